Source: an optimization exercise on an open RTL-to-GDS flow (aim: small area, a short achievable clock period and few clock cycles per item). Production flows keep margins and buffers that such runs may drop.
Only simulation tests tie the RTL to the original design; equivalence was not proved.
The runs stand in the order in which they began. Some may have run side by side, so a run need not build on the results above it, and the first need not be the original design.
The series may have gaps, and a smaller design here may also do less where the tests do not look.
Power figures rest on the tool's default switching activity, not on a simulated workload.

$ cat flow/design.v
package accelbrot_pkg;
  typedef enum logic [1:0] {
    IDLE,
    ARM,
    BURST
  } state_e;
  function automatic int widx_bits(input int n);
    widx_bits = (n > 1) ? $clog2(n) : 1;
  endfunction
endpackage
module accelbrot_serial_addsub #(
  parameter int WWIDTH = 34
) (
  input  logic              clk,
  input  logic              rstn,
  input  logic              en_i,
  input  logic              first_i,
  input  logic              sub_i,
  input  logic [WWIDTH-1:0] x_i,
  input  logic [WWIDTH-1:0] y_i,
  output logic [WWIDTH-1:0] s_o
);
  logic              c_q;
  logic              cin;
  logic              co;
  logic [WWIDTH-1:0] y_op;
  assign y_op = sub_i ? ~y_i : y_i;
  assign cin  = first_i ? sub_i : c_q;
  assign {co, s_o} = {1'b0, x_i} + {1'b0, y_op}
                   + {{WWIDTH{1'b0}}, cin};
  always_ff @(posedge clk or negedge rstn) begin
    if (!rstn) c_q <= 1'b0;
    else if (en_i) c_q <= co;
  end
endmodule
module accelbrot_scan_gen #(
  parameter int NWORDS = 8,
  parameter int WWIDTH = 34,
  parameter int TWIDTH = 24,
  parameter int XWIDTH = 12,
  parameter int YWIDTH = 12
) (
  input  logic                     clk,
  input  logic                     rstn,
  input  logic [NWORDS*WWIDTH-1:0] cfg_a0,
  input  logic [NWORDS*WWIDTH-1:0] cfg_b0,
  input  logic [NWORDS*WWIDTH-1:0] cfg_step,
  input  logic [XWIDTH-1:0]        cfg_width,
  input  logic [YWIDTH-1:0]        cfg_height,
  input  logic                     ctl_start,
  output logic                     ctl_busy,
  output logic                     ctl_done,
  output logic [31:0]              sts_num_issued,
  output logic [WWIDTH-1:0]        enter_a,
  output logic [WWIDTH-1:0]        enter_b,
  output logic [TWIDTH-1:0]        enter_tag,
  output logic                     enter_start,
  output logic                     enter_valid,
  input  logic                     enter_bp
);
  localparam int NB = NWORDS * WWIDTH;
  localparam int WB = accelbrot_pkg::widx_bits(NWORDS);
  localparam logic [WB-1:0] WLAST = WB'(NWORDS - 1);
  localparam int CW = XWIDTH + YWIDTH;
  logic [NB-1:0]     a_cur_q, a_row0_q, b_cur_q, step_q;
  logic              ca_q, cb_q;
  logic [XWIDTH-1:0] width_q, xrem_q;
  logic [YWIDTH-1:0] yrem_q;
  logic              eor_q, lrow_q, first_q;
  logic [WB-1:0]     ph_q;
  logic [CW-1:0]     issued_q;
  logic              busy_q, done_q, valid_q, estart_q;
  logic              load, empty, go, wend, last_px, more, begin_b;
  logic [WWIDTH-1:0] a_lo, b_lo, s_lo, r_lo, a0w, a_ent, b_ent;
  logic [WWIDTH:0]   a_sum, b_dif;
  assign load    = !busy_q;
  assign empty   = (cfg_width == '0) || (cfg_height == '0);
  assign go      = ctl_start && !busy_q;
  assign wend    = valid_q && (ph_q == WLAST);
  assign last_px = eor_q && lrow_q;
  assign more    = busy_q && (ph_q == WLAST) && !(wend && last_px);
  assign begin_b = !enter_bp && ((go && !empty) || more);
  assign a_lo = a_cur_q[WWIDTH-1:0];
  assign b_lo = b_cur_q[WWIDTH-1:0];
  assign s_lo = step_q[WWIDTH-1:0];
  assign r_lo = a_row0_q[WWIDTH-1:0];
  assign a0w   = first_q ? a_lo : r_lo;
  assign a_sum = {1'b0, a_lo} + {1'b0, s_lo} + {{WWIDTH{1'b0}}, (!estart_q && ca_q)};
  assign b_dif = {1'b0, b_lo} + {1'b0, ~s_lo} + {{WWIDTH{1'b0}}, (estart_q || cb_q)};
  assign a_ent = !valid_q ? a_lo : eor_q ? a0w : a_sum[WWIDTH-1:0];
  assign b_ent = (valid_q && eor_q) ? b_dif[WWIDTH-1:0] : b_lo;
  always_ff @(posedge clk) begin
    a_cur_q  <= load ? cfg_a0   : {a_ent, a_cur_q[NB-1:WWIDTH]};
    b_cur_q  <= load ? cfg_b0   : {b_ent, b_cur_q[NB-1:WWIDTH]};
    step_q   <= load ? cfg_step : {s_lo,  step_q[NB-1:WWIDTH]};
    a_row0_q <= {a0w, a_row0_q[NB-1:WWIDTH]};
    ca_q     <= a_sum[WWIDTH];
    cb_q     <= b_dif[WWIDTH];
    if (load) begin
      width_q <= cfg_width;
      xrem_q  <= cfg_width;
      yrem_q  <= cfg_height;
      eor_q   <= (cfg_width == XWIDTH'(1));
      lrow_q  <= (cfg_height == YWIDTH'(1));
      first_q <= 1'b1;
    end else if (wend) begin
      first_q <= 1'b0;
      if (eor_q) begin
        xrem_q <= width_q;
        eor_q  <= (width_q == XWIDTH'(1));
        yrem_q <= yrem_q - YWIDTH'(1);
        lrow_q <= (yrem_q == YWIDTH'(2));
      end else begin
        xrem_q <= xrem_q - XWIDTH'(1);
        eor_q  <= (xrem_q == XWIDTH'(2));
      end
    end
  end
  always_ff @(posedge clk or negedge rstn) begin
    if (!rstn) begin
      ph_q     <= '0;
      issued_q <= '0;
      busy_q   <= 1'b0;
      done_q   <= 1'b0;
      valid_q  <= 1'b0;
      estart_q <= 1'b0;
    end else begin
      ph_q     <= busy_q ? ph_q + WB'(1) : '0;
      done_q   <= (go && empty) || (wend && last_px);
      estart_q <= begin_b;
      if (begin_b) valid_q <= 1'b1;
      else if (ph_q == WLAST) valid_q <= 1'b0;
      if (go && !empty) begin
        busy_q   <= 1'b1;
        issued_q <= '0;
      end else if (wend) begin
        issued_q <= issued_q + CW'(1);
        if (last_px) busy_q <= 1'b0;
      end
    end
  end
  assign ctl_busy       = busy_q;
  assign ctl_done       = done_q;
  assign sts_num_issued = 32'(issued_q);
  assign enter_a        = a_lo;
  assign enter_b        = b_lo;
  assign enter_tag      = issued_q[TWIDTH-1:0];
  assign enter_start    = estart_q;
  assign enter_valid    = valid_q;
endmodule
$ cat flow/run.sh
#!/bin/bash
# synth_recipe.tcl (not shown) runs the flow's synth.tcl, then flattens the netlist and writes it again
# the make line also repeats each setting of config.mk as NAME=value (left out here)
make -C /OpenROAD-flow-scripts/flow DESIGN_CONFIG=/design/flow/config.mk WORK_HOME=/design/flow/orfs CLKGATE_MAP_FILE= SYNTH_SCRIPT=/design/flow/synth_recipe.tcl finish
$ cat flow/config.mk
export PLATFORM = sky130hd
export DESIGN_NAME = accelbrot_scan_gen
export DESIGN_NICKNAME = accelbrot_scan_gen
export VERILOG_FILES = /design/flow/design.v
export SDC_FILE = /design/flow/constraint.sdc
export NUM_CORES = 4
export LEC_CHECK = 0
export CAP_MARGIN = 20
export CORE_MARGIN = 2
export CORE_UTILIZATION = 40
export SLEW_MARGIN = 20
$ cat flow/constraint.sdc
create_clock -name core_clock -period 5.0 [get_ports {clk}]
set_input_delay 1.0000 -clock core_clock [delete_from_list [all_inputs] [get_ports {clk}]]
set_output_delay 1.0000 -clock core_clock [all_outputs]
set_load 0.01 [all_outputs]
==> summary.txt, run 1 <==
* Slew @ Worst Pin at 1193 ps
* NumNets Final at 4,984
* Critical path's top delay family: compound AO/OA/AOI/OAI gates
* Share of layout cells above drive strength 1 at 25.04%
* Worst relative slew slack at between 20% and 30%
* Final period utilization at approximately four fifths
* Avg WL per Cell at approximately 24 um
* Post-synth top area share at between 50% and 60%
* CTS H-Tree Depth at 3
* Max IR drop VDD at between 0.0003 and 0.0004 V
* Final Cell Area at 0.05473 mm2
* Worst-path cell with the longest stage delay: fa_1
* Gr usage total at 25.09%
* Final WL at 133,200 um
* Initial DRT Pass Iterations at 5
* GRT busiest layer: met2
* Met2 Resource Use GR at between 40% and 50%
* Initial DRC Count at around 1,500
* Setup slack at placement at 1081 ps
* Max stage delay on crit path at 440 ps
* Synth warnings at 1
* Static Leakage at 22.08 nW
* Crit path max fanout at 4
* CP Capture Type: flop
* Cell Area, Synth at around 0.04 mm2
* Met3 usage at 8.600%
* R2R cell count at 13
* Vias per cell at roughly 4.8
* CTS sink count at between 1,000 and 1,500
* Max-cap viol count at 0
* Hold endpoint: a_row0_q[135]$_DFF_P_
* Row count at ~120
* WP data required at 5620 ps
* Final hold slack at ~320 ps
* Critical path type: flop to flop
* Yosys reg bits at approximately 1,200
* Cts repair resizes at 0
* Reg2Reg Launch Point: estart_q$_DFF_PN0_
* Total CTS buffers at roughly 120
* CTS Buffer Depth at 3
* Post-route ant nets at 0
* CP Launch Type: flop
* XOR/XNOR Fraction of Synth Area at 2.076%
* Most frequent cell after synthesis: dfxtp_1
* Total vias in the final route at 26,297
* Ys async rst share at 2.672%
* Final Wtd Congestion at 0.8765
* Proportion of synthesized area in mux cells at a little under a quarter
* Post-synthesis cell type count at 72
* Die area at 0.1028 mm2
* Post-synth EDFFs at 38
* First-pass GRT wire length at about 180,000 um
* Worst-path clk slew at about 60 ps
* RSZ-0062 raised after global routing: no
* Post-synthesis compound-gate area fraction at under 10%
* CTS tree: built
* Mean Syn Cell Area at approximately 13 um2
* Die Wd at between 300 and 400 um
* Hold Path Depth at 0
* Sequential share of the synthesized area at between 50% and 60%
* Adder-Cell Fraction of Synth Area at 2.478%
* Yosys top cell by area: dfxtp_1
* Final setup TNS at 0 ps
* Synth area leaders: dfxtp_1 (54%), mux2_2 (22%), edfxtp_1 (2.8%), ha_1 (2.3%), dfrtp_1 (1.9%)
* Largest net degree at the start of global routing at 192
* Die height at approximately 320 um
* Bufs and invs on worst path at 0
* Port Buffers at roughly 960
* Initial Utilization at between 40% and 50%
* Post-cts hold buffer count at 0
* Final hold vios at 0
* Core Area at between 0.09 and 0.1 mm2
* Hold/Removal Path Class: flop to flop
* Area Growth Syn to Fin at 36.52%
* Placed Area at about 0.050 mm2
* Setup bufs post-CTS at 0
* Critical Path, Cell by Cell: or2_2 > fa_1 > fa_1 > a211oi_1 > o21ai_0 > a21oi_1 > o21ai_1 > a311oi_2 > o41ai_1 > o41ai_2 > xnor2_1 > nand2_1 > a21oi_1
* Post-synthesis simple-gate area fraction at approximately 4.4%
* Commonest cells post-synth: dfxtp_1 (1,091), mux2_2 (794), nor2_1 (153)
* Largest family of logic cells by synthesized area: multiplexers
* Synth Instances at between 3,000 and 4,000
* Flop-to-flop setup slack at just over 1000 ps
* Drt drc at 0
* Terminus of the critical flop-to-flop path: b_cur_q[270]$_DFF_P_
* DP HPWL at ~110,000 um
* Minimum clock period at between 3000 and 4000 ps
* GRT Residual Overflow at 0
* Initial antenna violation count at a little under 80
* Worst Path Arrival at 4600 ps
* Worst clock skew at between 20 and 30 ps
* Final Max Slew Viols at 0
* IO Count at 972
* Setup WS post-layout at between 1000 and 1500 ps
* Synth Flop Type: dfxtp_1
* Worst hold path startpoint: a_row0_q[169]$_DFF_P_
* GR Util met1 at a little under a third
* Vias in the first global route at about 26,000
* Clock tree root buffer cell: clkbuf_16
* Cell Pwr Density at 745.0 mW/mm2
* Run status: no timing/DRC/antenna violations
* Max frequency at roughly 250 MHz
* Final setup viols at 0
* Total power at approximately 41 mW
* Worst-Skew Late Latency at a little over 700 ps
==> how the worst max path moves through the flow <==
stage	startpoint	to	depth (start not counted)
floorplan	estart_q$_DFF_PN0_	b_cur_q[270]$_DFF_P_	13
global placement	estart_q$_DFF_PN0_	b_cur_q[270]$_DFF_P_	13
detailed placement	estart_q$_DFF_PN0_	b_cur_q[270]$_DFF_P_	13
CTS	estart_q$_DFF_PN0_	b_cur_q[270]$_DFF_P_	13
global route	estart_q$_DFF_PN0_	b_cur_q[270]$_DFF_P_	13
finish	estart_q$_DFF_PN0_	b_cur_q[270]$_DFF_P_	13
==> layout make-up <==
cell class / count / area, um2
timing repair buffer: 988 / 9864
antenna: 31 / 77.57
multi-input combinational: 1731 / 14870
clock inverter: 61 / 858.3
clock buffer: 165 / 3436
sequential: 1160 / 23760
inverter: 61 / 229.0
tap: 1298 / 1624
fill: 8658 / 44990
==> stage by stage <==
step                      util (%)  cells
after floorplan                  -   3189
after global placement       50.50   5238
after detailed placement     50.50   5238
after CTS                    54.81   5464
after global routing         54.86   5487
final                        54.88   5495
==> kinds of logic after synthesis <==
kind of cell | after synthesis
flip-flops | 1160
multiplexers | 802
AND/OR/NAND/NOR | 395
AO/OA/AOI/OAI | 354
buffers and inverters | 298
XOR/XNOR | 95
adder cells (fa/ha/maj) | 77
other | 1
==> routing by layer <==
layer / vias to the layer above / wire length [um]
met1: 12419 / 56000
li1: 12790 / -
met4: 60 / 3639
met3: 212 / 10650
met2: 816 / 62480
met5: - / 474
==> flip-flops by register name, summed over array words and instances, names as in the netlist, 3 cells and up <==
name	flops
a_row0_q	272
a_cur_q	272
issued_q	24
width_q	12
yrem_q	12
ph_q	3
b_cur_q	272
xrem_q	12
step_q	272
==> cells in the final DEF (no fill, tap or decap), types with 39 or more instances in the layout <==
cell             instances
inv_1                   58
clkdlybuf4s50_1        963
a21oi_1                136
nand2_1                113
clkbuf_16              123
mux2_2                 794
xor2_1                  39
ha_1                    73
dfxtp_1               1090
nor2_1                 152
o21ai_0                 67
xnor2_1                 56
==> where the power goes <==
group | internal, mW | switching [mW] | total [mW]
clock network | 5.79 | 3.81 | 9.60
logic | 7.64 | 6.74 | 14.4
registers | 14.4 | 2.42 | 16.8
total | 27.8 | 13.0 | 40.8
Testbench counts, summed over its fixed seeds: cycles 280,648, pixels 35,068.
==> inputs of run 2 (changes only) <==
--- a/flow/design.v
+++ b/flow/design.v
@@ -63,39 +63,51 @@
   localparam logic [WB-1:0] WLAST = WB'(NWORDS - 1);
   localparam int CW = XWIDTH + YWIDTH;
   logic [NB-1:0]     a_cur_q, a_row0_q, b_cur_q, step_q;
+  logic [WWIDTH:0]   pa_q, pb_q;
   logic              ca_q, cb_q;
   logic [XWIDTH-1:0] width_q, xrem_q;
   logic [YWIDTH-1:0] yrem_q;
   logic              eor_q, lrow_q, first_q;
   logic [WB-1:0]     ph_q;
   logic [CW-1:0]     issued_q;
-  logic              busy_q, done_q, valid_q, estart_q;
-  logic              load, empty, go, wend, last_px, more, begin_b;
-  logic [WWIDTH-1:0] a_lo, b_lo, s_lo, r_lo, a0w, a_ent, b_ent;
-  logic [WWIDTH:0]   a_sum, b_dif;
-  assign load    = !busy_q;
+  logic              busy_q, run_q, done_q, valid_q, vld_q, estart_q;
+  logic              load, empty, go, wlast, wend, last_px, begin_b, ag, bg;
+  logic              ca_n, cb_n;
+  logic [WWIDTH-1:0] a_lo, b_lo, r_lo, a0w, a_sum, b_dif, a_ent, b_ent;
+  assign load    = !run_q;
   assign empty   = (cfg_width == '0) || (cfg_height == '0);
   assign go      = ctl_start && !busy_q;
-  assign wend    = valid_q && (ph_q == WLAST);
+  assign wlast   = (ph_q == WLAST);
+  assign wend    = valid_q && wlast;
   assign last_px = eor_q && lrow_q;
-  assign more    = busy_q && (ph_q == WLAST) && !(wend && last_px);
-  assign begin_b = !enter_bp && ((go && !empty) || more);
+  assign begin_b = !enter_bp && busy_q && wlast && !(wend && last_px);
   assign a_lo = a_cur_q[WWIDTH-1:0];
   assign b_lo = b_cur_q[WWIDTH-1:0];
-  assign s_lo = step_q[WWIDTH-1:0];
   assign r_lo = a_row0_q[WWIDTH-1:0];
-  assign a0w   = first_q ? a_lo : r_lo;
-  assign a_sum = {1'b0, a_lo} + {1'b0, s_lo} + {{WWIDTH{1'b0}}, (!estart_q && ca_q)};
-  assign b_dif = {1'b0, b_lo} + {1'b0, ~s_lo} + {{WWIDTH{1'b0}}, (estart_q || cb_q)};
-  assign a_ent = !valid_q ? a_lo : eor_q ? a0w : a_sum[WWIDTH-1:0];
-  assign b_ent = (valid_q && eor_q) ? b_dif[WWIDTH-1:0] : b_lo;
+  assign ag  = vld_q && !eor_q;
+  assign bg  = vld_q && eor_q;
+  assign a0w = first_q ? a_lo : r_lo;
+  assign a_sum = pa_q[WWIDTH-1:0] + WWIDTH'(ca_q);
+  assign b_dif = pb_q[WWIDTH-1:0] + WWIDTH'(cb_q);
+  assign ca_n  = pa_q[WWIDTH] || (ca_q && (&pa_q[WWIDTH-1:0]));
+  assign cb_n  = pb_q[WWIDTH] || (cb_q && (&pb_q[WWIDTH-1:0]));
+  assign a_ent = ag ? a_sum : bg ? a0w : a_lo;
+  assign b_ent = bg ? b_dif : b_lo;
   always_ff @(posedge clk) begin
-    a_cur_q  <= load ? cfg_a0   : {a_ent, a_cur_q[NB-1:WWIDTH]};
-    b_cur_q  <= load ? cfg_b0   : {b_ent, b_cur_q[NB-1:WWIDTH]};
-    step_q   <= load ? cfg_step : {s_lo,  step_q[NB-1:WWIDTH]};
+    if (load) begin
+      a_cur_q <= {cfg_a0[NB-WWIDTH-1:0], cfg_a0[NB-1:NB-WWIDTH]};
+      b_cur_q <= {cfg_b0[NB-WWIDTH-1:0], cfg_b0[NB-1:NB-WWIDTH]};
+      step_q  <= {cfg_step[NB-WWIDTH-1:0], cfg_step[NB-1:NB-WWIDTH]};
+    end else begin
+      a_cur_q <= {a_ent, a_cur_q[NB-1:WWIDTH]};
+      b_cur_q <= {b_ent, b_cur_q[NB-1:WWIDTH]};
+      step_q  <= {step_q[WWIDTH-1:0], step_q[NB-1:WWIDTH]};
+    end
     a_row0_q <= {a0w, a_row0_q[NB-1:WWIDTH]};
-    ca_q     <= a_sum[WWIDTH];
-    cb_q     <= b_dif[WWIDTH];
+    pa_q     <= {1'b0, a_cur_q[2*WWIDTH-1:WWIDTH]} + {1'b0, step_q[2*WWIDTH-1:WWIDTH]};
+    pb_q     <= {1'b0, b_cur_q[2*WWIDTH-1:WWIDTH]} + {1'b0, ~step_q[2*WWIDTH-1:WWIDTH]};
+    ca_q     <= ca_n && !wlast;
+    cb_q     <= cb_n || wlast;
     if (load) begin
       width_q <= cfg_width;
       xrem_q  <= cfg_width;
@@ -121,21 +133,32 @@
       ph_q     <= '0;
       issued_q <= '0;
       busy_q   <= 1'b0;
+      run_q    <= 1'b0;
       done_q   <= 1'b0;
       valid_q  <= 1'b0;
+      vld_q    <= 1'b0;
       estart_q <= 1'b0;
     end else begin
-      ph_q     <= busy_q ? ph_q + WB'(1) : '0;
+      ph_q     <= busy_q ? ph_q + WB'(1) : WLAST;
       done_q   <= (go && empty) || (wend && last_px);
       estart_q <= begin_b;
-      if (begin_b) valid_q <= 1'b1;
-      else if (ph_q == WLAST) valid_q <= 1'b0;
+      if (begin_b) begin
+        valid_q <= 1'b1;
+        vld_q   <= 1'b1;
+      end else if (wlast) begin
+        valid_q <= 1'b0;
+        vld_q   <= 1'b0;
+      end
       if (go && !empty) begin
         busy_q   <= 1'b1;
+        run_q    <= 1'b1;
         issued_q <= '0;
       end else if (wend) begin
         issued_q <= issued_q + CW'(1);
-        if (last_px) busy_q <= 1'b0;
+        if (last_px) begin
+          busy_q <= 1'b0;
+          run_q  <= 1'b0;
+        end
       end
     end
   end
==> flow/flow/run.sh (new file) <==
#!/bin/bash
# Standard ORFS layout (standard.sh), but with plain buffers on the
# ports instead of the delay cells buffer_ports picks by default.
set -euo pipefail
bash standard.sh "BUFFER_PORTS_ARGS=-buffer_cell sky130_fd_sc_hd__buf_2" finish > standard_make.log 2>&1
==> flow/standard.sh (new file) <==
#!/bin/bash
# synth_recipe.tcl (not shown) runs the flow's synth.tcl, then flattens the netlist and writes it again
# the make line also repeats each setting of config.mk as NAME=value (left out here)
make -C /OpenROAD-flow-scripts/flow DESIGN_CONFIG=/design/flow/config.mk WORK_HOME=/design/flow/orfs CLKGATE_MAP_FILE= SYNTH_SCRIPT=/design/flow/synth_recipe.tcl "${@:-finish}"
removed: flow/run.sh
==> summary.txt, run 2 <==
* Run status: no timing/DRC/antenna violations (unchanged)
* GRT Residual Overflow at 0 (unchanged)
* CP Capture Type: primary output (was flop)
* Max-cap viol count at 0 (unchanged)
* Post-route insts no fill at 5,923 (was 5,495)
* Gr usage total at 24.11% (was 25.09%)
* Final period utilization at 59.42% (was 79.58%)
* Share of layout cells above drive strength 1 at 45.84% (was 25.04%)
* Total power at 43.17 mW (was 40.77 mW)
* First-pass GRT wire length at 194,400 um (was 184,500 um)
* Worst Setup SP: valid_q$_DFFE_PN0P_ (was estart_q$_DFF_PN0_)
* Initial Utilization at 40.36% (was 40.20%)
* Terminus of the critical flop-to-flop path: pb_q[34]$_DFF_P_ (was b_cur_q[270]$_DFF_P_)
* Post-synth top area share at 53.72% (was 54.49%)
* Worst Path Arrival at 1970 ps (was 4600 ps)
* Cts repair resizes at 0 (unchanged)
* Max frequency at 336.6 MHz (was 251.3 MHz)
* Setup slack at placement at 2145 ps (was 1081 ps)
* Net switching power at 14.38 mW (was 12.97 mW)
* Commonest non-fill, non-tap cell in the layout: dfxtp_1 (unchanged)
* Worst-Skew Late Latency at 740 ps (was 710 ps)
* Post-synth EDFFs at 38 (unchanged)
* Commonest cells after routing, fill and taps aside: dfxtp_1 (1,160), buf_2 (963), mux2_2 (820), nor2_1 (160), nand2_1 (149) (was dfxtp_1 (1,090), clkdlybuf4s50_1 (963), mux2_2 (794), nor2_1 (152), a21oi_1 (136))
* Final hold vios at 0 (unchanged)
* Vias per cell at 4.821 (was 4.786)
* Final Cell Area at 0.05350 mm2 (was 0.05473 mm2)
* Post-synthesis cell type count at 81 (was 72)
* Clock power share at 23.3% (was 23.6%)
* Sequential share of the synthesized area at 58.15% (was 59.27%)
* DP HPWL at 107,800 um (was 105,200 um)
* Sw frac at 33.32% (was 31.81%)
* Crit path max fanout at 25 (was 4)
* Stages on the worst setup path at 1 (was 13)
* Worst clock skew at 20.29 ps (was 29.72 ps)
* Bufs and invs on worst path at 1 (was 0)
* Critical path's top delay family: flip-flops (was compound AO/OA/AOI/OAI gates)
* Final Max Slew Viols at 0 (unchanged)
* Avg WL per Cell at 23.15 um (was 24.25 um)
* Port Buffers at 963 (unchanged)
* Inst Count DP at 5,656 (was 5,238)
* Worst-path cell with the longest stage delay: dfrtp_2 (was fa_1)
* Worst relative slew slack at 28.46% (was 20.45%)
* Synth Flop Type: dfxtp_1 (unchanged)
* Comb pwr share at 34.4% (was 35.3%)
* Initial antenna violation count at 63 (was 79)
* Static Leakage at 23.60 nW (was 22.08 nW)
* Fillers at 9,765 (was 8,658)
* Clock tree root buffer cell: clkbuf_16 (unchanged)
* Critical Path, Cell by Cell: buf_2 (was or2_2 > fa_1 > fa_1 > a211oi_1 > o21ai_0 > a21oi_1 > o21ai_1 > a311oi_2 > o41ai_1 > o41ai_2 > xnor2_1 > nand2_1 > a21oi_1)
* Commonest cells post-synth: dfxtp_1 (1,161), mux2_2 (820), nor2_1 (160) (was dfxtp_1 (1,091), mux2_2 (794), nor2_1 (153))
* RSZ-0062 raised after global routing: no (unchanged)
* Area Growth Syn to Fin at 23.67% (was 36.52%)
* Most frequent cell after synthesis: dfxtp_1 (unchanged)
* Total CTS buffers at 132 (was 121)
* R2R cell count at 11 (was 13)
* Vias in the first global route at 28,968 (was 26,448)
* Final Wtd Congestion at 0.9087 (was 0.8765)
* Die height at 332.9 um (was 320.6 um)
* NumNets Final at 5,312 (was 4,984)
* Synth warnings at 1 (unchanged)
* Largest net degree at the start of global routing at 173 (was 192)
* WP data required at 4000 ps (was 5620 ps)
* Initial DRT Pass Iterations at 5 (unchanged)
* Die Wd at 332.9 um (was 320.6 um)
* Synth area leaders: dfxtp_1 (54%), mux2_2 (21%), edfxtp_1 (2.6%), ha_1 (2.3%), dfrtp_1 (1.8%) (was dfxtp_1 (54%), mux2_2 (22%), edfxtp_1 (2.8%), ha_1 (2.3%), dfrtp_1 (1.9%))
* Share of the core filled with cells at 49.91% (was 54.88%)
* Drt drc at 0 (unchanged)
* Final setup viols at 0 (unchanged)
* Synth Instances at 3,504 (was 3,182)
* CTS H-Tree Depth at 4 (was 3)
* Max IR drop VDD at 0.0004338 V (was 0.0003690 V)
* Internal at 28.78 mW (was 27.80 mW)
* Cell Pwr Density at 806.8 mW/mm2 (was 745.0 mW/mm2)
* Total vias in the final route at 28,556 (was 26,297)
* CTS Buffer Depth at 3 (unchanged)
* Ys async rst share at 2.520% (was 2.672%)
* Reg2Reg Launch Point: step_q[34]$_DFF_P_ (was estart_q$_DFF_PN0_)
* Critical path type: flop to primary output (was flop to flop)
* Yosys top cell by area: dfxtp_1 (unchanged)
* Slew @ Worst Pin at 1073 ps (was 1193 ps)
* IO Count at 972 (unchanged)
* Post-route ant nets at 0 (unchanged)
* CTS tree: built (unchanged)
* Placed Area at 0.04886 mm2 (was 0.05035 mm2)
* Hold/Removal Path Class: input pin to async pin (was flop to flop)
* Die area at 0.1108 mm2 (was 0.1028 mm2)
* CTS sink count at 1,230 (was 1,160)
* Final WL at 137,100 um (was 133,200 um)
* Setup bufs post-CTS at 0 (unchanged)
* Worst-path clk slew at 60 ps (about the same)
* Cell Area, Synth at 0.04326 mm2 (was 0.04009 mm2)
* Minimum clock period at 2971 ps (was 3979 ps)
* Seq pwr share at 42.3% (was 41.2%)
* Flop-to-flop setup slack at 2120 ps (was 1020 ps)
* Core Area at 0.1072 mm2 (was 0.09971 mm2)
* Yosys reg bits at 1,230 (was 1,160)
* Mean Syn Cell Area at 12.35 um2 (was 12.60 um2)
* CP Launch Type: flop (unchanged)
* Initial DRC Count at 1,533 (was 1,508)
* Final hold slack at 310.2 ps (was 319.9 ps)
* Setup WS post-layout at 2029 ps (was 1021 ps)
* Post-cts hold buffer count at 0 (unchanged)
* Max stage delay on crit path at 940 ps (was 440 ps)
* Row count at 120 (was 116)
* CP endpoint: enter_valid (was b_cur_q[270]$_DFF_P_)
* Final setup TNS at 0 ps (unchanged)
-- run 2: cell types whose count changed after synthesis, moves of 29 or more --
cell	change
xor2_1	+36
nand2_1	+36
nand3_1	+35
o21ai_0	+29
a21oi_1	-29
dfxtp_1	+70
-- run 2: cell families after synthesis --
family,count (synthesis),share of synthesized area [%]
AOI/OAI and AO/OA,366,5.284
xor gates and xnor gates,156,3.158
adders and majority gates,81,2.377
buffers and inverters,304,3.514
DFF,1230,58.15
muxes,836,21.71
other,1,0.008668
and+or+nand+nor,530,5.790
-- run 2: worst min-delay path by stage --
| stage | from | cells after the start | slack (ps) | to |
|---|---|---|---|---|
| global route | a_row0_q[121]$_DFF_P_ | 0 | 320 | a_row0_q[87]$_DFF_P_ |
| detailed placement | a_row0_q[161]$_DFF_P_ | 0 | 310 | a_row0_q[127]$_DFF_P_ |
| CTS | rstn | 1 | 280 | issued_q[7]$_DFFE_PN0P_ |
| floorplan | a_row0_q[34]$_DFF_P_ | 0 | 310 | a_row0_q[0]$_DFF_P_ |
| global placement | a_row0_q[263]$_DFF_P_ | 0 | 310 | a_row0_q[229]$_DFF_P_ |
| finish | rstn | 1 | 310 | issued_q[6]$_DFFE_PN0P_ |
-- run 2: power groups by stage --
stage / logic [mW] / registers (mW) / clock network, mW
after CTS: 15.0 / 18.3 / 10.3
final: 14.8 / 18.3 / 10.1
after detailed placement: 14.8 / 18.5 / 0
after global placement: 14.8 / 18.4 / 0
after floorplan: 11.5 / 16.7 / 0
after global routing: 16.3 / 18.8 / 10.7
-- run 2: cell type report --
type                    instances  area, um2  area share [%]
clock buffers                 186       3901           7.292
flip-flops and latches       1230      25170           47.04
repair buffers                983       5082           9.499
well taps                    1403       1755           3.281
multi-input cells            1977      16620           31.07
clock inverters                55      674.4           1.260
diodes                         26      65.06          0.1216
inverters                      63      236.5          0.4420
-- run 2: worst reg2reg max path: stages (launching register included) --
cell and delay [ps]:
dfxtp_1 370, inv_1 60, ha_1 220, fa_1 440, a211oi_1 320, o211ai_1 200, a31oi_1 250, a21oi_1 200
a21oi_2 280, o21ai_0 170, nor4_1 190, a21oi_1 70
-- run 2: routing by layer --
layer / part of all wire [%] / up-vias / GRT usage [%]
met5: 0.14 / - / 0
met4: 2.4 / 30 / 7.615
met3: 6.2 / 210 / 6.215
met2: 48 / 820 / 40.30
met1: 43 / 13573 / 30.37
li1: - / 13923 / -
Testbench counts for the RTL of run 2, summed over its fixed seeds: cycles 280,744, pixels 35,068.
==> inputs of run 3 (changes only) <==
--- a/flow/config.mk
+++ b/flow/config.mk
@@ -8,4 +8,5 @@
 export CAP_MARGIN = 20
 export CORE_MARGIN = 2
 export CORE_UTILIZATION = 40
+export SETUP_SLACK_MARGIN = 2.6
 export SLEW_MARGIN = 20
==> summary.txt, run 3 <==
* Clock tree root buffer cell: clkbuf_16 (unchanged)
* Worst Path Arrival at 3130 ps (was 1970 ps)
* CTS tree: built (unchanged)
* Area Growth Syn to Fin at 27.24% (was 23.67%)
* Commonest cells after routing, fill and taps aside: dfxtp_1 (1,099), buf_2 (952), mux2_2 (820), nor2_1 (156), nand2_1 (149) (was dfxtp_1 (1,160), buf_2 (963), mux2_2 (820), nor2_1 (160), nand2_1 (149))
* Max frequency at 398.7 MHz (was 336.6 MHz)
* Flop-to-flop setup slack at 2490 ps (was 2120 ps)
* WP data required at 5630 ps (was 4000 ps)
* Reg area at 0.02531 mm2 (was 0.02517 mm2)
* Worst-Skew Late Latency at 740 ps (about the same)
* Die height at 332.9 um (unchanged)
* First-pass GRT wire length at 196,900 um (was 194,400 um)
* Final Cell Area at 0.05505 mm2 (was 0.05350 mm2)
* Final hold vios at 0 (unchanged)
* Crit path max fanout at 3 (was 25)
* Largest net degree at the start of global routing at 173 (unchanged)
* Vias per cell at 4.864 (was 4.821)
* CP Capture Type: flop (was primary output)
* Die area at 0.1108 mm2 (unchanged)
* NumNets Final at 5,366 (was 5,312)
* Mean Syn Cell Area at 12.35 um2 (unchanged)
* Row count at 120 (unchanged)
* Avg WL per Cell at 23.38 um (was 23.15 um)
* Total power at 44.98 mW (was 43.17 mW)
* RSZ-0062 raised after global routing: yes (was no)
* Final setup TNS at 0 ps (unchanged)
* Commonest non-fill, non-tap cell in the layout: dfxtp_1 (unchanged)
* Cell Pwr Density at 817.1 mW/mm2 (was 806.8 mW/mm2)
* Yosys reg bits at 1,230 (unchanged)
* Final period utilization at 50.16% (was 59.42%)
* Post-cts hold buffer count at 0 (unchanged)
* Final hold slack at 310.4 ps (was 310.2 ps)
* GRT Residual Overflow at 0 (unchanged)
* Most frequent cell after synthesis: dfxtp_1 (unchanged)
* CTS H-Tree Depth at 4 (unchanged)
* Max-cap viol count at 0 (unchanged)
* Met3 WL at 8251 um (was 8513 um)
* Drt drc at 0 (unchanged)
* Static Leakage at 24.04 nW (was 23.60 nW)
* DP HPWL at 107,800 um (unchanged)
* Worst-path clk slew at 70 ps (was 60 ps)
* Final WL at 139,700 um (was 137,100 um)
* CTS Buffer Depth at 3 (unchanged)
* Worst clock skew at 23.82 ps (was 20.29 ps)
* Core Area at 0.1072 mm2 (unchanged)
* Post-synth EDFFs at 38 (unchanged)
* Post-route ant nets at 0 (unchanged)
* Sequential share of the synthesized area at 58.15% (unchanged)
* Synth warnings at 1 (unchanged)
* CP Launch Type: flop (unchanged)
* Final Max Slew Viols at 0 (unchanged)
* Gr usage total at 24.42% (was 24.11%)
* Terminus of the critical flop-to-flop path: pa_q[32]$_DFF_P_ (was pb_q[34]$_DFF_P_)
* Final setup viols at 0 (unchanged)
* IO Count at 972 (unchanged)
* Commonest cells post-synth: dfxtp_1 (1,161), mux2_2 (820), nor2_1 (160) (unchanged)
* Reg2Reg Launch Point: step_q[34]$_DFF_P_ (unchanged)
* Area of the multi-input gates at 0.01752 mm2 (was 0.01662 mm2)
* Max IR drop VDD at 0.0004357 V (was 0.0004338 V)
* CTS sink count at 1,230 (unchanged)
* Initial DRC Count at 1,486 (was 1,533)
* Critical path type: flop to flop (was flop to primary output)
* Synth area leaders: dfxtp_1 (54%), mux2_2 (21%), edfxtp_1 (2.6%), ha_1 (2.3%), dfrtp_1 (1.8%) (unchanged)
* Ys async rst share at 2.520% (unchanged)
* Share of layout cells above drive strength 1 at 50.73% (was 45.84%)
* Post-synthesis cell type count at 81 (unchanged)
* Worst relative slew slack at 24.45% (was 28.46%)
* Cell Area, Synth at 0.04326 mm2 (unchanged)
* Initial antenna violation count at 63 (unchanged)
* Fillers at 9,621 (was 9,765)
* Run status: no timing/DRC/antenna violations (unchanged)
* Port Buffers at 963 (unchanged)
* Hold/Removal Path Class: input pin to async pin (unchanged)
* Yosys top cell by area: dfxtp_1 (unchanged)
* Slew @ Worst Pin at 1133 ps (was 1073 ps)
* WL met2 at 67,920 um (was 65,890 um)
* Minimum clock period at 2508 ps (was 2971 ps)
* Synth Instances at 3,504 (unchanged)
* Final Wtd Congestion at 0.9087 (unchanged)
* Placed Area at 0.04886 mm2 (unchanged)
* DR top layer: met5 (unchanged)
* R2R cell count at 12 (was 11)
* Total vias in the final route at 29,071 (was 28,556)
* Initial DRT Pass Iterations at 5 (unchanged)
* Die Wd at 332.9 um (unchanged)
* Metal1 wirelength at 60,170 um (was 59,270 um)
* Vias in the first global route at 29,315 (was 28,968)
* Synth Flop Type: dfxtp_1 (unchanged)
* Post-synth top area share at 53.72% (unchanged)
* Total CTS buffers at 132 (unchanged)
* Initial Utilization at 40.36% (unchanged)
run 3: cell count changes in the layout (fill, tap and decap cells not counted), moves of 11 or more:
cell / previous run / this run
dfxtp_1: 1160 / 1099
a21oi_1: 107 / 93
ha_4: 0 / 24
dfxtp_4: 0 / 15
buf_2: 963 / 952
dfrtp_1: 29 / 10
ha_2: 0 / 11
dfrtp_2: 1 / 19
dfxtp_2: 1 / 47
buf_4: 11 / 64
ha_1: 79 / 44
run 3: layer usage:
metal  track usage [%]  vias up
li1                  -    14038
met1             30.87    13954
met2             41.32      826
met3             5.883      219
met4             7.057       34
met5                 0        -
run 3: area by class of cell:
cell class                      count  share of cell area (%)
Inverter                           63                  0.4387
Antenna cell                       26                  0.1182
Clock buffer                      186                   7.087
Tap cell                         1403                   3.189
Timing Repair Buffer             1037                   10.15
Sequential cell                  1230                   45.97
Clock inverter                     55                   1.225
Multi-Input combinational cell   1977                   31.82
run 3: worst max-delay path by stage:
| stage | depth (start not counted) | to | startpoint | slack (ps) |
|---|---|---|---|---|
| global route | 12 | pa_q[32]$_DFF_P_ | step_q[34]$_DFF_P_ | 2360 |
| finish | 12 | pa_q[32]$_DFF_P_ | step_q[34]$_DFF_P_ | 2490 |
| floorplan | 11 | pb_q[22]$_DFF_P_ | step_q[34]$_DFF_P_ | 2600 |
| global placement | 3 | b_cur_q[238]$_DFF_P_ | eor_q$_DFFE_PP_ | 2170 |
| detailed placement | 3 | b_cur_q[238]$_DFF_P_ | eor_q$_DFFE_PP_ | 2140 |
| CTS | 11 | pb_q[34]$_DFF_P_ | step_q[34]$_DFF_P_ | 2460 |
run 3: worst max-delay path, stage by stage (launching register included):
cell and delay [ps]:
dfxtp_4 370, ha_2 190, inv_2 40, fa_2 380, nor2b_2 140, o31a_1 210, o31ai_4 80, a21oi_2 220
o2111ai_2 200, buf_4 190, a31oi_4 170, nor2_1 80, xnor2_1 120
run 3: power breakdown:
part / leakage [nW] / internal, mW / switching (mW)
sequential: 10.5 / 15.5 / 2.88
combinational: 11.2 / 8.44 / 8.12
clock: 2.26 / 5.94 / 4.15
total: 24.0 / 29.8 / 15.1
run 3: repair_timing:
action | 4_1_cts | 5_1_grt
endpoints found under the hold margin | 0 | 0
gates resized for setup | 141 | 133
setup endpoints to repair | 209 | 68
setup buffers | 35 | 19
gates cloned | 0 | 0
pin swaps | 34 | 55
run 3: cell families after synthesis:
family	after synthesis	synth area share, %
multiplexers	836	21.71
flip-flops	1230	58.15
buffers and inverters	304	3.514
AO/OA/AOI/OAI	366	5.284
AND/OR/NAND/NOR	530	5.790
XOR/XNOR	156	3.158
other	1	0.008668
adder cells (fa/ha/maj)	81	2.377
run 3: per-stage QoR:
step / util [%] / cells / setup slack [ps]
detailed placement: 45.57 / 5656 / 2145
finish: 51.35 / 5977 / 2492
CTS: 50.61 / 5932 / 2456
floorplan: - / 3511 / 2605
global route: 51.32 / 5964 / 2357
global placement: 45.57 / 5656 / 2173
==> inputs of run 4 (changes only) <==
==> flow/flow/run.sh (replaced) <==
#!/bin/bash
# Standard ORFS layout (standard.sh) with plain buffers on the ports,
# smaller clock-tree buffers and no dummy clock loads.
set -euo pipefail
bash standard.sh "BUFFER_PORTS_ARGS=-buffer_cell sky130_fd_sc_hd__buf_1" \
  "CTS_ARGS=-sink_clustering_enable -repair_clock_nets -dont_use_dummy_load -buf_list {sky130_fd_sc_hd__clkbuf_4 sky130_fd_sc_hd__clkbuf_8 sky130_fd_sc_hd__clkbuf_16}" \
  finish > standard_make.log 2>&1
==> summary.txt, run 4 <==
* Run status: no timing/DRC/antenna violations (unchanged)
* Critical Path, Cell by Cell: inv_1 > ha_2 > a21o_1 > a211o_1 > o22ai_1 > a21oi_4 > a21oi_4 > o21ai_2 > nor4_1 > a21oi_1 (was ha_2 > inv_2 > fa_2 > nor2b_2 > o31a_1 > o31ai_4 > a21oi_2 > o2111ai_2 > buf_4 > a31oi_4 > nor2_1 > xnor2_1)
* Worst clock skew at 68.21 ps (was 23.82 ps)
* Post-cts hold buffer count at 0 (unchanged)
* Inst Count DP at 5,659 (was 5,656)
* Synth warnings at 1 (unchanged)
* Commonest cells after routing, fill and taps aside: dfxtp_1 (1,106), buf_1 (951), mux2_2 (820), nor2_1 (152), nand2_1 (145) (was dfxtp_1 (1,099), buf_2 (952), mux2_2 (820), nor2_1 (156), nand2_1 (149))
* Die area at 0.1108 mm2 (unchanged)
* Final setup viols at 0 (unchanged)
* DP HPWL at 107,700 um (was 107,800 um)
* Max frequency at 393.2 MHz (was 398.7 MHz)
* Post-synth top area share at 53.72% (unchanged)
* Total power at 43.13 mW (was 44.98 mW)
* Max-cap viol count at 0 (unchanged)
* Commonest cells post-synth: dfxtp_1 (1,161), mux2_2 (820), nor2_1 (160) (unchanged)
* Initial Utilization at 40.36% (unchanged)
* CP Launch Type: flop (unchanged)
* CTS sink count at 1,230 (unchanged)
* Mean Syn Cell Area at 12.35 um2 (unchanged)
* Vias per cell at 4.908 (was 4.864)
* Hold/Removal Path Class: flop to flop (was input pin to async pin)
* NumNets Final at 5,374 (was 5,366)
* Sequential share of the synthesized area at 58.15% (unchanged)
* Core Area at 0.1072 mm2 (unchanged)
* Post-synth EDFFs at 38 (unchanged)
* IO Count at 972 (unchanged)
* Synth area leaders: dfxtp_1 (54%), mux2_2 (21%), edfxtp_1 (2.6%), ha_1 (2.3%), dfrtp_1 (1.8%) (unchanged)
* Total CTS buffers at 133 (was 132)
* Bufs and invs on worst path at 1 (was 2)
* Cell Pwr Density at 820.0 mW/mm2 (was 817.1 mW/mm2)
* Initial antenna violation count at 31 (was 63)
* Ys async rst share at 2.520% (unchanged)
* Die height at 332.9 um (unchanged)
* Final Max Slew Viols at 0 (unchanged)
* Crit path max fanout at 8 (was 3)
* Max IR drop VDD at 0.0004129 V (was 0.0004357 V)
* Most used cell, CP: a21oi_4
* CP Capture Type: flop (unchanged)
* Post-route ant nets at 0 (unchanged)
* Initial DRC Count at 1,502 (was 1,486)
* Initial DRT Pass Iterations at 6 (was 5)
* Gr usage total at 24.31% (was 24.42%)
* CTS H-Tree Depth at 4 (unchanged)
* Final Wtd Congestion at 0.9072 (was 0.9087)
* Max stage delay on crit path at 400 ps (was 380 ps)
* Clock tree root buffer cell: clkbuf_16 (unchanged)
* Final WL at 138,600 um (was 139,700 um)
* Worst relative slew slack at 42.99% (was 24.45%)
* Critical path's top delay family: compound AO/OA/AOI/OAI gates (unchanged)
* Port Buffers at 963 (unchanged)
* Critical path type: flop to flop (unchanged)
* Worst-Skew Late Latency at 740 ps (about the same)
* Synth Flop Type: dfxtp_1 (unchanged)
* Cell Area, Synth at 0.04326 mm2 (unchanged)
* Final hold slack at 281.1 ps (was 310.4 ps)
* Most frequent cell after synthesis: dfxtp_1 (unchanged)
* Die Wd at 332.9 um (unchanged)
* Static Leakage at 20.76 nW (was 24.04 nW)
* Final hold vios at 0 (unchanged)
* Worst-path clk slew at 60 ps (was 70 ps)
* RSZ-0062 raised after global routing: yes (unchanged)
* Yosys reg bits at 1,230 (unchanged)
* Drt drc at 0 (unchanged)
* Worst Path Arrival at 3110 ps (was 3130 ps)
* Minimum clock period at 2543 ps (was 2508 ps)
* Commonest non-fill, non-tap cell in the layout: dfxtp_1 (unchanged)
* Yosys top cell by area: dfxtp_1 (unchanged)
* Total vias in the final route at 28,788 (was 29,071)
* Vias in the first global route at 29,120 (was 29,315)
* GRT Residual Overflow at 0 (unchanged)
* Post-route insts no fill at 5,866 (was 5,977)
* Largest net degree at the start of global routing at 144 (was 173)
* Synth Instances at 3,504 (unchanged)
* Post-synthesis cell type count at 81 (unchanged)
* First-pass GRT wire length at 195,300 um (was 196,900 um)
* Final setup TNS at 0 ps (unchanged)
* Setup slack at placement at 2128 ps (was 2145 ps)
* Avg WL per Cell at 23.64 um (was 23.38 um)
* Slew @ Worst Pin at 855.2 ps (was 1133 ps)
* CTS Buffer Depth at 3 (unchanged)
* Final period utilization at 50.86% (was 50.16%)
* Area Growth Syn to Fin at 21.56% (was 27.24%)
* CTS tree: built (unchanged)
* Worst-path cell with the longest stage delay: dfxtp_2 (was fa_2)
* WP data required at 5570 ps (was 5630 ps)
* Share of layout cells above drive strength 1 at 28.49% (was 50.73%)
* Row count at 120 (unchanged)
* Setup WS post-layout at 2457 ps (was 2492 ps)
## run 4: logic make-up (layout without fill, tap and decap cells)
group                      after synthesis  count (layout)  synth area share, %
adders and majority gates               81              81                2.377
muxes                                  836             836                21.71
other                                    1              24             0.008668
DFF                                   1230            1230                58.15
buffers and inverters                  304            1240                3.514
AOI/OAI and AO/OA                      366             366                5.284
xor gates and xnor gates               156             156                3.158
and+or+nand+nor                        530             530                5.790
## run 4: where the power goes
part / leakage, nW / switching, mW / total, mW / internal [mW]
registers: 10.5 / 2.85 / 18.3 / 15.4
clock network: 1.64 / 3.57 / 8.21 / 4.65
logic: 8.58 / 8.25 / 16.6 / 8.37
## run 4: final cells by class
cell class	count	area [um2]
inverter	63	242.7
tap	1403	1755
multi-input combinational	1977	17490
antenna	16	40.04
timing repair buffer	1044	4447
sequential	1230	25290
clock buffer	133	3328
fill	9899	54610
## run 4: stage by stage
step / utilization, % / cell area, um2
global route: 49.04 / 52570
finish: 49.06 / 52590
global placement: 44.45 / 47650
detailed placement: 44.45 / 47650
CTS: 48.43 / 51920
floorplan: - / 43290
## run 4: worst reg2reg max path, stage by stage, from the launching register on
cell and delay [ps]:
dfxtp_2 400, inv_1 130, ha_2 350, a21o_1 200, a211o_1 310, o22ai_1 300, a21oi_4 90, a21oi_4 200
o21ai_2 90, nor4_1 230, a21oi_1 70
## run 4: timing repair
| action | CTS | global route |
|---|---|---|
| setup endpoints to repair | 165 | 75 |
| hold endpoints to repair | 0 | 0 |
| cloned | 2 | 0 |
| setup buffers | 33 | 23 |
| pin swaps | 57 | 63 |
| resized for setup | 175 | 104 |
## run 4: worst paths after layout
path,startpoint,endpoint,slack [ps],cells past startpoint
max,step_q[51]$_DFF_P_,pb_q[34]$_DFF_P_,2460,10
min,a_row0_q[111]$_DFF_P_,a_row0_q[77]$_DFF_P_,280,0
max in group asynchronous,rstn,run_q$_DFFE_PN0P_,4360,2
min reg2reg,a_row0_q[111]$_DFF_P_,a_row0_q[77]$_DFF_P_,280,0
max reg2reg,step_q[51]$_DFF_P_,pb_q[34]$_DFF_P_,2460,10
min in group asynchronous,rstn,ph_q[2]$_DFF_PN0_,300,2
## run 4: layer usage
metal	track usage, %	routed length (um)	up-vias
met1	30.48	59690	13816
li1	-	-	13944
met3	6.262	8624	189
met5	0	72	-
met2	41.34	67100	827
met4	6.595	3162	12
==> inputs of run 5 (changes only) <==
--- a/flow/config.mk
+++ b/flow/config.mk
@@ -7,6 +7,6 @@
 export LEC_CHECK = 0
 export CAP_MARGIN = 20
 export CORE_MARGIN = 2
-export CORE_UTILIZATION = 40
+export CORE_UTILIZATION = 60
 export SETUP_SLACK_MARGIN = 2.6
 export SLEW_MARGIN = 20
==> summary.txt, run 5 <==
* WP data required at 5600 ps (was 5570 ps)
* Worst Path Arrival at 3120 ps (was 3110 ps)
* Clock tree root buffer cell: clkbuf_16 (unchanged)
* R2R cell count at 12 (was 10)
* Post-route ant nets at 0 (unchanged)
* Yosys top cell by area: dfxtp_1 (unchanged)
* Share of layout cells above drive strength 1 at 27.36% (was 28.49%)
* Area Growth Syn to Fin at 18.69% (was 21.56%)
* Fillers at 5,362 (was 9,899)
* CTS H-Tree Depth at 3 (was 4)
* Vias in the first global route at 28,277 (was 29,120)
* Final Wtd Congestion at 0.9135 (was 0.9072)
* Synth Flop Type: dfxtp_1 (unchanged)
* Final setup TNS at 0 ps (unchanged)
* IO Count at 972 (unchanged)
* CTS Buffer Depth at 3 (unchanged)
* Yosys reg bits at 1,230 (unchanged)
* Most used cell, CP: a21oi_2 (was a21oi_4)
* CTS sink count at 1,230 (unchanged)
* DP HPWL at 98,620 um (was 107,700 um)
* Synth warnings at 1 (unchanged)
* Setup WS post-layout at 2474 ps (was 2457 ps)
* First-pass GRT wire length at 181,000 um (was 195,300 um)
* GRT Residual Overflow at 0 (unchanged)
* Synth Instances at 3,504 (unchanged)
* Die area at 0.07427 mm2 (was 0.1108 mm2)
* Core Area at 0.07149 mm2 (was 0.1072 mm2)
* Die height at 272.5 um (was 332.9 um)
* Cell Pwr Density at 815.2 mW/mm2 (was 820.0 mW/mm2)
* Max IR drop VDD at 0.0004404 V (was 0.0004129 V)
* Reg2Reg Launch Point: step_q[34]$_DFF_P_ (was step_q[51]$_DFF_P_)
* Initial DRT Pass Iterations at 5 (was 6)
* NumNets Final at 5,346 (was 5,374)
* Commonest cells after routing, fill and taps aside: dfxtp_1 (1,114), buf_1 (952), mux2_2 (820), nor2_1 (155), nand2_1 (147) (was dfxtp_1 (1,106), buf_1 (951), mux2_2 (820), nor2_1 (152), nand2_1 (145))
* Initial DRC Count at 1,964 (was 1,502)
* Flop-to-flop setup slack at 2470 ps (was 2460 ps)
* Slew @ Worst Pin at 1020 ps (was 855.2 ps)
* Post-synth EDFFs at 38 (unchanged)
* Synth area leaders: dfxtp_1 (54%), mux2_2 (21%), edfxtp_1 (2.6%), ha_1 (2.3%), dfrtp_1 (1.8%) (unchanged)
* Max frequency at 395.8 MHz (was 393.2 MHz)
* Commonest non-fill, non-tap cell in the layout: dfxtp_1 (unchanged)
* Final period utilization at 50.53% (was 50.86%)
* Avg WL per Cell at 23.85 um (was 23.64 um)
* CP Capture Type: flop (unchanged)
* Vias per cell at 5.384 (was 4.908)
* Final setup viols at 0 (unchanged)
* Terminus of the critical flop-to-flop path: pb_q[30]$_DFF_P_ (was pb_q[34]$_DFF_P_)
* CTS tree: built (unchanged)
* Worst-Skew Late Latency at 690 ps (was 740 ps)
* Critical path type: flop to flop (unchanged)
* Bufs and invs on worst path at 2 (was 1)
* Mean Syn Cell Area at 12.35 um2 (unchanged)
* Hold endpoint: a_row0_q[167]$_DFF_P_ (was a_row0_q[77]$_DFF_P_)
* Post-synthesis cell type count at 81 (unchanged)
* Met3 usage at 9.621% (was 6.262%)
* Total power at 41.86 mW (was 43.13 mW)
* Final Max Slew Viols at 0 (unchanged)
* Largest net degree at the start of global routing at 161 (was 144)
* GR Util met1 at 41.51% (was 30.48%)
* Critical Path, Cell by Cell: inv_4 > ha_4 > fa_2 > a211oi_4 > o211ai_1 > a31oi_2 > a21oi_2 > a21oi_2 > buf_4 > o21bai_1 > a21oi_2 > xnor2_1 (was inv_1 > ha_2 > a21o_1 > a211o_1 > o22ai_1 > a21oi_4 > a21oi_4 > o21ai_2 > nor4_1 > a21oi_1)
* Gr usage total at 33.02% (was 24.31%)
* Setup slack at placement at 2022 ps (was 2128 ps)
* Static Leakage at 20.42 nW (was 20.76 nW)
* Drt drc at 0 (unchanged)
* Post-synth top area share at 53.72% (unchanged)
* Row count at 98 (was 120)
* Total vias in the final route at 29,007 (was 28,788)
* Ys async rst share at 2.520% (unchanged)
* Critical path's top delay family: compound AO/OA/AOI/OAI gates (unchanged)
* Worst relative slew slack at 31.96% (was 42.99%)
* Worst-path clk slew at 60 ps (about the same)
* Worst-path cell with the longest stage delay: dfxtp_4 (was dfxtp_2)
* Cell Area, Synth at 0.04326 mm2 (unchanged)
* Worst hold path startpoint: a_row0_q[201]$_DFF_P_ (was a_row0_q[111]$_DFF_P_)
* Most frequent cell after synthesis: dfxtp_1 (unchanged)
* Initial Utilization at 60.52% (was 40.36%)
* Total CTS buffers at 117 (was 133)
* Met2 Resource Use GR at 55.15% (was 41.34%)
* Minimum clock period at 2527 ps (was 2543 ps)
* Initial antenna violation count at 39 (was 31)
* Hold/Removal Path Class: flop to flop (unchanged)
* Die Wd at 272.5 um (was 332.9 um)
* Commonest cells post-synth: dfxtp_1 (1,161), mux2_2 (820), nor2_1 (160) (unchanged)
* Port Buffers at 963 (unchanged)
* Sequential share of the synthesized area at 58.15% (unchanged)
* CP Launch Type: flop (unchanged)
* GRT busiest layer: met2 (unchanged)
* Max stage delay on crit path at 390 ps (was 400 ps)
* Hold Path Depth at 0 (unchanged)
* Final hold vios at 0 (unchanged)
* Max-cap viol count at 0 (unchanged)
* Run status: no timing/DRC/antenna violations (unchanged)
* Crit path max fanout at 3 (was 8)
* Worst clock skew at 88.60 ps (was 68.21 ps)
* Final WL at 128,500 um (was 138,600 um)
* RSZ-0062 raised after global routing: yes (unchanged)
-- run 5: cell counts after synthesis --
Identical to the previous run, type by type.
-- run 5: per-layer routing --
layer	share of wire [%]	wire, um	vias up
met5	0.13	173	-
met4	2.6	3391	30
met3	7.4	9547	206
met2	49	62410	994
met1	41	52960	13911
li1	-	-	13866
-- run 5: what timing repair did --
action | in CTS | in global routing
resized for setup | 112 | 119
hold endpoints to repair | 0 | 0
endpoints found under the setup margin | 164 | 64
setup buffers | 30 | 20
pin swaps | 32 | 56
hold buffers | 0 | 0
-- run 5: area by class of cell --
class	instances	area, um2	share of cell area (%)
tap	950	1189	2.315
multi-input combinational	1977	17410	33.91
timing repair buffer	1032	4272	8.319
sequential	1230	25250	49.18
antenna	19	47.55	0.09259
inverter	63	246.5	0.4800
clock buffer	117	2928	5.702
-- run 5: stage by stage --
stage          util [%]  area [um2]  hold WS [ps]  std cells
3_5_place_dp      65.78       47020         312.1       5202
4_1_cts           70.82       50630         282.6       5349
2_1_floorplan         -       43290         309.6       3511
6_report          71.83       51350         292.4       5388
3_3_place_gp      65.78       47020         309.6       5202
5_1_grt           71.82       51340         290.0       5384
-- run 5: worst max path at each step --
stage / from / end / slack [ps] / cells after the start
floorplan: step_q[34]$_DFF_P_ / pb_q[22]$_DFF_P_ / 2600 / 11
global placement: step_q[34]$_DFF_P_ / pb_q[22]$_DFF_P_ / 2130 / 11
detailed placement: step_q[34]$_DFF_P_ / pb_q[22]$_DFF_P_ / 2020 / 11
CTS: step_q[34]$_DFF_P_ / pb_q[30]$_DFF_P_ / 2450 / 12
global route: step_q[34]$_DFF_P_ / pb_q[30]$_DFF_P_ / 2390 / 12
finish: step_q[34]$_DFF_P_ / pb_q[30]$_DFF_P_ / 2470 / 12
-- run 5: logic make-up (layout without fill, tap and decap cells) --
logic type               Yosys count  in the layout  share of synthesized area, %
multiplexers                     836            836                         21.71
AND/OR/NAND/NOR                  530            530                         5.790
AO/OA/AOI/OAI                    366            366                         5.284
XOR/XNOR                         156            156                         3.158
other                              1             27                      0.008668
flip-flops                      1230           1230                         58.15
adder cells (fa/ha/maj)           81             81                         2.377
buffers and inverters            304           1212                         3.514
-- run 5: where the power goes --
group	total [mW]	switching [mW]	internal, mW
clock	7.43	3.36	4.07
sequential	18.1	2.71	15.4
combinational	16.3	7.98	8.31
total	41.9	14.1	27.8
==> inputs of run 6 (changes only) <==
--- a/flow/design.v
+++ b/flow/design.v
@@ -61,20 +61,25 @@
   localparam int NB = NWORDS * WWIDTH;
   localparam int WB = accelbrot_pkg::widx_bits(NWORDS);
   localparam logic [WB-1:0] WLAST = WB'(NWORDS - 1);
+  localparam logic [WB-1:0] WLOAD = WB'(NWORDS - 2);
+  localparam int RB = 2 * WWIDTH;             
+  localparam int HL = WWIDTH / 2;             
+  localparam int HH = WWIDTH - HL;            
   localparam int CW = XWIDTH + YWIDTH;
   logic [NB-1:0]     a_cur_q, a_row0_q, b_cur_q, step_q;
   logic [WWIDTH:0]   pa_q, pb_q;
+  logic [HL:0]       la_q, lb_q;
   logic              ca_q, cb_q;
   logic [XWIDTH-1:0] width_q, xrem_q;
   logic [YWIDTH-1:0] yrem_q;
   logic              eor_q, lrow_q, first_q;
   logic [WB-1:0]     ph_q;
   logic [CW-1:0]     issued_q;
-  logic              busy_q, run_q, done_q, valid_q, vld_q, estart_q;
+  logic              busy_q, run_q, idle_q, done_q, valid_q, vld_q, estart_q;
   logic              load, empty, go, wlast, wend, last_px, begin_b, ag, bg;
   logic              ca_n, cb_n;
   logic [WWIDTH-1:0] a_lo, b_lo, r_lo, a0w, a_sum, b_dif, a_ent, b_ent;
-  assign load    = !run_q;
+  assign load    = idle_q;
   assign empty   = (cfg_width == '0) || (cfg_height == '0);
   assign go      = ctl_start && !busy_q;
   assign wlast   = (ph_q == WLAST);
@@ -94,18 +99,23 @@
   assign a_ent = ag ? a_sum : bg ? a0w : a_lo;
   assign b_ent = bg ? b_dif : b_lo;
   always_ff @(posedge clk) begin
-    if (load) begin
-      a_cur_q <= {cfg_a0[NB-WWIDTH-1:0], cfg_a0[NB-1:NB-WWIDTH]};
-      b_cur_q <= {cfg_b0[NB-WWIDTH-1:0], cfg_b0[NB-1:NB-WWIDTH]};
-      step_q  <= {cfg_step[NB-WWIDTH-1:0], cfg_step[NB-1:NB-WWIDTH]};
-    end else begin
-      a_cur_q <= {a_ent, a_cur_q[NB-1:WWIDTH]};
-      b_cur_q <= {b_ent, b_cur_q[NB-1:WWIDTH]};
-      step_q  <= {step_q[WWIDTH-1:0], step_q[NB-1:WWIDTH]};
-    end
+    a_cur_q <= {cfg_a0[NB-RB-1:0], cfg_a0[NB-1:NB-RB]} & {NB{idle_q}}
+             | {a_ent, a_cur_q[NB-1:WWIDTH]} & {NB{run_q}};
+    b_cur_q <= {cfg_b0[NB-RB-1:0], cfg_b0[NB-1:NB-RB]} & {NB{idle_q}}
+             | {b_ent, b_cur_q[NB-1:WWIDTH]} & {NB{run_q}};
+    step_q  <= {cfg_step[NB-RB-1:0], cfg_step[NB-1:NB-RB]} & {NB{idle_q}}
+             | {step_q[WWIDTH-1:0], step_q[NB-1:WWIDTH]} & {NB{run_q}};
     a_row0_q <= {a0w, a_row0_q[NB-1:WWIDTH]};
-    pa_q     <= {1'b0, a_cur_q[2*WWIDTH-1:WWIDTH]} + {1'b0, step_q[2*WWIDTH-1:WWIDTH]};
-    pb_q     <= {1'b0, b_cur_q[2*WWIDTH-1:WWIDTH]} + {1'b0, ~step_q[2*WWIDTH-1:WWIDTH]};
+    la_q     <= {1'b0, a_cur_q[2*WWIDTH+HL-1:2*WWIDTH]}
+              + {1'b0, step_q[2*WWIDTH+HL-1:2*WWIDTH]};
+    lb_q     <= {1'b0, b_cur_q[2*WWIDTH+HL-1:2*WWIDTH]}
+              + {1'b0, ~step_q[2*WWIDTH+HL-1:2*WWIDTH]};
+    pa_q     <= {{1'b0, a_cur_q[2*WWIDTH-1:WWIDTH+HL]}
+                 + {1'b0, step_q[2*WWIDTH-1:WWIDTH+HL]} + (HH+1)'(la_q[HL]),
+                 la_q[HL-1:0]};
+    pb_q     <= {{1'b0, b_cur_q[2*WWIDTH-1:WWIDTH+HL]}
+                 + {1'b0, ~step_q[2*WWIDTH-1:WWIDTH+HL]} + (HH+1)'(lb_q[HL]),
+                 lb_q[HL-1:0]};
     ca_q     <= ca_n && !wlast;
     cb_q     <= cb_n || wlast;
     if (load) begin
@@ -134,12 +144,13 @@
       issued_q <= '0;
       busy_q   <= 1'b0;
       run_q    <= 1'b0;
+      idle_q   <= 1'b1;
       done_q   <= 1'b0;
       valid_q  <= 1'b0;
       vld_q    <= 1'b0;
       estart_q <= 1'b0;
     end else begin
-      ph_q     <= busy_q ? ph_q + WB'(1) : WLAST;
+      ph_q     <= busy_q ? ph_q + WB'(1) : WLOAD;
       done_q   <= (go && empty) || (wend && last_px);
       estart_q <= begin_b;
       if (begin_b) begin
@@ -152,12 +163,14 @@
       if (go && !empty) begin
         busy_q   <= 1'b1;
         run_q    <= 1'b1;
+        idle_q   <= 1'b0;
         issued_q <= '0;
       end else if (wend) begin
         issued_q <= issued_q + CW'(1);
         if (last_px) begin
           busy_q <= 1'b0;
           run_q  <= 1'b0;
+          idle_q <= 1'b1;
         end
       end
     end
--- a/flow/config.mk
+++ b/flow/config.mk
@@ -8,5 +8,5 @@
 export CAP_MARGIN = 20
 export CORE_MARGIN = 2
 export CORE_UTILIZATION = 60
-export SETUP_SLACK_MARGIN = 2.6
+export SETUP_SLACK_MARGIN = 2.7
 export SLEW_MARGIN = 20
==> summary.txt, run 6 <==
* Run status: aborted with a tool error (was no timing/DRC/antenna violations)
* Fail Step: 3_2_place_iop
* Error: [ERROR PPL-0024] Number of IO pins (972) exceeds maximum number of available positions (964). Increase the die perimeter from 1071.10um to 1321.92um.
* Commonest cells post-synth: dfxtp_1 (1,197), a22o_1 (715), clkbuf_1 (196) (was dfxtp_1 (1,161), mux2_2 (820), nor2_1 (160))
* Synth Instances at 3,500 (was 3,504)
* Ys async rst share at 2.526% (was 2.520%)
* Sequential share of the synthesized area at 62.06% (was 58.15%)
* Row count at 96 (was 98)
* Die Wd at 267.8 um (was 272.5 um)
* Yosys reg bits at 1,267 (was 1,230)
* Mean Syn Cell Area at 11.93 um2 (was 12.35 um2)
* Yosys top cell by area: dfxtp_1 (unchanged)
* Die height at 267.8 um (was 272.5 um)
* Synth warnings at 1 (unchanged)
* Most frequent cell after synthesis: dfxtp_1 (unchanged)
* Post-synth EDFFs at 38 (unchanged)
* Synth area leaders: dfxtp_1 (57%), a22o_1 (15%), edfxtp_1 (2.7%), ha_1 (2.3%), dfrtp_1 (1.9%) (was dfxtp_1 (54%), mux2_2 (21%), edfxtp_1 (2.6%), ha_1 (2.3%), dfrtp_1 (1.8%))
* Post-synth top area share at 57.40% (was 53.72%)
* Initial Utilization at 60.76% (was 60.52%)
* Synth Flop Type: dfxtp_1 (unchanged)
* Post-synthesis cell type count at 83 (was 81)
* Cell Area, Synth at 0.04175 mm2 (was 0.04326 mm2)
[run 6: logic make-up after synthesis]
family / Yosys count / synth area share, %
compound gates: 1095 / 20.87
xor+xnor: 144 / 3.021
fa+ha+maj: 83 / 2.596
buf+inv: 387 / 4.430
flops: 1267 / 62.06
mux: 57 / 1.475
other cells: 1 / 0.008983
simple gates: 466 / 5.542
Testbench counts for the RTL of run 6, summed over its fixed seeds: cycles 280,840, pixels 35,068.
==> inputs of run 7 (changes only) <==
==> flow/flow/run.sh (replaced) <==
#!/bin/bash
# Standard ORFS layout (standard.sh) with plain buffers on the ports,
# small clock-tree leaf buffers and no dummy clock loads.
set -euo pipefail
bash standard.sh "BUFFER_PORTS_ARGS=-buffer_cell sky130_fd_sc_hd__buf_1" \
  "CTS_ARGS=-sink_clustering_enable -repair_clock_nets -dont_use_dummy_load -root_buf sky130_fd_sc_hd__clkbuf_16 -sink_clustering_buffer sky130_fd_sc_hd__clkbuf_4 -buf_list {sky130_fd_sc_hd__clkbuf_4 sky130_fd_sc_hd__clkbuf_8 sky130_fd_sc_hd__clkbuf_16}" \
  finish > standard_make.log 2>&1
==> summary.txt, run 7 <==
* Run status: aborted with a tool error (unchanged)
* Fail Step: 3_2_place_iop (unchanged)
* Error: [ERROR PPL-0024] Number of IO pins (972) exceeds maximum number of available positions (964). Increase the die perimeter from 1071.10um to 1321.92um. (unchanged)
* Most frequent cell after synthesis: dfxtp_1 (unchanged)
* Yosys top cell by area: dfxtp_1 (unchanged)
* Post-synthesis cell type count at 83 (unchanged)
* Post-synth top area share at 57.40% (unchanged)
* Die Wd at 267.8 um (unchanged)
* Sequential share of the synthesized area at 62.06% (unchanged)
* Synth area leaders: dfxtp_1 (57%), a22o_1 (15%), edfxtp_1 (2.7%), ha_1 (2.3%), dfrtp_1 (1.9%) (unchanged)
* Mean Syn Cell Area at 11.93 um2 (unchanged)
* Ys async rst share at 2.526% (unchanged)
* Die height at 267.8 um (unchanged)
* Post-synth EDFFs at 38 (unchanged)
* Cell Area, Synth at 0.04175 mm2 (unchanged)
* Initial Utilization at 60.76% (unchanged)
* Yosys reg bits at 1,267 (unchanged)
* Synth Instances at 3,500 (unchanged)
* Synth Flop Type: dfxtp_1 (unchanged)
* Commonest cells post-synth: dfxtp_1 (1,197), a22o_1 (715), clkbuf_1 (196) (unchanged)
* Synth warnings at 1 (unchanged)
* Row count at 96 (unchanged)
[run 7: cell counts after synthesis]
No cell type changed its count.
[run 7: cells by family after synthesis]
family          count (synthesis)  share of synthesized area (%)
flops                        1267                          62.06
compound gates               1095                          20.87
simple gates                  466                          5.542
buf+inv                       387                          4.430
xor+xnor                      144                          3.021
fa+ha+maj                      83                          2.596
mux                            57                          1.475
other cells                     1                       0.008983
==> inputs of run 8 (changes only) <==
==> flow/flow/run.sh (replaced) <==
#!/bin/bash
# Standard ORFS layout (standard.sh) with plain buffers on the ports,
# smaller clock-tree buffers and no dummy clock loads.
set -euo pipefail
bash standard.sh "BUFFER_PORTS_ARGS=-buffer_cell sky130_fd_sc_hd__buf_1" \
  "CTS_ARGS=-sink_clustering_enable -repair_clock_nets -dont_use_dummy_load -buf_list {sky130_fd_sc_hd__clkbuf_4 sky130_fd_sc_hd__clkbuf_8 sky130_fd_sc_hd__clkbuf_16}" \
  finish > standard_make.log 2>&1
--- a/flow/config.mk
+++ b/flow/config.mk
@@ -7,6 +7,6 @@
 export LEC_CHECK = 0
 export CAP_MARGIN = 20
 export CORE_MARGIN = 2
-export CORE_UTILIZATION = 60
+export CORE_UTILIZATION = 55
 export SETUP_SLACK_MARGIN = 2.7
 export SLEW_MARGIN = 20
==> summary.txt, run 8 <==
* Synth Flop Type: dfxtp_1 (unchanged)
* Mean Syn Cell Area at 11.93 um2 (unchanged)
* Initial Utilization at 55.24% (was 60.76%)
* Avg WL per Cell at 26.74 um
* Worst clock skew at between 60 and 70 ps
* Run status: no timing/DRC/antenna violations (was aborted with a tool error)
* RSZ-0062 raised after global routing: yes
* Hold endpoint: a_row0_q[110]$_DFF_P_
* Worst hold path startpoint: a_row0_q[144]$_DFF_P_
* WP data required at 5540 ps
* R2R cell count at 8
* Hold Path Depth at 0
* Core Area at approximately 0.076 mm2
* Vias per cell at 5.695
* Final hold vios at 0
* Ys async rst share at 2.526% (unchanged)
* Area Growth Syn to Fin at 18.82%
* Row count at 101 (was 96)
* Post-route ant nets at 0
* CP Launch Type: flop
* Synth Instances at 3,500 (unchanged)
* Initial antenna violation count at 43
* DP HPWL at 108,300 um
* Area of the multi-input gates at between 0.01 and 0.015 mm2
* Minimum clock period at approximately 2400 ps
* Worst-Skew Late Latency at between 700 and 800 ps
* Cell Pwr Density at around 800 mW/mm2
* CTS tree: built
* IO Count at roughly 1,000
* Reg area at 0.02601 mm2
* Vias in the first global route at 28,972
* Drt drc at 0
* Die area at a little under 0.08 mm2
* Gr usage total at 34.99%
* Post-route insts no fill at roughly 5,400
* Hold/Removal Path Class: flop to flop
* Final WL at 143,500 um
* Yosys top cell by area: dfxtp_1 (unchanged)
* Synth warnings at 1 (unchanged)
* Final period utilization at approximately 47%
* Initial DRC Count at roughly 2,600
* Terminus of the critical flop-to-flop path: lb_q[14]$_DFF_P_
* Max IR drop VDD at between 0.0004 and 0.0005 V
* Most frequent cell after synthesis: dfxtp_1 (unchanged)
* Total CTS buffers at 130
* Final setup viols at 0
* CTS H-Tree Depth at 4
* Yosys reg bits at 1,267 (unchanged)
* Sequential share of the synthesized area at 62.06% (unchanged)
* Max stage delay on crit path at roughly 370 ps
* Setup WS post-layout at around 2600 ps
* Commonest cells after routing, fill and taps aside: dfxtp_1 (1,150), buf_1 (896), a22o_1 (715), nand2_1 (151), o21ai_0 (141)
* Static Leakage at between 20 and 25 nW
* Critical Path, Cell by Cell: ha_4 > fa_2 > a211o_1 > a211oi_2 > o21bai_2 > a2111oi_4 > or4_1 > o221ai_1
* CP Capture Type: flop
* Commonest cells post-synth: dfxtp_1 (1,197), a22o_1 (715), clkbuf_1 (196) (unchanged)
* Inst Count DP at around 5,200
* GRT Residual Overflow at 0
* Max-cap viol count at 0
* Max frequency at between 400 and 500 MHz
* Die Wd at 279.5 um (was 267.8 um)
* CTS Buffer Depth at 3
* Critical path type: flop to flop
* Worst-path cell with the longest stage delay: fa_2
* Setup slack at placement at 2270 ps
* NumNets Final at between 5,000 and 6,000
* Worst-path clk slew at about 60 ps
* Final Wtd Congestion at 0.9419
* Final hold slack at 285.0 ps
* Port Buffers at 963
* Slew @ Worst Pin at 1067 ps
* Largest net degree at the start of global routing at 209
* Worst Path Arrival at ~2900 ps
* Cell Area, Synth at 0.04175 mm2 (unchanged)
* Commonest non-fill, non-tap cell in the layout: dfxtp_1
* Clock tree root buffer cell: clkbuf_16
* Final setup TNS at 0 ps
* Post-synth EDFFs at 38 (unchanged)
* Die height at 279.5 um (was 267.8 um)
* Initial DRT Pass Iterations at 8
* Share of layout cells above drive strength 1 at between 10% and 20%
* Worst relative slew slack at around 29%
* Total power at around 40 mW
* First-pass GRT wire length at a little under 200,000 um
* CTS sink count at between 1,000 and 1,500
* Post-synthesis cell type count at 83 (unchanged)
* Post-synth top area share at 57.40% (unchanged)
* Fillers at 6,274
* Reg2Reg Launch Point: b_cur_q[68]$_DFF_P_
* Total vias in the final route at slightly above 30,000
* Flop-to-flop setup slack at roughly 2600 ps
* Crit path max fanout at 3
* Worst Setup SP: b_cur_q[68]$_DFF_P_
* Final Max Slew Viols at 0
* Synth area leaders: dfxtp_1 (57%), a22o_1 (15%), edfxtp_1 (2.7%), ha_1 (2.3%), dfrtp_1 (1.9%) (unchanged)
[run 8: cell counts after synthesis]
Identical to the previous run, type by type.
[run 8: worst max-delay path: cells and delay by family (launching register included)]
family / cells / cell delay (ps)
AOI/OAI and AO/OA: 5 / 1130
DFF: 1 / 360
adders and majority gates: 2 / 530
and+or+nand+nor: 1 / 170
[run 8: power breakdown]
part           switching [mW]  internal (mW)  total (mW)
sequential               2.75           15.5        18.2
combinational            7.20           6.03        13.2
clock                    3.58           4.55        8.13
[run 8: area by class of cell]
type | count | area share, %
Tap cell | 978 | 2.467
Multi-Input combinational cell | 1853 | 28.82
Sequential cell | 1267 | 52.43
Inverter | 72 | 0.5574
Timing Repair Buffer | 1036 | 9.005
Clock buffer | 130 | 6.558
Antenna cell | 31 | 0.1564
[run 8: metal layers]
metal | vias up | part of all wire (%) | GRT usage, %
met5 | - | 0.15 | 0
met4 | 32 | 3.3 | 12.85
met3 | 263 | 8.4 | 9.550
met2 | 1169 | 47 | 57.16
met1 | 14761 | 41 | 44.51
li1 | 14340 | - | -
[run 8: cell families (layout without fill, tap and decap cells)]
logic type      count (synthesis)  in the layout  share of synthesized area (%)
flops                        1267           1267                          62.06
compound gates               1095           1095                          20.87
simple gates                  466            466                          5.542
buf+inv                       387           1238                          4.430
xor+xnor                      144            144                          3.021
fa+ha+maj                      83             83                          2.596
mux                            57             57                          1.475
other cells                     1             39                       0.008983
[run 8: worst max-delay path by stage]
| stage | cells past startpoint | slack (ps) | end |
|---|---|---|---|
| floorplan | 9 | 2710 | lb_q[14]$_DFF_P_ |
| global placement | 2 | 2100 | yrem_q[5]$_DFFE_PP_ |
| detailed placement | 2 | 2270 | xrem_q[4]$_DFFE_PP_ |
| CTS | 8 | 2530 | lb_q[14]$_DFF_P_ |
| global route | 8 | 2570 | lb_q[14]$_DFF_P_ |
| finish | 8 | 2630 | lb_q[14]$_DFF_P_ |
[run 8: stage by stage]
step           utilization, %  instance area, um2
2_1_floorplan               -               41780
3_3_place_gp            59.95               45300
3_5_place_dp            59.96               45310
4_1_cts                 65.06               49170
5_1_grt                 65.60               49570
6_report                65.64               49600
[run 8: repair_timing]
action,4_1_cts,5_1_grt
setup endpoints to repair,702,225
pin swaps,21,23
cloned,0,1
hold buffers,0,0
resized for setup,151,80
setup buffers,33,14
==> inputs of run 9 (changes only) <==
==> flow/flow/run.sh (replaced) <==
#!/bin/bash
# Standard ORFS layout (standard.sh) with plain buffers on the ports,
# small clock-tree leaf buffers and no dummy clock loads.
set -euo pipefail
bash standard.sh "BUFFER_PORTS_ARGS=-buffer_cell sky130_fd_sc_hd__buf_1" \
  "CTS_ARGS=-sink_clustering_enable -repair_clock_nets -dont_use_dummy_load -root_buf sky130_fd_sc_hd__clkbuf_16 -sink_clustering_buffer sky130_fd_sc_hd__clkbuf_4 -buf_list {sky130_fd_sc_hd__clkbuf_4 sky130_fd_sc_hd__clkbuf_8 sky130_fd_sc_hd__clkbuf_16}" \
  finish > standard_make.log 2>&1
==> summary.txt, run 9 <==
* Worst-Skew Late Latency at 810 ps (was 720 ps)
* Final Wtd Congestion at 0.9419 (unchanged)
* Flop-to-flop setup slack at 2660 ps (was 2630 ps)
* CTS H-Tree Depth at 5 (was 4)
* Synth warnings at 1 (unchanged)
* IO Count at 972 (unchanged)
* CP Launch Type: flop (unchanged)
* Run status: no timing/DRC/antenna violations (unchanged)
* Initial DRC Count at 2,641 (was 2,636)
* Synth Flop Type: dfxtp_1 (unchanged)
* Commonest cells post-synth: dfxtp_1 (1,197), a22o_1 (715), clkbuf_1 (196) (unchanged)
* Worst relative slew slack at 31.90% (was 28.88%)
* Final period utilization at 49.10% (was 47.46%)
* Most frequent cell after synthesis: dfxtp_1 (unchanged)
* NumNets Final at 5,534 (was 5,287)
* DP HPWL at 108,300 um (unchanged)
* Reg2Reg Launch Point: step_q[68]$_DFF_P_ (was b_cur_q[68]$_DFF_P_)
* WP data required at 4000 ps (was 5540 ps)
* Commonest cells after routing, fill and taps aside: dfxtp_1 (1,110), buf_1 (842), a22o_1 (715), clkbuf_4 (283), nand2_1 (151) (was dfxtp_1 (1,150), buf_1 (896), a22o_1 (715), nand2_1 (151), o21ai_0 (141))
* CTS Buffer Depth at 4 (was 3)
* RSZ-0062 raised after global routing: yes (unchanged)
* Synth area leaders: dfxtp_1 (57%), a22o_1 (15%), edfxtp_1 (2.7%), ha_1 (2.3%), dfrtp_1 (1.9%) (unchanged)
* Gr usage total at 35.63% (was 34.99%)
* Max frequency at 407.3 MHz (was 421.4 MHz)
* Critical path type: flop to primary output (was flop to flop)
* Vias in the first global route at 30,978 (was 28,972)
* CTS tree: built (unchanged)
* Hold endpoint: a_row0_q[100]$_DFF_P_ (was a_row0_q[110]$_DFF_P_)
* Hold/Removal Path Class: flop to flop (unchanged)
* Core Area at 0.07557 mm2 (unchanged)
* GRT Residual Overflow at 0 (unchanged)
* Drt drc at 0 (unchanged)
* Area Growth Syn to Fin at 21.55% (was 18.82%)
* Post-cts hold buffer count at 0 (unchanged)
* Share of layout cells above drive strength 1 at 17.22% (was 10.30%)
* Clock tree root buffer cell: clkbuf_16 (unchanged)
* Slew @ Worst Pin at 1022 ps (was 1067 ps)
* Max-cap viol count at 0 (unchanged)
* Worst hold path startpoint: a_row0_q[134]$_DFF_P_ (was a_row0_q[144]$_DFF_P_)
* Initial Utilization at 55.24% (unchanged)
* Initial DRT Pass Iterations at 7 (was 8)
* Final hold vios at 0 (unchanged)
* Crit path max fanout at 2 (was 3)
* Total vias in the final route at 31,939 (was 30,565)
* Synth Instances at 3,500 (unchanged)
* Sequential share of the synthesized area at 62.06% (unchanged)
* Mean Syn Cell Area at 11.93 um2 (unchanged)
* Yosys reg bits at 1,267 (unchanged)
* Static Leakage at 21.76 nW (was 20.90 nW)
* Yosys top cell by area: dfxtp_1 (unchanged)
* Commonest non-fill, non-tap cell in the layout: dfxtp_1 (unchanged)
* Initial antenna violation count at 47 (was 43)
* CP Capture Type: primary output (was flop)
* Final hold slack at 287.3 ps (was 285.0 ps)
* R2R cell count at 9 (was 8)
* Largest net degree at the start of global routing at 209 (unchanged)
* Die height at 279.5 um (unchanged)
* Ys async rst share at 2.526% (unchanged)
* Final WL at 145,400 um (was 143,500 um)
* First-pass GRT wire length at 201,100 um (was 196,500 um)
* Cell Area, Synth at 0.04175 mm2 (unchanged)
* Final Max Slew Viols at 0 (unchanged)
* Max IR drop VDD at 0.0004652 V (was 0.0004846 V)
* Post-route ant nets at 0 (unchanged)
* Worst clock skew at 67.65 ps (was 67.16 ps)
* Minimum clock period at 2455 ps (was 2373 ps)
* CTS sink count at 1,267 (unchanged)
* Die area at 0.07812 mm2 (unchanged)
* Port Buffers at 963 (unchanged)
* Worst Path Arrival at 1460 ps (was 2910 ps)
* Vias per cell at 5.683 (was 5.695)
* Post-synth top area share at 57.40% (unchanged)
* Final setup viols at 0 (unchanged)
* Post-synthesis cell type count at 83 (unchanged)
* Row count at 101 (unchanged)
* Cell Pwr Density at 792.1 mW/mm2 (was 797.9 mW/mm2)
* Final setup TNS at 0 ps (unchanged)
* Avg WL per Cell at 25.87 um (was 26.74 um)
* Worst-path clk slew at 60 ps (about the same)
* Post-synth EDFFs at 38 (unchanged)
* Total CTS buffers at 332 (was 130)
* Hold Path Depth at 0 (unchanged)
* Die Wd at 279.5 um (unchanged)
* Terminus of the critical flop-to-flop path: lb_q[14]$_DFF_P_ (unchanged)
-- run 9: cell counts after synthesis --
No cell type changed its count.
-- run 9: where the power goes --
group          switching [mW]  total [mW]  internal (mW)
Sequential               2.70        18.2           15.5
Combinational            7.34        13.9           6.52
Clock                    3.80        8.11           4.31
-- run 9: per-layer routing --
layer,vias up,GRT usage [%],wire (um)
met1,15370,43.96,58100
met5,-,0,150
li1,14887,-,-
met3,274,11.76,13290
met2,1384,57.35,68820
met4,24,14.99,5017
-- run 9: layout make-up --
type / count / area (um2)
antenna: 37 / 92.59
clock buffer: 332 / 3351
fill: 6224 / 24830
inverter: 72 / 276.5
multi-input combinational: 1853 / 14300
sequential: 1267 / 26090
tap: 978 / 1224
timing repair buffer: 1081 / 5409
-- run 9: how the worst max path moves through the flow --
stage,from,endpoint,slack [ps],cells past startpoint
after floorplan,step_q[68]$_DFF_P_,lb_q[14]$_DFF_P_,2710,9
after global placement,idle_q$_DFFE_PN1P_,yrem_q[5]$_DFFE_PP_,2100,2
after detailed placement,idle_q$_DFFE_PN1P_,xrem_q[4]$_DFFE_PP_,2270,2
after CTS,valid_q$_DFFE_PN0P_,enter_valid,2510,2
after global routing,valid_q$_DFFE_PN0P_,enter_valid,2500,2
final,valid_q$_DFFE_PN0P_,enter_valid,2540,2
-- run 9: worst max-delay path, cell delays in order (launching register included) --
cell,delay [ps]
dfrtp_1,410
buf_12,150
buf_6,120
-- run 9: through the flow --
step	total power, mW	std cells	util [%]	setup slack [ps]	area (um2)
floorplan	26.23	3507	-	2705	41780
global placement	30.29	5158	59.95	2101	45300
detailed placement	30.50	5158	59.96	2270	45310
CTS	39.71	5566	66.26	2508	50070
global route	42.37	5609	67.11	2504	50710
finish	40.19	5620	67.14	2545	50740
-- run 9: what timing repair did --
item	in CTS	in global routing
setup buffers	76	17
resized for setup	338	152
setup endpoints to repair	661	227
pin swaps	19	28
hold endpoints to repair	0	0
-- run 9: logic make-up (layout without fill, tap and decap cells) --
| logic type | count (synthesis) | after routing | share of synthesized area [%] |
|---|---|---|---|
| flops | 1267 | 1267 | 62.06 |
| compound gates | 1095 | 1095 | 20.87 |
| simple gates | 466 | 466 | 5.542 |
| buf+inv | 387 | 1485 | 4.430 |
| xor+xnor | 144 | 144 | 3.021 |
| fa+ha+maj | 83 | 83 | 2.596 |
| mux | 57 | 57 | 1.475 |
| other cells | 1 | 45 | 0.008983 |
==> inputs of run 10 (changes only) <==
--- a/flow/design.v
+++ b/flow/design.v
@@ -61,25 +61,27 @@
   localparam int NB = NWORDS * WWIDTH;
   localparam int WB = accelbrot_pkg::widx_bits(NWORDS);
   localparam logic [WB-1:0] WLAST = WB'(NWORDS - 1);
-  localparam logic [WB-1:0] WLOAD = WB'(NWORDS - 2);
-  localparam int RB = 2 * WWIDTH;             
+  localparam logic [WB-1:0] WLOAD = WB'(NWORDS - 3);
+  localparam logic [WB-1:0] WPRE0 = WB'(NWORDS - 2);
+  localparam int RB = 3 * WWIDTH;             
   localparam int HL = WWIDTH / 2;             
   localparam int HH = WWIDTH - HL;            
   localparam int CW = XWIDTH + YWIDTH;
   logic [NB-1:0]     a_cur_q, a_row0_q, b_cur_q, step_q;
-  logic [WWIDTH:0]   pa_q, pb_q;
-  logic [HL:0]       la_q, lb_q;
-  logic              ca_q, cb_q;
+  logic [HL:0]       lo_q;
+  logic [WWIDTH:0]   p_q;
+  logic              c_q, sel1_q, sel2_q;
   logic [XWIDTH-1:0] width_q, xrem_q;
   logic [YWIDTH-1:0] yrem_q;
-  logic              eor_q, lrow_q, first_q;
+  logic              w1_q, w12_q, eor_q, eorn_q, lrow_q, first_q;
   logic [WB-1:0]     ph_q;
   logic [CW-1:0]     issued_q;
   logic              busy_q, run_q, idle_q, done_q, valid_q, vld_q, estart_q;
-  logic              load, empty, go, wlast, wend, last_px, begin_b, ag, bg;
-  logic              ca_n, cb_n;
-  logic [WWIDTH-1:0] a_lo, b_lo, r_lo, a0w, a_sum, b_dif, a_ent, b_ent;
-  assign load    = idle_q;
+  logic              empty, go, wlast, wend, last_px, begin_b, ag, bg;
+  logic              c_n;
+  logic [HL-1:0]     x1, y1;
+  logic [HH-1:0]     x2, y2;
+  logic [WWIDTH-1:0] a_lo, b_lo, r_lo, a0w, sum, a_ent, b_ent;
   assign empty   = (cfg_width == '0) || (cfg_height == '0);
   assign go      = ctl_start && !busy_q;
   assign wlast   = (ph_q == WLAST);
@@ -92,49 +94,48 @@
   assign ag  = vld_q && !eor_q;
   assign bg  = vld_q && eor_q;
   assign a0w = first_q ? a_lo : r_lo;
-  assign a_sum = pa_q[WWIDTH-1:0] + WWIDTH'(ca_q);
-  assign b_dif = pb_q[WWIDTH-1:0] + WWIDTH'(cb_q);
-  assign ca_n  = pa_q[WWIDTH] || (ca_q && (&pa_q[WWIDTH-1:0]));
-  assign cb_n  = pb_q[WWIDTH] || (cb_q && (&pb_q[WWIDTH-1:0]));
-  assign a_ent = ag ? a_sum : bg ? a0w : a_lo;
-  assign b_ent = bg ? b_dif : b_lo;
+  assign x1   = sel1_q ? b_cur_q[2*WWIDTH +: HL] : a_cur_q[2*WWIDTH +: HL];
+  assign y1   = step_q[2*WWIDTH +: HL] ^ {HL{sel1_q}};
+  assign x2   = sel2_q ? b_cur_q[WWIDTH+HL +: HH] : a_cur_q[WWIDTH+HL +: HH];
+  assign y2   = step_q[WWIDTH+HL +: HH] ^ {HH{sel2_q}};
+  assign sum   = p_q[WWIDTH-1:0] + WWIDTH'(c_q);
+  assign c_n   = p_q[WWIDTH] || (c_q && (&p_q[WWIDTH-1:0]));
+  assign a_ent = ag ? sum : bg ? a0w : a_lo;
+  assign b_ent = bg ? sum : b_lo;
   always_ff @(posedge clk) begin
-    a_cur_q <= {cfg_a0[NB-RB-1:0], cfg_a0[NB-1:NB-RB]} & {NB{idle_q}}
-             | {a_ent, a_cur_q[NB-1:WWIDTH]} & {NB{run_q}};
-    b_cur_q <= {cfg_b0[NB-RB-1:0], cfg_b0[NB-1:NB-RB]} & {NB{idle_q}}
-             | {b_ent, b_cur_q[NB-1:WWIDTH]} & {NB{run_q}};
-    step_q  <= {cfg_step[NB-RB-1:0], cfg_step[NB-1:NB-RB]} & {NB{idle_q}}
-             | {step_q[WWIDTH-1:0], step_q[NB-1:WWIDTH]} & {NB{run_q}};
+    a_cur_q  <= {cfg_a0[NB-RB-1:0], cfg_a0[NB-1:NB-RB]} & {NB{idle_q}}
+              | {a_ent, a_cur_q[NB-1:WWIDTH]} & {NB{run_q}};
+    b_cur_q  <= {cfg_b0[NB-RB-1:0], cfg_b0[NB-1:NB-RB]} & {NB{idle_q}}
+              | {b_ent, b_cur_q[NB-1:WWIDTH]} & {NB{run_q}};
+    step_q   <= {cfg_step[NB-RB-1:0], cfg_step[NB-1:NB-RB]} & {NB{idle_q}}
+              | {step_q[WWIDTH-1:0], step_q[NB-1:WWIDTH]} & {NB{run_q}};
     a_row0_q <= {a0w, a_row0_q[NB-1:WWIDTH]};
-    la_q     <= {1'b0, a_cur_q[2*WWIDTH+HL-1:2*WWIDTH]}
-              + {1'b0, step_q[2*WWIDTH+HL-1:2*WWIDTH]};
-    lb_q     <= {1'b0, b_cur_q[2*WWIDTH+HL-1:2*WWIDTH]}
-              + {1'b0, ~step_q[2*WWIDTH+HL-1:2*WWIDTH]};
-    pa_q     <= {{1'b0, a_cur_q[2*WWIDTH-1:WWIDTH+HL]}
-                 + {1'b0, step_q[2*WWIDTH-1:WWIDTH+HL]} + (HH+1)'(la_q[HL]),
-                 la_q[HL-1:0]};
-    pb_q     <= {{1'b0, b_cur_q[2*WWIDTH-1:WWIDTH+HL]}
-                 + {1'b0, ~step_q[2*WWIDTH-1:WWIDTH+HL]} + (HH+1)'(lb_q[HL]),
-                 lb_q[HL-1:0]};
-    ca_q     <= ca_n && !wlast;
-    cb_q     <= cb_n || wlast;
-    if (load) begin
+    lo_q     <= {1'b0, x1} + {1'b0, y1} + (HL+1)'(sel1_q && ph_q == WPRE0);
+    p_q      <= {{1'b0, x2} + {1'b0, y2} + (HH+1)'(lo_q[HL]), lo_q[HL-1:0]};
+    if (ph_q == WLOAD || ph_q == WLAST) sel1_q <= vld_q ? eorn_q : eor_q;
+    sel2_q   <= sel1_q;
+    c_q      <= c_n && !wlast;
+    if (idle_q) begin
       width_q <= cfg_width;
       xrem_q  <= cfg_width;
       yrem_q  <= cfg_height;
+      w1_q    <= (cfg_width == XWIDTH'(1));
+      w12_q   <= (cfg_width == XWIDTH'(1)) || (cfg_width == XWIDTH'(2));
       eor_q   <= (cfg_width == XWIDTH'(1));
+      eorn_q  <= (cfg_width == XWIDTH'(1)) || (cfg_width == XWIDTH'(2));
       lrow_q  <= (cfg_height == YWIDTH'(1));
       first_q <= 1'b1;
     end else if (wend) begin
       first_q <= 1'b0;
+      eor_q   <= eorn_q;
       if (eor_q) begin
         xrem_q <= width_q;
-        eor_q  <= (width_q == XWIDTH'(1));
+        eorn_q <= w12_q;
         yrem_q <= yrem_q - YWIDTH'(1);
         lrow_q <= (yrem_q == YWIDTH'(2));
       end else begin
         xrem_q <= xrem_q - XWIDTH'(1);
-        eor_q  <= (xrem_q == XWIDTH'(2));
+        eorn_q <= (xrem_q == XWIDTH'(3)) || (xrem_q == XWIDTH'(2) && w1_q);
       end
     end
   end
==> flow/flow/run.sh (replaced) <==
#!/bin/bash
# Standard ORFS layout (standard.sh) with plain buffers on the ports,
# smaller clock-tree buffers and no dummy clock loads.
set -euo pipefail
bash standard.sh "BUFFER_PORTS_ARGS=-buffer_cell sky130_fd_sc_hd__buf_1" \
  "CTS_ARGS=-sink_clustering_enable -repair_clock_nets -dont_use_dummy_load -buf_list {sky130_fd_sc_hd__clkbuf_4 sky130_fd_sc_hd__clkbuf_8 sky130_fd_sc_hd__clkbuf_16}" \
  finish > standard_make.log 2>&1
==> summary.txt, run 10 <==
* Total power at 40.46 mW (was 40.19 mW)
* Post-synthesis cell type count at 71 (was 83)
* WP data required at 5510 ps (was 4000 ps)
* Final Wtd Congestion at 1.015 (was 0.9419)
* CTS H-Tree Depth at 3 (was 5)
* Clock tree root buffer cell: clkbuf_16 (unchanged)
* Final period utilization at 58.53% (was 49.10%)
* Gr usage total at 36.74% (was 35.63%)
* Most frequent cell after synthesis: dfxtp_1 (unchanged)
* Commonest cells post-synth: dfxtp_1 (1,144), a22o_1 (752), clkbuf_1 (195) (was dfxtp_1 (1,197), a22o_1 (715), clkbuf_1 (196))
* Critical path type: flop to flop (was flop to primary output)
* Total CTS buffers at 115 (was 332)
* CTS tree: built (unchanged)
* Net switching power at 14.18 mW (was 13.84 mW)
* Post-synth EDFFs at 42 (was 38)
* Vias per cell at 5.831 (was 5.683)
* Area Growth Syn to Fin at 20.34% (was 21.55%)
* Cell Pwr Density at 858.6 mW/mm2 (was 792.1 mW/mm2)
* Final hold vios at 0 (unchanged)
* Max IR drop VDD at 0.0005410 V (was 0.0004652 V)
* First-pass GRT wire length at 196,300 um (was 201,100 um)
* Seq pwr share at 43.7% (was 45.3%)
* Commonest non-fill, non-tap cell in the layout: dfxtp_1 (unchanged)
* Fillers at 5,496 (was 6,224)
* Hold/Removal Path Class: flop to flop (unchanged)
* Initial DRT Pass Iterations at 6 (was 7)
* Vias in the first global route at 28,617 (was 30,978)
* Internal at 26.28 mW (was 26.35 mW)
* Synth Flop Type: dfxtp_1 (unchanged)
* RSZ-0062 raised after global routing: yes (unchanged)
* Total vias in the final route at 29,021 (was 31,939)
* Die Wd at 270.8 um (was 279.5 um)
* Final setup viols at 0 (unchanged)
* Max frequency at 341.7 MHz (was 407.3 MHz)
* Reg area at 0.02502 mm2 (was 0.02609 mm2)
* Crit path max fanout at 3 (was 2)
* Die area at 0.07335 mm2 (was 0.07812 mm2)
* Final hold slack at 293.0 ps (was 287.3 ps)
* Synth Instances at 3,155 (was 3,500)
* NumNets Final at 4,902 (was 5,534)
* Worst-Skew Late Latency at 680 ps (was 810 ps)
* Yosys reg bits at 1,218 (was 1,267)
* CTS Buffer Depth at 3 (was 4)
* Synth area leaders: dfxtp_1 (58%), a22o_1 (17%), edfxtp_1 (3.2%), mux2_2 (2.0%), dfrtp_1 (2.0%) (was dfxtp_1 (57%), a22o_1 (15%), edfxtp_1 (2.7%), ha_1 (2.3%), dfrtp_1 (1.9%))
* Sequential share of the synthesized area at 63.75% (was 62.06%)
* DP HPWL at 104,900 um (was 108,300 um)
* Share of layout cells above drive strength 1 at 11.25% (was 17.22%)
* Static Leakage at 19.59 nW (was 21.76 nW)
* Clock power share at 18.2% (was 20.2%)
* Post-route ant nets at 0 (unchanged)
* Sw frac at 35.04% (was 34.43%)
* CP Capture Type: flop (was primary output)
* Initial Utilization at 55.73% (was 55.24%)
* Worst relative slew slack at 29.95% (was 31.90%)
* Worst-path clk slew at 60 ps (about the same)
* Worst clock skew at 64.53 ps (was 67.65 ps)
* Final WL at 140,000 um (was 145,400 um)
* Ys async rst share at 2.627% (was 2.526%)
* Initial DRC Count at 2,580 (was 2,641)
* Worst Path Arrival at 3430 ps (was 1460 ps)
* Most used cell, CP: fa_2
* Max-cap viol count at 0 (unchanged)
* Commonest cells after routing, fill and taps aside: dfxtp_1 (1,124), buf_1 (927), a22o_1 (752), clkbuf_16 (115), nand2_1 (92) (was dfxtp_1 (1,110), buf_1 (842), a22o_1 (715), clkbuf_4 (283), nand2_1 (151))
* Minimum clock period at 2927 ps (was 2455 ps)
* Mean Syn Cell Area at 12.41 um2 (was 11.93 um2)
* Initial antenna violation count at 52 (was 47)
* Largest net degree at the start of global routing at 217 (was 209)
* Die height at 270.8 um (was 279.5 um)
* Post-synth top area share at 58.48% (was 57.40%)
* IO Count at 972 (unchanged)
* Area of the multi-input gates at 0.01316 mm2 (was 0.01430 mm2)
* GRT Residual Overflow at 0 (unchanged)
* Worst-path cell with the longest stage delay: edfxtp_1 (was dfrtp_1)
* Max stage delay on crit path at 440 ps (was 410 ps)
* Run status: no timing/DRC/antenna violations (unchanged)
* Avg WL per Cell at 28.13 um (was 25.87 um)
* Final setup TNS at 0 ps (unchanged)
* Core Area at 0.07027 mm2 (was 0.07557 mm2)
* Final Max Slew Viols at 0 (unchanged)
* Cell Area, Synth at 0.03916 mm2 (was 0.04175 mm2)
* Row count at 97 (was 101)
* CTS sink count at 1,218 (was 1,267)
* CP Launch Type: flop (unchanged)
* Comb pwr share at 38.1% (was 34.5%)
* Yosys top cell by area: dfxtp_1 (unchanged)
* Flop-to-flop setup slack at 2070 ps (was 2660 ps)
* Critical Path, Cell by Cell: buf_12 > mux2_4 > fa_2 > fa_2 > a211o_1 > o211ai_1 > a21oi_2 > nor3_2 > buf_4 > o21ai_2 > xnor2_1 (was buf_12 > buf_6)
* Port Buffers at 963 (unchanged)
* Synth warnings at 1 (unchanged)
* Drt drc at 0 (unchanged)
* Slew @ Worst Pin at 1051 ps (was 1022 ps)
==> run 10: changes by cell type in the layout (fill, tap and decap cells not counted), moves of 51 or more <==
cell / previous run / this run
clkbuf_16: 49 / 115
dfxtp_2: 68 / 17
buf_6: 89 / 18
buf_1: 842 / 927
clkbuf_4: 283 / 1
o21ai_0: 142 / 69
nand2_1: 151 / 92
buf_4: 113 / 60
==> run 10: path summary, 6_finish.rpt <==
kind	cells past startpoint	endpoint	start
worst max-delay path	11	lo_q[12]$_DFF_P_	sel1_q$_DFFE_PP_
worst min-delay path	0	p_q[8]$_DFF_P_	lo_q[8]$_DFF_P_
worst max register to register	11	lo_q[12]$_DFF_P_	sel1_q$_DFFE_PP_
worst min register to register	0	p_q[8]$_DFF_P_	lo_q[8]$_DFF_P_
max in group asynchronous	1	run_q$_DFFE_PN0P_	rstn
min in group asynchronous	1	vld_q$_DFFE_PN0P_	rstn
==> run 10: timing repair <==
action / 4_1_cts / 5_1_grt
endpoints found under the setup margin: 678 / 237
pin swaps: 25 / 30
hold buffers: 0 / 0
setup buffers: 44 / 20
gates resized for setup: 110 / 85
gates cloned: 4 / 0
==> run 10: kinds of logic (layout without fill, tap and decap cells) <==
group | after synthesis | after routing | synth area share, %
AOI/OAI and AO/OA | 1015 | 1016 | 21.09
other | 1 | 37 | 0.009576
adders and majority gates | 48 | 48 | 1.610
DFF | 1218 | 1218 | 63.75
and+or+nand+nor | 311 | 311 | 3.981
muxes | 80 | 80 | 2.265
xor gates and xnor gates | 131 | 131 | 2.930
buffers and inverters | 351 | 1196 | 4.364
==> run 10: area by class of cell <==
| type | instances | area share [%] |
|---|---|---|
| Tap cell | 940 | 2.496 |
| Multi-Input combinational cell | 1594 | 27.92 |
| Sequential cell | 1218 | 53.09 |
| Clock buffer | 115 | 6.107 |
| Antenna cell | 29 | 0.1540 |
| Inverter | 32 | 0.2629 |
| Timing Repair Buffer | 1049 | 9.970 |
==> run 10: power by group through the flow <==
stage                     Combinational [mW]  Sequential (mW)  Clock (mW)
after CTS                               14.2             17.6        7.42
after detailed placement                12.9             17.9           0
after floorplan                         10.4             16.3           0
after global routing                    16.6             18.0        7.80
final                                   15.4             17.7        7.38
after global placement                  12.6             17.8           0
==> run 10: per-layer routing <==
layer  track usage, %  vias to the layer above  routed length (um)
met5                0                        -                 208
met4            15.12                       30                6114
met3            9.488                      305               10610
met2            63.35                     1268               69250
met1            43.45                    14275               53820
li1                 -                    13143                   -
==> run 10: critical path, delay by kind of cell, from the launching register on <==
family          cells  cell delay (ps)
compound gates      4              660
simple gates        1              160
buf+inv             2              330
xor+xnor            1              140
mux                 1              300
fa+ha+maj           2              770
flops               1              440
==> run 10: per-stage QoR <==
step	util [%]	worst slack (ps)	cell area (um2)	instances
floorplan	-	2270	39440	3162
global placement	60.93	1780	42820	4765
detailed placement	60.94	1726	42820	4765
CTS	66.23	2022	46540	4928
global route	67.04	1997	47110	4970
finish	67.06	2073	47130	4977
Testbench counts for the RTL of run 10, summed over its fixed seeds: cycles 280,936, pixels 35,068.
==> inputs of run 11 (changes only) <==
--- a/flow/config.mk
+++ b/flow/config.mk
@@ -8,5 +8,5 @@
 export CAP_MARGIN = 20
 export CORE_MARGIN = 2
 export CORE_UTILIZATION = 55
-export SETUP_SLACK_MARGIN = 2.7
+export SETUP_SLACK_MARGIN = 2.9
 export SLEW_MARGIN = 20
==> summary.txt, run 11 <==
* Setup slack at placement at 1887 ps (was 1726 ps)
* Sw frac at 35.11% (was 35.04%)
* Die area at 0.07335 mm2 (unchanged)
* Final WL at 148,800 um (was 140,000 um)
* Comb pwr share at 41.1% (was 38.1%)
* Internal at 27.79 mW (was 26.28 mW)
* Crit path max fanout at 4 (was 3)
* Max stage delay on crit path at 460 ps (was 440 ps)
* Drt drc at 0 (unchanged)
* Post-synthesis cell type count at 71 (unchanged)
* Mean Syn Cell Area at 12.41 um2 (unchanged)
* Largest net degree at the start of global routing at 229 (was 217)
* WP data required at 5510 ps (about the same)
* GRT Residual Overflow at 0 (unchanged)
* Commonest cells post-synth: dfxtp_1 (1,144), a22o_1 (752), clkbuf_1 (195) (unchanged)
* Share of layout cells above drive strength 1 at 18.36% (was 11.25%)
* Max-cap viol count at 0 (unchanged)
* Critical path's top delay family: adder cells (unchanged)
* Worst Setup SP: sel1_q$_DFFE_PP_ (unchanged)
* Post-synth EDFFs at 42 (unchanged)
* Commonest cells after routing, fill and taps aside: dfxtp_1 (1,069), buf_1 (842), a22o_1 (752), buf_4 (154), buf_6 (121) (was dfxtp_1 (1,124), buf_1 (927), a22o_1 (752), clkbuf_16 (115), nand2_1 (92))
* Cell Pwr Density at 863.9 mW/mm2 (was 858.6 mW/mm2)
* Cell Area, Synth at 0.03916 mm2 (unchanged)
* Final hold vios at 0 (unchanged)
* Total vias in the final route at 30,402 (was 29,021)
* Vias in the first global route at 29,850 (was 28,617)
* Synth Flop Type: dfxtp_1 (unchanged)
* Net switching power at 15.04 mW (was 14.18 mW)
* Critical path type: flop to flop (unchanged)
* RSZ-0062 raised after global routing: yes (unchanged)
* CTS sink count at 1,218 (unchanged)
* Area Growth Syn to Fin at 26.58% (was 20.34%)
* Die height at 270.8 um (unchanged)
* CTS H-Tree Depth at 3 (unchanged)
* CP Capture Type: flop (unchanged)
* Worst-path cell with the longest stage delay: edfxtp_1 (unchanged)
* Final period utilization at 59.26% (was 58.53%)
* Final hold slack at 286.7 ps (was 293.0 ps)
* Die Wd at 270.8 um (unchanged)
* GRT busiest layer: met2 (unchanged)
* Seq pwr share at 41.6% (was 43.7%)
* Hold/Removal Path Class: flop to flop (unchanged)
* Static Leakage at 20.81 nW (was 19.59 nW)
* Final Cell Area at 0.04957 mm2 (was 0.04713 mm2)
* Yosys top cell by area: dfxtp_1 (unchanged)
* Vias per cell at 5.946 (was 5.831)
* CP Launch Type: flop (unchanged)
* Row count at 97 (unchanged)
* Port Buffers at 963 (unchanged)
* Yosys reg bits at 1,218 (unchanged)
* Total CTS buffers at 115 (unchanged)
* Max frequency at 337.5 MHz (was 341.7 MHz)
* IO Count at 972 (unchanged)
* Post-cts hold buffer count at 0 (unchanged)
* Met3 usage at 9.452% (was 9.488%)
* Critical Path, Cell by Cell: mux2_4 > fa_2 > fa_2 > a211o_1 > o211ai_1 > a21oi_2 > nor3_4 > buf_4 > a21oi_2 > xor2_1 (was buf_12 > mux2_4 > fa_2 > fa_2 > a211o_1 > o211ai_1 > a21oi_2 > nor3_2 > buf_4 > o21ai_2 > xnor2_1)
* Synth Instances at 3,155 (unchanged)
* NumNets Final at 5,018 (was 4,902)
* GR Util met1 at 45.31% (was 43.45%)
* Run status: no timing/DRC/antenna violations (unchanged)
* Post-route ant nets at 0 (unchanged)
* Initial antenna violation count at 67 (was 52)
* Worst relative slew slack at 39.22% (was 29.95%)
* Bufs and invs on worst path at 1 (was 2)
* Worst Path Arrival at 3480 ps (was 3430 ps)
* Sequential share of the synthesized area at 63.75% (unchanged)
* Initial DRC Count at 2,925 (was 2,580)
* Synth area leaders: dfxtp_1 (58%), a22o_1 (17%), edfxtp_1 (3.2%), mux2_2 (2.0%), dfrtp_1 (2.0%) (unchanged)
* Clock power share at 17.3% (was 18.2%)
* Synth warnings at 1 (unchanged)
* Reg2Reg Launch Point: sel1_q$_DFFE_PP_ (unchanged)
* Final setup TNS at 0 ps (unchanged)
* DP HPWL at 107,400 um (was 104,900 um)
* Slew @ Worst Pin at 905.6 ps (was 1051 ps)
* Worst hold path startpoint: a_row0_q[176]$_DFF_P_ (was lo_q[8]$_DFF_P_)
* First-pass GRT wire length at 201,500 um (was 196,300 um)
* Avg WL per Cell at 29.10 um (was 28.13 um)
* Placed Area at 0.04286 mm2 (was 0.04282 mm2)
* Flop-to-flop setup slack at 2040 ps (was 2070 ps)
* Clock tree root buffer cell: clkbuf_16 (unchanged)
* Initial DRT Pass Iterations at 6 (unchanged)
* Setup WS post-layout at 2037 ps (was 2073 ps)
* Gr usage total at 37.87% (was 36.74%)
* Final Wtd Congestion at 1.026 (was 1.015)
* Core Area at 0.07027 mm2 (unchanged)
* Final Max Slew Viols at 0 (unchanged)
* Met2 Resource Use GR at 63.20% (was 63.35%)
* Ys async rst share at 2.627% (unchanged)
* Initial Utilization at 55.73% (unchanged)
* CTS tree: built (unchanged)
* Final setup viols at 0 (unchanged)
* Post-synth top area share at 58.48% (unchanged)
* Total power at 42.83 mW (was 40.46 mW)
* Max IR drop VDD at 0.0004254 V (was 0.0005410 V)
* Commonest non-fill, non-tap cell in the layout: dfxtp_1 (unchanged)
* CTS Buffer Depth at 3 (unchanged)
* Worst clock skew at 58.23 ps (was 64.53 ps)
* Worst-path clk slew at 60 ps (about the same)
* Minimum clock period at 2963 ps (was 2927 ps)
* Most frequent cell after synthesis: dfxtp_1 (unchanged)
* Worst-Skew Late Latency at 680 ps (about the same)
[run 11: cell families after synthesis]
family | count (synthesis) | share of synthesized area, %
compound gates | 1015 | 21.09
xor+xnor | 131 | 2.930
fa+ha+maj | 48 | 1.610
buf+inv | 351 | 4.364
flops | 1218 | 63.75
mux | 80 | 2.265
other cells | 1 | 0.009576
simple gates | 311 | 3.981
[run 11: routing by layer]
metal  vias up  share of wire (%)
li1      13396                  -
met1     14947                 37
met2      1618                 48
met3       413                8.8
met4        28                5.6
met5         -               0.13
[run 11: worst paths after layout]
check	end	depth (start not counted)
max in group asynchronous	vld_q$_DFFE_PN0P_	1
max reg2reg	lo_q[16]$_DFF_P_	10
min in group asynchronous	issued_q[7]$_DFFE_PN0P_	1
max	lo_q[16]$_DFF_P_	10
min reg2reg	a_row0_q[142]$_DFF_P_	0
min	a_row0_q[142]$_DFF_P_	0
[run 11: metrics by stage]
stage | cells | util (%)
finish | 5113 | 70.54
global route | 5101 | 70.50
CTS | 5021 | 68.98
detailed placement | 4764 | 60.99
global placement | 4764 | 60.99
floorplan | 3162 | -
[run 11: final cells by class]
| type | count | area, um2 |
|---|---|---|
| diodes | 49 | 122.6 |
| clock buffers | 115 | 2878 |
| well taps | 940 | 1176 |
| repair buffers | 1165 | 6497 |
| flip-flops and latches | 1218 | 25160 |
| fillers | 5116 | 20700 |
| multi-input cells | 1594 | 13600 |
| inverters | 32 | 127.6 |
[run 11: power groups by stage]
stage	Combinational, mW	Clock [mW]	Sequential [mW]
floorplan	10.5	0	16.3
global placement	12.6	0	17.9
detailed placement	13.0	0	18.0
CTS	15.9	7.42	17.7
global route	18.7	7.81	18.1
finish	17.6	7.39	17.8
[run 11: worst register-to-register path, stage by stage, from the launching register on]
cell      delay, ps
edfxtp_1        460
mux2_4          350
fa_2            390
fa_2            410
a211o_1         290
o211ai_1        200
a21oi_2         140
nor3_4          270
buf_4           150
a21oi_2          50
xor2_1          140
[run 11: what timing repair did]
action                                 CTS  global route
resized for setup                      444           118
endpoints found under the hold margin    0             0
setup buffers                          138            38
pin swaps                               49            47
setup endpoints to repair              907           274
gates cloned                             4             5
==> inputs of run 12 (changes only) <==
--- a/flow/design.v
+++ b/flow/design.v
@@ -61,16 +61,18 @@
   localparam int NB = NWORDS * WWIDTH;
   localparam int WB = accelbrot_pkg::widx_bits(NWORDS);
   localparam logic [WB-1:0] WLAST = WB'(NWORDS - 1);
-  localparam logic [WB-1:0] WLOAD = WB'(NWORDS - 3);
-  localparam logic [WB-1:0] WPRE0 = WB'(NWORDS - 2);
-  localparam int RB = 3 * WWIDTH;             
-  localparam int HL = WWIDTH / 2;             
-  localparam int HH = WWIDTH - HL;            
+  localparam logic [WB-1:0] WLOAD = WB'(NWORDS - 4);
+  localparam logic [WB-1:0] WPRE0 = WB'(NWORDS - 3);
+  localparam int RB = 4 * WWIDTH;             
+  localparam int S1 = (WWIDTH + 2) / 3;       
+  localparam int S2 = (WWIDTH - S1) / 2;
+  localparam int S3 = WWIDTH - S1 - S2;
   localparam int CW = XWIDTH + YWIDTH;
   logic [NB-1:0]     a_cur_q, a_row0_q, b_cur_q, step_q;
-  logic [HL:0]       lo_q;
+  logic [S1:0]       l1_q;
+  logic [S1+S2:0]    l2_q;
   logic [WWIDTH:0]   p_q;
-  logic              c_q, sel1_q, sel2_q;
+  logic              c_q, sel1_q, sel2_q, sel3_q, nsel1_q, nsel2_q, nsel3_q;
   logic [XWIDTH-1:0] width_q, xrem_q;
   logic [YWIDTH-1:0] yrem_q;
   logic              w1_q, w12_q, eor_q, eorn_q, lrow_q, first_q;
@@ -79,8 +81,9 @@
   logic              busy_q, run_q, idle_q, done_q, valid_q, vld_q, estart_q;
   logic              empty, go, wlast, wend, last_px, begin_b, ag, bg;
   logic              c_n;
-  logic [HL-1:0]     x1, y1;
-  logic [HH-1:0]     x2, y2;
+  logic [S1-1:0]     x1, y1;
+  logic [S2-1:0]     x2, y2;
+  logic [S3-1:0]     x3, y3;
   logic [WWIDTH-1:0] a_lo, b_lo, r_lo, a0w, sum, a_ent, b_ent;
   assign empty   = (cfg_width == '0) || (cfg_height == '0);
   assign go      = ctl_start && !busy_q;
@@ -94,10 +97,12 @@
   assign ag  = vld_q && !eor_q;
   assign bg  = vld_q && eor_q;
   assign a0w = first_q ? a_lo : r_lo;
-  assign x1   = sel1_q ? b_cur_q[2*WWIDTH +: HL] : a_cur_q[2*WWIDTH +: HL];
-  assign y1   = step_q[2*WWIDTH +: HL] ^ {HL{sel1_q}};
-  assign x2   = sel2_q ? b_cur_q[WWIDTH+HL +: HH] : a_cur_q[WWIDTH+HL +: HH];
-  assign y2   = step_q[WWIDTH+HL +: HH] ^ {HH{sel2_q}};
+  assign x1 = sel1_q ? b_cur_q[3*WWIDTH +: S1] : a_cur_q[3*WWIDTH +: S1];
+  assign y1 = step_q[3*WWIDTH +: S1] ^ {S1{!nsel1_q}};
+  assign x2 = sel2_q ? b_cur_q[2*WWIDTH+S1 +: S2] : a_cur_q[2*WWIDTH+S1 +: S2];
+  assign y2 = step_q[2*WWIDTH+S1 +: S2] ^ {S2{!nsel2_q}};
+  assign x3 = sel3_q ? b_cur_q[WWIDTH+S1+S2 +: S3] : a_cur_q[WWIDTH+S1+S2 +: S3];
+  assign y3 = step_q[WWIDTH+S1+S2 +: S3] ^ {S3{!nsel3_q}};
   assign sum   = p_q[WWIDTH-1:0] + WWIDTH'(c_q);
   assign c_n   = p_q[WWIDTH] || (c_q && (&p_q[WWIDTH-1:0]));
   assign a_ent = ag ? sum : bg ? a0w : a_lo;
@@ -110,10 +115,17 @@
     step_q   <= {cfg_step[NB-RB-1:0], cfg_step[NB-1:NB-RB]} & {NB{idle_q}}
               | {step_q[WWIDTH-1:0], step_q[NB-1:WWIDTH]} & {NB{run_q}};
     a_row0_q <= {a0w, a_row0_q[NB-1:WWIDTH]};
-    lo_q     <= {1'b0, x1} + {1'b0, y1} + (HL+1)'(sel1_q && ph_q == WPRE0);
-    p_q      <= {{1'b0, x2} + {1'b0, y2} + (HH+1)'(lo_q[HL]), lo_q[HL-1:0]};
-    if (ph_q == WLOAD || ph_q == WLAST) sel1_q <= vld_q ? eorn_q : eor_q;
+    l1_q     <= {1'b0, x1} + {1'b0, y1} + (S1+1)'(sel1_q && ph_q == WPRE0);
+    l2_q     <= {{1'b0, x2} + {1'b0, y2} + (S2+1)'(l1_q[S1]), l1_q[S1-1:0]};
+    p_q      <= {{1'b0, x3} + {1'b0, y3} + (S3+1)'(l2_q[S1+S2]), l2_q[S1+S2-1:0]};
+    if (ph_q == WLOAD || ph_q == WLAST) begin
+      sel1_q  <= vld_q ? eorn_q : eor_q;
+      nsel1_q <= !(vld_q ? eorn_q : eor_q);
+    end
     sel2_q   <= sel1_q;
+    nsel2_q  <= nsel1_q;
+    sel3_q   <= sel2_q;
+    nsel3_q  <= nsel2_q;
     c_q      <= c_n && !wlast;
     if (idle_q) begin
       width_q <= cfg_width;
--- a/flow/config.mk
+++ b/flow/config.mk
@@ -8,5 +8,5 @@
 export CAP_MARGIN = 20
 export CORE_MARGIN = 2
 export CORE_UTILIZATION = 55
-export SETUP_SLACK_MARGIN = 2.9
+export SETUP_SLACK_MARGIN = 2.7
 export SLEW_MARGIN = 20
==> summary.txt, run 12 <==
* Run status: no timing/DRC/antenna violations (unchanged)
* Slew @ Worst Pin at 1190 ps (was 905.6 ps)
* Initial DRC Count at 3,273 (was 2,925)
* Commonest cells post-synth: dfxtp_1 (1,166), a22o_1 (753), clkbuf_1 (178) (was dfxtp_1 (1,144), a22o_1 (752), clkbuf_1 (195))
* Cell Pwr Density at 794.0 mW/mm2 (was 863.9 mW/mm2)
* Vias per cell at 5.925 (was 5.946)
* Static Leakage at 19.67 nW (was 20.81 nW)
* Fillers at 5,584 (was 5,116)
* GRT Residual Overflow at 0 (unchanged)
* NumNets Final at 4,889 (was 5,018)
* Total CTS buffers at 118 (was 115)
* Share of layout cells above drive strength 1 at 11.27% (was 18.36%)
* CTS H-Tree Depth at 3 (unchanged)
* CP Capture Type: flop (unchanged)
* Final period utilization at 47.37% (was 59.26%)
* Total vias in the final route at 29,679 (was 30,402)
* Sw frac at 33.50% (was 35.11%)
* Critical Path, Cell by Cell: buf_4 > mux2i_4 > fa_2 > inv_1 > fa_2 > a211oi_4 > o21ai_2 > a31o_2 > a21oi_2 > xnor2_1 (was mux2_4 > fa_2 > fa_2 > a211o_1 > o211ai_1 > a21oi_2 > nor3_4 > buf_4 > a21oi_2 > xor2_1)
* Post-route ant nets at 0 (unchanged)
* Sequential share of the synthesized area at 64.19% (was 63.75%)
* Max IR drop VDD at 0.0003896 V (was 0.0004254 V)
* Terminus of the critical flop-to-flop path: l1_q[10]$_DFF_P_ (was lo_q[16]$_DFF_P_)
* Net switching power at 12.61 mW (was 15.04 mW)
* Post-synth EDFFs at 43 (was 42)
* Final hold vios at 0 (unchanged)
* Ys async rst share at 2.579% (was 2.627%)
* Clock power share at 20.0% (was 17.3%)
* Synth area leaders: dfxtp_1 (59%), a22o_1 (17%), edfxtp_1 (3.3%), dfrtp_1 (2.0%), mux2_2 (1.9%) (was dfxtp_1 (58%), a22o_1 (17%), edfxtp_1 (3.2%), mux2_2 (2.0%), dfrtp_1 (2.0%))
* Setup slack at placement at 2091 ps (was 1887 ps)
* Worst clock skew at 57.22 ps (was 58.23 ps)
* Most frequent cell after synthesis: dfxtp_1 (unchanged)
* Bufs and invs on worst path at 2 (was 1)
* Worst hold path startpoint: a_row0_q[106]$_DFF_P_ (was a_row0_q[176]$_DFF_P_)
* Die height at 272.4 um (was 270.8 um)
* Reg2Reg Launch Point: sel1_q$_DFFE_PP_ (unchanged)
* Clock tree root buffer cell: clkbuf_16 (unchanged)
* DP HPWL at 111,100 um (was 107,400 um)
* Minimum clock period at 2369 ps (was 2963 ps)
* Row count at 98 (was 97)
* Max stage delay on crit path at 430 ps (was 460 ps)
* Worst-path clk slew at 70 ps (was 60 ps)
* WP data required at 5570 ps (was 5510 ps)
* Final setup TNS at 0 ps (unchanged)
* Hold/Removal Path Class: flop to flop (unchanged)
* Yosys top cell by area: dfxtp_1 (unchanged)
* Post-synthesis cell type count at 71 (unchanged)
* Synth warnings at 1 (unchanged)
* Synth Flop Type: dfxtp_1 (unchanged)
* Die area at 0.07421 mm2 (was 0.07335 mm2)
* IO Count at 972 (unchanged)
* Cell Area, Synth at 0.03962 mm2 (was 0.03916 mm2)
* Flop-to-flop setup slack at 2630 ps (was 2040 ps)
* Seq pwr share at 47.3% (was 41.6%)
* Area of the multi-input gates at 0.01292 mm2 (was 0.01360 mm2)
* RSZ-0062 raised after global routing: yes (unchanged)
* Initial Utilization at 55.52% (was 55.73%)
* Hold endpoint: a_row0_q[72]$_DFF_P_ (was a_row0_q[142]$_DFF_P_)
* Worst-path cell with the longest stage delay: edfxtp_1 (unchanged)
* Post-synth top area share at 58.91% (was 58.48%)
* Most used cell, CP: fa_2
* Core Area at 0.07136 mm2 (was 0.07027 mm2)
* Max-cap viol count at 0 (unchanged)
* Commonest cells after routing, fill and taps aside: dfxtp_1 (1,138), buf_1 (914), a22o_1 (753), clkbuf_16 (121), xnor2_1 (83) (was dfxtp_1 (1,069), buf_1 (842), a22o_1 (752), buf_4 (154), buf_6 (121))
* Internal at 25.03 mW (was 27.79 mW)
* Initial antenna violation count at 88 (was 67)
* Setup WS post-layout at 2631 ps (was 2037 ps)
* Worst relative slew slack at 20.68% (was 39.22%)
* Port Buffers at 963 (unchanged)
* Comb pwr share at 32.6% (was 41.1%)
* CTS tree: built (unchanged)
* Synth Instances at 3,143 (was 3,155)
* Worst Path Arrival at 2940 ps (was 3480 ps)
* Drt drc at 0 (unchanged)
* Vias in the first global route at 28,839 (was 29,850)
* Reg area at 0.02552 mm2 (was 0.02516 mm2)
* Final setup viols at 0 (unchanged)
* Mean Syn Cell Area at 12.61 um2 (was 12.41 um2)
* Gr usage total at 37.77% (was 37.87%)
* Hold Path Depth at 0 (unchanged)
* Crit path max fanout at 3 (was 4)
* Commonest non-fill, non-tap cell in the layout: dfxtp_1 (unchanged)
* Max frequency at 422.2 MHz (was 337.5 MHz)
* First-pass GRT wire length at 200,400 um (was 201,500 um)
* Area Growth Syn to Fin at 19.63% (was 26.58%)
* Avg WL per Cell at 29.45 um (was 29.10 um)
* Critical path's top delay family: compound AO/OA/AOI/OAI gates (was adder cells)
* Worst-Skew Late Latency at 690 ps (was 680 ps)
* Final Max Slew Viols at 0 (unchanged)
* Largest net degree at the start of global routing at 255 (was 229)
* Final WL at 147,500 um (was 148,800 um)
* Critical path type: flop to flop (unchanged)
* Initial DRT Pass Iterations at 6 (unchanged)
* Die Wd at 272.4 um (was 270.8 um)
* CP Launch Type: flop (unchanged)
* CTS sink count at 1,241 (was 1,218)
* Final Wtd Congestion at 1.031 (was 1.026)
* R2R cell count at 10 (unchanged)
* Yosys reg bits at 1,241 (was 1,218)
* CTS Buffer Depth at 3 (unchanged)
[run 12: cell types whose count changed in the layout (fill, tap and decap cells not counted), sizes merged, moves of 9 or more]
cell,change
o21ai,-9
buf,-120
nor2,-11
dfxtp,+22
xor2,-29
a21oi,-15
nand2,-26
diode,+16
xnor2,+24
[run 12: power by group through the flow]
stage / Sequential, mW / Combinational [mW] / Clock (mW)
4_1_cts: 17.7 / 11.5 / 7.58
2_1_floorplan: 16.3 / 8.59 / 0
3_5_place_dp: 17.9 / 10.8 / 0
6_report: 17.8 / 12.3 / 7.54
3_3_place_gp: 17.9 / 10.5 / 0
5_1_grt: 18.1 / 13.2 / 8.00
[run 12: per-stage QoR]
step | cell area (um2) | hold slack [ps] | power (mW) | instances | util, %
2_1_floorplan | 39710 | 309.6 | 24.91 | 3150 | -
3_3_place_gp | 43130 | 310.2 | 28.30 | 4761 | 60.44
3_5_place_dp | 43140 | 312.1 | 28.76 | 4761 | 60.45
4_1_cts | 46670 | 268.9 | 36.80 | 4914 | 65.40
5_1_grt | 47360 | 261.7 | 39.35 | 4993 | 66.37
6_report | 47400 | 270.0 | 37.64 | 5009 | 66.42
[run 12: repair_timing]
action	in CTS	in global routing
pin swaps	10	15
resized for setup	125	72
gates cloned	1	4
endpoints found under the setup margin	393	188
setup buffers	34	25
hold buffers	0	0
[run 12: how the worst max path moves through the flow]
stage / endpoint / from / cells after the start / slack [ps]
after global routing: l1_q[10]$_DFF_P_ / sel1_q$_DFFE_PP_ / 10 / 2520
after detailed placement: l2_q[22]$_DFF_P_ / sel2_q$_DFF_P_ / 7 / 2090
after floorplan: l1_q[10]$_DFF_P_ / sel1_q$_DFFE_PP_ / 10 / 2630
after CTS: l1_q[10]$_DFF_P_ / sel1_q$_DFFE_PP_ / 10 / 2600
final: l1_q[10]$_DFF_P_ / sel1_q$_DFFE_PP_ / 10 / 2630
after global placement: l2_q[22]$_DFF_P_ / sel2_q$_DFF_P_ / 7 / 2210
[run 12: layout make-up]
class                      count  area share [%]
sequential                  1241           53.83
multi-input combinational   1565           27.25
tap                          950           2.508
clock buffer                 118           6.229
timing repair buffer        1042           9.600
inverter                      28          0.2376
antenna                       65          0.3431
[run 12: cells by family (layout without fill, tap and decap cells)]
kind of cell | Yosys count | after routing | synth area share (%)
AOI/OAI and AO/OA | 1006 | 1007 | 20.82
xor gates and xnor gates | 126 | 126 | 2.785
adders and majority gates | 49 | 49 | 1.661
buffers and inverters | 346 | 1188 | 4.272
DFF | 1241 | 1241 | 64.19
muxes | 79 | 79 | 2.210
other | 1 | 73 | 0.009464
and+or+nand+nor | 295 | 296 | 4.045
[run 12: worst reg2reg max path: cells and delay by family (launching register included)]
kind,cells,cell delay [ps]
buffers and inverters,2,220
multiplexers,1,170
flip-flops,1,430
adder cells (fa/ha/maj),2,590
XOR/XNOR,1,130
AO/OA/AOI/OAI,4,760
[run 12: per-layer routing]
layer / global-route usage [%] / up-vias / wire [um]
met5: 0 / - / 201
met4: 23.24 / 30 / 9660
met3: 10.99 / 389 / 13760
met2: 61.38 / 1585 / 69870
met1: 44.11 / 14458 / 54020
li1: - / 13217 / -
Testbench counts for the RTL of run 12, summed over its fixed seeds: cycles 281,032, pixels 35,068.
==> inputs of run 13 (changes only) <==
==> flow/design.v: back to that of run 6 <==
==> flow/flow/run.sh (replaced) <==
#!/bin/bash
# Standard ORFS layout (standard.sh) with plain buffers on the ports,
# larger clock-tree leaf clusters driven by smaller buffers, and no dummy
# clock loads.
set -euo pipefail
bash standard.sh "BUFFER_PORTS_ARGS=-buffer_cell sky130_fd_sc_hd__buf_1" \
  "CTS_ARGS=-sink_clustering_enable -repair_clock_nets -dont_use_dummy_load -root_buf sky130_fd_sc_hd__clkbuf_16 -sink_clustering_buffer sky130_fd_sc_hd__clkbuf_8 -sink_clustering_size 14 -sink_clustering_max_diameter 50 -buf_list {sky130_fd_sc_hd__clkbuf_8 sky130_fd_sc_hd__clkbuf_16}" \
  finish > standard_make.log 2>&1
==> summary.txt, run 13 <==
* Commonest cells after routing, fill and taps aside: dfxtp_1 (1,162), buf_1 (922), a22o_1 (715), nand2_1 (152), o21ai_0 (142) (was dfxtp_1 (1,138), buf_1 (914), a22o_1 (753), clkbuf_16 (121), xnor2_1 (83))
* Hold/Removal Path Class: flop to flop (unchanged)
* Flop-to-flop setup slack at 2620 ps (was 2630 ps)
* Worst-path clk slew at 90 ps (was 70 ps)
* Reg area at 0.02598 mm2 (was 0.02552 mm2)
* Reg2Reg Launch Point: idle_q$_DFFE_PN1P_ (was sel1_q$_DFFE_PP_)
* Total CTS buffers at 116 (was 118)
* Final setup viols at 0 (unchanged)
* First-pass GRT wire length at 194,500 um (was 200,400 um)
* Hold endpoint: a_row0_q[149]$_DFF_P_ (was a_row0_q[72]$_DFF_P_)
* CP Launch Type: flop (unchanged)
* Die height at 279.5 um (was 272.4 um)
* Final Max Slew Viols at 0 (unchanged)
* Static Leakage at 20.05 nW (was 19.67 nW)
* Worst relative slew slack at 31.35% (was 20.68%)
* Fillers at 6,420 (was 5,584)
* Yosys top cell by area: dfxtp_1 (unchanged)
* Worst Path Arrival at 2890 ps (was 2940 ps)
* Final Cell Area at 0.04787 mm2 (was 0.04740 mm2)
* Critical Path, Cell by Cell: buf_16 > a22o_1 (was buf_4 > mux2i_4 > fa_2 > inv_1 > fa_2 > a211oi_4 > o21ai_2 > a31o_2 > a21oi_2 > xnor2_1)
* GRT Residual Overflow at 0 (unchanged)
* Minimum clock period at 2379 ps (was 2369 ps)
* Synth warnings at 1 (unchanged)
* Initial Utilization at 55.24% (was 55.52%)
* Max stage delay on crit path at 1090 ps (was 430 ps)
* Final setup TNS at 0 ps (unchanged)
* Synth area leaders: dfxtp_1 (57%), a22o_1 (15%), edfxtp_1 (2.7%), ha_1 (2.3%), dfrtp_1 (1.9%) (was dfxtp_1 (59%), a22o_1 (17%), edfxtp_1 (3.3%), dfrtp_1 (2.0%), mux2_2 (1.9%))
* Max IR drop VDD at 0.0004281 V (was 0.0003896 V)
* Total vias in the final route at 30,422 (was 29,679)
* Clock tree root buffer cell: clkbuf_16 (unchanged)
* Initial antenna violation count at 44 (was 88)
* Die area at 0.07812 mm2 (was 0.07421 mm2)
* Final hold vios at 0 (unchanged)
* Largest net degree at the start of global routing at 209 (was 255)
* Critical path type: flop to flop (unchanged)
* Synth Instances at 3,500 (was 3,143)
* Sequential share of the synthesized area at 62.06% (was 64.19%)
* Synth Flop Type: dfxtp_1 (unchanged)
* Placed Area at 0.04531 mm2 (was 0.04314 mm2)
* CTS H-Tree Depth at 3 (unchanged)
* IO Count at 972 (unchanged)
* Hold Path Depth at 0 (unchanged)
* Vias per cell at 5.691 (was 5.925)
* Worst-Skew Late Latency at 640 ps (was 690 ps)
* Port Buffers at 963 (unchanged)
* Terminus of the critical flop-to-flop path: step_q[201]$_DFF_P_ (was l1_q[10]$_DFF_P_)
* Cell Pwr Density at 767.4 mW/mm2 (was 794.0 mW/mm2)
* CTS tree: built (unchanged)
* WP data required at 5510 ps (was 5570 ps)
* Post-synthesis cell type count at 83 (was 71)
* Most frequent cell after synthesis: dfxtp_1 (unchanged)
* Post-synth EDFFs at 38 (was 43)
* Max frequency at 420.3 MHz (was 422.2 MHz)
* Mean Syn Cell Area at 11.93 um2 (was 12.61 um2)
* Worst hold path startpoint: a_row0_q[183]$_DFF_P_ (was a_row0_q[106]$_DFF_P_)
* CTS Buffer Depth at 3 (unchanged)
* Share of layout cells above drive strength 1 at 8.850% (was 11.27%)
* Max-cap viol count at 0 (unchanged)
* Avg WL per Cell at 26.64 um (was 29.45 um)
* DP HPWL at 108,300 um (was 111,100 um)
* CTS sink count at 1,267 (was 1,241)
* Crit path max fanout at 202 (was 3)
* Cell Area, Synth at 0.04175 mm2 (was 0.03962 mm2)
* Ys async rst share at 2.526% (was 2.579%)
* Commonest cells post-synth: dfxtp_1 (1,197), a22o_1 (715), clkbuf_1 (196) (was dfxtp_1 (1,166), a22o_1 (753), clkbuf_1 (178))
* Run status: no timing/DRC/antenna violations (unchanged)
* Initial DRC Count at 2,635 (was 3,273)
* Final WL at 142,400 um (was 147,500 um)
* Die Wd at 279.5 um (was 272.4 um)
* Initial DRT Pass Iterations at 6 (unchanged)
* NumNets Final at 5,268 (was 4,889)
* Area Growth Syn to Fin at 14.68% (was 19.63%)
* Row count at 101 (was 98)
* Final Wtd Congestion at 0.9419 (was 1.031)
* Post-cts hold buffer count at 0 (unchanged)
* Post-route ant nets at 0 (unchanged)
* Drt drc at 0 (unchanged)
* Gr usage total at 34.57% (was 37.77%)
* Critical path's top delay family: flip-flops (was compound AO/OA/AOI/OAI gates)
* Yosys reg bits at 1,267 (was 1,241)
* Bufs and invs on worst path at 1 (was 2)
* Core Area at 0.07557 mm2 (was 0.07136 mm2)
* Post-synth top area share at 57.40% (was 58.91%)
* Worst clock skew at 76.72 ps (was 57.22 ps)
* Area of the multi-input gates at 0.01428 mm2 (was 0.01292 mm2)
* Commonest non-fill, non-tap cell in the layout: dfxtp_1 (unchanged)
* CP Capture Type: flop (unchanged)
* Slew @ Worst Pin at 1030 ps (was 1190 ps)
* Worst-path cell with the longest stage delay: dfstp_4 (was edfxtp_1)
* Final period utilization at 47.58% (was 47.37%)
* Vias in the first global route at 28,446 (was 28,839)
* R2R cell count at 2 (was 10)
* RSZ-0062 raised after global routing: yes (unchanged)
run 13: area by class of cell:
type,count,area share [%]
inverters,72,0.5724
flip-flops and latches,1267,54.27
multi-input cells,1853,29.82
well taps,978,2.556
clock buffers,116,3.547
repair buffers,1031,9.082
diodes,29,0.1516
run 13: logic make-up (layout without fill, tap and decap cells):
family	count (synthesis)	after routing	synth area share (%)
and+or+nand+nor	466	466	5.542
other	1	37	0.008983
adders and majority gates	83	83	2.596
AOI/OAI and AO/OA	1095	1095	20.87
xor gates and xnor gates	144	144	3.021
muxes	57	57	1.475
DFF	1267	1267	62.06
buffers and inverters	387	1219	4.430
run 13: where the power goes:
| group | internal, mW | switching, mW | total (mW) |
|---|---|---|---|
| sequential | 15.4 | 2.77 | 18.2 |
| clock | 2.24 | 3.22 | 5.45 |
| combinational | 5.96 | 7.14 | 13.1 |
run 13: routing by layer:
metal	routed length (um)	up-vias	part of all wire, %	GRT usage [%]
li1	-	14264	-	-
met1	57850	14704	41	44.07
met2	67370	1177	47	56.98
met3	12690	249	8.9	9.900
met4	4336	28	3.0	10.57
met5	171	-	0.12	0
run 13: what timing repair did:
action / 4_1_cts / 5_1_grt
gates cloned: 0 / 1
endpoints found under the setup margin: 673 / 112
setup buffers: 21 / 21
gates resized for setup: 106 / 59
pin swaps: 18 / 21
run 13: how the worst max path moves through the flow:
stage                        start                   to  slack [ps]  cells after the start
2_1_floorplan   step_q[68]$_DFF_P_     lb_q[14]$_DFF_P_        2710                      9
3_3_place_gp    idle_q$_DFFE_PN1P_  yrem_q[5]$_DFFE_PP_        2100                      2
3_5_place_dp    idle_q$_DFFE_PN1P_  xrem_q[4]$_DFFE_PP_        2270                      2
4_1_cts        b_cur_q[68]$_DFF_P_     lb_q[14]$_DFF_P_        2570                      8
5_1_grt         step_q[51]$_DFF_P_     pb_q[31]$_DFF_P_        2550                      9
6_report        idle_q$_DFFE_PN1P_  step_q[201]$_DFF_P_        2620                      2
run 13: metrics by stage:
stage / setup WS (ps) / std cells / hold slack, ps / utilization [%] / total power, mW
after floorplan: 2705 / 3507 / 309.6 / - / 26.23
after global placement: 2101 / 5158 / 309.6 / 59.95 / 30.29
after detailed placement: 2270 / 5158 / 312.1 / 59.96 / 30.50
after CTS: 2571 / 5295 / 294.5 / 62.77 / 36.30
after global routing: 2550 / 5336 / 288.0 / 63.32 / 38.70
final: 2621 / 5346 / 291.9 / 63.35 / 36.74
Testbench counts for the RTL of run 13, summed over its fixed seeds: cycles 280,840, pixels 35,068.
==> inputs of run 14 (changes only) <==
==> flow/design.v: back to that of run 12 <==
==> summary.txt, run 14 <==
* Post-synthesis cell type count at 71 (was 83)
* Post-synthesis compound-gate area fraction at 20.82% (was 20.87%)
* Inst Count DP at 4,761 (was 5,158)
* Share of layout cells above drive strength 1 at 10.36% (was 8.850%)
* Final setup viols at 0 (unchanged)
* Max IR drop VDD at 0.0003748 V (was 0.0004281 V)
* Largest net degree at the start of global routing at 255 (was 209)
* Worst-path clk slew at 90 ps (about the same)
* Run status: no timing/DRC/antenna violations (unchanged)
* Minimum clock period at 2392 ps (was 2379 ps)
* Max frequency at 418.1 MHz (was 420.3 MHz)
* Port Buffers at 963 (unchanged)
* Row count at 98 (was 101)
* Cell Pwr Density at 770.4 mW/mm2 (was 767.4 mW/mm2)
* Core Area at 0.07136 mm2 (was 0.07557 mm2)
* Fillers at 5,794 (was 6,420)
* Worst hold path startpoint: a_row0_q[215]$_DFF_P_ (was a_row0_q[183]$_DFF_P_)
* Synth Instances at 3,143 (was 3,500)
* Sequential share of the synthesized area at 64.19% (was 62.06%)
* Die Wd at 272.4 um (was 279.5 um)
* Clock tree root buffer cell: clkbuf_16 (unchanged)
* Initial DRT Pass Iterations at 6 (unchanged)
* Worst Path Arrival at 2920 ps (was 2890 ps)
* Adder-Cell Fraction of Synth Area at 1.661% (was 2.596%)
* Worst clock skew at 56.17 ps (was 76.72 ps)
* RSZ-0062 raised after global routing: yes (unchanged)
* Final WL at 147,500 um (was 142,400 um)
* Final hold vios at 0 (unchanged)
* XOR/XNOR Fraction of Synth Area at 2.785% (was 3.021%)
* CP Capture Type: flop (unchanged)
* GRT Residual Overflow at 0 (unchanged)
* Final period utilization at 47.83% (was 47.58%)
* Gr usage total at 37.55% (was 34.57%)
* CTS Buffer Depth at 3 (unchanged)
* Ys async rst share at 2.579% (was 2.526%)
* Area Growth Syn to Fin at 16.26% (was 14.68%)
* Synth warnings at 1 (unchanged)
* Critical path type: flop to flop (unchanged)
* Cell Area, Synth at 0.03962 mm2 (was 0.04175 mm2)
* Yosys top cell by area: dfxtp_1 (unchanged)
* Post-route insts no fill at 5,006 (was 5,346)
* Initial Utilization at 55.52% (was 55.24%)
* Most frequent cell after synthesis: dfxtp_1 (unchanged)
* Post-synth top area share at 58.91% (was 57.40%)
* R2R cell count at 9 (was 2)
* Synth Flop Type: dfxtp_1 (unchanged)
* First-pass GRT wire length at 198,900 um (was 194,500 um)
* Max-cap viol count at 0 (unchanged)
* Proportion of synthesized area in mux cells at 2.210% (was 1.475%)
* Synth area leaders: dfxtp_1 (59%), a22o_1 (17%), edfxtp_1 (3.3%), dfrtp_1 (2.0%), mux2_2 (1.9%) (was dfxtp_1 (57%), a22o_1 (15%), edfxtp_1 (2.7%), ha_1 (2.3%), dfrtp_1 (1.9%))
* CTS H-Tree Depth at 3 (unchanged)
* Crit path max fanout at 6 (was 202)
* Initial antenna violation count at 95 (was 44)
* Worst Setup SP: sel1_q$_DFFE_PP_ (was idle_q$_DFFE_PN1P_)
* WP data required at 5530 ps (was 5510 ps)
* Reg2Reg Launch Point: sel1_q$_DFFE_PP_ (was idle_q$_DFFE_PN1P_)
* Final hold slack at 284.6 ps (was 291.9 ps)
* CP Launch Type: flop (unchanged)
* CTS sink count at 1,241 (was 1,267)
* Vias per cell at 5.888 (was 5.691)
* Yosys reg bits at 1,241 (was 1,267)
* Avg WL per Cell at 29.47 um (was 26.64 um)
* Terminus of the critical flop-to-flop path: l1_q[10]$_DFF_P_ (was step_q[201]$_DFF_P_)
* DP HPWL at 111,100 um (was 108,300 um)
* Post-synth EDFFs at 43 (was 38)
* Largest family of logic cells by synthesized area: compound AO/OA/AOI/OAI gates (unchanged)
* Total CTS buffers at 114 (was 116)
* Worst-Skew Late Latency at 640 ps (about the same)
* Flop-to-flop setup slack at 2610 ps (was 2620 ps)
* Worst relative slew slack at 7.915% (was 31.35%)
* Mean Syn Cell Area at 12.61 um2 (was 11.93 um2)
* Commonest non-fill, non-tap cell in the layout: dfxtp_1 (unchanged)
* NumNets Final at 4,881 (was 5,268)
* Post-cts hold buffer count at 0 (unchanged)
* Static Leakage at 18.99 nW (was 20.05 nW)
* Initial DRC Count at 2,906 (was 2,635)
* Hold/Removal Path Class: flop to flop (unchanged)
* Die area at 0.07421 mm2 (was 0.07812 mm2)
* Vias in the first global route at 28,729 (was 28,446)
* Commonest cells post-synth: dfxtp_1 (1,166), a22o_1 (753), clkbuf_1 (178) (was dfxtp_1 (1,197), a22o_1 (715), clkbuf_1 (196))
* CP endpoint: l1_q[10]$_DFF_P_ (was step_q[201]$_DFF_P_)
* Final setup TNS at 0 ps (unchanged)
* Slew @ Worst Pin at 1381 ps (was 1030 ps)
* Total vias in the final route at 29,474 (was 30,422)
* Final Max Slew Viols at 0 (unchanged)
* Commonest cells after routing, fill and taps aside: dfxtp_1 (1,149), buf_1 (934), a22o_1 (753), clkbuf_8 (105), xnor2_1 (82) (was dfxtp_1 (1,162), buf_1 (922), a22o_1 (715), nand2_1 (152), o21ai_0 (142))
* IO Count at 972 (unchanged)
* Final Wtd Congestion at 1.031 (was 0.9419)
* Die height at 272.4 um (was 279.5 um)
* Final Cell Area at 0.04607 mm2 (was 0.04787 mm2)
* Drt drc at 0 (unchanged)
* CTS tree: built (unchanged)
* Post-synthesis simple-gate area fraction at 4.045% (was 5.542%)
* Post-route ant nets at 0 (unchanged)
* Share of the core filled with cells at 64.55% (was 63.35%)
* Placed Area at 0.04314 mm2 (was 0.04531 mm2)
==> run 14: power by group <==
part           internal [mW]  total, mW  switching (mW)
combinational           5.94       12.4            6.46
clock                   2.20       5.35            3.15
sequential              15.0       17.7            2.75
==> run 14: layout make-up <==
cell class / count / area [um2] / share of cell area (%)
flip-flops and latches: 1241 / 25500 / 55.36
repair buffers: 1039 / 4484 / 9.735
diodes: 70 / 175.2 / 0.3803
well taps: 950 / 1189 / 2.580
clock buffers: 114 / 1670 / 3.626
multi-input cells: 1564 / 12930 / 28.07
inverters: 28 / 112.6 / 0.2445
==> run 14: how the worst min path moves through the flow <==
| stage | end | slack [ps] | cells past startpoint |
|---|---|---|---|
| finish | a_row0_q[181]$_DFF_P_ | 280 | 0 |
| global route | a_row0_q[181]$_DFF_P_ | 280 | 0 |
| CTS | a_row0_q[181]$_DFF_P_ | 280 | 0 |
| detailed placement | a_row0_q[227]$_DFF_P_ | 310 | 0 |
| global placement | a_row0_q[64]$_DFF_P_ | 310 | 0 |
| floorplan | a_row0_q[0]$_DFF_P_ | 310 | 0 |
==> run 14: kinds of logic (layout without fill, tap and decap cells) <==
kind of cell / Yosys count / after routing
simple gates: 295 / 295
other cells: 1 / 78
mux: 79 / 79
compound gates: 1006 / 1007
fa+ha+maj: 49 / 49
buf+inv: 346 / 1181
flops: 1241 / 1241
xor+xnor: 126 / 126
==> run 14: what timing repair did <==
item                       in CTS  in global routing
setup endpoints to repair     396                274
gates cloned                    1                  4
pin swaps                      10                 15
gates resized for setup       104                 51
setup buffers                  25                 30
==> run 14: stage by stage <==
step	power, mW	worst slack, ps
after global placement	28.30	2208
final	35.49	2608
after detailed placement	28.76	2091
after global routing	37.18	2500
after floorplan	24.91	2628
after CTS	34.60	2628
==> run 14: metal layers <==
layer  GRT usage [%]  vias to the layer above  routed length, um
met1           44.50                    14339              54560
met4           25.19                       34               9767
met3           9.962                      388              13130
li1                -                    13175                  -
met2           60.05                     1538              69830
met5               0                        -                230
==> run 14: critical path: stages (launching register included) <==
cell	delay [ps]
edfxtp_1	440
buf_4	190
buf_4	130
mux2_2	330
ha_1	230
nor4_2	340
o21ai_2	120
a31o_2	240
a21oi_2	150
xnor2_1	130
Testbench counts for the RTL of run 14, summed over its fixed seeds: cycles 281,032, pixels 35,068.
==> inputs of run 15 (changes only) <==
==> flow/flow/run.sh (replaced) <==
#!/bin/bash
# Standard ORFS layout (standard.sh) with plain buffers on the ports,
# larger clock-tree leaf clusters driven by smaller buffers, and no dummy
# clock loads.
set -euo pipefail
bash standard.sh "BUFFER_PORTS_ARGS=-buffer_cell sky130_fd_sc_hd__buf_1" \
  "CTS_ARGS=-sink_clustering_enable -repair_clock_nets -dont_use_dummy_load -root_buf sky130_fd_sc_hd__clkbuf_16 -sink_clustering_buffer sky130_fd_sc_hd__clkbuf_8 -sink_clustering_size 18 -sink_clustering_max_diameter 45 -buf_list {sky130_fd_sc_hd__clkbuf_8 sky130_fd_sc_hd__clkbuf_16}" \
  finish > standard_make.log 2>&1
==> summary.txt, run 15 <==
* Synth warnings at 1 (unchanged)
* Largest family of logic cells by synthesized area: compound AO/OA/AOI/OAI gates (unchanged)
* Final WL at 146,200 um (was 147,500 um)
* Core Area at 0.07136 mm2 (unchanged)
* Fillers at 5,692 (was 5,794)
* Area Growth Syn to Fin at 17.91% (was 16.26%)
* Proportion of synthesized area in mux cells at 2.210% (unchanged)
* Inst Count DP at 4,761 (unchanged)
* Comb pwr share at 34.5% (was 34.9%)
* Synth area leaders: dfxtp_1 (59%), a22o_1 (17%), edfxtp_1 (3.3%), dfrtp_1 (2.0%), mux2_2 (1.9%) (unchanged)
* Post-synthesis compound-gate area fraction at 20.82% (unchanged)
* Port Buffers at 963 (unchanged)
* Adder-Cell Fraction of Synth Area at 1.661% (unchanged)
* DP HPWL at 111,100 um (unchanged)
* CTS tree: built (unchanged)
* Die area at 0.07421 mm2 (unchanged)
* Total vias in the final route at 29,370 (was 29,474)
* Max-cap viol count at 0 (unchanged)
* Vias per cell at 5.834 (was 5.888)
* Worst-Skew Late Latency at 700 ps (was 640 ps)
* Drt drc at 0 (unchanged)
* CTS sink count at 1,241 (unchanged)
* Setup slack at placement at 2091 ps (unchanged)
* Bufs and invs on worst path at 1 (was 2)
* Reg area at 0.02552 mm2 (was 0.02550 mm2)
* Critical path type: flop to primary output (was flop to flop)
* CP Capture Type: primary output (was flop)
* Critical path's top delay family: flip-flops (was compound AO/OA/AOI/OAI gates)
* Mean Syn Cell Area at 12.61 um2 (unchanged)
* Area of the multi-input gates at 0.01300 mm2 (was 0.01293 mm2)
* Commonest cells after routing, fill and taps aside: dfxtp_1 (1,133), buf_1 (894), a22o_1 (753), clkbuf_8 (113), xnor2_1 (82) (was dfxtp_1 (1,149), buf_1 (934), a22o_1 (753), clkbuf_8 (105), xnor2_1 (82))
* Internal at 23.67 mW (was 23.13 mW)
* Final setup TNS at 0 ps (unchanged)
* Total CTS buffers at 130 (was 114)
* RSZ-0062 raised after global routing: yes (unchanged)
* Row count at 98 (unchanged)
* Minimum clock period at 2387 ps (was 2392 ps)
* Cell Area, Synth at 0.03962 mm2 (unchanged)
* Post-route insts no fill at 5,034 (was 5,006)
* Vias in the first global route at 28,945 (was 28,729)
* CTS H-Tree Depth at 4 (was 3)
* Commonest cells post-synth: dfxtp_1 (1,166), a22o_1 (753), clkbuf_1 (178) (unchanged)
* Initial DRC Count at 2,884 (was 2,906)
* Net switching power at 12.41 mW (was 12.36 mW)
* Max IR drop VDD at 0.0003640 V (was 0.0003748 V)
* Flop-to-flop setup slack at 2640 ps (was 2610 ps)
* Final setup viols at 0 (unchanged)
* Post-cts hold buffer count at 0 (unchanged)
* Share of layout cells above drive strength 1 at 12.55% (was 10.36%)
* Share of the core filled with cells at 65.47% (was 64.55%)
* Terminus of the critical flop-to-flop path: l2_q[22]$_DFF_P_ (was l1_q[10]$_DFF_P_)
* Final hold vios at 0 (unchanged)
* Final Cell Area at 0.04672 mm2 (was 0.04607 mm2)
* Synth Flop Type: dfxtp_1 (unchanged)
* Commonest non-fill, non-tap cell in the layout: dfxtp_1 (unchanged)
* Cell Pwr Density at 772.4 mW/mm2 (was 770.4 mW/mm2)
* Post-route ant nets at 0 (unchanged)
* Final Max Slew Viols at 0 (unchanged)
* First-pass GRT wire length at 200,200 um (was 198,900 um)
* Max stage delay on crit path at 570 ps (was 440 ps)
* Synth Instances at 3,143 (unchanged)
* Reg2Reg Launch Point: a_cur_q[80]$_DFF_P_ (was sel1_q$_DFFE_PP_)
* Worst Path Arrival at 1390 ps (was 2920 ps)
* Critical Path, Cell by Cell: buf_6 (was buf_4 > buf_4 > mux2_2 > ha_1 > nor4_2 > o21ai_2 > a31o_2 > a21oi_2 > xnor2_1)
* Crit path max fanout at 5 (was 6)
* IO Count at 972 (unchanged)
* Clock tree root buffer cell: clkbuf_16 (unchanged)
* Worst hold path startpoint: a_row0_q[35]$_DFF_P_ (was a_row0_q[215]$_DFF_P_)
* Largest net degree at the start of global routing at 255 (unchanged)
* Seq pwr share at 49.2% (was 50.0%)
* WP data required at 4000 ps (was 5530 ps)
* XOR/XNOR Fraction of Synth Area at 2.785% (unchanged)
* Initial DRT Pass Iterations at 6 (unchanged)
* Hold Path Depth at 0 (unchanged)
* Initial antenna violation count at 84 (was 95)
* Hold/Removal Path Class: flop to flop (unchanged)
* NumNets Final at 4,912 (was 4,881)
* Yosys reg bits at 1,241 (unchanged)
* CP Launch Type: flop (unchanged)
* Yosys top cell by area: dfxtp_1 (unchanged)
* Worst clock skew at 72.03 ps (was 56.17 ps)
* GRT Residual Overflow at 0 (unchanged)
* Run status: no timing/DRC/antenna violations (unchanged)
* Ys async rst share at 2.579% (unchanged)
* CTS Buffer Depth at 3 (unchanged)
* Die height at 272.4 um (unchanged)
* Post-synth top area share at 58.91% (unchanged)
* Sequential share of the synthesized area at 64.19% (unchanged)
* Post-synth EDFFs at 43 (unchanged)
* Post-synthesis simple-gate area fraction at 4.045% (unchanged)
* Post-synthesis cell type count at 71 (unchanged)
* Worst relative slew slack at 22.60% (was 7.915%)
* Final Wtd Congestion at 1.031 (unchanged)
* Setup WS post-layout at 2613 ps (was 2608 ps)
* Static Leakage at 19.38 nW (was 18.99 nW)
* Sw frac at 34.40% (was 34.82%)
* Worst-path cell with the longest stage delay: dfrtp_4 (was edfxtp_1)
* Initial Utilization at 55.52% (unchanged)
* Final period utilization at 47.75% (was 47.83%)
* Gr usage total at 37.89% (was 37.55%)
* R2R cell count at 7 (was 9)
* Avg WL per Cell at 29.03 um (was 29.47 um)
* Hold endpoint: a_row0_q[1]$_DFF_P_ (was a_row0_q[181]$_DFF_P_)
* Slew @ Worst Pin at 1161 ps (was 1381 ps)
* Clock power share at 16.3% (was 15.1%)
* Max frequency at 418.9 MHz (was 418.1 MHz)
* Most frequent cell after synthesis: dfxtp_1 (unchanged)
* Placed Area at 0.04314 mm2 (unchanged)
* Worst-path clk slew at 100 ps (was 90 ps)
* Die Wd at 272.4 um (unchanged)
run 15: cell counts after synthesis:
Identical to the previous run, type by type.
run 15: worst max path at each step:
| stage | from | to | slack (ps) | cells after the start |
|---|---|---|---|---|
| floorplan | sel1_q$_DFFE_PP_ | l1_q[10]$_DFF_P_ | 2630 | 10 |
| CTS | run_q$_DFFE_PN0P_ | ctl_busy | 2580 | 1 |
| global route | sel1_q$_DFFE_PP_ | l1_q[10]$_DFF_P_ | 2580 | 10 |
| finish | run_q$_DFFE_PN0P_ | ctl_busy | 2610 | 1 |
| global placement | sel2_q$_DFF_P_ | l2_q[22]$_DFF_P_ | 2210 | 7 |
| detailed placement | sel2_q$_DFF_P_ | l2_q[22]$_DFF_P_ | 2090 | 7 |
run 15: timing repair:
item                                    4_1_cts  5_1_grt
cloned                                        1        0
gates resized for setup                     181       81
endpoints found under the setup margin      422      326
pin swaps                                    10       20
setup buffers                                48       25
endpoints found under the hold margin         0        0
run 15: power groups by stage:
stage / registers (mW) / clock network [mW] / logic (mW)
after floorplan: 16.3 / 0 / 8.59
after global placement: 17.9 / 0 / 10.5
after detailed placement: 17.9 / 0 / 10.8
after CTS: 17.7 / 5.91 / 11.6
after global routing: 18.1 / 6.32 / 13.4
final: 17.8 / 5.88 / 12.4
run 15: stage by stage:
stage / hold slack [ps] / power [mW]
global route: 291.5 / 37.76
global placement: 310.2 / 28.30
finish: 281.3 / 36.09
floorplan: 309.6 / 24.91
CTS: 282.1 / 35.21
detailed placement: 312.1 / 28.76
run 15: final cells by class:
cell class / instances / area share (%)
Clock buffer: 130 / 4.239
Inverter: 28 / 0.2410
Timing Repair Buffer: 1054 / 10.17
Tap cell: 950 / 2.544
Sequential cell: 1241 / 54.63
Antenna cell: 67 / 0.3589
Multi-Input combinational cell: 1564 / 27.81
run 15: cells by family (layout without fill, tap and decap cells):
family / Yosys count / count (layout)
AND/OR/NAND/NOR: 295 / 295
other: 1 / 75
flip-flops: 1241 / 1241
adder cells (fa/ha/maj): 49 / 49
buffers and inverters: 346 / 1212
multiplexers: 79 / 79
AO/OA/AOI/OAI: 1006 / 1007
XOR/XNOR: 126 / 126
run 15: per-layer routing:
| metal | global-route usage, % | vias to the layer above | share of wire, % | wire length [um] |
|---|---|---|---|---|
| li1 | - | 13237 | - | - |
| met3 | 11.28 | 373 | 9.0 | 13130 |
| met1 | 44.28 | 14271 | 37 | 54640 |
| met2 | 61.08 | 1461 | 47 | 69010 |
| met5 | 0 | - | 0.12 | 181 |
| met4 | 23.93 | 28 | 6.3 | 9193 |
==> inputs of run 16 (changes only) <==
--- a/flow/design.v
+++ b/flow/design.v
@@ -61,9 +61,9 @@
   localparam int NB = NWORDS * WWIDTH;
   localparam int WB = accelbrot_pkg::widx_bits(NWORDS);
   localparam logic [WB-1:0] WLAST = WB'(NWORDS - 1);
-  localparam logic [WB-1:0] WLOAD = WB'(NWORDS - 4);
-  localparam logic [WB-1:0] WPRE0 = WB'(NWORDS - 3);
-  localparam int RB = 4 * WWIDTH;             
+  localparam logic [WB-1:0] WLOAD = WB'(NWORDS - 5);
+  localparam logic [WB-1:0] WPRE0 = WB'(NWORDS - 4);
+  localparam int RB = 5 * WWIDTH;             
   localparam int S1 = (WWIDTH + 2) / 3;       
   localparam int S2 = (WWIDTH - S1) / 2;
   localparam int S3 = WWIDTH - S1 - S2;
@@ -72,7 +72,8 @@
   logic [S1:0]       l1_q;
   logic [S1+S2:0]    l2_q;
   logic [WWIDTH:0]   p_q;
-  logic              c_q, sel1_q, sel2_q, sel3_q, nsel1_q, nsel2_q, nsel3_q;
+  logic [S1-1:0]     x1_q, y1_q;
+  logic              c_q, c1_q, sel0_q, nsel0_q, sel1_q, nsel1_q, sel2_q, sel3_q, nsel2_q, nsel3_q;
   logic [XWIDTH-1:0] width_q, xrem_q;
   logic [YWIDTH-1:0] yrem_q;
   logic              w1_q, w12_q, eor_q, eorn_q, lrow_q, first_q;
@@ -97,8 +98,8 @@
   assign ag  = vld_q && !eor_q;
   assign bg  = vld_q && eor_q;
   assign a0w = first_q ? a_lo : r_lo;
-  assign x1 = sel1_q ? b_cur_q[3*WWIDTH +: S1] : a_cur_q[3*WWIDTH +: S1];
-  assign y1 = step_q[3*WWIDTH +: S1] ^ {S1{!nsel1_q}};
+  assign x1 = sel0_q ? b_cur_q[4*WWIDTH +: S1] : a_cur_q[4*WWIDTH +: S1];
+  assign y1 = step_q[4*WWIDTH +: S1] ^ {S1{!nsel0_q}};
   assign x2 = sel2_q ? b_cur_q[2*WWIDTH+S1 +: S2] : a_cur_q[2*WWIDTH+S1 +: S2];
   assign y2 = step_q[2*WWIDTH+S1 +: S2] ^ {S2{!nsel2_q}};
   assign x3 = sel3_q ? b_cur_q[WWIDTH+S1+S2 +: S3] : a_cur_q[WWIDTH+S1+S2 +: S3];
@@ -115,13 +116,18 @@
     step_q   <= {cfg_step[NB-RB-1:0], cfg_step[NB-1:NB-RB]} & {NB{idle_q}}
               | {step_q[WWIDTH-1:0], step_q[NB-1:WWIDTH]} & {NB{run_q}};
     a_row0_q <= {a0w, a_row0_q[NB-1:WWIDTH]};
-    l1_q     <= {1'b0, x1} + {1'b0, y1} + (S1+1)'(sel1_q && ph_q == WPRE0);
+    x1_q     <= x1;
+    y1_q     <= y1;
+    c1_q     <= sel0_q && ph_q == WPRE0;
+    l1_q     <= {1'b0, x1_q} + {1'b0, y1_q} + (S1+1)'(c1_q);
     l2_q     <= {{1'b0, x2} + {1'b0, y2} + (S2+1)'(l1_q[S1]), l1_q[S1-1:0]};
     p_q      <= {{1'b0, x3} + {1'b0, y3} + (S3+1)'(l2_q[S1+S2]), l2_q[S1+S2-1:0]};
     if (ph_q == WLOAD || ph_q == WLAST) begin
-      sel1_q  <= vld_q ? eorn_q : eor_q;
-      nsel1_q <= !(vld_q ? eorn_q : eor_q);
+      sel0_q  <= vld_q ? eorn_q : eor_q;
+      nsel0_q <= !(vld_q ? eorn_q : eor_q);
     end
+    sel1_q   <= sel0_q;
+    nsel1_q  <= nsel0_q;
     sel2_q   <= sel1_q;
     nsel2_q  <= nsel1_q;
     sel3_q   <= sel2_q;
==> flow/flow/run.sh (replaced) <==
#!/bin/bash
# Standard ORFS layout (standard.sh) with plain buffers on the ports,
# larger clock-tree leaf clusters driven by smaller buffers, and no dummy
# clock loads.
set -euo pipefail
bash standard.sh "BUFFER_PORTS_ARGS=-buffer_cell sky130_fd_sc_hd__buf_1" \
  "CTS_ARGS=-sink_clustering_enable -repair_clock_nets -dont_use_dummy_load -root_buf sky130_fd_sc_hd__clkbuf_16 -sink_clustering_buffer sky130_fd_sc_hd__clkbuf_8 -sink_clustering_size 14 -sink_clustering_max_diameter 50 -buf_list {sky130_fd_sc_hd__clkbuf_8 sky130_fd_sc_hd__clkbuf_16}" \
  finish > standard_make.log 2>&1
==> summary.txt, run 16 <==
* Critical path's top delay family: flip-flops (unchanged)
* Max frequency at 441.4 MHz (was 418.9 MHz)
* Final hold vios at 0 (unchanged)
* CTS Buffer Depth at 3 (unchanged)
* Placed Area at 0.04378 mm2 (was 0.04314 mm2)
* Flop-to-flop setup slack at 2760 ps (was 2640 ps)
* Reg2Reg Launch Point: sel3_q$_DFF_P_ (was a_cur_q[80]$_DFF_P_)
* Static Leakage at 19.16 nW (was 19.38 nW)
* Synth Flop Type: dfxtp_1 (unchanged)
* Total CTS buffers at 113 (was 130)
* Gr usage total at 34.40% (was 37.89%)
* Commonest non-fill, non-tap cell in the layout: dfxtp_1 (unchanged)
* Mean Syn Cell Area at 12.54 um2 (was 12.61 um2)
* Final setup TNS at 0 ps (unchanged)
* Initial Utilization at 55.42% (was 55.52%)
* Cell Pwr Density at 762.0 mW/mm2 (was 772.4 mW/mm2)
* Final hold slack at 265.2 ps (was 281.3 ps)
* First-pass GRT wire length at 187,800 um (was 200,200 um)
* Post-synth top area share at 59.26% (was 58.91%)
* Post-synth EDFFs at 43 (unchanged)
* CP Capture Type: primary output (unchanged)
* Critical Path, Cell by Cell: buf_1 (was buf_6)
* Vias per cell at 5.800 (was 5.834)
* Yosys reg bits at 1,268 (was 1,241)
* Minimum clock period at 2266 ps (was 2387 ps)
* Ys async rst share at 2.524% (was 2.579%)
* Area Growth Syn to Fin at 14.59% (was 17.91%)
* Final period utilization at 45.31% (was 47.75%)
* CTS sink count at 1,268 (was 1,241)
* Worst hold path startpoint: l2_q[22]$_DFF_P_ (was a_row0_q[35]$_DFF_P_)
* Synth warnings at 1 (unchanged)
* CP Launch Type: flop (unchanged)
* Sequential share of the synthesized area at 64.46% (was 64.19%)
* Largest net degree at the start of global routing at 229 (was 255)
* Drt drc at 0 (unchanged)
* Worst-path cell with the longest stage delay: dfxtp_1 (was dfrtp_4)
* Worst relative slew slack at 30.00% (was 22.60%)
* Synth Instances at 3,214 (was 3,143)
* Bufs and invs on worst path at 1 (unchanged)
* WP data required at 4000 ps (about the same)
* Final Max Slew Viols at 0 (unchanged)
* Final Cell Area at 0.04618 mm2 (was 0.04672 mm2)
* DP HPWL at 103,900 um (was 111,100 um)
* Final Wtd Congestion at 0.9997 (was 1.031)
* Clock tree root buffer cell: clkbuf_16 (unchanged)
* Final WL at 136,800 um (was 146,200 um)
* CTS tree: built (unchanged)
* Die height at 274.7 um (was 272.4 um)
* Fillers at 5,949 (was 5,692)
* Synth area leaders: dfxtp_1 (59%), a22o_1 (16%), edfxtp_1 (3.2%), xnor2_1 (2.0%), mux2_2 (1.9%) (was dfxtp_1 (59%), a22o_1 (17%), edfxtp_1 (3.3%), dfrtp_1 (2.0%), mux2_2 (1.9%))
* Post-route ant nets at 0 (unchanged)
* RSZ-0062 raised after global routing: yes (unchanged)
* Max stage delay on crit path at 460 ps (was 570 ps)
* Crit path max fanout at 3 (was 5)
* Die Wd at 274.7 um (was 272.4 um)
* Max-cap viol count at 0 (unchanged)
* Initial DRT Pass Iterations at 8 (was 6)
* Commonest cells post-synth: dfxtp_1 (1,193), a22o_1 (755), clkbuf_1 (194) (was dfxtp_1 (1,166), a22o_1 (753), clkbuf_1 (178))
* Vias in the first global route at 28,111 (was 28,945)
* Worst-Skew Late Latency at 650 ps (was 700 ps)
* Hold/Removal Path Class: flop to flop (unchanged)
* Max IR drop VDD at 0.0005892 V (was 0.0003640 V)
* Initial DRC Count at 2,822 (was 2,884)
* Critical path type: flop to primary output (unchanged)
* Row count at 99 (was 98)
* Worst-path clk slew at 80 ps (was 100 ps)
* Worst clock skew at 71.45 ps (was 72.03 ps)
* Hold Path Depth at 0 (unchanged)
* Slew @ Worst Pin at 1050 ps (was 1161 ps)
* R2R cell count at 9 (was 7)
* Cell Area, Synth at 0.04030 mm2 (was 0.03962 mm2)
* Terminus of the critical flop-to-flop path: p_q[33]$_DFF_P_ (was l2_q[22]$_DFF_P_)
* Share of the core filled with cells at 63.51% (was 65.47%)
* Commonest cells after routing, fill and taps aside: dfxtp_1 (1,161), buf_1 (945), a22o_1 (755), clkbuf_8 (104), xnor2_1 (91) (was dfxtp_1 (1,133), buf_1 (894), a22o_1 (753), clkbuf_8 (113), xnor2_1 (82))
* Hold endpoint: p_q[22]$_DFF_P_ (was a_row0_q[1]$_DFF_P_)
* Die area at 0.07545 mm2 (was 0.07421 mm2)
* NumNets Final at 4,922 (was 4,912)
* Yosys top cell by area: dfxtp_1 (unchanged)
* Most frequent cell after synthesis: dfxtp_1 (unchanged)
* Post-synthesis cell type count at 69 (was 71)
* Initial antenna violation count at 62 (was 84)
* Share of layout cells above drive strength 1 at 8.838% (was 12.55%)
* Avg WL per Cell at 27.22 um (was 29.03 um)
* Total power at 35.19 mW (was 36.09 mW)
* Core Area at 0.07271 mm2 (was 0.07136 mm2)
* Final setup viols at 0 (unchanged)
* GRT Residual Overflow at 0 (unchanged)
* Worst Path Arrival at 1270 ps (was 1390 ps)
* IO Count at 972 (unchanged)
* Run status: no timing/DRC/antenna violations (unchanged)
* Total vias in the final route at 29,153 (was 29,370)
* CTS H-Tree Depth at 3 (was 4)
* Port Buffers at 963 (unchanged)
-- run 16: cell count changes after synthesis, sizes merged, moves of 7 or more --
cell    change
o21a        -8
buf        -13
mux2i       +9
clkbuf     +18
and4        +7
nand2      +24
nor2       +12
dfxtp      +27
xnor2       +7
inv         +7
a22oi       -7
-- run 16: through the flow --
stage | instances | setup WS [ps]
after floorplan | 3221 | 2706
after global placement | 4838 | 2266
after detailed placement | 4838 | 2197
after CTS | 4972 | 2646
after global routing | 5019 | 2641
final | 5026 | 2734
-- run 16: kinds of logic after synthesis --
| kind of cell | Yosys count | share of synthesized area [%] |
|---|---|---|
| compound gates | 986 | 20.14 |
| xor+xnor | 128 | 2.782 |
| fa+ha+maj | 48 | 1.602 |
| buf+inv | 358 | 4.309 |
| flops | 1268 | 64.46 |
| mux | 89 | 2.425 |
| other cells | 1 | 0.009306 |
| simple gates | 336 | 4.275 |
-- run 16: layer usage --
| metal | vias up | routed length (um) | global-route usage (%) |
|---|---|---|---|
| met1 | 14317 | 56370 | 45.15 |
| met3 | 290 | 12370 | 9.392 |
| met2 | 1264 | 62580 | 53.74 |
| met4 | 34 | 5271 | 14.46 |
| li1 | 13248 | - | - |
| met5 | - | 229 | 0 |
-- run 16: what timing repair did --
action / in CTS / in global routing
setup buffers: 20 / 14
hold buffers: 0 / 0
resized for setup: 75 / 38
cloned: 1 / 1
hold endpoints to repair: 0 / 0
endpoints found under the setup margin: 286 / 108
pin swaps: 13 / 12
-- run 16: final cells by class --
type                            instances  area, um2  share of cell area (%)
Sequential cell                      1268      26080                   56.46
Multi-Input combinational cell       1596      12810                   27.74
Timing Repair Buffer                 1016       4207                   9.109
Clock buffer                          113       1657                   3.587
Tap cell                              959       1200                   2.598
Inverter                               35      131.4                  0.2845
Antenna cell                           39      97.59                  0.2113
-- run 16: worst max path at each step --
| stage | start | endpoint | slack, ps | depth (start not counted) |
|---|---|---|---|---|
| 6_report | a_cur_q[5]$_DFF_P_ | enter_a[5] | 2730 | 1 |
| 5_1_grt | sel3_q$_DFF_P_ | p_q[33]$_DFF_P_ | 2640 | 9 |
| 4_1_cts | step_q[80]$_DFF_P_ | l2_q[22]$_DFF_P_ | 2650 | 8 |
| 3_5_place_dp | cfg_width[6] | run_q$_DFFE_PN0P_ | 2200 | 7 |
| 3_3_place_gp | cfg_width[6] | run_q$_DFFE_PN0P_ | 2270 | 7 |
| 2_1_floorplan | sel3_q$_DFF_P_ | p_q[33]$_DFF_P_ | 2710 | 10 |
-- run 16: power by group --
part           switching (mW)  total (mW)  internal (mW)
clock network            3.18        5.37           2.19
registers                3.10        18.5           15.4
logic                    5.83        11.3           5.46
Testbench counts for the RTL of run 16, summed over its fixed seeds: cycles 281,128, pixels 35,068.
==> inputs of run 17 (changes only) <==
--- a/flow/config.mk
+++ b/flow/config.mk
@@ -8,5 +8,6 @@
 export CAP_MARGIN = 20
 export CORE_MARGIN = 2
 export CORE_UTILIZATION = 55
+export PLACE_DENSITY = 0.75
 export SETUP_SLACK_MARGIN = 2.7
 export SLEW_MARGIN = 20
==> summary.txt, run 17 <==
* Run status: no timing/DRC/antenna violations (unchanged)
* Total power at 35.01 mW (was 35.19 mW)
* Die Wd at 274.7 um (unchanged)
* Final setup viols at 0 (unchanged)
* Met2 Resource Use GR at 49.26% (was 53.74%)
* Max frequency at 414.6 MHz (was 441.4 MHz)
* Crit path max fanout at 8 (was 3)
* CTS tree: built (unchanged)
* Hold/Removal Path Class: flop to flop (unchanged)
* Initial DRT Pass Iterations at 5 (was 8)
* Post-synthesis simple-gate area fraction at 4.275% (unchanged)
* Yosys top cell by area: dfxtp_1 (unchanged)
* Worst-path cell with the longest stage delay: dfrtp_4 (was dfxtp_1)
* Worst-Skew Late Latency at 640 ps (was 650 ps)
* Most frequent cell after synthesis: dfxtp_1 (unchanged)
* Synth Flop Type: dfxtp_1 (unchanged)
* Gr usage total at 32.65% (was 34.40%)
* Initial DRC Count at 2,920 (was 2,822)
* Inst Count DP at 4,836 (was 4,838)
* Synth warnings at 1 (unchanged)
* WP data required at 4000 ps (about the same)
* Post-route insts no fill at 5,013 (was 5,026)
* CP Launch Type: flop (unchanged)
* Share of the core filled with cells at 63.49% (was 63.51%)
* Port Buffers at 963 (unchanged)
* Fillers at 5,750 (was 5,949)
* Post-synth top area share at 59.26% (unchanged)
* Largest net degree at the start of global routing at 235 (was 229)
* Critical Path, Cell by Cell: buf_12 > buf_6 (was buf_1)
* GR Util met1 at 43.75% (was 45.15%)
* Clock tree root buffer cell: clkbuf_16 (unchanged)
* RSZ-0062 raised after global routing: yes (unchanged)
* Die height at 274.7 um (unchanged)
* Bufs and invs on worst path at 2 (was 1)
* Reg area at 0.02606 mm2 (was 0.02608 mm2)
* Final Wtd Congestion at 0.9575 (was 0.9997)
* Total CTS buffers at 114 (was 113)
* Vias in the first global route at 26,767 (was 28,111)
* Max-cap viol count at 0 (unchanged)
* Largest family of logic cells by synthesized area: compound AO/OA/AOI/OAI gates (unchanged)
* Proportion of synthesized area in mux cells at 2.425% (unchanged)
* Final Max Slew Viols at 0 (unchanged)
* Ys async rst share at 2.524% (unchanged)
* Critical path's top delay family: flip-flops (unchanged)
* Mean Syn Cell Area at 12.54 um2 (unchanged)
* First-pass GRT wire length at 177,900 um (was 187,800 um)
* Slew @ Worst Pin at 1191 ps (was 1050 ps)
* NumNets Final at 4,920 (was 4,922)
* CP Capture Type: primary output (unchanged)
* Commonest cells after routing, fill and taps aside: dfxtp_1 (1,167), buf_1 (938), a22o_1 (755), clkbuf_8 (105), xnor2_1 (90) (was dfxtp_1 (1,161), buf_1 (945), a22o_1 (755), clkbuf_8 (104), xnor2_1 (91))
* Drt drc at 0 (unchanged)
* XOR/XNOR Fraction of Synth Area at 2.782% (unchanged)
* Worst clock skew at 77.52 ps (was 71.45 ps)
* Minimum clock period at 2412 ps (was 2266 ps)
* Worst relative slew slack at 20.60% (was 30.00%)
* Area Growth Syn to Fin at 14.55% (was 14.59%)
* CTS H-Tree Depth at 3 (unchanged)
* Post-synthesis cell type count at 69 (unchanged)
* Commonest cells post-synth: dfxtp_1 (1,193), a22o_1 (755), clkbuf_1 (194) (unchanged)
* Final hold vios at 0 (unchanged)
* Synth area leaders: dfxtp_1 (59%), a22o_1 (16%), edfxtp_1 (3.2%), xnor2_1 (2.0%), mux2_2 (1.9%) (unchanged)
* Vias per cell at 5.758 (was 5.800)
* CTS Buffer Depth at 3 (unchanged)
* Total vias in the final route at 28,863 (was 29,153)
* Worst-path clk slew at 80 ps (about the same)
* Area of the multi-input gates at 0.01278 mm2 (was 0.01281 mm2)
* Met3 usage at 9.252% (was 9.392%)
* Adder-Cell Fraction of Synth Area at 1.602% (unchanged)
* Cell Area, Synth at 0.04030 mm2 (unchanged)
* Yosys reg bits at 1,268 (unchanged)
* GRT busiest layer: met2 (unchanged)
* Final WL at 131,000 um (was 136,800 um)
* Sequential share of the synthesized area at 64.46% (unchanged)
* GRT Residual Overflow at 0 (unchanged)
* Synth Instances at 3,214 (unchanged)
* Post-route ant nets at 0 (unchanged)
* Post-synth EDFFs at 43 (unchanged)
* CTS sink count at 1,268 (unchanged)
* IO Count at 972 (unchanged)
* Die area at 0.07545 mm2 (unchanged)
* Static Leakage at 19.19 nW (was 19.16 nW)
* Final period utilization at 48.24% (was 45.31%)
* Cell Pwr Density at 758.4 mW/mm2 (was 762.0 mW/mm2)
* Avg WL per Cell at 26.14 um (was 27.22 um)
* Row count at 99 (unchanged)
* Worst Path Arrival at 1410 ps (was 1270 ps)
* Core Area at 0.07271 mm2 (unchanged)
* Max IR drop VDD at 0.0004682 V (was 0.0005892 V)
* Critical path type: flop to primary output (unchanged)
* Final setup TNS at 0 ps (unchanged)
* Initial antenna violation count at 49 (was 62)
* Initial Utilization at 55.42% (unchanged)
* Commonest non-fill, non-tap cell in the layout: dfxtp_1 (unchanged)
* Post-synthesis compound-gate area fraction at 20.14% (unchanged)
* Max stage delay on crit path at 520 ps (was 460 ps)
* Share of layout cells above drive strength 1 at 8.818% (was 8.838%)
* DP HPWL at 98,730 um (was 103,900 um)
run 17: changes by cell type in the layout (fill, tap and decap cells not counted), moves of 4 or more:
| cell | delta |
|---|---|
| buf_4 | -6 |
| dfrtp_1 | -5 |
| dfrtp_2 | +6 |
| buf_2 | +9 |
| buf_1 | -7 |
| dfxtp_4 | -4 |
| diode_2 | -11 |
| dfxtp_1 | +6 |
run 17: worst paths after layout:
check / start / endpoint / slack (ps) / cells past startpoint
setup reg to reg: run_q$_DFFE_PN0P_ / b_cur_q[271]$_DFF_P_ / 2720 / 6
min in group asynchronous: rstn / done_q$_DFF_PN0_ / 510 / 1
hold reg to reg: l1_q[0]$_DFF_P_ / l2_q[0]$_DFF_P_ / 270 / 0
setup / recovery: run_q$_DFFE_PN0P_ / ctl_busy / 2590 / 2
hold / removal: l1_q[0]$_DFF_P_ / l2_q[0]$_DFF_P_ / 270 / 0
max in group asynchronous: rstn / run_q$_DFFE_PN0P_ / 3790 / 1
run 17: kinds of logic after synthesis:
logic type	Yosys count
DFF	1268
AOI/OAI and AO/OA	986
buffers and inverters	358
and+or+nand+nor	336
xor gates and xnor gates	128
muxes	89
adders and majority gates	48
other	1
run 17: final cells by class:
| class | count | area share (%) |
|---|---|---|
| Multi-Input combinational cell | 1596 | 27.68 |
| Tap cell | 959 | 2.599 |
| Timing Repair Buffer | 1013 | 9.207 |
| Inverter | 35 | 0.2846 |
| Clock buffer | 114 | 3.618 |
| Sequential cell | 1268 | 56.46 |
| Antenna cell | 28 | 0.1518 |
run 17: metrics by stage:
stage          hold WS (ps)  worst slack, ps  area [um2]
2_1_floorplan         309.6             2706       40360
3_3_place_gp          309.8             2319       43790
3_5_place_dp          312.1             2272       43790
4_1_cts               269.3             2460       45810
5_1_grt               278.7             2561       46140
6_report              272.5             2588       46160
run 17: repair_timing:
| action | CTS | global route |
|---|---|---|
| setup buffers | 20 | 11 |
| hold buffers | 0 | 0 |
| cloned | 0 | 3 |
| pin swaps | 2 | 10 |
| endpoints found under the setup margin | 281 | 71 |
| gates resized for setup | 76 | 34 |
run 17: worst register-to-register path: cells and delay by family, from the launching register on:
kind,cells,cell delay [ps]
flip-flops,1,460
AND/OR/NAND/NOR,1,700
AO/OA/AOI/OAI,3,360
buffers and inverters,2,700
run 17: layer usage:
layer  part of all wire [%]  vias to the layer above  wire length (um)
met2                     45                     1403             58880
met5                   0.16                        -               211
met4                    3.6                       34              4736
met3                     11                      255             13770
met1                     41                    13916             53450
li1                       -                    13255                 -
run 17: power by group:
group	leakage, nW	total [mW]	internal (mW)	switching (mW)
combinational	7.51	11.1	5.44	5.69
clock	0.866	5.34	2.20	3.14
sequential	10.8	18.5	15.4	3.13
total	19.2	35.0	23.1	12.0
==> inputs of run 18 (changes only) <==
--- a/flow/config.mk
+++ b/flow/config.mk
@@ -8,6 +8,5 @@
 export CAP_MARGIN = 20
 export CORE_MARGIN = 2
 export CORE_UTILIZATION = 55
-export PLACE_DENSITY = 0.75
-export SETUP_SLACK_MARGIN = 2.7
+export SETUP_SLACK_MARGIN = 2.85
 export SLEW_MARGIN = 20
==> summary.txt, run 18 <==
* Drt drc at 0 (unchanged)
* Final period utilization at 48.58% (was 48.24%)
* DP HPWL at 101,100 um (was 98,730 um)
* Vias per cell at 5.766 (was 5.758)
* Max frequency at 411.7 MHz (was 414.6 MHz)
* Post-synth top area share at 59.26% (unchanged)
* Post-route ant nets at 0 (unchanged)
* Hold/Removal Path Class: flop to flop (unchanged)
* CP Capture Type: primary output (unchanged)
* Worst-path cell with the longest stage delay: dfrtp_4 (unchanged)
* RSZ-0062 raised after global routing: yes (unchanged)
* Final setup TNS at 0 ps (unchanged)
* Vias in the first global route at 28,519 (was 26,767)
* Die height at 274.7 um (unchanged)
* Synth warnings at 1 (unchanged)
* Synth area leaders: dfxtp_1 (59%), a22o_1 (16%), edfxtp_1 (3.2%), xnor2_1 (2.0%), mux2_2 (1.9%) (unchanged)
* Final Cell Area at 0.04806 mm2 (was 0.04616 mm2)
* CTS Buffer Depth at 3 (unchanged)
* IO Count at 972 (unchanged)
* Critical path's top delay family: flip-flops (unchanged)
* CP Launch Type: flop (unchanged)
* Synth Instances at 3,214 (unchanged)
* Static Leakage at 20.27 nW (was 19.19 nW)
* Initial Utilization at 55.42% (unchanged)
* Yosys reg bits at 1,268 (unchanged)
* CTS sink count at 1,268 (unchanged)
* Commonest cells post-synth: dfxtp_1 (1,193), a22o_1 (755), clkbuf_1 (194) (unchanged)
* Sequential share of the synthesized area at 64.46% (unchanged)
* Max IR drop VDD at 0.0004380 V (was 0.0004682 V)
* Gr usage total at 34.59% (was 32.65%)
* Crit path max fanout at 4 (was 8)
* Ys async rst share at 2.524% (unchanged)
* Flop-to-flop setup slack at 2700 ps (was 2720 ps)
* Max-cap viol count at 0 (unchanged)
* Avg WL per Cell at 26.96 um (was 26.14 um)
* Worst clock skew at 69.26 ps (was 77.52 ps)
* CP endpoint: ctl_busy (unchanged)
* Worst Path Arrival at 1430 ps (was 1410 ps)
* Row count at 99 (unchanged)
* WP data required at 4000 ps (about the same)
* Largest net degree at the start of global routing at 167 (was 235)
* Mean Syn Cell Area at 12.54 um2 (unchanged)
* Reg area at 0.02618 mm2 (was 0.02606 mm2)
* Area of the multi-input gates at 0.01313 mm2 (was 0.01278 mm2)
* CTS tree: built (unchanged)
* Placed Area at 0.04378 mm2 (was 0.04379 mm2)
* Setup slack at placement at 1888 ps (was 2272 ps)
* Cell Pwr Density at 767.8 mW/mm2 (was 758.4 mW/mm2)
* Worst-path clk slew at 80 ps (about the same)
* Post-synth EDFFs at 43 (unchanged)
* Inst Count DP at 4,836 (unchanged)
* Setup WS post-layout at 2571 ps (was 2588 ps)
* Worst relative slew slack at 36.54% (was 20.60%)
* Post-synthesis cell type count at 69 (unchanged)
* Most frequent cell after synthesis: dfxtp_1 (unchanged)
* Port Buffers at 963 (unchanged)
* Post-cts hold buffer count at 0 (unchanged)
* Fillers at 5,635 (was 5,750)
* Final WL at 137,800 um (was 131,000 um)
* Run status: no timing/DRC/antenna violations (unchanged)
* Area Growth Syn to Fin at 19.26% (was 14.55%)
* GRT Residual Overflow at 0 (unchanged)
* Terminus of the critical flop-to-flop path: p_q[30]$_DFF_P_ (was b_cur_q[271]$_DFF_P_)
* Critical path type: flop to primary output (unchanged)
* Worst-Skew Late Latency at 640 ps (about the same)
* Synth Flop Type: dfxtp_1 (unchanged)
* Share of the core filled with cells at 66.10% (was 63.49%)
* Critical Path, Cell by Cell: buf_16 > buf_6 (was buf_12 > buf_6)
* Slew @ Worst Pin at 951.9 ps (was 1191 ps)
* Commonest cells after routing, fill and taps aside: dfxtp_1 (1,126), buf_1 (842), a22o_1 (755), buf_4 (119), clkbuf_8 (109) (was dfxtp_1 (1,167), buf_1 (938), a22o_1 (755), clkbuf_8 (105), xnor2_1 (90))
* Die area at 0.07545 mm2 (unchanged)
* Final Wtd Congestion at 0.9379 (was 0.9575)
* R2R cell count at 9 (was 6)
* Core Area at 0.07271 mm2 (unchanged)
* Final Max Slew Viols at 0 (unchanged)
* Max stage delay on crit path at 530 ps (was 520 ps)
* Worst Setup SP: run_q$_DFFE_PN0P_ (unchanged)
* Bufs and invs on worst path at 2 (unchanged)
* Final hold vios at 0 (unchanged)
* Initial DRT Pass Iterations at 6 (was 5)
* Die Wd at 274.7 um (unchanged)
* Final setup viols at 0 (unchanged)
* Commonest non-fill, non-tap cell in the layout: dfxtp_1 (unchanged)
* Yosys top cell by area: dfxtp_1 (unchanged)
* Reg2Reg Launch Point: sel3_q$_DFF_P_ (was run_q$_DFFE_PN0P_)
* Cell Area, Synth at 0.04030 mm2 (unchanged)
* NumNets Final at 5,016 (was 4,920)
* Initial DRC Count at 2,890 (was 2,920)
* Clock tree root buffer cell: clkbuf_16 (unchanged)
* CTS H-Tree Depth at 3 (unchanged)
* First-pass GRT wire length at 189,200 um (was 177,900 um)
* Stages on the worst setup path at 2 (unchanged)
* Share of layout cells above drive strength 1 at 15.19% (was 8.818%)
* Total CTS buffers at 118 (was 114)
* Minimum clock period at 2429 ps (was 2412 ps)
* Initial antenna violation count at 56 (was 49)
* Total vias in the final route at 29,480 (was 28,863)
* Post-route insts no fill at 5,113 (was 5,013)
==> run 18: cell type report <==
| class | instances | share of cell area, % |
|---|---|---|
| Sequential cell | 1268 | 54.47 |
| Multi-Input combinational cell | 1596 | 27.31 |
| Timing Repair Buffer | 1104 | 11.67 |
| Clock buffer | 118 | 3.590 |
| Tap cell | 959 | 2.497 |
| Inverter | 35 | 0.2838 |
| Antenna cell | 32 | 0.1666 |
| Timing Repair inverter | 1 | 0.01041 |
==> run 18: cell families (layout without fill, tap and decap cells) <==
logic type / count (synthesis) / count (layout) / share of synthesized area [%]
muxes: 89 / 89 / 2.425
and+or+nand+nor: 336 / 337 / 4.275
other: 1 / 40 / 0.009306
buffers and inverters: 358 / 1258 / 4.309
xor gates and xnor gates: 128 / 128 / 2.782
adders and majority gates: 48 / 48 / 1.602
AOI/OAI and AO/OA: 986 / 986 / 20.14
DFF: 1268 / 1268 / 64.46
==> run 18: worst min-delay path by stage <==
| stage | startpoint | end | slack [ps] | cells past startpoint |
|---|---|---|---|---|
| after floorplan | a_row0_q[34]$_DFF_P_ | a_row0_q[0]$_DFF_P_ | 310 | 0 |
| after global placement | a_row0_q[177]$_DFF_P_ | a_row0_q[143]$_DFF_P_ | 310 | 0 |
| after detailed placement | a_row0_q[247]$_DFF_P_ | a_row0_q[213]$_DFF_P_ | 310 | 0 |
| after CTS | l2_q[21]$_DFF_P_ | p_q[21]$_DFF_P_ | 270 | 0 |
| after global routing | l2_q[21]$_DFF_P_ | p_q[21]$_DFF_P_ | 260 | 0 |
| final | l2_q[21]$_DFF_P_ | p_q[21]$_DFF_P_ | 260 | 0 |
==> run 18: stage by stage <==
stage / power, mW / hold slack (ps)
floorplan: 25.47 / 309.6
global placement: 28.92 / 309.9
detailed placement: 29.26 / 312.1
CTS: 36.19 / 268.8
global route: 38.65 / 258.8
finish: 36.90 / 264.4
==> run 18: what timing repair did <==
action | 4_1_cts | 5_1_grt
resized for setup | 348 | 91
pin swaps | 20 | 24
cloned | 7 | 0
endpoints found under the setup margin | 970 | 154
setup buffers | 96 | 24
==> run 18: routing by layer <==
metal  wire length, um  vias up  share of wire (%)  GRT usage (%)
li1                  -    13445                  -              -
met1             56070    14387                 41          45.35
met2             63860     1332                 46          54.91
met3             12680      288                9.2          9.261
met4              5043       28                3.7          13.04
met5               189        -               0.14              0
==> run 18: report_power, final <==
| group | internal [mW] | switching, mW |
|---|---|---|
| Combinational | 6.56 | 6.48 |
| Sequential | 15.5 | 2.88 |
| Clock | 2.27 | 3.22 |
==> inputs of run 19 (changes only) <==
--- a/flow/config.mk
+++ b/flow/config.mk
@@ -8,5 +8,5 @@
 export CAP_MARGIN = 20
 export CORE_MARGIN = 2
 export CORE_UTILIZATION = 55
-export SETUP_SLACK_MARGIN = 2.85
+export SETUP_SLACK_MARGIN = 3.0
 export SLEW_MARGIN = 20
==> summary.txt, run 19 <==
* Run status: no timing/DRC/antenna violations (unchanged)
* Final WL at 141,000 um (was 137,800 um)
* Core Area at 0.07271 mm2 (unchanged)
* Commonest non-fill, non-tap cell in the layout: dfxtp_1 (unchanged)
* CTS tree: built (unchanged)
* Initial DRT Pass Iterations at 6 (unchanged)
* Die area at 0.07545 mm2 (unchanged)
* Final Wtd Congestion at 0.9417 (was 0.9379)
* Hold/Removal Path Class: flop to flop (unchanged)
* Vias in the first global route at 29,165 (was 28,519)
* Total CTS buffers at 120 (was 118)
* Post-synth top area share at 59.26% (unchanged)
* CTS H-Tree Depth at 3 (unchanged)
* Worst clock skew at 58.13 ps (was 69.26 ps)
* DP HPWL at 104,100 um (was 101,100 um)
* Worst Setup SP: run_q$_DFFE_PN0P_ (unchanged)
* Final hold vios at 0 (unchanged)
* Inst Count DP at 4,837 (was 4,836)
* Critical Path, Cell by Cell: buf_6 (was buf_16 > buf_6)
* Max frequency at 434.5 MHz (was 411.7 MHz)
* Final Max Slew Viols at 0 (unchanged)
* First-pass GRT wire length at 193,800 um (was 189,200 um)
* Worst Path Arrival at 1300 ps (was 1430 ps)
* IO Count at 972 (unchanged)
* Post-route ant nets at 0 (unchanged)
* CTS Buffer Depth at 3 (unchanged)
* Proportion of synthesized area in mux cells at 2.425% (unchanged)
* CP endpoint: ctl_busy (unchanged)
* Most frequent cell after synthesis: dfxtp_1 (unchanged)
* Final period utilization at 46.03% (was 48.58%)
* Bufs and invs on worst path at 1 (was 2)
* Die Wd at 274.7 um (unchanged)
* Synth Flop Type: dfxtp_1 (unchanged)
* Largest family of logic cells by synthesized area: compound AO/OA/AOI/OAI gates (unchanged)
* NumNets Final at 5,045 (was 5,016)
* Flop-to-flop setup slack at 2710 ps (was 2700 ps)
* R2R cell count at 8 (was 9)
* Post-synth EDFFs at 43 (unchanged)
* Reg2Reg Launch Point: step_q[80]$_DFF_P_ (was sel3_q$_DFF_P_)
* Synth warnings at 1 (unchanged)
* Stages on the worst setup path at 1 (was 2)
* Static Leakage at 20.50 nW (was 20.27 nW)
* Initial DRC Count at 2,524 (was 2,890)
* Slew @ Worst Pin at 1019 ps (was 951.9 ps)
* Area Growth Syn to Fin at 20.99% (was 19.26%)
* Placed Area at 0.04387 mm2 (was 0.04378 mm2)
* Post-route insts no fill at 5,146 (was 5,113)
* Die height at 274.7 um (unchanged)
* Post-synthesis simple-gate area fraction at 4.275% (unchanged)
* Final setup viols at 0 (unchanged)
* Ys async rst share at 2.524% (unchanged)
* Worst-path cell with the longest stage delay: dfrtp_4 (unchanged)
* Synth area leaders: dfxtp_1 (59%), a22o_1 (16%), edfxtp_1 (3.2%), xnor2_1 (2.0%), mux2_2 (1.9%) (unchanged)
* Minimum clock period at 2302 ps (was 2429 ps)
* Row count at 99 (unchanged)
* Crit path max fanout at 4 (unchanged)
* GRT Residual Overflow at 0 (unchanged)
* Post-cts hold buffer count at 0 (unchanged)
* Cell Pwr Density at 769.1 mW/mm2 (was 767.8 mW/mm2)
* Vias per cell at 5.798 (was 5.766)
* Cell Area, Synth at 0.04030 mm2 (unchanged)
* Worst-path clk slew at 90 ps (was 80 ps)
* Mean Syn Cell Area at 12.54 um2 (unchanged)
* Clock tree root buffer cell: clkbuf_16 (unchanged)
* Worst relative slew slack at 32.07% (was 36.54%)
* Gr usage total at 35.41% (was 34.59%)
* Drt drc at 0 (unchanged)
* CP Capture Type: primary output (unchanged)
* Max-cap viol count at 0 (unchanged)
* Port Buffers at 963 (unchanged)
* WP data required at 4000 ps (about the same)
* Max IR drop VDD at 0.0003760 V (was 0.0004380 V)
* Terminus of the critical flop-to-flop path: l2_q[22]$_DFF_P_ (was p_q[30]$_DFF_P_)
* Initial antenna violation count at 52 (was 56)
* Synth Instances at 3,214 (unchanged)
* Max stage delay on crit path at 520 ps (was 530 ps)
* CTS sink count at 1,268 (unchanged)
* XOR/XNOR Fraction of Synth Area at 2.782% (unchanged)
* Final setup TNS at 0 ps (unchanged)
* Sequential share of the synthesized area at 64.46% (unchanged)
* Total power at 37.50 mW (was 36.90 mW)
* Post-synthesis compound-gate area fraction at 20.14% (unchanged)
* Share of layout cells above drive strength 1 at 16.55% (was 15.19%)
* Largest net degree at the start of global routing at 206 (was 167)
* Commonest cells after routing, fill and taps aside: dfxtp_1 (1,114), buf_1 (842), a22o_1 (755), buf_4 (138), clkbuf_8 (111) (was dfxtp_1 (1,126), buf_1 (842), a22o_1 (755), buf_4 (119), clkbuf_8 (109))
* Adder-Cell Fraction of Synth Area at 1.602% (unchanged)
* Post-synthesis cell type count at 69 (unchanged)
* Critical path type: flop to primary output (unchanged)
* Final Cell Area at 0.04876 mm2 (was 0.04806 mm2)
* Yosys top cell by area: dfxtp_1 (unchanged)
* Commonest cells post-synth: dfxtp_1 (1,193), a22o_1 (755), clkbuf_1 (194) (unchanged)
* RSZ-0062 raised after global routing: yes (unchanged)
* Yosys reg bits at 1,268 (unchanged)
* Total vias in the final route at 29,834 (was 29,480)
* Avg WL per Cell at 27.40 um (was 26.96 um)
* CP Launch Type: flop (unchanged)
* Critical path's top delay family: flip-flops (unchanged)
* Initial Utilization at 55.42% (unchanged)
* Worst-Skew Late Latency at 640 ps (about the same)
[run 19: cell counts after synthesis]
Identical to the previous run, type by type.
[run 19: layout make-up]
cell class | count | area (um2)
inverters | 35 | 132.6
well taps | 959 | 1200
clock buffers | 120 | 1753
diodes | 36 | 90.09
multi-input cells | 1597 | 13360
repair buffers | 1131 | 6020
fillers | 5610 | 23950
flip-flops and latches | 1268 | 26200
[run 19: power breakdown]
group          switching, mW  internal [mW]  leakage (nW)
logic                   6.47           6.90          8.74
registers               3.08           15.5          10.9
clock network           3.24           2.31         0.909
[run 19: through the flow]
step | util (%) | hold slack [ps] | setup WS [ps]
2_1_floorplan | - | 309.5 | 2732
3_3_place_gp | 60.34 | 309.9 | 2066
3_5_place_dp | 60.34 | 312.1 | 1933
4_1_cts | 66.13 | 283.5 | 2661
5_1_grt | 67.03 | 287.6 | 2648
6_report | 67.06 | 280.4 | 2698
[run 19: per-layer routing]
layer	global-route usage, %	share of wire [%]
met2	55.96	46
met1	46.91	41
met4	15.22	3.9
met3	7.960	8.2
met5	0	0.093
[run 19: how the worst min path moves through the flow]
stage                           from               endpoint  slack (ps)  cells past startpoint
2_1_floorplan        nsel1_q$_DFF_P_        nsel2_q$_DFF_P_         310                      0
3_3_place_gp   a_row0_q[120]$_DFF_P_   a_row0_q[86]$_DFF_P_         310                      0
3_5_place_dp   a_row0_q[163]$_DFF_P_  a_row0_q[129]$_DFF_P_         310                      0
4_1_cts        a_row0_q[180]$_DFF_P_  a_row0_q[146]$_DFF_P_         280                      0
5_1_grt        a_row0_q[162]$_DFF_P_  a_row0_q[128]$_DFF_P_         290                      0
6_report       a_row0_q[162]$_DFF_P_  a_row0_q[128]$_DFF_P_         280                      0
[run 19: kinds of logic after synthesis]
group,Yosys count
adders and majority gates,48
xor gates and xnor gates,128
AOI/OAI and AO/OA,986
muxes,89
buffers and inverters,358
other,1
and+or+nand+nor,336
DFF,1268
[run 19: worst register-to-register path: cells and delay by family, from the launching register on]
kind / cells / cell delay [ps]
AO/OA/AOI/OAI: 2 / 450
XOR/XNOR: 2 / 310
adder cells (fa/ha/maj): 2 / 750
flip-flops: 1 / 380
AND/OR/NAND/NOR: 2 / 310
[run 19: repair_timing]
item / CTS / global route
setup buffers: 121 / 28
resized for setup: 429 / 83
pin swaps: 27 / 21
cloned: 3 / 1
setup endpoints to repair: 981 / 269
hold endpoints to repair: 0 / 0
==> inputs of run 20 (changes only) <==
--- a/flow/design.v
+++ b/flow/design.v
@@ -99,7 +99,7 @@
   assign bg  = vld_q && eor_q;
   assign a0w = first_q ? a_lo : r_lo;
   assign x1 = sel0_q ? b_cur_q[4*WWIDTH +: S1] : a_cur_q[4*WWIDTH +: S1];
-  assign y1 = step_q[4*WWIDTH +: S1] ^ {S1{!nsel0_q}};
+  assign y1 = step_q[4*WWIDTH +: S1] ^ {S1{!nsel0_q ^ ph_q[0]}};
   assign x2 = sel2_q ? b_cur_q[2*WWIDTH+S1 +: S2] : a_cur_q[2*WWIDTH+S1 +: S2];
   assign y2 = step_q[2*WWIDTH+S1 +: S2] ^ {S2{!nsel2_q}};
   assign x3 = sel3_q ? b_cur_q[WWIDTH+S1+S2 +: S3] : a_cur_q[WWIDTH+S1+S2 +: S3];
@@ -113,8 +113,8 @@
               | {a_ent, a_cur_q[NB-1:WWIDTH]} & {NB{run_q}};
     b_cur_q  <= {cfg_b0[NB-RB-1:0], cfg_b0[NB-1:NB-RB]} & {NB{idle_q}}
               | {b_ent, b_cur_q[NB-1:WWIDTH]} & {NB{run_q}};
-    step_q   <= {cfg_step[NB-RB-1:0], cfg_step[NB-1:NB-RB]} & {NB{idle_q}}
-              | {step_q[WWIDTH-1:0], step_q[NB-1:WWIDTH]} & {NB{run_q}};
+    step_q   <= ~(({cfg_step[NB-RB-1:0], cfg_step[NB-1:NB-RB]} | {NB{run_q}})
+                & ({step_q[WWIDTH-1:0], step_q[NB-1:WWIDTH]} | {NB{idle_q}}));
     a_row0_q <= {a0w, a_row0_q[NB-1:WWIDTH]};
     x1_q     <= x1;
     y1_q     <= y1;
@@ -129,9 +129,9 @@
     sel1_q   <= sel0_q;
     nsel1_q  <= nsel0_q;
     sel2_q   <= sel1_q;
-    nsel2_q  <= nsel1_q;
+    nsel2_q  <= !nsel1_q ^ ph_q[0];   
     sel3_q   <= sel2_q;
-    nsel3_q  <= nsel2_q;
+    nsel3_q  <= sel2_q ^ ph_q[0];
     c_q      <= c_n && !wlast;
     if (idle_q) begin
       width_q <= cfg_width;
--- a/flow/config.mk
+++ b/flow/config.mk
@@ -8,5 +8,5 @@
 export CAP_MARGIN = 20
 export CORE_MARGIN = 2
 export CORE_UTILIZATION = 55
-export SETUP_SLACK_MARGIN = 3.0
+export SETUP_SLACK_MARGIN = 2.7
 export SLEW_MARGIN = 20
==> summary.txt, run 20 <==
* Run status: no timing/DRC/antenna violations (unchanged)
* Static Leakage at 18.26 nW (was 20.50 nW)
* Initial antenna violation count at 39 (was 52)
* Drt drc at 0 (unchanged)
* Max IR drop VDD at 0.0003948 V (was 0.0003760 V)
* Cell Pwr Density at 787.3 mW/mm2 (was 769.1 mW/mm2)
* Worst Setup SP: sel3_q$_DFF_P_ (was run_q$_DFFE_PN0P_)
* Hold/Removal Path Class: flop to flop (unchanged)
* Commonest cells after routing, fill and taps aside: dfxtp_1 (1,168), buf_1 (939), a22o_1 (483), o22ai_1 (272), clkbuf_8 (107) (was dfxtp_1 (1,114), buf_1 (842), a22o_1 (755), buf_4 (138), clkbuf_8 (111))
* Row count at 98 (was 99)
* Bufs and invs on worst path at 1 (unchanged)
* RSZ-0062 raised after global routing: yes (unchanged)
* Met3 usage at 7.979% (was 7.960%)
* Ys async rst share at 2.524% (unchanged)
* Final Wtd Congestion at 0.9790 (was 0.9417)
* Vias per cell at 5.842 (was 5.798)
* Commonest cells post-synth: dfxtp_1 (1,193), a22o_1 (483), o22ai_1 (272) (was dfxtp_1 (1,193), a22o_1 (755), clkbuf_1 (194))
* CTS sink count at 1,268 (unchanged)
* Fillers at 5,874 (was 5,610)
* Yosys top cell by area: dfxtp_1 (unchanged)
* IO Count at 972 (unchanged)
* Max stage delay on crit path at 480 ps (was 520 ps)
* Slew @ Worst Pin at 1126 ps (was 1019 ps)
* Total vias in the final route at 29,203 (was 29,834)
* Post-synthesis cell type count at 70 (was 69)
* GR Util met1 at 49.18% (was 46.91%)
* Final WL at 140,000 um (was 141,000 um)
* R2R cell count at 10 (was 8)
* Synth area leaders: dfxtp_1 (61%), a22o_1 (11%), o22ai_1 (4.3%), edfxtp_1 (3.3%), xnor2_1 (2.0%) (was dfxtp_1 (59%), a22o_1 (16%), edfxtp_1 (3.2%), xnor2_1 (2.0%), mux2_2 (1.9%))
* Area of the multi-input gates at 0.01202 mm2 (was 0.01336 mm2)
* Stages on the worst setup path at 10 (was 1)
* Gr usage total at 35.75% (was 35.41%)
* Yosys reg bits at 1,268 (unchanged)
* Core Area at 0.07124 mm2 (was 0.07271 mm2)
* Commonest non-fill, non-tap cell in the layout: dfxtp_1 (unchanged)
* Most frequent cell after synthesis: dfxtp_1 (unchanged)
* Area Growth Syn to Fin at 15.60% (was 20.99%)
* Critical path type: flop to flop (was flop to primary output)
* Final hold vios at 0 (unchanged)
* Synth warnings at 1 (unchanged)
* NumNets Final at 4,922 (was 5,045)
* Die Wd at 271.6 um (was 274.7 um)
* Initial DRC Count at 2,859 (was 2,524)
* Final period utilization at 52.30% (was 46.03%)
* Worst Path Arrival at 3160 ps (was 1300 ps)
* Sequential share of the synthesized area at 65.93% (was 64.46%)
* Terminus of the critical flop-to-flop path: p_q[33]$_DFF_P_ (was l2_q[22]$_DFF_P_)
* Worst hold path startpoint: a_row0_q[192]$_DFF_P_ (was a_row0_q[162]$_DFF_P_)
* Worst clock skew at 55.18 ps (was 58.13 ps)
* Reg2Reg Launch Point: sel3_q$_DFF_P_ (was step_q[80]$_DFF_P_)
* Vias in the first global route at 27,890 (was 29,165)
* Final setup TNS at 0 ps (unchanged)
* Initial DRT Pass Iterations at 6 (unchanged)
* Cell Area, Synth at 0.03940 mm2 (was 0.04030 mm2)
* Final Cell Area at 0.04554 mm2 (was 0.04876 mm2)
* CTS tree: built (unchanged)
* Crit path max fanout at 2 (was 4)
* Post-route ant nets at 0 (unchanged)
* Largest net degree at the start of global routing at 254 (was 206)
* Max frequency at 382.4 MHz (was 434.5 MHz)
* Post-synth EDFFs at 43 (unchanged)
* Flop-to-flop setup slack at 2380 ps (was 2710 ps)
* Avg WL per Cell at 28.00 um (was 27.40 um)
* Total CTS buffers at 116 (was 120)
* Total power at 35.86 mW (was 37.50 mW)
* Worst relative slew slack at 24.94% (was 32.07%)
* GRT Residual Overflow at 0 (unchanged)
* Share of layout cells above drive strength 1 at 9.558% (was 16.55%)
* Synth Flop Type: dfxtp_1 (unchanged)
* Die area at 0.07379 mm2 (was 0.07545 mm2)
* CP Capture Type: flop (was primary output)
* Die height at 271.6 um (was 274.7 um)
* Worst-Skew Late Latency at 640 ps (about the same)
* CP Launch Type: flop (unchanged)
* Most used cell, CP: fa_2
* Mean Syn Cell Area at 12.33 um2 (was 12.54 um2)
* Worst-path clk slew at 80 ps (was 90 ps)
* Max-cap viol count at 0 (unchanged)
* GRT busiest layer: met2 (unchanged)
* Final Max Slew Viols at 0 (unchanged)
* Synth Instances at 3,195 (was 3,214)
* CTS Buffer Depth at 3 (unchanged)
* Clock tree root buffer cell: clkbuf_16 (unchanged)
* Reg area at 0.02605 mm2 (was 0.02620 mm2)
* DP HPWL at 105,600 um (was 104,100 um)
* Minimum clock period at 2615 ps (was 2302 ps)
* Worst-path cell with the longest stage delay: or4b_1 (was dfrtp_4)
* Met2 Resource Use GR at 56.36% (was 55.96%)
* Post-synth top area share at 60.62% (was 59.26%)
* First-pass GRT wire length at 191,000 um (was 193,800 um)
* Critical path's top delay family: compound AO/OA/AOI/OAI gates (was flip-flops)
* CP endpoint: p_q[33]$_DFF_P_ (was ctl_busy)
* CTS H-Tree Depth at 3 (unchanged)
* WP data required at 5550 ps (was 4000 ps)
* Placed Area at 0.04289 mm2 (was 0.04387 mm2)
* Critical Path, Cell by Cell: mux2_4 > fa_2 > inv_2 > fa_2 > nor2b_2 > o21ai_2 > a21oi_2 > o41a_1 > or4b_1 > nand4b_1 (was buf_6)
* Initial Utilization at 55.30% (was 55.42%)
* Port Buffers at 963 (unchanged)
* Final setup viols at 0 (unchanged)
-- run 20: cell types whose count changed in the layout (fill, tap and decap cells not counted), moves of 54 or more --
| cell | delta |
|---|---|
| buf_6 | -100 |
| buf_4 | -86 |
| buf_1 | +97 |
| a22o_1 | -272 |
| o22ai_1 | +270 |
| dfxtp_1 | +54 |
-- run 20: area by class of cell --
class                           instances  area share (%)
Antenna cell                           21          0.1154
Multi-Input combinational cell       1588           26.39
Clock buffer                          116           3.728
Sequential cell                      1268           57.21
Inverter                               30          0.2610
Timing Repair Buffer                 1026           9.692
Tap cell                              950           2.610
-- run 20: cells by family (layout without fill, tap and decap cells) --
group,count (synthesis),in the layout,share of synthesized area [%]
AO/OA/AOI/OAI,998,998,18.90
XOR/XNOR,129,129,2.868
adder cells (fa/ha/maj),48,48,1.639
buffers and inverters,346,1172,4.294
flip-flops,1268,1268,65.93
multiplexers,82,82,2.302
other,1,29,0.009518
AND/OR/NAND/NOR,323,323,4.062
-- run 20: worst min-delay path by stage --
stage                                       end  slack [ps]  depth (start not counted)
after floorplan             a_row0_q[0]$_DFF_P_         310                          0
after global placement     a_row0_q[16]$_DFF_P_         310                          0
after detailed placement  a_row0_q[147]$_DFF_P_         310                          0
after CTS                 a_row0_q[158]$_DFF_P_         280                          0
after global routing      a_row0_q[158]$_DFF_P_         280                          0
final                     a_row0_q[158]$_DFF_P_         280                          0
-- run 20: report_power, final --
group          switching [mW]  internal, mW  total (mW)
sequential               3.04          15.5        18.6
combinational            6.39          5.47        11.9
clock                    3.20          2.24        5.43
total                    12.6          23.2        35.9
-- run 20: timing repair --
action / 4_1_cts / 5_1_grt
gates cloned: 1 / 2
pin swaps: 5 / 12
setup buffers: 23 / 19
hold buffers: 0 / 0
endpoints found under the setup margin: 441 / 179
gates resized for setup: 90 / 60
-- run 20: metal layers --
layer | part of all wire (%) | wire length [um]
met1 | 42 | 59100
met2 | 46 | 64720
met3 | 8.6 | 12090
met4 | 2.8 | 3935
met5 | 0.096 | 135
-- run 20: through the flow --
step	hold slack [ps]	std cells	util [%]	setup slack, ps
floorplan	309.6	3202	-	2356
global placement	309.9	4817	60.20	1999
detailed placement	312.1	4817	60.20	1998
CTS	283.1	4957	63.27	2336
global route	281.7	4996	63.92	2295
finish	282.4	4999	63.93	2385
Testbench counts for the RTL of run 20, summed over its fixed seeds: cycles 281,128, pixels 35,068.
==> inputs of run 21 (changes only) <==
--- a/flow/config.mk
+++ b/flow/config.mk
@@ -8,5 +8,5 @@
 export CAP_MARGIN = 20
 export CORE_MARGIN = 2
 export CORE_UTILIZATION = 55
-export SETUP_SLACK_MARGIN = 2.7
+export SETUP_SLACK_MARGIN = 2.5
 export SLEW_MARGIN = 20
==> summary.txt, run 21 <==
* Commonest cells post-synth: dfxtp_1 (1,193), a22o_1 (483), o22ai_1 (272) (unchanged)
* Most frequent cell after synthesis: dfxtp_1 (unchanged)
* Row count at 98 (unchanged)
* Final setup TNS at 0 ps (unchanged)
* Total CTS buffers at 110 (was 116)
* Post-route insts no fill at 4,980 (was 4,999)
* Total vias in the final route at 28,958 (was 29,203)
* Ys async rst share at 2.524% (unchanged)
* Internal at 22.84 mW (was 23.23 mW)
* Stages on the worst setup path at 10 (unchanged)
* CTS sink count at 1,268 (unchanged)
* Final hold vios at 0 (unchanged)
* Comb pwr share at 32.5% (was 33.1%)
* Synth Flop Type: dfxtp_1 (unchanged)
* Worst-path cell with the longest stage delay: or4b_1 (unchanged)
* Yosys top cell by area: dfxtp_1 (unchanged)
* Die Wd at 271.6 um (unchanged)
* CTS tree: built (unchanged)
* Hold/Removal Path Class: flop to flop (unchanged)
* Run status: no timing/DRC/antenna violations (unchanged)
* Commonest cells after routing, fill and taps aside: dfxtp_1 (1,186), buf_1 (957), a22o_1 (483), o22ai_1 (272), clkbuf_8 (101) (was dfxtp_1 (1,168), buf_1 (939), a22o_1 (483), o22ai_1 (272), clkbuf_8 (107))
* Total power at 35.25 mW (was 35.86 mW)
* Synth Instances at 3,195 (unchanged)
* Seq pwr share at 52.5% (was 51.8%)
* Final Wtd Congestion at 1.002 (was 0.9790)
* Drt drc at 0 (unchanged)
* Setup slack at placement at 2033 ps (was 1998 ps)
* Final hold slack at 298.4 ps (was 282.4 ps)
* Worst Path Arrival at 3180 ps (was 3160 ps)
* Cell Pwr Density at 783.6 mW/mm2 (was 787.3 mW/mm2)
* Vias per cell at 5.815 (was 5.842)
* DP HPWL at 104,700 um (was 105,600 um)
* WP data required at 5570 ps (was 5550 ps)
* Core Area at 0.07124 mm2 (unchanged)
* Mean Syn Cell Area at 12.33 um2 (unchanged)
* CP Launch Type: flop (unchanged)
* Synth area leaders: dfxtp_1 (61%), a22o_1 (11%), o22ai_1 (4.3%), edfxtp_1 (3.3%), xnor2_1 (2.0%) (unchanged)
* Critical path type: flop to flop (unchanged)
* Initial antenna violation count at 36 (was 39)
* Port Buffers at 963 (unchanged)
* R2R cell count at 10 (unchanged)
* Yosys reg bits at 1,268 (unchanged)
* Initial DRC Count at 2,938 (was 2,859)
* Post-synthesis cell type count at 70 (unchanged)
* Setup WS post-layout at 2386 ps (was 2385 ps)
* Worst clock skew at 72.30 ps (was 55.18 ps)
* Crit path max fanout at 3 (was 2)
* Final setup viols at 0 (unchanged)
* Max IR drop VDD at 0.0003997 V (was 0.0003948 V)
* GRT Residual Overflow at 0 (unchanged)
* Avg WL per Cell at 27.45 um (was 28.00 um)
* Initial DRT Pass Iterations at 7 (was 6)
* Final period utilization at 52.28% (was 52.30%)
* RSZ-0062 raised after global routing: yes (unchanged)
* Worst-Skew Late Latency at 640 ps (about the same)
* Slew @ Worst Pin at 1086 ps (was 1126 ps)
* Bufs and invs on worst path at 1 (unchanged)
* Cell Area, Synth at 0.03940 mm2 (unchanged)
* Gr usage total at 35.16% (was 35.75%)
* CTS H-Tree Depth at 3 (unchanged)
* Post-cts hold buffer count at 0 (unchanged)
* Placed Area at 0.04287 mm2 (was 0.04289 mm2)
* Post-synth EDFFs at 43 (unchanged)
* Max stage delay on crit path at 480 ps (about the same)
* Clock tree root buffer cell: clkbuf_16 (unchanged)
* Max frequency at 382.6 MHz (was 382.4 MHz)
* CTS Buffer Depth at 3 (unchanged)
* Post-route ant nets at 0 (unchanged)
* IO Count at 972 (unchanged)
* Critical Path, Cell by Cell: mux2_2 > fa_2 > inv_2 > fa_2 > nor2b_1 > o21ai_1 > a21oi_2 > o41a_1 > or4b_1 > nand4b_1 (was mux2_4 > fa_2 > inv_2 > fa_2 > nor2b_2 > o21ai_2 > a21oi_2 > o41a_1 > or4b_1 > nand4b_1)
* Hold Path Depth at 0 (unchanged)
* First-pass GRT wire length at 188,400 um (was 191,000 um)
* Worst-path clk slew at 80 ps (about the same)
* Final Max Slew Viols at 0 (unchanged)
* Final Cell Area at 0.04499 mm2 (was 0.04554 mm2)
* Critical path's top delay family: simple AND/OR/NAND/NOR gates (was compound AO/OA/AOI/OAI gates)
* NumNets Final at 4,899 (was 4,922)
* Initial Utilization at 55.30% (unchanged)
* Minimum clock period at 2614 ps (was 2615 ps)
* Final WL at 136,700 um (was 140,000 um)
* Net switching power at 12.41 mW (was 12.62 mW)
* Max-cap viol count at 0 (unchanged)
* Clock power share at 15.0% (was 15.2%)
* Die area at 0.07379 mm2 (unchanged)
* Synth warnings at 1 (unchanged)
* Sw frac at 35.20% (about the same)
* Area Growth Syn to Fin at 14.19% (was 15.60%)
* Sequential share of the synthesized area at 65.93% (unchanged)
* Share of the core filled with cells at 63.15% (was 63.93%)
* Commonest non-fill, non-tap cell in the layout: dfxtp_1 (unchanged)
* Largest net degree at the start of global routing at 194 (was 254)
* Most used cell, CP: fa_2 (unchanged)
* Worst relative slew slack at 27.62% (was 24.94%)
* Inst Count DP at 4,821 (was 4,817)
* Die height at 271.6 um (unchanged)
* CP Capture Type: flop (unchanged)
* Static Leakage at 18.03 nW (was 18.26 nW)
* Post-synth top area share at 60.62% (unchanged)
* Share of layout cells above drive strength 1 at 7.316% (was 9.558%)
* Vias in the first global route at 27,562 (was 27,890)
[run 21: routing by layer]
layer	vias to the layer above	routed length (um)	GRT usage, %
met1	14264	58140	48.88
li1	13116	-	-
met2	1351	63720	55.18
met5	-	59	0
met4	10	3434	10.45
met3	217	11370	7.731
[run 21: worst paths after layout]
kind	startpoint	endpoint	slack, ps
worst max-delay path	sel3_q$_DFF_P_	p_q[33]$_DFF_P_	2390
worst min register to register	l2_q[11]$_DFF_P_	p_q[11]$_DFF_P_	300
max in group asynchronous	rstn	run_q$_DFFE_PN0P_	3740
worst max register to register	sel3_q$_DFF_P_	p_q[33]$_DFF_P_	2390
min in group asynchronous	rstn	estart_q$_DFF_PN0_	500
worst min-delay path	l2_q[11]$_DFF_P_	p_q[11]$_DFF_P_	300
[run 21: cell families (layout without fill, tap and decap cells)]
logic type / Yosys count / after routing / synth area share [%]
adders and majority gates: 48 / 48 / 1.639
buffers and inverters: 346 / 1149 / 4.294
and+or+nand+nor: 323 / 323 / 4.062
AOI/OAI and AO/OA: 998 / 998 / 18.90
muxes: 82 / 82 / 2.302
other: 1 / 33 / 0.009518
xor gates and xnor gates: 129 / 129 / 2.868
DFF: 1268 / 1268 / 65.93
[run 21: layout make-up]
class / count / area (um2)
Fill cell: 5885 / 26250
Sequential cell: 1268 / 26000
Multi-Input combinational cell: 1588 / 11910
Timing Repair Buffer: 1009 / 4096
Clock buffer: 110 / 1615
Tap cell: 950 / 1189
Inverter: 30 / 112.6
Antenna cell: 25 / 62.56
[run 21: worst reg2reg max path: cells and delay by family, from the launching register on]
family	cells	cell delay [ps]
compound gates	3	620
flops	1	360
fa+ha+maj	2	560
buf+inv	1	70
simple gates	3	630
mux	1	350
[run 21: timing repair]
item	4_1_cts	5_1_grt
setup buffers	12	10
setup endpoints to repair	467	160
cloned	0	1
pin swaps	1	6
gates resized for setup	37	23
[run 21: power by group through the flow]
| stage | clock network [mW] | registers [mW] | logic (mW) |
|---|---|---|---|
| final | 5.30 | 18.5 | 11.5 |
| after detailed placement | 0 | 18.6 | 10.8 |
| after CTS | 5.34 | 18.4 | 11.1 |
| after global routing | 5.70 | 18.8 | 12.4 |
| after floorplan | 0 | 16.9 | 8.42 |
| after global placement | 0 | 18.6 | 10.4 |
==> inputs of run 22 (changes only) <==
--- a/flow/design.v
+++ b/flow/design.v
@@ -64,8 +64,8 @@
   localparam logic [WB-1:0] WLOAD = WB'(NWORDS - 5);
   localparam logic [WB-1:0] WPRE0 = WB'(NWORDS - 4);
   localparam int RB = 5 * WWIDTH;             
-  localparam int S1 = (WWIDTH + 2) / 3;       
-  localparam int S2 = (WWIDTH - S1) / 2;
+  localparam int S1 = (WWIDTH + 6) / 3;       
+  localparam int S2 = (WWIDTH - S1) / 2;      
   localparam int S3 = WWIDTH - S1 - S2;
   localparam int CW = XWIDTH + YWIDTH;
   logic [NB-1:0]     a_cur_q, a_row0_q, b_cur_q, step_q;
--- a/flow/config.mk
+++ b/flow/config.mk
@@ -8,5 +8,5 @@
 export CAP_MARGIN = 20
 export CORE_MARGIN = 2
 export CORE_UTILIZATION = 55
-export SETUP_SLACK_MARGIN = 2.5
+export SETUP_SLACK_MARGIN = 2.7
 export SLEW_MARGIN = 20
==> summary.txt, run 22 <==
* Run status: no timing/DRC/antenna violations (unchanged)
* Final setup TNS at 0 ps (unchanged)
* Clock tree root buffer cell: clkbuf_16 (unchanged)
* CTS tree: built (unchanged)
* Yosys reg bits at 1,271 (was 1,268)
* Area of the multi-input gates at 0.01232 mm2 (was 0.01191 mm2)
* Sequential share of the synthesized area at 65.68% (was 65.93%)
* Drt drc at 0 (unchanged)
* Initial Utilization at 55.54% (was 55.30%)
* Port Buffers at 963 (unchanged)
* Area Growth Syn to Fin at 16.37% (was 14.19%)
* Post-route insts no fill at 5,033 (was 4,980)
* Worst Path Arrival at 1430 ps (was 3180 ps)
* Fillers at 5,760 (was 5,885)
* Cell Area, Synth at 0.03964 mm2 (was 0.03940 mm2)
* Synth warnings at 1 (unchanged)
* Inst Count DP at 4,834 (was 4,821)
* WP data required at 4000 ps (was 5570 ps)
* GRT Residual Overflow at 0 (unchanged)
* Synth Instances at 3,210 (was 3,195)
* Flop-to-flop setup slack at 2740 ps (was 2390 ps)
* CP Capture Type: primary output (was flop)
* Minimum clock period at 2428 ps (was 2614 ps)
* CTS sink count at 1,271 (was 1,268)
* Final setup viols at 0 (unchanged)
* Synth area leaders: dfxtp_1 (60%), a22o_1 (11%), o22ai_1 (4.3%), edfxtp_1 (3.3%), xnor2_1 (2.0%) (was dfxtp_1 (61%), a22o_1 (11%), o22ai_1 (4.3%), edfxtp_1 (3.3%), xnor2_1 (2.0%))
* Post-route ant nets at 0 (unchanged)
* CP endpoint: ctl_busy (was p_q[33]$_DFF_P_)
* Worst clock skew at 60.02 ps (was 72.30 ps)
* Initial DRC Count at 2,807 (was 2,938)
* Post-synth top area share at 60.40% (was 60.62%)
* Worst-path clk slew at 80 ps (about the same)
* NumNets Final at 4,942 (was 4,899)
* Vias in the first global route at 28,099 (was 27,562)
* Ys async rst share at 2.518% (was 2.524%)
* Slew @ Worst Pin at 907.4 ps (was 1086 ps)
* Max frequency at 411.9 MHz (was 382.6 MHz)
* Total vias in the final route at 29,508 (was 28,958)
* Final Cell Area at 0.04613 mm2 (was 0.04499 mm2)
* Crit path max fanout at 6 (was 3)
* Max IR drop VDD at 0.0003644 V (was 0.0003997 V)
* Reg area at 0.02612 mm2 (was 0.02600 mm2)
* Post-synth EDFFs at 43 (unchanged)
* Final period utilization at 48.56% (was 52.28%)
* Total CTS buffers at 114 (was 110)
* Die height at 272.5 um (was 271.6 um)
* Post-synthesis cell type count at 70 (unchanged)
* CTS Buffer Depth at 3 (unchanged)
* Worst relative slew slack at 39.51% (was 27.62%)
* IO Count at 972 (unchanged)
* Most frequent cell after synthesis: dfxtp_1 (unchanged)
* Final WL at 140,300 um (was 136,700 um)
* Final Max Slew Viols at 0 (unchanged)
* Avg WL per Cell at 27.88 um (was 27.45 um)
* Commonest non-fill, non-tap cell in the layout: dfxtp_1 (unchanged)
* Synth Flop Type: dfxtp_1 (unchanged)
* Post-cts hold buffer count at 0 (unchanged)
* Terminus of the critical flop-to-flop path: b_cur_q[256]$_DFF_P_ (was p_q[33]$_DFF_P_)
* Initial antenna violation count at 41 (was 36)
* Final hold vios at 0 (unchanged)
* Commonest cells post-synth: dfxtp_1 (1,196), a22o_1 (485), o22ai_1 (274) (was dfxtp_1 (1,193), a22o_1 (483), o22ai_1 (272))
* Largest net degree at the start of global routing at 223 (was 194)
* Hold/Removal Path Class: flop to flop (unchanged)
* Max-cap viol count at 0 (unchanged)
* Final Wtd Congestion at 0.9801 (was 1.002)
* Yosys top cell by area: dfxtp_1 (unchanged)
* Vias per cell at 5.863 (was 5.815)
* Die area at 0.07423 mm2 (was 0.07379 mm2)
* DP HPWL at 105,100 um (was 104,700 um)
* Row count at 98 (unchanged)
* Worst-path cell with the longest stage delay: dfrtp_4 (was or4b_1)
* Critical path type: flop to primary output (was flop to flop)
* Share of layout cells above drive strength 1 at 10.18% (was 7.316%)
* Worst Setup SP: run_q$_DFFE_PN0P_ (was sel3_q$_DFF_P_)
* Core Area at 0.07136 mm2 (was 0.07124 mm2)
* Gr usage total at 35.49% (was 35.16%)
* Max stage delay on crit path at 550 ps (was 480 ps)
* Commonest cells after routing, fill and taps aside: dfxtp_1 (1,166), buf_1 (930), a22o_1 (485), o22ai_1 (274), clkbuf_8 (105) (was dfxtp_1 (1,186), buf_1 (957), a22o_1 (483), o22ai_1 (272), clkbuf_8 (101))
* Critical Path, Cell by Cell: buf_16 > buf_6 (was mux2_2 > fa_2 > inv_2 > fa_2 > nor2b_1 > o21ai_1 > a21oi_2 > o41a_1 > or4b_1 > nand4b_1)
* Initial DRT Pass Iterations at 8 (was 7)
* R2R cell count at 7 (was 10)
* Cell Pwr Density at 788.3 mW/mm2 (was 783.6 mW/mm2)
* Die Wd at 272.5 um (was 271.6 um)
* Static Leakage at 18.53 nW (was 18.03 nW)
* Placed Area at 0.04314 mm2 (was 0.04287 mm2)
* Reg2Reg Launch Point: p_q[0]$_DFF_P_ (was sel3_q$_DFF_P_)
* RSZ-0062 raised after global routing: yes (unchanged)
* Worst-Skew Late Latency at 630 ps (was 640 ps)
* First-pass GRT wire length at 190,800 um (was 188,400 um)
* CP Launch Type: flop (unchanged)
* Mean Syn Cell Area at 12.35 um2 (was 12.33 um2)
* CTS H-Tree Depth at 3 (unchanged)
## run 22: timing repair
action	in CTS	in global routing
resized for setup	141	75
hold endpoints to repair	0	0
pin swaps	11	19
setup buffers	30	13
setup endpoints to repair	783	411
gates cloned	4	3
## run 22: cell families after synthesis
family	count (synthesis)	synth area share [%]
AOI/OAI and AO/OA	1002	19.03
xor gates and xnor gates	129	2.850
adders and majority gates	48	1.629
buffers and inverters	354	4.328
DFF	1271	65.68
muxes	80	2.241
other	1	0.009461
and+or+nand+nor	325	4.227
## run 22: where the power goes
| group | total, mW | switching, mW | internal [mW] | leakage, nW |
|---|---|---|---|---|
| clock | 5.38 | 3.18 | 2.20 | 0.866 |
| combinational | 12.4 | 6.70 | 5.70 | 6.81 |
| sequential | 18.6 | 3.01 | 15.6 | 10.9 |
| total | 36.4 | 12.9 | 23.5 | 18.5 |
## run 22: final cells by class
type	instances	area share, %
Inverter	38	0.3174
Tap cell	950	2.577
Multi-Input combinational cell	1593	26.71
Sequential cell	1271	56.64
Timing Repair Buffer	1032	9.947
Antenna cell	35	0.1899
Clock buffer	114	3.621
## run 22: metal layers
layer	GRT usage [%]	part of all wire, %	vias up
met5	0	0.038	-
met4	12.72	3.1	10
met3	8.851	9.8	237
met2	55.54	46	1467
met1	47.87	41	14485
li1	-	-	13309
## run 22: how the worst min path moves through the flow
stage | from | to | slack (ps) | depth (start not counted)
finish | l2_q[16]$_DFF_P_ | p_q[16]$_DFF_P_ | 300 | 0
global route | l2_q[16]$_DFF_P_ | p_q[16]$_DFF_P_ | 290 | 0
CTS | l2_q[16]$_DFF_P_ | p_q[16]$_DFF_P_ | 300 | 0
detailed placement | a_row0_q[48]$_DFF_P_ | a_row0_q[14]$_DFF_P_ | 310 | 0
global placement | a_row0_q[154]$_DFF_P_ | a_row0_q[120]$_DFF_P_ | 310 | 0
floorplan | a_row0_q[34]$_DFF_P_ | a_row0_q[0]$_DFF_P_ | 310 | 0
## run 22: worst max-delay path, delay by kind of cell (launching register included)
family | cells | cell delay (ps)
flops | 1 | 550
buf+inv | 2 | 280
## run 22: per-stage QoR
step           hold WS (ps)  power [mW]  setup slack, ps  util [%]
4_1_cts               298.5       35.58             2537     63.85
2_1_floorplan         309.6       25.57             2599         -
3_5_place_dp          312.1       29.70             2047     60.46
5_1_grt               294.3       38.09             2538     64.61
3_3_place_gp          310.0       29.30             2084     60.45
6_report              300.3       36.36             2572     64.63
Testbench counts for the RTL of run 22, summed over its fixed seeds: cycles 281,128, pixels 35,068.
==> inputs of run 23 (changes only) <==
--- a/flow/config.mk
+++ b/flow/config.mk
@@ -8,5 +8,5 @@
 export CAP_MARGIN = 20
 export CORE_MARGIN = 2
 export CORE_UTILIZATION = 55
-export SETUP_SLACK_MARGIN = 2.7
+export SETUP_SLACK_MARGIN = 2.6
 export SLEW_MARGIN = 20
==> summary.txt, run 23 <==
* Run status: no timing/DRC/antenna violations (unchanged)
* Critical path type: flop to flop (was flop to primary output)
* Hold/Removal Path Class: flop to flop (unchanged)
* CTS tree: built (unchanged)
* Initial DRC Count at 2,845 (was 2,807)
* Crit path max fanout at 4 (was 6)
* Commonest cells post-synth: dfxtp_1 (1,196), a22o_1 (485), o22ai_1 (274) (unchanged)
* Vias per cell at 5.795 (was 5.863)
* Yosys reg bits at 1,271 (unchanged)
* Cell Pwr Density at 783.7 mW/mm2 (was 788.3 mW/mm2)
* Sequential share of the synthesized area at 65.68% (unchanged)
* Ys async rst share at 2.518% (unchanged)
* Worst hold path startpoint: l2_q[19]$_DFF_P_ (was l2_q[16]$_DFF_P_)
* Final Max Slew Viols at 0 (unchanged)
* Final period utilization at 47.99% (was 48.56%)
* R2R cell count at 8 (was 7)
* Port Buffers at 963 (unchanged)
* CTS Buffer Depth at 3 (unchanged)
* CTS H-Tree Depth at 3 (unchanged)
* Terminus of the critical flop-to-flop path: b_cur_q[244]$_DFF_P_ (was b_cur_q[256]$_DFF_P_)
* Initial DRT Pass Iterations at 6 (was 8)
* Die area at 0.07423 mm2 (unchanged)
* NumNets Final at 4,916 (was 4,942)
* CP Launch Type: flop (unchanged)
* Initial Utilization at 55.54% (unchanged)
* IO Count at 972 (unchanged)
* Drt drc at 0 (unchanged)
* Minimum clock period at 2399 ps (was 2428 ps)
* Avg WL per Cell at 27.48 um (was 27.88 um)
* Max IR drop VDD at 0.0003944 V (was 0.0003644 V)
* Post-route ant nets at 0 (unchanged)
* Worst-Skew Late Latency at 650 ps (was 630 ps)
* Worst-path clk slew at 90 ps (was 80 ps)
* Cell Area, Synth at 0.03964 mm2 (unchanged)
* Synth warnings at 1 (unchanged)
* Commonest cells after routing, fill and taps aside: dfxtp_1 (1,189), buf_1 (938), a22o_1 (485), o22ai_1 (274), clkbuf_8 (109) (was dfxtp_1 (1,166), buf_1 (930), a22o_1 (485), o22ai_1 (274), clkbuf_8 (105))
* Max frequency at 416.8 MHz (was 411.9 MHz)
* Initial antenna violation count at 43 (was 41)
* Total vias in the final route at 29,005 (was 29,508)
* Reg2Reg Launch Point: p_q[0]$_DFF_P_ (unchanged)
* Commonest non-fill, non-tap cell in the layout: dfxtp_1 (unchanged)
* DP HPWL at 105,300 um (was 105,100 um)
* Synth area leaders: dfxtp_1 (60%), a22o_1 (11%), o22ai_1 (4.3%), edfxtp_1 (3.3%), xnor2_1 (2.0%) (unchanged)
* Worst clock skew at 70.58 ps (was 60.02 ps)
* Flop-to-flop setup slack at 2600 ps (was 2740 ps)
* Area Growth Syn to Fin at 14.66% (was 16.37%)
* Final WL at 137,600 um (was 140,300 um)
* Worst Path Arrival at 2890 ps (was 1430 ps)
* Gr usage total at 35.27% (was 35.49%)
* Static Leakage at 18.26 nW (was 18.53 nW)
* Final setup viols at 0 (unchanged)
* RSZ-0062 raised after global routing: yes (unchanged)
* Largest net degree at the start of global routing at 255 (was 223)
* Synth Flop Type: dfxtp_1 (unchanged)
* Max-cap viol count at 0 (unchanged)
* Row count at 98 (unchanged)
* Synth Instances at 3,210 (unchanged)
* Slew @ Worst Pin at 1073 ps (was 907.4 ps)
* CP Capture Type: flop (was primary output)
* Share of layout cells above drive strength 1 at 8.006% (was 10.18%)
* Final Wtd Congestion at 0.9877 (was 0.9801)
* Die height at 272.5 um (unchanged)
* Worst relative slew slack at 28.50% (was 39.51%)
* Mean Syn Cell Area at 12.35 um2 (unchanged)
* Clock tree root buffer cell: clkbuf_16 (unchanged)
* Core Area at 0.07136 mm2 (unchanged)
* Final setup TNS at 0 ps (unchanged)
* Yosys top cell by area: dfxtp_1 (unchanged)
* Die Wd at 272.5 um (unchanged)
* CTS sink count at 1,271 (unchanged)
* Post-synth EDFFs at 43 (unchanged)
* Hold endpoint: p_q[19]$_DFF_P_ (was p_q[16]$_DFF_P_)
* Total power at 35.62 mW (was 36.36 mW)
* Total CTS buffers at 118 (was 114)
* First-pass GRT wire length at 189,900 um (was 190,800 um)
* Final hold vios at 0 (unchanged)
* Hold Path Depth at 0 (unchanged)
* Post-synthesis cell type count at 70 (unchanged)
* GRT Residual Overflow at 0 (unchanged)
* Most frequent cell after synthesis: dfxtp_1 (unchanged)
* Vias in the first global route at 27,878 (was 28,099)
* Post-synth top area share at 60.40% (unchanged)
* WP data required at 5490 ps (was 4000 ps)
[run 23: cell types whose count changed in the layout (fill, tap and decap cells not counted), sizes merged]
cell / before / now
buf: 1019 / 997
bufbuf: 4 / 0
diode: 35 / 33
clkbuf: 123 / 122
clkinv: 2 / 3
clkinvlp: 1 / 0
or3: 7 / 8
[run 23: final cells by class]
class | instances | area (um2)
Tap cell | 950 | 1189
Clock buffer | 118 | 1725
Antenna cell | 33 | 82.58
Fill cell | 5881 | 25920
Sequential cell | 1271 | 26080
Inverter | 38 | 145.1
Multi-Input combinational cell | 1594 | 12120
Timing Repair Buffer | 1001 | 4099
[run 23: kinds of logic (layout without fill, tap and decap cells)]
kind of cell	after synthesis	count (layout)	synth area share, %
AO/OA/AOI/OAI	1002	1002	19.03
XOR/XNOR	129	129	2.850
adder cells (fa/ha/maj)	48	48	1.629
buffers and inverters	354	1157	4.328
flip-flops	1271	1271	65.68
multiplexers	80	80	2.241
other	1	41	0.009461
AND/OR/NAND/NOR	325	327	4.227
[run 23: repair_timing]
item | in CTS | in global routing
resized for setup | 80 | 32
setup buffers | 12 | 8
gates cloned | 1 | 1
hold buffers | 0 | 0
pin swaps | 5 | 6
endpoints found under the setup margin | 338 | 52
[run 23: worst max-delay path by stage]
stage                        startpoint              endpoint  slack [ps]
6_report                 p_q[0]$_DFF_P_  b_cur_q[244]$_DFF_P_        2600
5_1_grt              idle_q$_DFFE_PN1P_  b_cur_q[265]$_DFF_P_        2520
4_1_cts        issued_q[21]$_DFFE_PN0P_         enter_tag[21]        2600
3_5_place_dp         idle_q$_DFFE_PN1P_      eorn_q$_DFFE_PP_        1940
3_3_place_gp         idle_q$_DFFE_PN1P_       eor_q$_DFFE_PP_        2070
2_1_floorplan            sel3_q$_DFF_P_       p_q[33]$_DFF_P_        2600
[run 23: stage by stage]
step / util [%] / cell area [um2] / setup WS [ps] / std cells / hold slack, ps
after floorplan: - / 39680 / 2599 / 3217 / 309.6
after global placement: 60.43 / 43120 / 2066 / 4832 / 309.8
after detailed placement: 60.43 / 43120 / 1944 / 4832 / 312.1
after CTS: 63.33 / 45190 / 2598 / 4963 / 264.7
after global routing: 63.66 / 45430 / 2520 / 4999 / 268.1
final: 63.68 / 45450 / 2601 / 5005 / 259.4
[run 23: worst max-delay path, stage by stage (launching register included)]
cell     delay, ps
dfxtp_1        310
ha_1           220
ha_1           230
nand4_1        200
buf_4          170
nor2_1          40
xnor2_1        510
o21ai_0        300
a22o_1         270
[run 23: report_power, final]
part | internal, mW | switching, mW | total (mW)
logic | 5.27 | 6.33 | 11.6
clock network | 2.27 | 3.19 | 5.46
registers | 15.5 | 3.02 | 18.6
[run 23: per-layer routing]
metal | GRT usage (%) | vias up | part of all wire (%)
met3 | 8.701 | 240 | 9.2
li1 | - | 13264 | -
met1 | 48.28 | 14156 | 42
met4 | 12.64 | 16 | 3.3
met5 | 0 | - | 0.078
met2 | 54.47 | 1329 | 46
==> inputs of run 24 (changes only) <==
--- a/flow/design.v
+++ b/flow/design.v
@@ -64,8 +64,8 @@
   localparam logic [WB-1:0] WLOAD = WB'(NWORDS - 5);
   localparam logic [WB-1:0] WPRE0 = WB'(NWORDS - 4);
   localparam int RB = 5 * WWIDTH;             
-  localparam int S1 = (WWIDTH + 6) / 3;       
-  localparam int S2 = (WWIDTH - S1) / 2;      
+  localparam int S1 = (WWIDTH + 2) / 3;       
+  localparam int S2 = (WWIDTH - S1) / 2;
   localparam int S3 = WWIDTH - S1 - S2;
   localparam int CW = XWIDTH + YWIDTH;
   logic [NB-1:0]     a_cur_q, a_row0_q, b_cur_q, step_q;
@@ -99,7 +99,7 @@
   assign bg  = vld_q && eor_q;
   assign a0w = first_q ? a_lo : r_lo;
   assign x1 = sel0_q ? b_cur_q[4*WWIDTH +: S1] : a_cur_q[4*WWIDTH +: S1];
-  assign y1 = step_q[4*WWIDTH +: S1] ^ {S1{!nsel0_q ^ ph_q[0]}};
+  assign y1 = step_q[4*WWIDTH +: S1] ^ {S1{!nsel0_q}};
   assign x2 = sel2_q ? b_cur_q[2*WWIDTH+S1 +: S2] : a_cur_q[2*WWIDTH+S1 +: S2];
   assign y2 = step_q[2*WWIDTH+S1 +: S2] ^ {S2{!nsel2_q}};
   assign x3 = sel3_q ? b_cur_q[WWIDTH+S1+S2 +: S3] : a_cur_q[WWIDTH+S1+S2 +: S3];
@@ -113,8 +113,8 @@
               | {a_ent, a_cur_q[NB-1:WWIDTH]} & {NB{run_q}};
     b_cur_q  <= {cfg_b0[NB-RB-1:0], cfg_b0[NB-1:NB-RB]} & {NB{idle_q}}
               | {b_ent, b_cur_q[NB-1:WWIDTH]} & {NB{run_q}};
-    step_q   <= ~(({cfg_step[NB-RB-1:0], cfg_step[NB-1:NB-RB]} | {NB{run_q}})
-                & ({step_q[WWIDTH-1:0], step_q[NB-1:WWIDTH]} | {NB{idle_q}}));
+    step_q   <= {cfg_step[NB-RB-1:0], cfg_step[NB-1:NB-RB]} & {NB{idle_q}}
+              | {step_q[WWIDTH-1:0], step_q[NB-1:WWIDTH]} & {NB{run_q}};
     a_row0_q <= {a0w, a_row0_q[NB-1:WWIDTH]};
     x1_q     <= x1;
     y1_q     <= y1;
@@ -129,9 +129,9 @@
     sel1_q   <= sel0_q;
     nsel1_q  <= nsel0_q;
     sel2_q   <= sel1_q;
-    nsel2_q  <= !nsel1_q ^ ph_q[0];   
+    nsel2_q  <= nsel1_q;
     sel3_q   <= sel2_q;
-    nsel3_q  <= sel2_q ^ ph_q[0];
+    nsel3_q  <= nsel2_q;
     c_q      <= c_n && !wlast;
     if (idle_q) begin
       width_q <= cfg_width;
==> flow/flow/run.sh (replaced) <==
#!/bin/bash
# Standard ORFS layout (standard.sh) with plain buffers on the ports,
# larger clock-tree leaf clusters, and no dummy
# clock loads.
set -euo pipefail
bash standard.sh "BUFFER_PORTS_ARGS=-buffer_cell sky130_fd_sc_hd__buf_1" \
  "CTS_ARGS=-sink_clustering_enable -repair_clock_nets -dont_use_dummy_load -root_buf sky130_fd_sc_hd__clkbuf_16 -sink_clustering_buffer sky130_fd_sc_hd__clkbuf_16 -sink_clustering_size 30 -sink_clustering_max_diameter 70 -buf_list {sky130_fd_sc_hd__clkbuf_16}" \
  finish > standard_make.log 2>&1
--- a/flow/config.mk
+++ b/flow/config.mk
@@ -8,5 +8,5 @@
 export CAP_MARGIN = 20
 export CORE_MARGIN = 2
 export CORE_UTILIZATION = 55
-export SETUP_SLACK_MARGIN = 2.6
+export SETUP_SLACK_MARGIN = 2.7
 export SLEW_MARGIN = 20
==> summary.txt, run 24 <==
* Run status: no timing/DRC/antenna violations (unchanged)
* Cell Area, Synth at 0.04030 mm2 (was 0.03964 mm2)
* Hold/Removal Path Class: flop to flop (unchanged)
* Worst-path cell with the longest stage delay: dfrtp_4 (was xnor2_1)
* Total CTS buffers at 54 (was 118)
* Max-cap viol count at 0 (unchanged)
* CTS Buffer Depth at 3 (unchanged)
* Post-synthesis cell type count at 69 (was 70)
* Post-synthesis compound-gate area fraction at 20.14% (was 19.03%)
* Yosys top cell by area: dfxtp_1 (unchanged)
* Met3 WL at 11,860 um (was 12,590 um)
* Setup WS post-layout at 2680 ps (was 2601 ps)
* Slew @ Worst Pin at 979.9 ps (was 1073 ps)
* Metal1 wirelength at 56,710 um (was 57,720 um)
* CTS sink count at 1,268 (was 1,271)
* Hold Path Depth at 0 (unchanged)
* Share of layout cells above drive strength 1 at 8.369% (was 8.006%)
* Initial Utilization at 55.42% (was 55.54%)
* Post-synthesis simple-gate area fraction at 4.275% (was 4.227%)
* Area of the multi-input gates at 0.01279 mm2 (was 0.01212 mm2)
* Mean Syn Cell Area at 12.54 um2 (was 12.35 um2)
* Row count at 99 (was 98)
* Post-route ant nets at 0 (unchanged)
* Largest net degree at the start of global routing at 229 (was 255)
* Vias in the first global route at 27,579 (was 27,878)
* Cell Pwr Density at 756.6 mW/mm2 (was 783.7 mW/mm2)
* Max frequency at 431.1 MHz (was 416.8 MHz)
* Post-synth EDFFs at 43 (unchanged)
* Sequential share of the synthesized area at 64.46% (was 65.68%)
* NumNets Final at 4,873 (was 4,916)
* Synth area leaders: dfxtp_1 (59%), a22o_1 (16%), edfxtp_1 (3.2%), xnor2_1 (2.0%), mux2_2 (1.9%) (was dfxtp_1 (60%), a22o_1 (11%), o22ai_1 (4.3%), edfxtp_1 (3.3%), xnor2_1 (2.0%))
* Proportion of synthesized area in mux cells at 2.425% (was 2.241%)
* Bufs and invs on worst path at 1 (unchanged)
* Worst relative slew slack at 34.67% (was 28.50%)
* Synth Instances at 3,214 (was 3,210)
* Worst-path clk slew at 110 ps (was 90 ps)
* Initial DRT Pass Iterations at 6 (unchanged)
* WL met2 at 62,810 um (was 62,610 um)
* Final hold vios at 0 (unchanged)
* CP Launch Type: flop (unchanged)
* Final setup viols at 0 (unchanged)
* Crit path max fanout at 4 (unchanged)
* Commonest cells post-synth: dfxtp_1 (1,193), a22o_1 (755), clkbuf_1 (194) (was dfxtp_1 (1,196), a22o_1 (485), o22ai_1 (274))
* Commonest non-fill, non-tap cell in the layout: dfxtp_1 (unchanged)
* Drt drc at 0 (unchanged)
* CTS tree: built (unchanged)
* Critical path type: flop to primary output (was flop to flop)
* IO Count at 972 (unchanged)
* First-pass GRT wire length at 186,500 um (was 189,900 um)
* Die height at 274.7 um (was 272.5 um)
* Total vias in the final route at 28,824 (was 29,005)
* Initial antenna violation count at 57 (was 43)
* WP data required at 4000 ps (was 5490 ps)
* Static Leakage at 19.11 nW (was 18.26 nW)
* Vias per cell at 5.791 (was 5.795)
* Worst clock skew at 85.62 ps (was 70.58 ps)
* DP HPWL at 103,900 um (was 105,300 um)
* Critical path's top delay family: flip-flops (was compound AO/OA/AOI/OAI gates)
* Die area at 0.07545 mm2 (was 0.07423 mm2)
* Final Wtd Congestion at 0.9997 (was 0.9877)
* XOR/XNOR Fraction of Synth Area at 2.782% (was 2.850%)
* Ys async rst share at 2.524% (was 2.518%)
* Adder-Cell Fraction of Synth Area at 1.602% (was 1.629%)
* Avg WL per Cell at 27.39 um (was 27.48 um)
* CTS H-Tree Depth at 2 (was 3)
* Fillers at 5,907 (was 5,881)
* Port Buffers at 963 (unchanged)
* Reg area at 0.02610 mm2 (was 0.02608 mm2)
* Post-cts hold buffer count at 0 (unchanged)
* Clock tree root buffer cell: clkbuf_16 (unchanged)
* CP Capture Type: primary output (was flop)
* Final period utilization at 46.39% (was 47.99%)
* Worst Path Arrival at 1320 ps (was 2890 ps)
* Worst-Skew Late Latency at 670 ps (was 650 ps)
* Final WL at 136,300 um (was 137,600 um)
* Max stage delay on crit path at 520 ps (was 510 ps)
* Final hold slack at 307.1 ps (was 259.4 ps)
* Final setup TNS at 0 ps (unchanged)
* GRT Residual Overflow at 0 (unchanged)
* Core Area at 0.07271 mm2 (was 0.07136 mm2)
* Area Growth Syn to Fin at 14.32% (was 14.66%)
* Largest family of logic cells by synthesized area: compound AO/OA/AOI/OAI gates (unchanged)
* Stages on the worst setup path at 1 (was 8)
* Commonest cells after routing, fill and taps aside: dfxtp_1 (1,152), buf_1 (927), a22o_1 (755), xnor2_1 (90), nand2_1 (89) (was dfxtp_1 (1,189), buf_1 (938), a22o_1 (485), o22ai_1 (274), clkbuf_8 (109))
* Yosys reg bits at 1,268 (was 1,271)
* Setup slack at placement at 2197 ps (was 1944 ps)
* Initial DRC Count at 2,742 (was 2,845)
* Most frequent cell after synthesis: dfxtp_1 (unchanged)
* R2R cell count at 9 (was 8)
* RSZ-0062 raised after global routing: yes (unchanged)
* Synth Flop Type: dfxtp_1 (unchanged)
* DR top layer: met5 (unchanged)
* Minimum clock period at 2320 ps (was 2399 ps)
* Synth warnings at 1 (unchanged)
* Gr usage total at 34.09% (was 35.27%)
* Post-synth top area share at 59.26% (was 60.40%)
* Critical Path, Cell by Cell: buf_6 (was ha_1 > ha_1 > nand4_1 > buf_4 > nor2_1 > xnor2_1 > o21ai_0 > a22o_1)
* Max IR drop VDD at 0.0004651 V (was 0.0003944 V)
* Final Max Slew Viols at 0 (unchanged)
* Die Wd at 274.7 um (was 272.5 um)
[run 24: report_power, final]
part	total [mW]	leakage, nW	internal, mW	switching (mW)
Sequential	18.5	10.8	15.4	3.09
Combinational	11.4	7.61	5.52	5.86
Clock	4.96	0.666	1.94	3.02
[run 24: final cells by class]
type	instances	share of cell area [%]
Sequential cell	1268	56.65
Inverter	35	0.2852
Timing Repair Buffer	1027	9.541
Multi-Input combinational cell	1595	27.77
Antenna cell	39	0.2118
Tap cell	959	2.605
Clock buffer	54	2.933
[run 24: final timing paths]
check / from / end / slack (ps)
worst max-delay path: run_q$_DFFE_PN0P_ / ctl_busy / 2680
worst min-delay path: l2_q[21]$_DFF_P_ / p_q[21]$_DFF_P_ / 310
worst max register to register: sel3_q$_DFF_P_ / p_q[33]$_DFF_P_ / 2720
worst min register to register: l2_q[21]$_DFF_P_ / p_q[21]$_DFF_P_ / 310
max in group asynchronous: rstn / vld_q$_DFFE_PN0P_ / 3890
min in group asynchronous: rstn / issued_q[11]$_DFFE_PN0P_ / 450
[run 24: logic make-up (layout without fill, tap and decap cells)]
| logic type | after synthesis | count (layout) |
|---|---|---|
| flops | 1268 | 1268 |
| other cells | 1 | 47 |
| simple gates | 336 | 336 |
| xor+xnor | 128 | 128 |
| buf+inv | 358 | 1116 |
| mux | 89 | 89 |
| compound gates | 986 | 986 |
| fa+ha+maj | 48 | 48 |
[run 24: what timing repair did]
action | in CTS | in global routing
cloned | 0 | 1
setup endpoints to repair | 316 | 135
pin swaps | 7 | 9
gates resized for setup | 116 | 45
setup buffers | 31 | 14
[run 24: layer usage]
layer	vias up	track usage (%)
li1	13167	-
met5	-	0
met4	28	12.84
met1	14137	45.62
met3	251	8.440
met2	1241	53.55
[run 24: stage by stage]
stage               cells  area, um2  power [mW]  utilization (%)
CTS                  4923      45680       34.48            62.82
floorplan            3221      40360       25.44                -
global route         4966      46040       36.59            63.32
finish               4977      46070       34.85            63.36
global placement     4838      43780       28.92            60.22
detailed placement   4838      43780       29.26            60.22
Testbench counts for the RTL of run 24, summed over its fixed seeds: cycles 281,128, pixels 35,068.
==> inputs of run 25 (changes only) <==
==> flow/flow/run.sh (replaced) <==
#!/bin/bash
# Standard ORFS layout (standard.sh) with plain buffers on the ports,
# larger clock-tree leaf clusters, and no dummy
# clock loads.
set -euo pipefail
bash standard.sh "BUFFER_PORTS_ARGS=-buffer_cell sky130_fd_sc_hd__buf_1" \
  "CTS_ARGS=-sink_clustering_enable -repair_clock_nets -dont_use_dummy_load -root_buf sky130_fd_sc_hd__clkbuf_16 -sink_clustering_buffer sky130_fd_sc_hd__clkbuf_16 -sink_clustering_size 22 -sink_clustering_max_diameter 60 -buf_list {sky130_fd_sc_hd__clkbuf_16}" \
  finish > standard_make.log 2>&1
==> summary.txt, run 25 <==
* Clock power share at 16.4% (was 14.2%)
* CTS Buffer Depth at 3 (unchanged)
* Post-route ant nets at 0 (unchanged)
* Reg2Reg Launch Point: idle_q$_DFFE_PN1P_ (was sel3_q$_DFF_P_)
* Crit path max fanout at 200 (was 4)
* Max stage delay on crit path at 920 ps (was 520 ps)
* Max-cap viol count at 0 (unchanged)
* Max frequency at 436.0 MHz (was 431.1 MHz)
* Drt drc at 0 (unchanged)
* Final Wtd Congestion at 0.9997 (unchanged)
* Bufs and invs on worst path at 1 (unchanged)
* Most frequent cell after synthesis: dfxtp_1 (unchanged)
* NumNets Final at 4,882 (was 4,873)
* Final setup TNS at 0 ps (unchanged)
* DP HPWL at 103,900 um (unchanged)
* Cell Pwr Density at 769.4 mW/mm2 (was 756.6 mW/mm2)
* Worst clock skew at 59.01 ps (was 85.62 ps)
* Commonest cells post-synth: dfxtp_1 (1,193), a22o_1 (755), clkbuf_1 (194) (unchanged)
* WP data required at 5550 ps (was 4000 ps)
* Die area at 0.07545 mm2 (unchanged)
* Synth area leaders: dfxtp_1 (59%), a22o_1 (16%), edfxtp_1 (3.2%), xnor2_1 (2.0%), mux2_2 (1.9%) (unchanged)
* Final period utilization at 45.87% (was 46.39%)
* Avg WL per Cell at 27.29 um (was 27.39 um)
* Internal at 23.61 mW (was 22.89 mW)
* Flop-to-flop setup slack at 2710 ps (was 2720 ps)
* CTS H-Tree Depth at 3 (was 2)
* Final setup viols at 0 (unchanged)
* Clock tree root buffer cell: clkbuf_16 (unchanged)
* Initial antenna violation count at 59 (was 57)
* Seq pwr share at 51.9% (was 53.1%)
* Final hold vios at 0 (unchanged)
* Synth warnings at 1 (unchanged)
* Minimum clock period at 2294 ps (was 2320 ps)
* Initial DRC Count at 2,985 (was 2,742)
* Post-synth EDFFs at 43 (unchanged)
* Sequential share of the synthesized area at 64.46% (unchanged)
* Total power at 35.70 mW (was 34.85 mW)
* Static Leakage at 19.24 nW (was 19.11 nW)
* Vias per cell at 5.819 (was 5.791)
* Core Area at 0.07271 mm2 (unchanged)
* RSZ-0062 raised after global routing: yes (unchanged)
* Max IR drop VDD at 0.0005778 V (was 0.0004651 V)
* Inst Count DP at 4,838 (unchanged)
* Slew @ Worst Pin at 998.7 ps (was 979.9 ps)
* Area Growth Syn to Fin at 15.15% (was 14.32%)
* Critical path's top delay family: flip-flops (unchanged)
* Post-route insts no fill at 4,983 (was 4,977)
* Sw frac at 33.86% (was 34.33%)
* Comb pwr share at 31.7% (was 32.7%)
* Ys async rst share at 2.524% (unchanged)
* Post-synth top area share at 59.26% (unchanged)
* Cell Area, Synth at 0.04030 mm2 (unchanged)
* Yosys reg bits at 1,268 (unchanged)
* Final WL at 136,000 um (was 136,300 um)
* First-pass GRT wire length at 187,300 um (was 186,500 um)
* Largest net degree at the start of global routing at 229 (unchanged)
* CTS sink count at 1,268 (unchanged)
* Worst relative slew slack at 33.42% (was 34.67%)
* IO Count at 972 (unchanged)
* Commonest non-fill, non-tap cell in the layout: dfxtp_1 (unchanged)
* Total CTS buffers at 76 (was 54)
* Die height at 274.7 um (unchanged)
* Port Buffers at 963 (unchanged)
* Commonest cells after routing, fill and taps aside: dfxtp_1 (1,160), buf_1 (940), a22o_1 (755), xnor2_1 (91), nand2_1 (89) (was dfxtp_1 (1,152), buf_1 (927), a22o_1 (755), xnor2_1 (90), nand2_1 (89))
* GRT Residual Overflow at 0 (unchanged)
* Row count at 99 (unchanged)
* Critical path type: flop to flop (was flop to primary output)
* Worst hold path startpoint: nsel1_q$_DFF_P_ (was l2_q[21]$_DFF_P_)
* Fillers at 5,883 (was 5,907)
* Critical Path, Cell by Cell: buf_12 > a22oi_1 > o21ai_0 (was buf_6)
* CTS tree: built (unchanged)
* Post-synthesis cell type count at 69 (unchanged)
* Run status: no timing/DRC/antenna violations (unchanged)
* Share of layout cells above drive strength 1 at 8.074% (was 8.369%)
* Hold/Removal Path Class: flop to flop (unchanged)
* Yosys top cell by area: dfxtp_1 (unchanged)
* Worst-path clk slew at 80 ps (was 110 ps)
* Gr usage total at 34.28% (was 34.09%)
* Vias in the first global route at 27,839 (was 27,579)
* CP Launch Type: flop (unchanged)
* Initial DRT Pass Iterations at 8 (was 6)
* Share of the core filled with cells at 63.82% (was 63.36%)
* Initial Utilization at 55.42% (unchanged)
* Worst-Skew Late Latency at 640 ps (was 670 ps)
* Synth Flop Type: dfxtp_1 (unchanged)
* Mean Syn Cell Area at 12.54 um2 (unchanged)
* Total vias in the final route at 28,996 (was 28,824)
* Final Max Slew Viols at 0 (unchanged)
* Net switching power at 12.09 mW (was 11.96 mW)
* Synth Instances at 3,214 (unchanged)
* Worst-path cell with the longest stage delay: dfstp_4 (was dfrtp_4)
* Worst Setup SP: idle_q$_DFFE_PN1P_ (was run_q$_DFFE_PN0P_)
* Die Wd at 274.7 um (unchanged)
* CP Capture Type: flop (was primary output)
* Worst Path Arrival at 2840 ps (was 1320 ps)
run 25: path summary, 6_finish.rpt:
check / cells past startpoint / end
hold / removal: 0 / nsel2_q$_DFF_P_
hold reg to reg: 0 / nsel2_q$_DFF_P_
min in group asynchronous: 1 / ph_q[1]$_DFF_PN0_
max in group asynchronous: 1 / vld_q$_DFFE_PN0P_
setup reg to reg: 3 / b_cur_q[256]$_DFF_P_
setup / recovery: 3 / b_cur_q[256]$_DFF_P_
run 25: logic make-up after synthesis:
| family | Yosys count | synth area share [%] |
|---|---|---|
| AO/OA/AOI/OAI | 986 | 20.14 |
| XOR/XNOR | 128 | 2.782 |
| adder cells (fa/ha/maj) | 48 | 1.602 |
| buffers and inverters | 358 | 4.309 |
| flip-flops | 1268 | 64.46 |
| multiplexers | 89 | 2.425 |
| other | 1 | 0.009306 |
| AND/OR/NAND/NOR | 336 | 4.275 |
run 25: what timing repair did:
action,4_1_cts,5_1_grt
setup buffers,23,9
hold buffers,0,0
gates cloned,0,1
endpoints found under the setup margin,288,125
pin swaps,11,10
endpoints found under the hold margin,0,0
gates resized for setup,76,44
run 25: per-layer routing:
layer | share of wire, % | track usage (%) | up-vias
li1 | - | - | 13189
met1 | 41 | 45.68 | 14217
met2 | 46 | 53.84 | 1302
met3 | 9.1 | 8.981 | 256
met4 | 3.5 | 12.64 | 32
met5 | 0.16 | 0 | -
run 25: per-stage QoR:
stage	cell area [um2]	setup WS [ps]	hold WS, ps
detailed placement	43780	2197	312.1
finish	46400	2706	282.7
CTS	46070	2668	288.9
global placement	43780	2266	309.8
floorplan	40360	2706	309.6
global route	46380	2660	291.7
run 25: power by group through the flow:
stage          registers, mW  clock network [mW]  logic [mW]
6_report                18.5                5.87        11.3
5_1_grt                 18.9                6.30        12.3
4_1_cts                 18.4                5.93        11.1
3_5_place_dp            18.7                   0        10.6
3_3_place_gp            18.6                   0        10.3
2_1_floorplan           16.8                   0        8.65
run 25: final cells by class:
type	count	area [um2]	area share, %
diodes	36	90.09	0.1941
clock buffers	76	1902	4.098
inverters	35	131.4	0.2831
flip-flops and latches	1268	26070	56.19
well taps	959	1200	2.586
repair buffers	1014	4213	9.079
multi-input cells	1595	12790	27.57
==> inputs of run 26 (changes only) <==
==> flow/flow/run.sh (replaced) <==
#!/bin/bash
# Standard ORFS layout (standard.sh) with plain buffers on the ports,
# larger clock-tree leaf clusters driven by smaller buffers, and no dummy
# clock loads.
set -euo pipefail
bash standard.sh "BUFFER_PORTS_ARGS=-buffer_cell sky130_fd_sc_hd__buf_1" \
  "CTS_ARGS=-sink_clustering_enable -repair_clock_nets -dont_use_dummy_load -root_buf sky130_fd_sc_hd__clkbuf_16 -sink_clustering_buffer sky130_fd_sc_hd__clkbuf_8 -sink_clustering_size 14 -sink_clustering_max_diameter 50 -buf_list {sky130_fd_sc_hd__clkbuf_8 sky130_fd_sc_hd__clkbuf_16}" \
  finish > standard_make.log 2>&1
--- a/flow/config.mk
+++ b/flow/config.mk
@@ -8,5 +8,5 @@
 export CAP_MARGIN = 20
 export CORE_MARGIN = 2
 export CORE_UTILIZATION = 55
-export SETUP_SLACK_MARGIN = 2.7
+export SETUP_SLACK_MARGIN = 2.6
 export SLEW_MARGIN = 20
==> summary.txt, run 26 <==
* Run status: no timing/DRC/antenna violations (unchanged)
* CTS Buffer Depth at 3 (unchanged)
* WP data required at 4000 ps (was 5550 ps)
* Yosys top cell by area: dfxtp_1 (unchanged)
* Sequential share of the synthesized area at 64.46% (unchanged)
* XOR/XNOR Fraction of Synth Area at 2.782% (unchanged)
* CP Capture Type: primary output (was flop)
* Most frequent cell after synthesis: dfxtp_1 (unchanged)
* Max IR drop VDD at 0.0004130 V (was 0.0005778 V)
* CP Launch Type: flop (unchanged)
* Setup slack at placement at 2148 ps (was 2197 ps)
* Core Area at 0.07271 mm2 (unchanged)
* Adder-Cell Fraction of Synth Area at 1.602% (unchanged)
* Bufs and invs on worst path at 2 (was 1)
* Total CTS buffers at 116 (was 76)
* Post-synthesis cell type count at 69 (unchanged)
* Commonest non-fill, non-tap cell in the layout: dfxtp_1 (unchanged)
* DP HPWL at 104,500 um (was 103,900 um)
* Area Growth Syn to Fin at 14.22% (was 15.15%)
* CTS sink count at 1,268 (unchanged)
* Share of layout cells above drive strength 1 at 7.216% (was 8.074%)
* Avg WL per Cell at 27.33 um (was 27.29 um)
* IO Count at 972 (unchanged)
* Internal at 23.01 mW (was 23.61 mW)
* Minimum clock period at 2386 ps (was 2294 ps)
* Mean Syn Cell Area at 12.54 um2 (unchanged)
* Seq pwr share at 52.6% (was 51.9%)
* Drt drc at 0 (unchanged)
* Hold Path Depth at 0 (unchanged)
* Max stage delay on crit path at 520 ps (was 920 ps)
* Hold/Removal Path Class: flop to flop (unchanged)
* Stages on the worst setup path at 2 (was 3)
* Post-synthesis compound-gate area fraction at 20.14% (unchanged)
* Worst-path cell with the longest stage delay: dfrtp_4 (was dfstp_4)
* Die area at 0.07545 mm2 (unchanged)
* Largest family of logic cells by synthesized area: compound AO/OA/AOI/OAI gates (unchanged)
* Clock power share at 15.5% (was 16.4%)
* Final setup TNS at 0 ps (unchanged)
* Net switching power at 12.07 mW (was 12.09 mW)
* Yosys reg bits at 1,268 (unchanged)
* Critical path's top delay family: flip-flops (unchanged)
* Crit path max fanout at 6 (was 200)
* Synth Flop Type: dfxtp_1 (unchanged)
* Initial DRT Pass Iterations at 8 (unchanged)
* Synth Instances at 3,214 (unchanged)
* Comb pwr share at 32.0% (was 31.7%)
* Die Wd at 274.7 um (unchanged)
* Sw frac at 34.41% (was 33.86%)
* Setup WS post-layout at 2614 ps (was 2706 ps)
* Critical path type: flop to primary output (was flop to flop)
* Worst-Skew Late Latency at 660 ps (was 640 ps)
* CTS H-Tree Depth at 3 (unchanged)
* Post-synthesis simple-gate area fraction at 4.275% (unchanged)
* Worst clock skew at 71.61 ps (was 59.01 ps)
* Final period utilization at 47.71% (was 45.87%)
* Synth warnings at 1 (unchanged)
* Gr usage total at 34.35% (was 34.28%)
* Proportion of synthesized area in mux cells at 2.425% (unchanged)
* Slew @ Worst Pin at 1220 ps (was 998.7 ps)
* Port Buffers at 963 (unchanged)
* Critical Path, Cell by Cell: buf_16 > buf_6 (was buf_12 > a22oi_1 > o21ai_0)
* Initial antenna violation count at 59 (unchanged)
* Vias in the first global route at 27,997 (was 27,839)
* Max frequency at 419.2 MHz (was 436.0 MHz)
* Cell Pwr Density at 762.2 mW/mm2 (was 769.4 mW/mm2)
* Largest net degree at the start of global routing at 238 (was 229)
* R2R cell count at 5 (was 3)
* Final Wtd Congestion at 0.9642 (was 0.9997)
* Max-cap viol count at 0 (unchanged)
* Post-synth EDFFs at 43 (unchanged)
* Initial DRC Count at 2,704 (was 2,985)
* RSZ-0062 raised after global routing: yes (unchanged)
* Worst Path Arrival at 1390 ps (was 2840 ps)
* Worst-path clk slew at 80 ps (about the same)
* GRT Residual Overflow at 0 (unchanged)
* Post-route ant nets at 0 (unchanged)
* Worst relative slew slack at 18.65% (was 33.42%)
* CTS tree: built (unchanged)
* Commonest cells post-synth: dfxtp_1 (1,193), a22o_1 (755), clkbuf_1 (194) (unchanged)
* Synth area leaders: dfxtp_1 (59%), a22o_1 (16%), edfxtp_1 (3.2%), xnor2_1 (2.0%), mux2_2 (1.9%) (unchanged)
* Final Max Slew Viols at 0 (unchanged)
* Total vias in the final route at 28,965 (was 28,996)
* Commonest cells after routing, fill and taps aside: dfxtp_1 (1,185), buf_1 (955), a22o_1 (755), clkbuf_8 (107), xnor2_1 (91) (was dfxtp_1 (1,160), buf_1 (940), a22o_1 (755), xnor2_1 (91), nand2_1 (89))
* Final hold slack at 288.2 ps (was 282.7 ps)
* Static Leakage at 19.11 nW (was 19.24 nW)
* Final WL at 137,300 um (was 136,000 um)
* Post-cts hold buffer count at 0 (unchanged)
* Initial Utilization at 55.42% (unchanged)
* Row count at 99 (unchanged)
* NumNets Final at 4,913 (was 4,882)
* Post-synth top area share at 59.26% (unchanged)
* Clock tree root buffer cell: clkbuf_16 (unchanged)
* Ys async rst share at 2.524% (unchanged)
* Vias per cell at 5.764 (was 5.819)
* Final hold vios at 0 (unchanged)
* First-pass GRT wire length at 188,600 um (was 187,300 um)
* Cell Area, Synth at 0.04030 mm2 (unchanged)
* Total power at 35.08 mW (was 35.70 mW)
* Final setup viols at 0 (unchanged)
* Die height at 274.7 um (unchanged)
## run 26: cell counts after synthesis
No cell type changed its count.
## run 26: worst paths after layout
kind / startpoint / to / slack [ps]
setup / recovery: run_q$_DFFE_PN0P_ / ctl_busy / 2610
hold / removal: a_row0_q[241]$_DFF_P_ / a_row0_q[207]$_DFF_P_ / 290
setup reg to reg: run_q$_DFFE_PN0P_ / a_cur_q[263]$_DFF_P_ / 2700
hold reg to reg: a_row0_q[241]$_DFF_P_ / a_row0_q[207]$_DFF_P_ / 290
max in group asynchronous: rstn / vld_q$_DFFE_PN0P_ / 3740
min in group asynchronous: rstn / issued_q[18]$_DFFE_PN0P_ / 510
## run 26: kinds of logic (layout without fill, tap and decap cells)
group | Yosys count | count (layout)
XOR/XNOR | 128 | 128
other | 1 | 55
adder cells (fa/ha/maj) | 48 | 48
multiplexers | 89 | 89
buffers and inverters | 358 | 1155
AND/OR/NAND/NOR | 336 | 337
AO/OA/AOI/OAI | 986 | 986
flip-flops | 1268 | 1268
## run 26: routing by layer
layer | vias to the layer above | part of all wire (%) | track usage, %
li1 | 13257 | - | -
met1 | 14215 | 42 | 46.79
met2 | 1259 | 46 | 52.56
met3 | 218 | 9.0 | 9.016
met4 | 16 | 3.2 | 13.14
met5 | - | 0.073 | 0
## run 26: per-stage QoR
stage / utilization, % / instance area (um2) / instances
CTS: 62.78 / 45650 / 4964
global placement: 60.18 / 43760 / 4838
global route: 63.28 / 46010 / 5019
detailed placement: 60.18 / 43760 / 4838
floorplan: - / 40340 / 3221
finish: 63.30 / 46030 / 5025
## run 26: layout make-up
| cell class | instances | area, um2 |
|---|---|---|
| antenna | 47 | 117.6 |
| sequential | 1268 | 26010 |
| multi-input combinational | 1596 | 12750 |
| tap | 959 | 1200 |
| timing repair buffer | 1004 | 4120 |
| fill | 5973 | 26680 |
| clock buffer | 116 | 1698 |
| inverter | 35 | 131.4 |
## run 26: power groups by stage
stage / logic [mW] / registers (mW) / clock network [mW]
after floorplan: 8.62 / 16.8 / 0
after global routing: 12.2 / 18.8 / 5.88
after global placement: 10.3 / 18.5 / 0
final: 11.2 / 18.4 / 5.42
after CTS: 10.9 / 18.4 / 5.48
after detailed placement: 10.6 / 18.6 / 0
## run 26: what timing repair did
item                       4_1_cts  5_1_grt
pin swaps                        1        6
setup buffers                    9       11
gates resized for setup         31       31
setup endpoints to repair       97      146
gates cloned                     1        3
==> inputs of run 27 (changes only) <==
--- a/flow/config.mk
+++ b/flow/config.mk
@@ -7,6 +7,6 @@
 export LEC_CHECK = 0
 export CAP_MARGIN = 20
 export CORE_MARGIN = 2
-export CORE_UTILIZATION = 55
+export CORE_UTILIZATION = 50
 export SETUP_SLACK_MARGIN = 2.6
 export SLEW_MARGIN = 20
==> summary.txt, run 27 <==
* CP Capture Type: flop (was primary output)
* Placed Area at 0.04391 mm2 (was 0.04376 mm2)
* First-pass GRT wire length at 181,100 um (was 188,600 um)
* Worst-path clk slew at 90 ps (was 80 ps)
* Setup slack at placement at 1796 ps (was 2148 ps)
* Mean Syn Cell Area at 12.54 um2 (unchanged)
* DR top layer: met5 (unchanged)
* Slew @ Worst Pin at 1152 ps (was 1220 ps)
* Crit path max fanout at 3 (was 6)
* Commonest cells post-synth: dfxtp_1 (1,193), a22o_1 (755), clkbuf_1 (194) (unchanged)
* Worst-Skew Late Latency at 650 ps (was 660 ps)
* Vias per cell at 5.509 (was 5.764)
* CTS Buffer Depth at 3 (unchanged)
* Gr usage total at 30.30% (was 34.35%)
* Area Growth Syn to Fin at 14.34% (was 14.22%)
* Post-synth EDFFs at 43 (unchanged)
* Yosys reg bits at 1,268 (unchanged)
* Post-cts hold buffer count at 0 (unchanged)
* RSZ-0062 raised after global routing: yes (unchanged)
* Max-cap viol count at 0 (unchanged)
* Metal1 wirelength at 57,100 um (was 57,800 um)
* DP HPWL at 100,200 um (was 104,500 um)
* Worst clock skew at 67.95 ps (was 71.61 ps)
* Share of layout cells above drive strength 1 at 7.161% (was 7.216%)
* Max frequency at 422.0 MHz (was 419.2 MHz)
* Minimum clock period at 2370 ps (was 2386 ps)
* Worst relative slew slack at 23.22% (was 18.65%)
* Hold/Removal Path Class: flop to flop (unchanged)
* Area of the multi-input gates at 0.01272 mm2 (was 0.01275 mm2)
* Critical path type: flop to flop (was flop to primary output)
* CTS H-Tree Depth at 3 (unchanged)
* Cell Area, Synth at 0.04030 mm2 (unchanged)
* Max stage delay on crit path at 400 ps (was 520 ps)
* Sequential share of the synthesized area at 64.46% (unchanged)
* Final WL at 132,600 um (was 137,300 um)
* CTS sink count at 1,268 (unchanged)
* Final period utilization at 47.39% (was 47.71%)
* Synth Flop Type: dfxtp_1 (unchanged)
* Initial antenna violation count at 63 (was 59)
* Synth warnings at 1 (unchanged)
* Worst Path Arrival at 2910 ps (was 1390 ps)
* Core Area at 0.08016 mm2 (was 0.07271 mm2)
* Avg WL per Cell at 25.94 um (was 27.33 um)
* NumNets Final at 4,916 (was 4,913)
* Die area at 0.08288 mm2 (was 0.07545 mm2)
* Commonest cells after routing, fill and taps aside: dfxtp_1 (1,184), buf_1 (959), a22o_1 (755), clkbuf_8 (111), xnor2_1 (91) (was dfxtp_1 (1,185), buf_1 (955), a22o_1 (755), clkbuf_8 (107), xnor2_1 (91))
* Initial Utilization at 50.27% (was 55.42%)
* GRT Residual Overflow at 0 (unchanged)
* Met3 WL at 10,810 um (was 12,400 um)
* Final hold slack at 282.8 ps (was 288.2 ps)
* Static Leakage at 19.08 nW (was 19.11 nW)
* Clock tree root buffer cell: clkbuf_16 (unchanged)
* Reg area at 0.02602 mm2 (was 0.02601 mm2)
* Final setup viols at 0 (unchanged)
* Largest net degree at the start of global routing at 237 (was 238)
* Synth Instances at 3,214 (unchanged)
* Post-route ant nets at 0 (unchanged)
* Total CTS buffers at 120 (was 116)
* Critical Path, Cell by Cell: mux2_2 > fa_2 > inv_1 > fa_2 > inv_1 > a21oi_2 > o221ai_2 > a2111o_1 > o211ai_1 (was buf_16 > buf_6)
* Flop-to-flop setup slack at 2630 ps (was 2700 ps)
* Initial DRC Count at 2,161 (was 2,704)
* Fillers at 6,998 (was 5,973)
* Initial DRT Pass Iterations at 5 (was 8)
* Cell Pwr Density at 754.8 mW/mm2 (was 762.2 mW/mm2)
* Die height at 287.9 um (was 274.7 um)
* Port Buffers at 963 (unchanged)
* IO Count at 972 (unchanged)
* Final Cell Area at 0.04608 mm2 (was 0.04603 mm2)
* Run status: no timing/DRC/antenna violations (unchanged)
* Final hold vios at 0 (unchanged)
* Max IR drop VDD at 0.0003282 V (was 0.0004130 V)
* Worst-path cell with the longest stage delay: a2111o_1 (was dfrtp_4)
* Vias in the first global route at 26,304 (was 27,997)
* Synth area leaders: dfxtp_1 (59%), a22o_1 (16%), edfxtp_1 (3.2%), xnor2_1 (2.0%), mux2_2 (1.9%) (unchanged)
* Die Wd at 287.9 um (was 274.7 um)
* Final Wtd Congestion at 0.8983 (was 0.9642)
* Post-synthesis cell type count at 69 (unchanged)
* Post-synth top area share at 59.26% (unchanged)
* Ys async rst share at 2.524% (unchanged)
* Total vias in the final route at 28,151 (was 28,965)
* Setup WS post-layout at 2630 ps (was 2614 ps)
* Final Max Slew Viols at 0 (unchanged)
* Commonest non-fill, non-tap cell in the layout: dfxtp_1 (unchanged)
* CP Launch Type: flop (unchanged)
* WP data required at 5540 ps (was 4000 ps)
* Final setup TNS at 0 ps (unchanged)
* Drt drc at 0 (unchanged)
* WL met2 at 60,840 um (was 62,590 um)
* Yosys top cell by area: dfxtp_1 (unchanged)
* Row count at 104 (was 99)
* Most frequent cell after synthesis: dfxtp_1 (unchanged)
* CTS tree: built (unchanged)
-- run 27: cell counts after synthesis --
Identical to the previous run, type by type.
-- run 27: stage by stage --
step / power (mW) / utilization, % / std cells
final: 34.78 / 57.48 / 5110
after global routing: 36.71 / 57.48 / 5107
after CTS: 34.63 / 57.20 / 5072
after detailed placement: 28.98 / 54.78 / 4940
after global placement: 28.80 / 54.77 / 4940
after floorplan: 25.42 / - / 3221
-- run 27: metal layers --
metal / global-route usage [%] / up-vias
met5: 0 / -
met1: 41.04 / 13609
met3: 8.811 / 239
li1: - / 13226
met4: 9.702 / 42
met2: 46.64 / 1035
-- run 27: repair_timing --
action                                  CTS  global route
gates resized for setup                  25            18
pin swaps                                 1             7
setup buffers                            11             9
gates cloned                              1             1
endpoints found under the setup margin  170            35
endpoints found under the hold margin     0             0
-- run 27: power breakdown --
group / total [mW] / switching (mW) / internal, mW
Clock: 5.53 / 3.23 / 2.30
Combinational: 11.0 / 5.67 / 5.33
Sequential: 18.2 / 2.86 / 15.4
-- run 27: area by class of cell --
class | instances | area share, %
Inverter | 35 | 0.2878
Antenna cell | 28 | 0.1521
Multi-Input combinational cell | 1596 | 27.60
Tap cell | 1060 | 2.878
Timing Repair Buffer | 1003 | 8.811
Clock buffer | 120 | 3.804
Sequential cell | 1268 | 56.46
-- run 27: kinds of logic after synthesis --
kind of cell	share of synthesized area, %
AO/OA/AOI/OAI	20.14
XOR/XNOR	2.782
adder cells (fa/ha/maj)	1.602
buffers and inverters	4.309
flip-flops	64.46
multiplexers	2.425
other	0.009306
AND/OR/NAND/NOR	4.275
-- run 27: path summary, 6_finish.rpt --
path / cells past startpoint / end / start
min reg2reg: 0 / a_row0_q[215]$_DFF_P_ / a_row0_q[249]$_DFF_P_
max reg2reg: 9 / p_q[33]$_DFF_P_ / a_cur_q[57]$_DFF_P_
min in group asynchronous: 1 / issued_q[10]$_DFFE_PN0P_ / rstn
max in group asynchronous: 1 / vld_q$_DFFE_PN0P_ / rstn
min: 0 / a_row0_q[215]$_DFF_P_ / a_row0_q[249]$_DFF_P_
max: 9 / p_q[33]$_DFF_P_ / a_cur_q[57]$_DFF_P_
-- run 27: worst max-delay path: cells and delay by family, from the launching register on --
| family | cells | cell delay [ps] |
|---|---|---|
| AOI/OAI and AO/OA | 4 | 890 |
| adders and majority gates | 2 | 560 |
| DFF | 1 | 390 |
| muxes | 1 | 280 |
| buffers and inverters | 2 | 140 |

[separate check: timing with driven ports]
The flow's constraints put no driver on any port. The routed layouts listed below were extracted and timed again, unchanged, in two steps.
Step 1 sets driving cells, clkbuf_16 on the clock port and buf_2 on the other inputs (assumed; they add their load-dependent delay and slew).
Step 2 adds t to the input delays and takes it off the output delays; t is the mean of the earliest and latest rising clock arrival at the registers after step 1. Input paths then give back, and output paths get back, about the clock's delay inside the block.
Three values: ideal ports, drivers, drivers and shift; two values: the first two.
run	t (ns)	setup WS [ns]	worst setup path after step 2	latest minus earliest clock arrival (ns)	worst slew at a driven data input, ns
run 1	0.774	1.021 / 1.021 / 1.021	register to register	0.031 / 0.032	0.19
run 2	0.811	2.029 / 1.950 / 2.121	register to register	0.026 / 0.025	0.30
run 3	0.810	2.492 / 2.492 / 2.266	input to register	0.024 / 0.024	0.28
run 4	0.782	2.457 / 2.430 / 2.255	input to register	0.074 / 0.075	0.29
run 5	0.716	2.474 / 2.474 / 2.222	input to register	0.090 / 0.090	0.18
run 8	0.756	2.627 / 2.567 / 2.274	input to register	0.067 / 0.067	0.23
run 9	0.856	2.545 / 2.468 / 2.283	input to register	0.075 / 0.074	0.25
run 10	0.723	2.073 / 2.073 / 2.073	register to register	0.068 / 0.068	0.24
run 11	0.726	2.037 / 2.037 / 2.037	register to register	0.058 / 0.059	0.19
run 12	0.739	2.631 / 2.631 / 2.193	input to register	0.060 / 0.060	0.23
run 13	0.676	2.621 / 2.619 / 2.291	input to register	0.078 / 0.077	0.25
run 14	0.689	2.608 / 2.608 / 2.205	input to register	0.061 / 0.062	0.24
run 15	0.744	2.613 / 2.535 / 2.229	input to register	0.073 / 0.073	0.25
run 16	0.678	2.734 / 2.666 / 2.248	input to register	0.073 / 0.073	0.18
run 17	0.669	2.588 / 2.517 / 2.348	input to register	0.098 / 0.097	0.16
run 18	0.687	2.571 / 2.495 / 2.393	input to register	0.075 / 0.074	0.17
run 19	0.692	2.698 / 2.621 / 2.399	input to register	0.064 / 0.064	0.19
run 20	0.685	2.385 / 2.385 / 2.143	input to register	0.055 / 0.055	0.27
run 21	0.673	2.386 / 2.386 / 2.165	input to register	0.074 / 0.074	0.24
run 22	0.663	2.572 / 2.514 / 2.182	input to register	0.064 / 0.064	0.20
run 23	0.668	2.601 / 2.547 / 2.122	input to register	0.073 / 0.073	0.16
run 24	0.701	2.680 / 2.611 / 2.213	input to register	0.088 / 0.088	0.17
run 25	0.683	2.706 / 2.647 / 2.186	input to register	0.059 / 0.060	0.18
run 26	0.692	2.614 / 2.542 / 2.214	input to register	0.074 / 0.074	0.21
run 27	0.690	2.630 / 2.559 / 2.166	input to register	0.073 / 0.074	0.19
After both steps every run listed still meets setup and hold. The setup slack of run 25, which loses most, moves by -0.059 ns with the drivers and by -0.520 ns with both steps.
